Source: an optimization exercise on an open RTL-to-GDS flow (aim: small area, a short achievable clock period and few clock cycles). Production flows keep margins and buffers that such runs may drop.
At most, simulation tests tie the RTL to the original design; equivalence was not proved.
Order is by start time. A run may have started before the one above it ended, and the first run may already hold edits.
Some runs may be left out. An edit can pass the tests and still lose a function that they never use.
No functional check of the RTL was part of runs 2 to 8, 10, 12 and 22.
Power is estimated from default activity; no workload was simulated.

==> design/flow/design.v <==
package fc_ctrl_pkg;
	typedef enum logic [1:0] {
		PH_IDLE = 2'b00,
		PH_RUN  = 2'b01,
		PH_DONE = 2'b10
	} phase_state_t;
	typedef logic [12-1:0] cnt_t;
	typedef logic [12-1:0] addr_t;
	typedef struct packed {
		addr_t addr;
		logic  ce;      
	} mem_req_t;
endpackage
package fc_data_pkg;
	typedef logic signed [8-1:0] data_t;
	typedef logic signed [32-1:0] acc_t;
	typedef data_t [4-1:0] weight_vec_t;
	typedef acc_t [4-1:0] result_vec_t;
endpackage
`timescale 1ns/1ps
module fc_phase_fsm (
	input  logic                      clk,
	input  logic                      reset_n,
	input  logic                      i_start,   
	input  logic                      i_last,    
	output fc_ctrl_pkg::phase_state_t o_state,
	output logic                      o_active
);
	fc_ctrl_pkg::phase_state_t state;
	fc_ctrl_pkg::phase_state_t state_nxt;
	always_ff @(posedge clk or negedge reset_n) begin
		if (!reset_n) begin
			state <= fc_ctrl_pkg::PH_IDLE;
		end else begin
			state <= state_nxt;
		end
	end
	always_comb begin
		state_nxt = state;
		case (state)
			fc_ctrl_pkg::PH_IDLE: begin
				if (i_start) begin
					state_nxt = fc_ctrl_pkg::PH_RUN;
				end
			end
			fc_ctrl_pkg::PH_RUN: begin
				if (i_last) begin
					state_nxt = fc_ctrl_pkg::PH_DONE;
				end
			end
			fc_ctrl_pkg::PH_DONE: begin
				state_nxt = fc_ctrl_pkg::PH_IDLE;  
			end
			default: begin
				state_nxt = fc_ctrl_pkg::PH_IDLE;  
			end
		endcase
	end
	assign o_state  = state;
	assign o_active = (state == fc_ctrl_pkg::PH_RUN);
endmodule
`timescale 1ns/1ps
module fc_step_counter (
	input  logic              clk,
	input  logic              reset_n,
	input  logic              i_start,     
	input  fc_ctrl_pkg::cnt_t i_num_cnt,   
	input  logic              i_en,        
	output fc_ctrl_pkg::cnt_t o_cnt,
	output logic              o_last
);
	fc_ctrl_pkg::cnt_t num_cnt;   
	fc_ctrl_pkg::cnt_t step_cnt;
	always_ff @(posedge clk or negedge reset_n) begin
		if (!reset_n) begin
			num_cnt <= '0;
		end else if (i_start) begin
			num_cnt <= i_num_cnt;
		end else if (o_last) begin
			num_cnt <= '0;
		end
	end
	always_ff @(posedge clk or negedge reset_n) begin
		if (!reset_n) begin
			step_cnt <= '0;
		end else if (i_start || o_last) begin
			step_cnt <= '0;
		end else if (i_en) begin
			step_cnt <= step_cnt + fc_ctrl_pkg::cnt_t'(1);
		end
	end
	assign o_last = i_en && (step_cnt == num_cnt - fc_ctrl_pkg::cnt_t'(1));
	assign o_cnt  = step_cnt;
endmodule
`timescale 1ns/1ps
module fc_mac_core (
	input  logic               clk,
	input  logic               reset_n,
	input  logic               i_clear,    
	input  logic               i_valid,    
	input  fc_data_pkg::data_t i_node,
	input  fc_data_pkg::data_t i_weight,
	output fc_data_pkg::acc_t  o_acc,
	output logic               o_valid
);
	logic signed [2*8-1:0] prod;   
	fc_data_pkg::acc_t              acc;
	logic                           valid_q;
	assign prod = i_node * i_weight;
	always_ff @(posedge clk or negedge reset_n) begin
		if (!reset_n) begin
			acc <= '0;
		end else if (i_clear) begin
			acc <= '0;
		end else if (i_valid) begin
			acc <= acc + fc_data_pkg::acc_t'(prod);  
		end
	end
	always_ff @(posedge clk or negedge reset_n) begin
		if (!reset_n) begin
			valid_q <= 1'b0;
		end else begin
			valid_q <= i_valid;
		end
	end
	assign o_acc   = acc;
	assign o_valid = valid_q;
endmodule
`timescale 1ns/1ps
module fc_layer_top (
	input  logic                     clk,
	input  logic                     reset_n,
	input  logic                     i_run,       
	input  fc_ctrl_pkg::cnt_t        i_num_cnt,   
	input  fc_data_pkg::data_t       i_node,      
	input  fc_data_pkg::weight_vec_t i_weights,   
	output logic                     o_idle,
	output logic                     o_read,
	output logic                     o_write,
	output logic                     o_done,
	output fc_ctrl_pkg::mem_req_t    o_mem_req,
	output fc_data_pkg::result_vec_t o_results
);
	fc_ctrl_pkg::phase_state_t read_state;
	fc_ctrl_pkg::phase_state_t write_state;
	logic                      read_active;
	logic                      write_active;
	logic                      read_last;
	logic                      write_last;
	fc_ctrl_pkg::cnt_t         read_cnt;
	logic                      lane_in_valid;
	logic [4-1:0]   lane_valid;
	logic                      all_valid;
	logic [4*8-1:0] weights_flat;
	logic [4*32-1:0]  results_flat;
	fc_phase_fsm u_read_fsm (
		.clk      (clk),
		.reset_n  (reset_n),
		.i_start  (i_run),
		.i_last   (read_last),
		.o_state  (read_state),
		.o_active (read_active)
	);
	fc_step_counter u_read_cnt (
		.clk       (clk),
		.reset_n   (reset_n),
		.i_start   (i_run),
		.i_num_cnt (i_num_cnt),
		.i_en      (read_active),
		.o_cnt     (read_cnt),
		.o_last    (read_last)
	);
	fc_phase_fsm u_write_fsm (
		.clk      (clk),
		.reset_n  (reset_n),
		.i_start  (i_run),
		.i_last   (write_last),
		.o_state  (write_state),
		.o_active (write_active)
	);
	fc_step_counter u_write_cnt (
		.clk       (clk),
		.reset_n   (reset_n),
		.i_start   (i_run),
		.i_num_cnt (i_num_cnt),
		.i_en      (all_valid),
		.o_cnt     (),            
		.o_last    (write_last)
	);
	assign o_mem_req.addr = fc_ctrl_pkg::addr_t'(read_cnt);
	assign o_mem_req.ce   = read_active;
	always_ff @(posedge clk or negedge reset_n) begin
		if (!reset_n) begin
			lane_in_valid <= 1'b0;
		end else begin
			lane_in_valid <= read_active;
		end
	end
	assign weights_flat = i_weights;
	assign o_results    = results_flat;
	for (genvar g = 0; g < 4; g++) begin : g_lane
		fc_mac_core u_mac_core (
			.clk      (clk),
			.reset_n  (reset_n),
			.i_clear  (i_run),
			.i_valid  (lane_in_valid),
			.i_node   (i_node),
			.i_weight (weights_flat[g*8 +: 8]),
			.o_acc    (results_flat[g*32 +: 32]),
			.o_valid  (lane_valid[g])
		);
	end
	assign all_valid = &lane_valid;
	assign o_idle  = (read_state == fc_ctrl_pkg::PH_IDLE) &&
	                 (write_state == fc_ctrl_pkg::PH_IDLE);
	assign o_read  = read_active;
	assign o_write = write_active;
	assign o_done  = (write_state == fc_ctrl_pkg::PH_DONE);  
endmodule
==> design/flow/run.sh <==
#!/bin/bash
# synth_recipe.tcl (not shown) runs the flow's synth.tcl, then flattens the netlist and writes it again
# the make line also repeats each setting of config.mk as NAME=value (left out here)
make -C /OpenROAD-flow-scripts/flow DESIGN_CONFIG=/design/flow/config.mk WORK_HOME=/design/flow/orfs CLKGATE_MAP_FILE= SYNTH_SCRIPT=/design/flow/synth_recipe.tcl finish
==> design/flow/config.mk <==
export PLATFORM = sky130hd
export DESIGN_NAME = fc_layer_top
export DESIGN_NICKNAME = fc_layer_top
export VERILOG_FILES = /design/flow/design.v
export SDC_FILE = /design/flow/constraint.sdc
export NUM_CORES = 4
export LEC_CHECK = 0
export CAP_MARGIN = 20
export CORE_MARGIN = 2
export CORE_UTILIZATION = 40
export SLEW_MARGIN = 20
==> design/flow/constraint.sdc <==
create_clock -name core_clock -period 8.0 [get_ports {clk}]
set_input_delay 1.6000 -clock core_clock [delete_from_list [all_inputs] [get_ports {clk}]]
set_output_delay 1.6000 -clock core_clock [all_outputs]
set_load 0.01 [all_outputs]
==> impl_metrics.yaml, run 1 <==
clocking:
  clockBufferDepth: 2
  cts_resized: 0
  cts-root-buf: "clkbuf_16"
  post_cts_buffers: 0
  clock_latency_ps: 520
  cts_sinks: 182
  h-tree-depth: 4
  clkTransAtPathRegs_ps: 90
  cts_tree: "done"
  hold_buffers: 0
  cts_buffers: 17
die:
  io_pins: 200
  fp.coreArea_um2: 71360
  dieArea_um2: 74130
  start_util_pct: 40.34
  core.rowCount: 98
  die_w_um: 272.3
  die_h_um: 272.3
critical_path:
  r2r_slack_ps: 2220
  reg2reg_to: "g_lane[1].u_mac_core.acc[28]"
  critical_path.max_fanout: 13
  worstPathRequired_ps: 8430
  rr_startpoint: "g_lane[1].u_mac_core.acc[6]"
  worstSetupPathType: "input port to flip-flop"
  crit_path_top_delay_cell: "clkdlybuf4s50_1"
  crit_buf_inv: 2
  reg2reg_depth: 20
  cpPeakStageDelay_ps: 700
  crit_top_cell: "fa_1"
  start_kind: "input port"
  path_delay_family: "adder cells"
  end_kind: "flip-flop"
  worst_ep_arrival_time_ps: 7780
  worstPathCellList: "clkdlybuf4s50_1 > and2_1 > buf_4 > fa_1 > fa_1 > fa_1 > fa_1 > ha_1 > ha_1 > a21o_1 > a31o_2 > a221oi_1 > o2111ai_1 > a31oi_1 > o21ai_0 > a21oi_1 > xnor2_1 > a211oi_1"
detailed_routing:
  drc: 0
  detail-route-antenna-nets: 0
  via_per_inst: 5.198
  wl_per_cell_um: 18.24
  vias: 20660
  initialDrtViolationCount: 1046
  drt_pass1_iterations: 5
  postRouteWirelength_mm: 72.50
timing:
  clock_skew_ps: 12.95
  fin_crit_sh_pct: 91.93
  slew_headroom_pct: 37.37
  fin_crit_ps: 7355
  timing.fmax_ghz: 0.1360
  slew_viol_final: 0
  worstMarginPinSlew_ps: 939.4
  finalHoldViolations: 0
  fin_tns_setup_ps: 0
  rsz0062_at_grt: "no"
  setup_violations: 0
status:
  status: "finished clean"
hold_path:
  hp-class: "flip-flop to flip-flop"
  hold_end: "u_read_fsm.state[0]"
  worstHoldPathCells: 1
  min-delay-start: "u_read_fsm.state[1]"
grt:
  grt_pass1_wl_mm: 121.5
  track_usage_pct: 20.75
  antenna_found_initial: 0
  grt_max_degree: 75
  grt_pass1_vias: 22330
  grt_overflow: 0
synth:
  netlist_area_um2: 28790
  synth-edff-count: 0
  ys_ff_latch: 182
  synth.distinct_cells: 63
  ys_warn_count: 4
  syn_nets: 3682
  synth_top_flop_cell: "dfrtp_1"
  ys_seq_area_share_pct: 15.82
  synth_async_sr_flop_share_pct: 100.0
  synth_area_leaders: "fa_1, dfrtp_1, ha_1"
  synth_area_leader_cell: "fa_1"
  synth_top_area_share_pct: 37.83
  avgSynthCellArea_um2: 10.28
  synth_cells: 2799
final_layout:
  final_cell_mix: "fa_1, inv_1, ha_1"
  utilization_pct: 46.18
  antenna_cells: 0
  syn_to_final_growth_pct: 14.48
  drive_above_1_share_pct: 4.001
  layout_commonest_cell: "fa_1"
  n_fill_cell: 6678
  nets: 3894
  fin_area_um2: 32960
placement:
  placed_cell_area_um2: 32330
  port_buffers: 199
  hpwl_mm: 57.40
  place.gp.congestion: 0.8946
run:
  cap_violations: 0
layer usage:
metal | track usage [%] | vias up | wire length, um
li1 | - | 9495 | -
met1 | 28.51 | 10710 | 32810
met2 | 34.31 | 404 | 35280
met3 | 3.773 | 53 | 3405
met4 | 4.439 | 0 | 1001
met5 | 0 | - | 0
cells in the mapped netlist, types with 17 or more instances:
cell,instances
xnor2_1,102
o21ai_0,101
fa_1,544
nand2b_1,22
ha_1,284
nor3_1,25
nand2_1,206
a22o_1,23
clkbuf_1,67
a211oi_1,33
and2_1,132
nand3_1,36
a21oi_1,89
dfrtp_1,182
nor2_1,187
nand4_1,17
a31oi_1,17
a21o_1,53
xor2_1,68
mux2i_1,65
inv_1,385
how the worst max path moves through the flow:
stage	start	endpoint	slack, ps	cells past startpoint
after CTS	i_weights[9]	g_lane[1].u_mac_core.acc[31]	730	18
after floorplan	i_node[7]	g_lane[1].u_mac_core.acc[28]	320	19
after global routing	i_weights[8]	g_lane[1].u_mac_core.acc[31]	330	20
after global placement	i_node[6]	g_lane[0].u_mac_core.acc[29]	310	20
after detailed placement	i_weights[9]	g_lane[1].u_mac_core.acc[31]	200	18
final	i_weights[9]	g_lane[1].u_mac_core.acc[31]	650	18
state kept, by name, indices dropped and copies added, names as in the netlist:
| register | count |
|---|---|
| lane_in_valid | 1 |
| u_write_cnt.num_cnt | 12 |
| u_write_cnt.step_cnt | 12 |
| u_write_fsm.state | 2 |
| g_lane.u_mac_core.valid_q | 1 |
| u_read_fsm.state | 2 |
| u_read_cnt.step_cnt | 12 |
| g_lane.u_mac_core.acc | 128 |
| u_read_cnt.num_cnt | 12 |
cell families (layout without fill, tap and decap cells):
kind of cell	after synthesis	count (layout)	share of synthesized area, %
AOI/OAI and AO/OA	399	399	9.001
DFF	182	182	15.82
and+or+nand+nor	687	687	11.37
xor gates and xnor gates	170	170	5.172
adders and majority gates	828	828	50.17
buffers and inverters	467	692	6.167
muxes	66	66	2.299
final cells by class:
type	instances	area, um^2	area share [%]
flip-flops and latches	182	4558	13.83
inverters	390	1464	4.442
multi-input cells	2150	22470	68.18
clock buffers	17	425.4	1.291
well taps	950	1189	3.607
clock inverters	15	197.7	0.5999
repair buffers	270	2651	8.045
through the flow:
| stage | setup slack, ps | hold slack, ps | instances |
|---|---|---|---|
| final | 645.4 | 482.6 | 3974 |
| after global routing | 334.8 | 519.6 | 3974 |
| after CTS | 730.3 | 494.5 | 3974 |
| after detailed placement | 204.5 | 482.5 | 3942 |
| after global placement | 313.3 | 475.3 | 3942 |
| after floorplan | 321.4 | 418.8 | 2799 |
Testbench counts, summed over its fixed seeds: cycles 35,715.
Power of run 1 is not shown: default switching activity piles up to over one toggle a cycle in this logic, so the estimate is an artifact.
==> run 2, diff against run 1 <==
==> design/flow/design.v (replaced) <==
package fc_ctrl_pkg;
	typedef enum logic [1:0] {
		PH_IDLE = 2'b00,
		PH_RUN  = 2'b01,
		PH_DONE = 2'b10
	} phase_state_t;
	typedef logic [12-1:0] cnt_t;
	typedef logic [12-1:0] addr_t;
	typedef struct packed {
		addr_t addr;
		logic  ce;      
	} mem_req_t;
endpackage
package fc_data_pkg;
	typedef logic signed [8-1:0] data_t;
	typedef logic signed [32-1:0] acc_t;
	typedef data_t [4-1:0] weight_vec_t;
	typedef acc_t [4-1:0] result_vec_t;
endpackage
`timescale 1ns/1ps
module fc_mac_core (
	input  logic                     clk,
	input  logic                     i_clear,    
	input  logic [3:0]               i_one,      
	input  logic [3:0]               i_two,      
	input  logic [3:0]               i_neg,      
	input  fc_data_pkg::data_t       i_weight,   
	output logic [32-1:0]     o_acc
);
	logic [15:0] acc_lo;
	logic [11:0] acc_hi;
	logic [1:0]  carry_q;    
	logic [28:0] pp;       
	logic [28:0] pp_q;
	logic [17:0] lo_sum;
	logic [7:0]  w;
	logic m1, r2, m3, r4, m5, r6, m7, r8, m9, r10, m11, r12, m13, r14, m15, r16, m17, r18, m19, r20, m21, r22, m23, r24, m25, r26, m27, r28, m29, r30, m31, r32, m33, r34, m35, r36, m37, r38, m39, r40, m41, r42, m43, r44, m45, r46, m47, r48, m49, r50, m51, r52, m53, r54, m55, r56, m57, r58, m59, r60, m61, r62, m63, r64, m65, r66, m67, r68, m69, r70, m71, r72, s73, c74, s75, c76, s77, c78, s79, c80, s81, c82, s83, c84, s85, c86, s87, c88, s89, c90, s91, c92, s93, c94, s95, c96, s97, c98, s99, c100, s101, c102, s103, c104, s105, c106, s107, c108, s109, c110, s111, c112, s113, c114, s115, c116, s117, c118, s119, s120, c121, s122, c123, s124, c125, s126, c127, s128, c129, s130, c131, s132, c133, s134, c135, s136, c137, s138, c139, s140, c141, s142, c143, s144, c145, s146, c147, s148, c149, s150, g151, p152, g153, p154, g155, p156, g157, p158, g159, p160, g161, p162, g163, p164, g165, p166, g167, p168, g169, p170, g171, p172, g173, p174, g175, p176, g177, p178, g179, p180, g181, p182, g183, p184, g185, p186, g187, p188, g189, p190, g191, p192, g193, p194, g195, p196, g197, p198, g199, p200, g201, p202, g203, p204, g205, p206, g207, p208, g209, p210, g211, p212, g213, p214, g215, p216, g217, p218, g219, p220, g221, p222, g223, p224, g225, p226, g227, p228, g229, p230, g231, p232, g233, p234, g235, p236, g237, p238, g239, p240, g241, p242, g243, p244, g245, p246, g247, p248, n249, n250, n251, n252, n253, n254, n255, n256, n257, n258, n259, n260, n261, n262, n263, n264;
	assign w = i_weight;
	assign m1 = i_one[0] & w[0];
	assign r2 = m1 ^ i_neg[0];
	assign m3 = (i_one[0] & w[1]) | (i_two[0] & w[0]);
	assign r4 = m3 ^ i_neg[0];
	assign m5 = (i_one[0] & w[2]) | (i_two[0] & w[1]);
	assign r6 = m5 ^ i_neg[0];
	assign m7 = (i_one[0] & w[3]) | (i_two[0] & w[2]);
	assign r8 = m7 ^ i_neg[0];
	assign m9 = (i_one[0] & w[4]) | (i_two[0] & w[3]);
	assign r10 = m9 ^ i_neg[0];
	assign m11 = (i_one[0] & w[5]) | (i_two[0] & w[4]);
	assign r12 = m11 ^ i_neg[0];
	assign m13 = (i_one[0] & w[6]) | (i_two[0] & w[5]);
	assign r14 = m13 ^ i_neg[0];
	assign m15 = (i_one[0] & w[7]) | (i_two[0] & w[6]);
	assign r16 = m15 ^ i_neg[0];
	assign m17 = (i_one[0] & w[7]) | (i_two[0] & w[7]);
	assign r18 = ~(m17 ^ i_neg[0]);
	assign m19 = i_one[1] & w[0];
	assign r20 = m19 ^ i_neg[1];
	assign m21 = (i_one[1] & w[1]) | (i_two[1] & w[0]);
	assign r22 = m21 ^ i_neg[1];
	assign m23 = (i_one[1] & w[2]) | (i_two[1] & w[1]);
	assign r24 = m23 ^ i_neg[1];
	assign m25 = (i_one[1] & w[3]) | (i_two[1] & w[2]);
	assign r26 = m25 ^ i_neg[1];
	assign m27 = (i_one[1] & w[4]) | (i_two[1] & w[3]);
	assign r28 = m27 ^ i_neg[1];
	assign m29 = (i_one[1] & w[5]) | (i_two[1] & w[4]);
	assign r30 = m29 ^ i_neg[1];
	assign m31 = (i_one[1] & w[6]) | (i_two[1] & w[5]);
	assign r32 = m31 ^ i_neg[1];
	assign m33 = (i_one[1] & w[7]) | (i_two[1] & w[6]);
	assign r34 = m33 ^ i_neg[1];
	assign m35 = (i_one[1] & w[7]) | (i_two[1] & w[7]);
	assign r36 = ~(m35 ^ i_neg[1]);
	assign m37 = i_one[2] & w[0];
	assign r38 = m37 ^ i_neg[2];
	assign m39 = (i_one[2] & w[1]) | (i_two[2] & w[0]);
	assign r40 = m39 ^ i_neg[2];
	assign m41 = (i_one[2] & w[2]) | (i_two[2] & w[1]);
	assign r42 = m41 ^ i_neg[2];
	assign m43 = (i_one[2] & w[3]) | (i_two[2] & w[2]);
	assign r44 = m43 ^ i_neg[2];
	assign m45 = (i_one[2] & w[4]) | (i_two[2] & w[3]);
	assign r46 = m45 ^ i_neg[2];
	assign m47 = (i_one[2] & w[5]) | (i_two[2] & w[4]);
	assign r48 = m47 ^ i_neg[2];
	assign m49 = (i_one[2] & w[6]) | (i_two[2] & w[5]);
	assign r50 = m49 ^ i_neg[2];
	assign m51 = (i_one[2] & w[7]) | (i_two[2] & w[6]);
	assign r52 = m51 ^ i_neg[2];
	assign m53 = (i_one[2] & w[7]) | (i_two[2] & w[7]);
	assign r54 = ~(m53 ^ i_neg[2]);
	assign m55 = i_one[3] & w[0];
	assign r56 = m55 ^ i_neg[3];
	assign m57 = (i_one[3] & w[1]) | (i_two[3] & w[0]);
	assign r58 = m57 ^ i_neg[3];
	assign m59 = (i_one[3] & w[2]) | (i_two[3] & w[1]);
	assign r60 = m59 ^ i_neg[3];
	assign m61 = (i_one[3] & w[3]) | (i_two[3] & w[2]);
	assign r62 = m61 ^ i_neg[3];
	assign m63 = (i_one[3] & w[4]) | (i_two[3] & w[3]);
	assign r64 = m63 ^ i_neg[3];
	assign m65 = (i_one[3] & w[5]) | (i_two[3] & w[4]);
	assign r66 = m65 ^ i_neg[3];
	assign m67 = (i_one[3] & w[6]) | (i_two[3] & w[5]);
	assign r68 = m67 ^ i_neg[3];
	assign m69 = (i_one[3] & w[7]) | (i_two[3] & w[6]);
	assign r70 = m69 ^ i_neg[3];
	assign m71 = (i_one[3] & w[7]) | (i_two[3] & w[7]);
	assign r72 = ~(m71 ^ i_neg[3]);
	assign s73 = r14 ^ r28;
	assign c74 = r14 & r28;
	assign s75 = r16 ^ r30;
	assign c76 = r16 & r30;
	assign s77 = r18 ^ r32 ^ r46;
	assign c78 = (r18 & r32) | (r46 & (r18 ^ r32));
	assign s79 = r34 ^ r48;
	assign c80 = r34 & r48;
	assign s81 = r10 ^ r24;
	assign c82 = r10 & r24;
	assign s83 = r12 ^ r26;
	assign c84 = r12 & r26;
	assign s85 = s73 ^ r42 ^ r56;
	assign c86 = (s73 & r42) | (r56 & (s73 ^ r42));
	assign s87 = c74 ^ s75 ^ r44;
	assign c88 = (c74 & s75) | (r44 & (c74 ^ s75));
	assign s89 = c76 ^ s77 ^ r60;
	assign c90 = (c76 & s77) | (r60 & (c76 ^ s77));
	assign s91 = c78 ^ s79 ^ r62;
	assign c92 = (c78 & s79) | (r62 & (c78 ^ s79));
	assign s93 = c80 ^ r36 ^ r50;
	assign c94 = (c80 & r36) | (r50 & (c80 ^ r36));
	assign s95 = r52 ^ r66;
	assign c96 = r52 & r66;
	assign s97 = r6 ^ r20;
	assign c98 = r6 & r20;
	assign s99 = r8 ^ r22;
	assign c100 = r8 & r22;
	assign s101 = s81 ^ r38 ^ i_neg[2];
	assign c102 = (s81 & r38) | (i_neg[2] & (s81 ^ r38));
	assign s103 = c82 ^ s83 ^ r40;
	assign c104 = (c82 & s83) | (r40 & (c82 ^ s83));
	assign s105 = c84 ^ s85 ^ i_neg[3];
	assign c106 = (c84 & s85) | (i_neg[3] & (c84 ^ s85));
	assign s107 = c86 ^ s87 ^ r58;
	assign c108 = (c86 & s87) | (r58 & (c86 ^ s87));
	assign s109 = ~(c88 ^ s89);
	assign c110 = c88 | s89;
	assign s111 = ~(c90 ^ s91);
	assign c112 = c90 | s91;
	assign s113 = c92 ^ s93 ^ r64;
	assign c114 = (c92 & s93) | (r64 & (c92 ^ s93));
	assign s115 = ~(c94 ^ s95);
	assign c116 = c94 | s95;
	assign s117 = c96 ^ r54 ^ r68;
	assign c118 = (c96 & r54) | (r68 & (c96 ^ r54));
	assign s119 = ~r70;
	assign pp[0] = r2;
	assign pp[1] = i_neg[0];
	assign pp[2] = r4;
	assign pp[3] = s97;
	assign pp[4] = i_neg[1];
	assign pp[5] = c98;
	assign pp[6] = s99;
	assign pp[7] = c100;
	assign pp[8] = s101;
	assign pp[9] = c102;
	assign pp[10] = s103;
	assign pp[11] = c104;
	assign pp[12] = s105;
	assign pp[13] = c106;
	assign pp[14] = s107;
	assign pp[15] = c108;
	assign pp[16] = s109;
	assign pp[17] = c110;
	assign pp[18] = s111;
	assign pp[19] = c112;
	assign pp[20] = s113;
	assign pp[21] = c114;
	assign pp[22] = s115;
	assign pp[23] = c116;
	assign pp[24] = s117;
	assign pp[25] = c118;
	assign pp[26] = s119;
	assign pp[27] = r70;
	assign pp[28] = r72;
	assign s120 = acc_lo[0] ^ pp_q[0];
	assign c121 = acc_lo[0] & pp_q[0];
	assign s122 = acc_lo[1] ^ pp_q[2];
	assign c123 = acc_lo[1] & pp_q[2];
	assign s124 = acc_lo[2] ^ pp_q[3] ^ pp_q[4];
	assign c125 = (acc_lo[2] & pp_q[3]) | (pp_q[4] & (acc_lo[2] ^ pp_q[3]));
	assign s126 = acc_lo[3] ^ pp_q[5] ^ pp_q[6];
	assign c127 = (acc_lo[3] & pp_q[5]) | (pp_q[6] & (acc_lo[3] ^ pp_q[5]));
	assign s128 = acc_lo[4] ^ pp_q[7] ^ pp_q[8];
	assign c129 = (acc_lo[4] & pp_q[7]) | (pp_q[8] & (acc_lo[4] ^ pp_q[7]));
	assign s130 = acc_lo[5] ^ pp_q[9] ^ pp_q[10];
	assign c131 = (acc_lo[5] & pp_q[9]) | (pp_q[10] & (acc_lo[5] ^ pp_q[9]));
	assign s132 = acc_lo[6] ^ pp_q[11] ^ pp_q[12];
	assign c133 = (acc_lo[6] & pp_q[11]) | (pp_q[12] & (acc_lo[6] ^ pp_q[11]));
	assign s134 = acc_lo[7] ^ pp_q[13] ^ pp_q[14];
	assign c135 = (acc_lo[7] & pp_q[13]) | (pp_q[14] & (acc_lo[7] ^ pp_q[13]));
	assign s136 = acc_lo[8] ^ pp_q[15] ^ pp_q[16];
	assign c137 = (acc_lo[8] & pp_q[15]) | (pp_q[16] & (acc_lo[8] ^ pp_q[15]));
	assign s138 = acc_lo[9] ^ pp_q[17] ^ pp_q[18];
	assign c139 = (acc_lo[9] & pp_q[17]) | (pp_q[18] & (acc_lo[9] ^ pp_q[17]));
	assign s140 = acc_lo[10] ^ pp_q[19] ^ pp_q[20];
	assign c141 = (acc_lo[10] & pp_q[19]) | (pp_q[20] & (acc_lo[10] ^ pp_q[19]));
	assign s142 = acc_lo[11] ^ pp_q[21] ^ pp_q[22];
	assign c143 = (acc_lo[11] & pp_q[21]) | (pp_q[22] & (acc_lo[11] ^ pp_q[21]));
	assign s144 = acc_lo[12] ^ pp_q[23] ^ pp_q[24];
	assign c145 = (acc_lo[12] & pp_q[23]) | (pp_q[24] & (acc_lo[12] ^ pp_q[23]));
	assign s146 = acc_lo[13] ^ pp_q[25] ^ pp_q[26];
	assign c147 = (acc_lo[13] & pp_q[25]) | (pp_q[26] & (acc_lo[13] ^ pp_q[25]));
	assign s148 = acc_lo[14] ^ pp_q[27] ^ pp_q[28];
	assign c149 = (acc_lo[14] & pp_q[27]) | (pp_q[28] & (acc_lo[14] ^ pp_q[27]));
	assign s150 = ~acc_lo[15];
	assign g151 = s120 & pp_q[1];
	assign p152 = s120 ^ pp_q[1];
	assign g153 = c121 & s122;
	assign p154 = c121 ^ s122;
	assign g155 = c123 & s124;
	assign p156 = c123 ^ s124;
	assign g157 = c125 & s126;
	assign p158 = c125 ^ s126;
	assign g159 = c127 & s128;
	assign p160 = c127 ^ s128;
	assign g161 = c129 & s130;
	assign p162 = c129 ^ s130;
	assign g163 = c131 & s132;
	assign p164 = c131 ^ s132;
	assign g165 = c133 & s134;
	assign p166 = c133 ^ s134;
	assign g167 = c135 & s136;
	assign p168 = c135 ^ s136;
	assign g169 = c137 & s138;
	assign p170 = c137 ^ s138;
	assign g171 = c139 & s140;
	assign p172 = c139 ^ s140;
	assign g173 = c141 & s142;
	assign p174 = c141 ^ s142;
	assign g175 = c143 & s144;
	assign p176 = c143 ^ s144;
	assign g177 = c145 & s146;
	assign p178 = c145 ^ s146;
	assign g179 = c147 & s148;
	assign p180 = c147 ^ s148;
	assign g181 = c149 & s150;
	assign p182 = c149 ^ s150;
	assign g183 = g153 | (p154 & g151);
	assign p184 = p154 & p152;
	assign g185 = g157 | (p158 & g155);
	assign p186 = p158 & p156;
	assign g187 = g161 | (p162 & g159);
	assign p188 = p162 & p160;
	assign g189 = g165 | (p166 & g163);
	assign p190 = p166 & p164;
	assign g191 = g169 | (p170 & g167);
	assign p192 = p170 & p168;
	assign g193 = g173 | (p174 & g171);
	assign p194 = p174 & p172;
	assign g195 = g177 | (p178 & g175);
	assign p196 = p178 & p176;
	assign g197 = g181 | (p182 & g179);
	assign p198 = p182 & p180;
	assign g199 = g155 | (p156 & g183);
	assign p200 = p156 & p184;
	assign g201 = g185 | (p186 & g183);
	assign p202 = p186 & p184;
	assign g203 = g163 | (p164 & g187);
	assign p204 = p164 & p188;
	assign g205 = g189 | (p190 & g187);
	assign p206 = p190 & p188;
	assign g207 = g171 | (p172 & g191);
	assign p208 = p172 & p192;
	assign g209 = g193 | (p194 & g191);
	assign p210 = p194 & p192;
	assign g211 = g179 | (p180 & g195);
	assign p212 = p180 & p196;
	assign g213 = g197 | (p198 & g195);
	assign p214 = p198 & p196;
	assign g215 = g159 | (p160 & g201);
	assign p216 = p160 & p202;
	assign g217 = g187 | (p188 & g201);
	assign p218 = p188 & p202;
	assign g219 = g203 | (p204 & g201);
	assign p220 = p204 & p202;
	assign g221 = g205 | (p206 & g201);
	assign p222 = p206 & p202;
	assign g223 = g175 | (p176 & g209);
	assign p224 = p176 & p210;
	assign g225 = g195 | (p196 & g209);
	assign p226 = p196 & p210;
	assign g227 = g211 | (p212 & g209);
	assign p228 = p212 & p210;
	assign g229 = g213 | (p214 & g209);
	assign p230 = p214 & p210;
	assign g231 = g167 | (p168 & g221);
	assign p232 = p168 & p222;
	assign g233 = g191 | (p192 & g221);
	assign p234 = p192 & p222;
	assign g235 = g207 | (p208 & g221);
	assign p236 = p208 & p222;
	assign g237 = g209 | (p210 & g221);
	assign p238 = p210 & p222;
	assign g239 = g223 | (p224 & g221);
	assign p240 = p224 & p222;
	assign g241 = g225 | (p226 & g221);
	assign p242 = p226 & p222;
	assign g243 = g227 | (p228 & g221);
	assign p244 = p228 & p222;
	assign g245 = g229 | (p230 & g221);
	assign p246 = p230 & p222;
	assign g247 = acc_lo[15] & g245;
	assign p248 = acc_lo[15] & p246;
	assign n249 = p154 ^ g151;
	assign n250 = p156 ^ g183;
	assign n251 = p158 ^ g199;
	assign n252 = p160 ^ g201;
	assign n253 = p162 ^ g215;
	assign n254 = p164 ^ g217;
	assign n255 = p166 ^ g219;
	assign n256 = p168 ^ g221;
	assign n257 = p170 ^ g231;
	assign n258 = p172 ^ g233;
	assign n259 = p174 ^ g235;
	assign n260 = p176 ^ g237;
	assign n261 = p178 ^ g239;
	assign n262 = p180 ^ g241;
	assign n263 = p182 ^ g243;
	assign n264 = acc_lo[15] ^ g245;
	assign lo_sum[0] = p152;
	assign lo_sum[1] = n249;
	assign lo_sum[2] = n250;
	assign lo_sum[3] = n251;
	assign lo_sum[4] = n252;
	assign lo_sum[5] = n253;
	assign lo_sum[6] = n254;
	assign lo_sum[7] = n255;
	assign lo_sum[8] = n256;
	assign lo_sum[9] = n257;
	assign lo_sum[10] = n258;
	assign lo_sum[11] = n259;
	assign lo_sum[12] = n260;
	assign lo_sum[13] = n261;
	assign lo_sum[14] = n262;
	assign lo_sum[15] = n263;
	assign lo_sum[16] = n264;
	assign lo_sum[17] = g247;
	always_ff @(posedge clk) begin
		pp_q <= pp;
	end
	always_ff @(posedge clk) begin
		if (i_clear) begin
			acc_lo  <= '0;
			acc_hi  <= '0;
			carry_q <= 2'd1;
		end else begin
			acc_lo  <= lo_sum[15:0];
			carry_q <= lo_sum[17:16];
			acc_hi  <= acc_hi + {{(11){carry_q == 2'd0}}, carry_q != 2'd1};
		end
	end
	assign o_acc = {{(32-28){acc_hi[11]}}, acc_hi, acc_lo};   
endmodule
`timescale 1ns/1ps
module fc_layer_top (
	input  logic                     clk,
	input  logic                     reset_n,
	input  logic                     i_run,       
	input  fc_ctrl_pkg::cnt_t        i_num_cnt,   
	input  fc_data_pkg::data_t       i_node,      
	input  fc_data_pkg::weight_vec_t i_weights,   
	output logic                     o_idle,
	output logic                     o_read,
	output logic                     o_write,
	output logic                     o_done,
	output fc_ctrl_pkg::mem_req_t    o_mem_req,
	output fc_data_pkg::result_vec_t o_results
);
	logic              idle_q;      
	logic              ce_q;        
	logic              write_q;     
	logic              done_q;
	logic              dv_q;        
	logic              clr_q;       
	logic [3:0]        last_q;      
	fc_ctrl_pkg::cnt_t addr_q;      
	logic              start;
	logic              read_last;
	logic [8:0]                node_x;   
	logic [3:0]                         one, two, neg;
	logic [3:0]                         one_q, two_q, neg_q;
	logic [4*8-1:0] weights_q;
	logic [4*32-1:0]  results_flat;
	assign start     = i_run & idle_q;
	assign read_last = ce_q & (addr_q == '0);
	always_ff @(posedge clk or negedge reset_n) begin
		if (!reset_n) begin
			idle_q  <= 1'b1;
			ce_q    <= 1'b0;
			write_q <= 1'b0;
			done_q  <= 1'b0;
			dv_q    <= 1'b0;
			clr_q   <= 1'b0;
			last_q  <= '0;
		end else begin
			idle_q  <= start ? 1'b0 : (idle_q | done_q);
			ce_q    <= start | (ce_q & ~read_last);
			write_q <= start | (write_q & ~last_q[3]);
			done_q  <= last_q[3];
			dv_q    <= ce_q;
			clr_q   <= start;
			last_q  <= {last_q[2:0], read_last};
		end
	end
	always_ff @(posedge clk) begin
		if (idle_q) begin
			addr_q <= i_num_cnt - fc_ctrl_pkg::cnt_t'(1);
		end else begin
			addr_q <= addr_q - fc_ctrl_pkg::cnt_t'(1);
		end
	end
	assign node_x = {dv_q ? i_node : '0, 1'b0};
	for (genvar i = 0; i < 4; i++) begin : g_booth
		assign one[i] = node_x[2*i] ^ node_x[2*i+1];
		assign two[i] = (node_x[2*i+2] & ~node_x[2*i+1] & ~node_x[2*i]) |
		                (~node_x[2*i+2] & node_x[2*i+1] & node_x[2*i]);
		assign neg[i] = node_x[2*i+2] & ~(node_x[2*i+1] & node_x[2*i]);
	end
	always_ff @(posedge clk) begin
		one_q     <= one;
		two_q     <= two;
		neg_q     <= neg;
		weights_q <= i_weights;
	end
	for (genvar g = 0; g < 4; g++) begin : g_lane
		fc_mac_core u_mac_core (
			.clk      (clk),
			.i_clear  (clr_q),
			.i_one    (one_q),
			.i_two    (two_q),
			.i_neg    (neg_q),
			.i_weight (weights_q[g*8 +: 8]),
			.o_acc    (results_flat[g*32 +: 32])
		);
	end
	assign o_mem_req.addr = addr_q;
	assign o_mem_req.ce   = ce_q;
	assign o_results      = results_flat;
	assign o_idle         = idle_q;
	assign o_read         = ce_q;
	assign o_write        = write_q;
	assign o_done         = done_q;
endmodule
--- a/design/flow/config.mk
+++ b/design/flow/config.mk
@@ -10,2 +10,3 @@
 export CORE_UTILIZATION = 40
+export SETUP_SLACK_MARGIN = 5.0
 export SLEW_MARGIN = 20
==> run 2 against run 1 <==
Critical endpoint is now g_lane[1].u_mac_core.carry_q[0]. Final cell count is 37% lower. Still clean on timing, DRC and antenna. Routed wire length fell by 46%. Global-route usage shrank 3.0 points. Largest cell class unchanged.
==> impl_metrics.yaml, run 2 <==
die:
  dieArea_um2: 45200
  die_h_um: 212.6
  io_pins: 200
  fp.coreArea_um2: 42980
  core.rowCount: 76
  die_w_um: 212.6
  start_util_pct: 40.50
grt:
  grt_pass1_wl_mm: 64.47
  grt_pass1_vias: 12810
  track_usage_pct: 17.80
  grt_overflow: 0
  grt_max_degree: 82
  antenna_found_initial: 1
final_layout:
  layout_commonest_cell: "dfxtp_1"
  multiInputGateArea_um2: 10560
  regMostFlops: "g_lane.u_mac_core.pp_q"
  n_fill_cell: 4056
  stdcell_count: 2501
  largest_reg_flops: 110
  register_area_um2: 6003
  antenna_cells: 0
  syn_to_final_growth_pct: 21.44
  nets: 2225
  drive_above_1_share_pct: 8.246
  reg_top3: "g_lane.u_mac_core.pp_q x110, g_lane.u_mac_core.acc_lo x64, g_lane.u_mac_core.acc_hi x48"
  final_cell_mix: "dfxtp_1, xnor2_1, inv_1"
placement:
  place_ws_ps: 4535
  hpwl_mm: 27.93
  port_buffers: 199
  place.gp.congestion: 0.8257
  placedCellCount: 2421
timing:
  fin_crit_ps: 3007
  worstMarginPinSlew_ps: 943.1
  setup_violations: 0
  rsz0062_at_grt: "yes"
  timing.fmax_ghz: 0.3326
  slew_viol_final: 0
  slew_headroom_pct: 36.90
  finalHoldViolations: 0
  timing.final.ws_setup_ps: 4993
  fin_tns_setup_ps: 0
  fin_crit_sh_pct: 37.59
  clock_skew_ps: 10.84
clocking:
  cts_tree: "done"
  hold_buffers: 0
  clkTransAtPathRegs_ps: 60
  h-tree-depth: 2
  cts_sinks: 296
  cts-root-buf: "clkbuf_16"
  clockBufferDepth: 3
  clock_latency_ps: 540
  cts_buffers: 37
synth:
  avgSynthCellArea_um2: 10.06
  ys_warn_count: 2
  synth_top_flop_cell: "dfxtp_1"
  synth-edff-count: 0
  syn_nets: 2066
  synth_area_leaders: "dfxtp_1, fa_1, ha_1"
  netlist_area_um2: 17410
  synth_common_cells: "dfxtp_1, xnor2_1, ha_1, inv_1, nor2_1"
  synth_cells: 1731
  synth.distinct_cells: 61
  synth_async_sr_flop_share_pct: 3.378
  yosysMostFrequentCell: "dfxtp_1"
  ys_seq_area_share_pct: 34.34
  synth_area_leader_cell: "dfxtp_1"
  synth_top_area_share_pct: 32.89
  ys_ff_latch: 296
critical_path:
  reg2reg_to: "g_lane[1].u_mac_core.carry_q[0]"
  rr_startpoint: "g_lane[1].u_mac_core.pp_q[14]"
  r2r_slack_ps: 4990
  worstPathRequired_ps: 8430
  crit_buf_inv: 0
  start_kind: "flip-flop"
  critical_path.max_fanout: 4
  crit_path_top_delay_cell: "fa_1"
  worst_ep_arrival_time_ps: 3440
  worstSetupPathType: "flip-flop to flip-flop"
  path_delay_family: "compound AO/OA/AOI/OAI gates"
  reg2reg_depth: 10
  end_kind: "flip-flop"
  worstPathCellList: "fa_1 > ha_4 > a211oi_2 > nor2_2 > o41a_1 > a31o_4 > a41o_1 > a21o_1 > ha_1 > or2_4"
  cpPeakStageDelay_ps: 580
detailed_routing:
  detail-route-antenna-nets: 0
  postRouteWirelength_mm: 39.05
  drc: 0
  wl_met2_mm: 18.19
  top_layer: "met5"
  drt_pass1_iterations: 5
  drt-met1-wl_mm: 17.84
  via_per_inst: 4.941
  initialDrtViolationCount: 565
  dr_wl_met3_mm: 2.269
  vias: 12360
  wl_per_cell_um: 15.61
hold_path:
  min-delay-start: "last_q[1]"
  hold_end: "last_q[2]"
  hp-class: "flip-flop to flip-flop"
  worstHoldPathCells: 0
status:
  status: "finished clean"
run:
  cap_violations: 0
==> run 2: changes by cell type in the layout (fill, tap and decap cells not counted), moves of 111 or more <==
cell and delta:
fa_1 -428, dfxtp_1 +271, inv_1 -228, dfrtp_1 -173
nand2_1 -159, dlygate4sd2_1 +144, clkdlybuf4s50_1 -143, ha_1 -130
a22oi_1 +112, and2_1 -111
==> run 2: per-stage QoR <==
stage / hold WS [ps] / utilization, % / area, um^2
finish: 353.2 / 49.18 / 21140
CTS: 359.4 / 48.89 / 21010
global route: 364.0 / 49.18 / 21140
detailed placement: 344.1 / 46.04 / 19790
floorplan: 329.0 / - / 17450
global placement: 335.5 / 46.04 / 19790
==> run 2: how the worst max path moves through the flow <==
stage,slack (ps),to,start,depth (start not counted)
floorplan,5000,g_lane[0].u_mac_core.carry_q[0],g_lane[0].u_mac_core.acc_lo[3],12
global placement,4520,addr_q[9],i_num_cnt[2],7
detailed placement,4530,addr_q[9],i_num_cnt[2],7
CTS,4910,o_idle,idle_q,1
global route,4870,g_lane[1].u_mac_core.carry_q[0],g_lane[1].u_mac_core.pp_q[14],10
finish,4990,g_lane[1].u_mac_core.carry_q[0],g_lane[1].u_mac_core.pp_q[14],10
==> run 2: metal layers <==
layer	vias to the layer above	track usage (%)
li1	6089	-
met1	5950	23.26
met2	266	29.58
met3	51	3.973
met4	2	4.992
met5	-	0
==> run 2: cells by family after synthesis <==
group           after synthesis  synth area share [%]
compound gates              315                 12.54
xor+xnor                    214                 10.77
fa+ha+maj                   280                 25.13
buf+inv                     265                 6.211
flops                       296                 34.34
mux                          25                 1.596
simple gates                336                 9.410
==> run 2: layout make-up <==
type | instances | area share, %
Multi-Input combinational cell | 1170 | 49.96
Sequential cell | 296 | 28.40
Timing Repair Buffer | 227 | 9.560
Clock buffer | 54 | 5.156
Tap cell | 585 | 3.463
Inverter | 158 | 2.806
Clock inverter | 11 | 0.6511
==> run 2: repair_timing <==
item / 4_1_cts / 5_1_grt
endpoints found under the setup margin: 156 / 14
setup buffers: 8 / 7
gates resized for setup: 175 / 19
hold endpoints to repair: 0 / 0
pin swaps: 19 / 9
==> run 2: worst register-to-register path: cells and delay by family, from the launching register on <==
family,cells,cell delay [ps]
compound gates,5,1200
fa+ha+maj,3,1070
flops,1,320
simple gates,2,300
Power of run 2 is not shown: the default activity estimate is doubtful for this run.
==> run 3, diff against run 2 <==
--- a/design/flow/config.mk
+++ b/design/flow/config.mk
@@ -10,2 +10,4 @@
 export CORE_UTILIZATION = 40
+export CTS_CLUSTER_DIAMETER = 100
+export CTS_CLUSTER_SIZE = 30
 export SETUP_SLACK_MARGIN = 5.0
==> run 3 against run 2 <==
Global-route usage shrank 0.52 points. First-iteration DRC count increased by 5.5%. Routed wire length shrank 1.7%. Synthesized area unchanged. Highest routed layer unchanged. Design area decreased by 2.8%. Die area unchanged.
==> impl_metrics.yaml, run 3 <==
die:
  die_h_um: 212.6
  fp.coreArea_um2: 42980
  io_pins: 200
  die_w_um: 212.6
  start_util_pct: 40.50
  dieArea_um2: 45200
  core.rowCount: 76
critical_path:
  critical_path.max_fanout: 4
  cpPeakStageDelay_ps: 580
  end_kind: "flip-flop"
  worstPathRequired_ps: 8420
  worstSetupPathType: "flip-flop to flip-flop"
  worstPathCellList: "fa_1 > ha_4 > a211oi_2 > nor2_2 > o41a_1 > a31o_4 > a41o_1 > a21o_1 > ha_1 > or2_4"
  crit_buf_inv: 0
  crit_path_top_delay_cell: "fa_1"
  path_delay_family: "compound AO/OA/AOI/OAI gates"
  start_kind: "flip-flop"
  worst_ep_arrival_time_ps: 3460
grt:
  grt_overflow: 0
  track_usage_pct: 17.29
  antenna_found_initial: 1
  grt_max_degree: 82
  grt_pass1_vias: 12560
  grt_pass1_wl_mm: 63.27
clocking:
  clockBufferDepth: 3
  cts_tree: "done"
  cts-root-buf: "clkbuf_16"
  h-tree-depth: 1
  cts_buffers: 16
  clock_latency_ps: 540
  cts_sinks: 296
  clkTransAtPathRegs_ps: 120
timing:
  fin_crit_ps: 3038
  timing.fmax_ghz: 0.3292
  slew_headroom_pct: 37.21
  finalHoldViolations: 0
  setup_violations: 0
  whs_ps: 363.2
  rsz0062_at_grt: "yes"
  fin_crit_sh_pct: 37.97
  timing.final.ws_setup_ps: 4962
  worstMarginPinSlew_ps: 938.4
  slew_viol_final: 0
  fin_tns_setup_ps: 0
  clock_skew_ps: 19.54
placement:
  port_buffers: 199
  hpwl_mm: 27.93
  place_ws_ps: 4535
  place.gp.congestion: 0.8257
detailed_routing:
  via_per_inst: 4.953
  wl_met2_mm: 17.92
  drc: 0
  postRouteWirelength_mm: 38.37
  detail-route-antenna-nets: 0
  top_layer: "met5"
  drt_pass1_iterations: 5
  initialDrtViolationCount: 596
  vias: 12200
  drt-met1-wl_mm: 17.83
  wl_per_cell_um: 15.57
  dr_wl_met3_mm: 2.046
final_layout:
  nets: 2205
  regMostFlops: "g_lane.u_mac_core.pp_q"
  antenna_cells: 0
  layout_commonest_cell: "dfxtp_1"
  syn_to_final_growth_pct: 18.10
  n_fill_cell: 4111
  drive_above_1_share_pct: 7.877
  largest_reg_flops: 110
  reg_top3: "g_lane.u_mac_core.pp_q x110, g_lane.u_mac_core.acc_lo x64, g_lane.u_mac_core.acc_hi x48"
  final_cell_mix: "dfxtp_1, xnor2_1, inv_1"
synth:
  synth_top_area_share_pct: 32.89
  synth_top_flop_cell: "dfxtp_1"
  ys_seq_area_share_pct: 34.34
  synth_area_leader_cell: "dfxtp_1"
  yosysMostFrequentCell: "dfxtp_1"
  avgSynthCellArea_um2: 10.06
  synth_area_leaders: "dfxtp_1, fa_1, ha_1"
  synth_cells: 1731
  synth_async_sr_flop_share_pct: 3.378
  ys_ff_latch: 296
  syn_nets: 2066
  ys_warn_count: 2
  synth_common_cells: "dfxtp_1, xnor2_1, ha_1, inv_1, nor2_1"
  synth-edff-count: 0
  netlist_area_um2: 17410
  synth.distinct_cells: 61
hold_path:
  hp-class: "flip-flop to flip-flop"
status:
  status: "finished clean"
run:
  cap_violations: 0
[run 3: cell counts after synthesis]
Identical to the previous run, type by type.
[run 3: path summary, 6_finish.rpt]
kind                       slack, ps  cells past startpoint                     startpoint                         endpoint
max                             4960                     10  g_lane[1].u_mac_core.pp_q[14]  g_lane[1].u_mac_core.carry_q[0]
min                              360                      0                      last_q[1]                        last_q[2]
max reg2reg                     4960                     10  g_lane[1].u_mac_core.pp_q[14]  g_lane[1].u_mac_core.carry_q[0]
min reg2reg                      360                      0                      last_q[1]                        last_q[2]
max in group asynchronous       6290                      1                        reset_n                            clr_q
min in group asynchronous       1370                      1                        reset_n                             dv_q
[run 3: logic make-up (layout without fill, tap and decap cells)]
group	after synthesis	in the layout	synth area share [%]
fa+ha+maj	280	280	25.13
mux	25	25	1.596
flops	296	296	34.34
buf+inv	265	413	6.211
compound gates	315	315	12.54
simple gates	336	336	9.410
xor+xnor	214	214	10.77
[run 3: worst register-to-register path: cells and delay by family (launching register included)]
family                   cells  cell delay, ps
AO/OA/AOI/OAI                5            1200
AND/OR/NAND/NOR              2             300
adder cells (fa/ha/maj)      3            1070
flip-flops                   1             340
[run 3: metrics by stage]
step / utilization (%) / std cells / cell area [um^2]
3_3_place_gp: 46.04 / 2421 / 19790
3_5_place_dp: 46.04 / 2421 / 19790
2_1_floorplan: - / 1731 / 17450
5_1_grt: 47.83 / 2464 / 20560
6_report: 47.83 / 2464 / 20560
4_1_cts: 47.53 / 2458 / 20430
[run 3: final cells by class]
type	count	area, um^2	share of cell area, %
Clock buffer	17	425.4	2.070
Clock inverter	10	167.7	0.8156
Inverter	158	593.1	2.885
Multi-Input combinational cell	1170	10580	51.45
Sequential cell	296	6033	29.35
Tap cell	585	732.0	3.561
Timing Repair Buffer	228	2028	9.867
[run 3: per-layer routing]
metal  up-vias  GRT usage (%)
met2       246          29.29
met4         2          3.641
li1       6031              -
met5         -              0
met3        33          2.747
met1      5892          23.28
[run 3: what timing repair did]
item,in CTS,in global routing
setup endpoints to repair,157,15
resized for setup,197,20
pin swaps,18,8
endpoints found under the hold margin,0,0
setup buffers,10,6
hold buffers,0,0
Power of run 3 is not shown: the default activity estimate is doubtful for this run.
==> run 4, diff against run 3 <==
--- a/design/flow/config.mk
+++ b/design/flow/config.mk
@@ -7,2 +7,3 @@
 export LEC_CHECK = 0
+export ABC_AREA = 1
 export CAP_MARGIN = 20
@@ -10,4 +11,2 @@
 export CORE_UTILIZATION = 40
-export CTS_CLUSTER_DIAMETER = 100
-export CTS_CLUSTER_SIZE = 30
 export SETUP_SLACK_MARGIN = 5.0
==> run 4 against run 3 <==
Highest routed layer is now met4. Worst setup slack better by 46 ps. Worst hold slack worse by 12 ps. Non-clock buffer count shrank 22. Global-route usage is 1.5 points higher.
==> impl_metrics.yaml, run 4 <==
status:
  status: "finished clean"
synth:
  synth_top_area_share_pct: 31.84
  synth_common_cells: "inv_1, nand2_1, dfxtp_1, nor2_1"
  ys_warn_count: 2
  avgSynthCellArea_um2: 8.288
  ys_seq_area_share_pct: 33.23
  synth-edff-count: 0
  syn_nets: 2505
  netlist_area_um2: 17980
  synth_cells: 2170
  synth.distinct_cells: 36
  synth_area_leader_cell: "dfxtp_1"
  synth_area_leaders: "dfxtp_1, fa_1, ha_1"
  synth_top_flop_cell: "dfxtp_1"
  synth_async_sr_flop_share_pct: 3.378
  ys_ff_latch: 296
critical_path:
  worstSetupPathType: "flip-flop to primary output"
  crit_path_top_delay_cell: "dfstp_4"
  cpPeakStageDelay_ps: 620
  worstPathCellList: "clkdlybuf4s15_1"
  worst_ep_arrival_time_ps: 1390
  crit_buf_inv: 1
  path_delay_family: "flip-flops"
  critical_path.max_fanout: 2
  end_kind: "primary output"
  worstPathRequired_ps: 6400
  start_kind: "flip-flop"
clocking:
  cts-root-buf: "clkbuf_16"
  hold_buffers: 0
  cts_buffers: 36
  cts_sinks: 296
  clockBufferDepth: 3
  clkTransAtPathRegs_ps: 60
  h-tree-depth: 2
  clock_latency_ps: 540
  cts_tree: "done"
timing:
  fin_crit_ps: 2992
  timing.final.ws_setup_ps: 5008
  worstMarginPinSlew_ps: 1094
  slew_viol_final: 0
  rsz0062_at_grt: "yes"
  fin_crit_sh_pct: 37.40
  timing.fmax_ghz: 0.3342
  slew_headroom_pct: 27.07
  fin_tns_setup_ps: 0
  setup_violations: 0
  clock_skew_ps: 14.56
  finalHoldViolations: 0
placement:
  hpwl_mm: 32.06
  place.gp.congestion: 0.8395
  placedCellCount: 2903
  port_buffers: 199
  place_ws_ps: 4610
detailed_routing:
  drc: 0
  initialDrtViolationCount: 843
  wl_per_cell_um: 14.55
  vias: 14260
  via_per_inst: 4.804
  detail-route-antenna-nets: 0
  drt_pass1_iterations: 5
  postRouteWirelength_mm: 43.18
final_layout:
  n_fill_cell: 4313
  reg_top3: "g_lane.u_mac_core.pp_q x110, g_lane.u_mac_core.acc_lo x64, g_lane.u_mac_core.acc_hi x48"
  stdcell_count: 2968
  final_cell_mix: "inv_1, nand2_1, dfxtp_1"
  layout_commonest_cell: "inv_1"
  syn_to_final_growth_pct: 19.99
  regMostFlops: "g_lane.u_mac_core.pp_q"
  nets: 2686
  antenna_cells: 0
  largest_reg_flops: 110
  drive_above_1_share_pct: 4.588
  utilization_pct: 48.69
grt:
  grt-busiest-layer: "met2"
  grt_overflow: 0
  grt_pass1_wl_mm: 71.28
  grt_pass1_vias: 14340
  grt_util_met3_pct: 3.101
  antenna_found_initial: 1
  use_met1_pct: 24.52
  track_usage_pct: 18.83
  use_met2_pct: 31.84
  grt_max_degree: 60
die:
  fp.coreArea_um2: 44320
  core.rowCount: 77
  die_h_um: 216.0
  die_w_um: 216.0
  start_util_pct: 40.58
  io_pins: 200
  dieArea_um2: 46670
run:
  cap_violations: 0
hold_path:
  hp-class: "flip-flop to flip-flop"
[run 4: cell count changes in the layout (fill, tap and decap cells not counted), sizes merged, moves of 59 or more]
cell / before / now
a21oi: 38 / 117
a22oi: 112 / 0
inv: 162 / 385
nand2: 47 / 370
nand3: 14 / 73
nor2: 129 / 214
o22ai: 1 / 112
xnor2: 167 / 4
xor2: 47 / 164
[run 4: stage by stage]
stage          cell area, um^2  hold slack [ps]
3_5_place_dp             20430            336.3
2_1_floorplan            17980            329.0
6_report                 21580            351.7
3_3_place_gp             20430            338.0
5_1_grt                  21580            363.8
4_1_cts                  21560            352.1
[run 4: metal layers]
layer	part of all wire [%]	routed length, um
met5	0	0
met4	2.6	1129
met2	47	20100
met3	5.0	2154
met1	46	19800
[run 4: layout make-up]
type | instances | area [um^2] | share of cell area, %
tap | 592 | 740.7 | 3.432
sequential | 296 | 5998 | 27.80
inverter | 383 | 1438 | 6.662
clock inverter | 17 | 275.3 | 1.276
timing repair buffer | 206 | 1868 | 8.657
clock buffer | 46 | 999.7 | 4.633
multi-input combinational | 1428 | 10260 | 47.54
[run 4: cell families after synthesis]
group           count (synthesis)  share of synthesized area [%]
compound gates                299                          9.399
xor+xnor                      168                          8.181
fa+ha+maj                     280                          24.32
buf+inv                       446                          9.802
flops                         296                          33.23
simple gates                  681                          15.06
[run 4: path summary, 6_finish.rpt]
path	end	cells past startpoint	slack (ps)	from
max	o_idle	1	5010	idle_q
min	last_q[1]	0	350	last_q[0]
max reg2reg	g_lane[2].u_mac_core.pp_q[12]	8	5180	one_q[0]
min reg2reg	last_q[1]	0	350	last_q[0]
max in group asynchronous	idle_q	1	6330	reset_n
min in group asynchronous	ce_q	1	1350	reset_n
[run 4: timing repair]
item                                    in CTS  in global routing
setup buffers                                2                  0
resized for setup                          156                  8
endpoints found under the setup margin     148                  7
Power of run 4 is not shown: the default activity estimate is doubtful for this run.
==> run 5, diff against run 4 <==
--- a/design/flow/config.mk
+++ b/design/flow/config.mk
@@ -7,3 +7,2 @@
 export LEC_CHECK = 0
-export ABC_AREA = 1
 export CAP_MARGIN = 20
@@ -11,2 +10,4 @@
 export CORE_UTILIZATION = 40
+export CTS_CLUSTER_DIAMETER = 80
+export CTS_CLUSTER_SIZE = 20
 export SETUP_SLACK_MARGIN = 5.0
==> run 5 against run 4 <==
Final cell count fell by 16%. Die area fell by 3.2%. Critical path depth rose by 9. Synthesized cell count fell by 20%. Fmax fell by 0.78%. Critical path type is now flip-flop to flip-flop. Sequential share of layout area rose by 1.1 points. Clock skew rose by 5.2 ps. Largest cell class unchanged. Worst setup slack got worse by 23 ps. Register-to-register slack got worse by 200 ps. Via count fell by 14%.
==> impl_metrics.yaml, run 5 <==
final_layout:
  syn_to_final_growth_pct: 19.65
  reg_top3: "g_lane.u_mac_core.pp_q x110, g_lane.u_mac_core.acc_lo x64, g_lane.u_mac_core.acc_hi x48"
  regMostFlops: "g_lane.u_mac_core.pp_q"
  fin_area_um2: 20830
  antenna_cells: 0
  final_cell_mix: "dfxtp_1, xnor2_1, inv_1"
  stdcell_count: 2483
  drive_above_1_share_pct: 7.798
  layout_commonest_cell: "dfxtp_1"
  largest_reg_flops: 110
  nets: 2215
timing:
  slew_headroom_pct: 37.21
  finalHoldViolations: 0
  clock_skew_ps: 19.77
  worstMarginPinSlew_ps: 938.3
  slew_viol_final: 0
  setup_violations: 0
  rsz0062_at_grt: "yes"
  fin_tns_setup_ps: 0
  whs_ps: 355.6
  fin_crit_sh_pct: 37.69
  fin_crit_ps: 3015
  timing.fmax_ghz: 0.3316
critical_path:
  critical_path.max_fanout: 4
  start_kind: "flip-flop"
  worstSetupPathType: "flip-flop to flip-flop"
  end_kind: "flip-flop"
  worst_ep_arrival_time_ps: 3470
  worstPathRequired_ps: 8460
synth:
  synth_top_area_share_pct: 32.89
  synth_xor_area_share_pct: 10.77
  synth_compound_area_share_pct: 12.54
  ys_ff_latch: 296
  synth_simple_gate_area_share_pct: 9.410
  synth_comb_area_leader: "adder cells"
  synth-edff-count: 0
  synth_async_sr_flop_share_pct: 3.378
  yosysMostFrequentCell: "dfxtp_1"
  syn_nets: 2066
  synth_common_cells: "dfxtp_1, xnor2_1, ha_1, inv_1, nor2_1"
  synth.distinct_cells: 61
  synth_cells: 1731
  ys_seq_area_share_pct: 34.34
  ys_warn_count: 2
  netlist_area_um2: 17410
  synth_area_leaders: "dfxtp_1, fa_1, ha_1"
  synth_area_leader_cell: "dfxtp_1"
  synth_top_flop_cell: "dfxtp_1"
  synth-adder-area-share_pct: 25.13
  avgSynthCellArea_um2: 10.06
  synth.mux.area_fraction_pct: 1.596
clocking:
  cts-root-buf: "clkbuf_16"
  clock_latency_ps: 570
  cts_tree: "done"
  h-tree-depth: 1
  clkTransAtPathRegs_ps: 80
  cts_buffers: 27
  hold_buffers: 0
  clockBufferDepth: 3
  cts_sinks: 296
grt:
  grt_pass1_wl_mm: 63.47
  grt_overflow: 0
  track_usage_pct: 17.34
  grt_max_degree: 82
  grt_pass1_vias: 12630
  antenna_found_initial: 1
detailed_routing:
  detail-route-antenna-nets: 0
  drc: 0
  via_per_inst: 4.921
  vias: 12220
  wl_per_cell_um: 15.52
  postRouteWirelength_mm: 38.53
  initialDrtViolationCount: 553
  drt_pass1_iterations: 4
run:
  cap_violations: 0
die:
  io_pins: 200
  start_util_pct: 40.50
  die_w_um: 212.6
  core.rowCount: 76
  dieArea_um2: 45200
  die_h_um: 212.6
  fp.coreArea_um2: 42980
placement:
  port_buffers: 199
  placedCellCount: 2421
  place.gp.congestion: 0.8257
  hpwl_mm: 27.93
  placed_cell_area_um2: 19790
status:
  status: "finished clean"
hold_path:
  hp-class: "flip-flop to flip-flop"
==> run 5: cell count changes after synthesis, sizes merged, moves of 111 or more <==
cell	previous run	this run
a22oi	0	112
inv	383	158
xnor2	4	167
xor2	164	47
o22ai	112	1
nand2	370	47
==> run 5: worst max-delay path, stage by stage, from the launching register on <==
cell      delay (ps)
dfxtp_2          330
fa_1             580
ha_4             230
a211oi_2         230
nor2_2            80
o41a_1           390
a31o_4           230
a41o_1           190
a21o_1           160
ha_1             260
or2_4            220
==> run 5: area by class of cell <==
| class | instances | area, um^2 |
|---|---|---|
| sequential | 296 | 6008 |
| clock inverter | 18 | 222.7 |
| clock buffer | 29 | 683.2 |
| multi-input combinational | 1170 | 10560 |
| inverter | 158 | 593.1 |
| tap | 585 | 732.0 |
| timing repair buffer | 227 | 2022 |
| fill | 4080 | 22160 |
==> run 5: kinds of logic (layout without fill, tap and decap cells) <==
group,Yosys count,count (layout)
xor+xnor,214,214
fa+ha+maj,280,280
mux,25,25
flops,296,296
compound gates,315,315
buf+inv,265,432
simple gates,336,336
==> run 5: worst paths after layout <==
path / cells past startpoint / slack [ps] / startpoint / endpoint
worst max-delay path: 10 / 4980 / g_lane[1].u_mac_core.pp_q[14] / g_lane[1].u_mac_core.carry_q[0]
worst min-delay path: 0 / 360 / last_q[1] / last_q[2]
worst max register to register: 10 / 4980 / g_lane[1].u_mac_core.pp_q[14] / g_lane[1].u_mac_core.carry_q[0]
worst min register to register: 0 / 360 / last_q[1] / last_q[2]
max in group asynchronous: 1 / 6340 / reset_n / clr_q
min in group asynchronous: 1 / 1330 / reset_n / last_q[0]
==> run 5: through the flow <==
| step | utilization [%] | worst slack, ps |
|---|---|---|
| floorplan | - | 5000 |
| global placement | 46.04 | 4524 |
| detailed placement | 46.04 | 4535 |
| CTS | 48.15 | 4886 |
| global route | 48.45 | 4864 |
| finish | 48.45 | 4985 |
==> run 5: routing by layer <==
metal  share of wire (%)  vias to the layer above  track usage [%]
li1                    -                     6064                -
met1                  46                     5853            23.12
met2                  46                      255            29.21
met3                 5.4                       46            3.176
met4                 2.0                        2            3.979
met5               0.047                        -                0
==> run 5: what timing repair did <==
action | in CTS | in global routing
endpoints found under the hold margin | 0 | 0
pin swaps | 19 | 8
setup buffers | 10 | 5
endpoints found under the setup margin | 156 | 14
gates resized for setup | 178 | 21
Power of run 5 is not shown: the default activity estimate is doubtful for this run.
==> run 6, diff against run 5 <==
==> design/flow/flow/run.sh (new file) <==
#!/bin/bash
# Standard layout, with plain buffers on the ports instead of delay buffers.
# The whole make output goes to make.log in the work folder; ORFS keeps each
# step's own log under orfs/logs/.
set -euo pipefail
cd "$(dirname "$0")/.."
bash standard.sh "BUFFER_PORTS_ARGS=-buffer_cell sky130_fd_sc_hd__buf_2" finish > make.log 2>&1
==> design/flow/standard.sh (new file) <==
#!/bin/bash
# synth_recipe.tcl (not shown) runs the flow's synth.tcl, then flattens the netlist and writes it again
# the make line also repeats each setting of config.mk as NAME=value (left out here)
make -C /OpenROAD-flow-scripts/flow DESIGN_CONFIG=/design/flow/config.mk WORK_HOME=/design/flow/orfs CLKGATE_MAP_FILE= SYNTH_SCRIPT=/design/flow/synth_recipe.tcl "${@:-finish}"
--- a/design/flow/config.mk
+++ b/design/flow/config.mk
@@ -10,4 +10,2 @@
 export CORE_UTILIZATION = 40
-export CTS_CLUSTER_DIAMETER = 80
-export CTS_CLUSTER_SIZE = 20
 export SETUP_SLACK_MARGIN = 5.0
removed: design/flow/run.sh
==> run 6 against run 5 <==
Final cell count grew 0.68%. Routed wire length grew 1.1%. Utilization shrank 1.3 points. Die area is the same. Critical path depth is the same. Critical path type unchanged. Via count grew 0.48%.
==> impl_metrics.yaml, run 6 <==
grt:
  grt_pass1_vias: 12610
  grt_pass1_wl_mm: 64.54
  track_usage_pct: 17.88
  antenna_found_initial: 1
  grt_overflow: 0
  grt_max_degree: 81
detailed_routing:
  drc: 0
  via_per_inst: 4.912
  detail-route-antenna-nets: 0
  initialDrtViolationCount: 551
  vias: 12280
  postRouteWirelength_mm: 38.96
  drt_pass1_iterations: 5
  wl_per_cell_um: 15.58
placement:
  placedCellCount: 2422
  hpwl_mm: 28.13
  port_buffers: 199
  place.gp.congestion: 0.8198
final_layout:
  stdcell_count: 2500
  reg_top3: "g_lane.u_mac_core.pp_q x110, g_lane.u_mac_core.acc_lo x64, g_lane.u_mac_core.acc_hi x48"
  drive_above_1_share_pct: 18.22
  syn_to_final_growth_pct: 16.52
  regMostFlops: "g_lane.u_mac_core.pp_q"
  nets: 2224
  layout_commonest_cell: "dfxtp_1"
  antenna_cells: 0
  largest_reg_flops: 110
  final_cell_mix: "dfxtp_1, buf_2, xnor2_1"
critical_path:
  worst_ep_arrival_time_ps: 3430
  end_kind: "flip-flop"
  rr_startpoint: "g_lane[3].u_mac_core.pp_q[13]"
  reg2reg_to: "g_lane[3].u_mac_core.carry_q[0]"
  worstSetupPathType: "flip-flop to flip-flop"
  r2r_slack_ps: 4990
  critical_path.max_fanout: 4
  start_kind: "flip-flop"
  reg2reg_depth: 10
  worstPathRequired_ps: 8420
clocking:
  cts-root-buf: "clkbuf_16"
  clockBufferDepth: 3
  cts_sinks: 296
  clkTransAtPathRegs_ps: 60
  cts_tree: "done"
  h-tree-depth: 2
  cts_buffers: 37
  hold_buffers: 0
  clock_latency_ps: 550
timing:
  fin_crit_sh_pct: 37.61
  whs_ps: 351.4
  fin_crit_ps: 3008
  timing.fmax_ghz: 0.3324
  slew_viol_final: 0
  slew_headroom_pct: 33.20
  rsz0062_at_grt: "yes"
  setup_violations: 0
  worstMarginPinSlew_ps: 998.3
  finalHoldViolations: 0
  clock_skew_ps: 20.50
  fin_tns_setup_ps: 0
synth:
  yosysMostFrequentCell: "dfxtp_1"
  ys_ff_latch: 296
  synth_cells: 1731
  avgSynthCellArea_um2: 10.06
  ys_warn_count: 2
  syn_nets: 2066
  synth_top_area_share_pct: 32.89
  netlist_area_um2: 17410
  synth_area_leader_cell: "dfxtp_1"
  synth_async_sr_flop_share_pct: 3.378
  synth_area_leaders: "dfxtp_1, fa_1, ha_1"
  synth_top_flop_cell: "dfxtp_1"
  synth.distinct_cells: 61
  synth_common_cells: "dfxtp_1, xnor2_1, ha_1, inv_1, nor2_1"
  synth-edff-count: 0
  ys_seq_area_share_pct: 34.34
die:
  start_util_pct: 40.50
  dieArea_um2: 45200
  die_h_um: 212.6
  fp.coreArea_um2: 42980
  die_w_um: 212.6
  io_pins: 200
  core.rowCount: 76
hold_path:
  hold_end: "last_q[2]"
  hp-class: "flip-flop to flip-flop"
  min-delay-start: "last_q[1]"
  worstHoldPathCells: 0
run:
  cap_violations: 0
status:
  status: "finished clean"
[run 6: cell types whose count changed in the layout (fill, tap and decap cells not counted), sizes merged]
cell,previous run,this run
buf,28,226
inv,169,161
bufinv,1,3
clkinv,5,8
clkbuf,30,48
clkdlybuf4s15,1,0
clkdlybuf4s50,54,0
dlygate4sd2,143,0
clkinvlp,1,3
[run 6: cell families after synthesis]
family,after synthesis,synth area share (%)
adder cells (fa/ha/maj),280,25.13
multiplexers,25,1.596
XOR/XNOR,214,10.77
AO/OA/AOI/OAI,315,12.54
AND/OR/NAND/NOR,336,9.410
flip-flops,296,34.34
buffers and inverters,265,6.211
[run 6: critical path, cell delays in order (launching register included)]
cell	delay [ps]
dfxtp_1	310
fa_1	570
ha_4	220
a211oi_2	250
nor2_2	70
o41a_1	320
a31o_4	230
a41o_1	220
a21o_1	180
ha_1	260
or2_2	270
[run 6: final cells by class]
class | count | area [um^2]
Fill cell | 4127 | 22700
Tap cell | 585 | 732.0
Sequential cell | 296 | 5993
Inverter | 158 | 593.1
Clock buffer | 48 | 1047
Clock inverter | 17 | 182.7
Multi-Input combinational cell | 1170 | 10530
Timing Repair Buffer | 226 | 1202
[run 6: timing repair]
item                                    CTS  global route
pin swaps                                20            15
endpoints found under the setup margin   10             7
setup buffers                            11             2
resized for setup                        18            16
[run 6: how the worst max path moves through the flow]
stage | from | endpoint | slack, ps | depth (start not counted)
2_1_floorplan | g_lane[0].u_mac_core.acc_lo[3] | g_lane[0].u_mac_core.carry_q[0] | 5000 | 12
3_3_place_gp | g_lane[3].u_mac_core.pp_q[4] | g_lane[0].u_mac_core.carry_q[0] | 4740 | 10
3_5_place_dp | g_lane[3].u_mac_core.pp_q[4] | g_lane[1].u_mac_core.carry_q[0] | 4740 | 10
4_1_cts | g_lane[3].u_mac_core.acc_lo[3] | g_lane[3].u_mac_core.carry_q[0] | 4980 | 12
5_1_grt | g_lane[3].u_mac_core.pp_q[13] | g_lane[3].u_mac_core.carry_q[0] | 4900 | 10
6_report | g_lane[3].u_mac_core.pp_q[13] | g_lane[3].u_mac_core.carry_q[0] | 4990 | 10
[run 6: per-layer routing]
| layer | wire [um] | global-route usage, % | vias up |
|---|---|---|---|
| met2 | 17870 | 29.01 | 235 |
| met1 | 18360 | 24.10 | 5890 |
| met3 | 1956 | 3.870 | 60 |
| met5 | 7 | 0 | - |
| li1 | - | - | 6092 |
| met4 | 763 | 4.750 | 2 |
[run 6: through the flow]
stage | instance area, um^2 | utilization (%) | worst slack [ps]
after floorplan | 17450 | - | 5000
after global placement | 18800 | 43.74 | 4738
after detailed placement | 18800 | 43.74 | 4745
after CTS | 20180 | 46.96 | 4980
after global routing | 20280 | 47.19 | 4903
final | 20280 | 47.19 | 4992
Power of run 6 is not shown: the default activity estimate is doubtful for this run.
==> run 7, diff against run 6 <==
--- a/design/flow/design.v
+++ b/design/flow/design.v
@@ -380,3 +380,3 @@
 );
-	logic              idle_q;      
+	logic              busy_q;      
 	logic              ce_q;        
@@ -395,3 +395,3 @@
 	logic [4*32-1:0]  results_flat;
-	assign start     = i_run & idle_q;
+	assign start     = i_run & ~busy_q;
 	assign read_last = ce_q & (addr_q == '0);
@@ -399,3 +399,3 @@
 		if (!reset_n) begin
-			idle_q  <= 1'b1;
+			busy_q  <= 1'b0;
 			ce_q    <= 1'b0;
@@ -407,3 +407,3 @@
 		end else begin
-			idle_q  <= start ? 1'b0 : (idle_q | done_q);
+			busy_q  <= start | (busy_q & ~done_q);
 			ce_q    <= start | (ce_q & ~read_last);
@@ -417,3 +417,3 @@
 	always_ff @(posedge clk) begin
-		if (idle_q) begin
+		if (!busy_q) begin
 			addr_q <= i_num_cnt - fc_ctrl_pkg::cnt_t'(1);
@@ -450,3 +450,3 @@
 	assign o_results      = results_flat;
-	assign o_idle         = idle_q;
+	assign o_idle         = ~busy_q;
 	assign o_read         = ce_q;
==> design/flow/flow/run.sh (replaced) <==
#!/bin/bash
# Standard layout (standard.sh, unchanged synthesis), with two changes:
# plain buffers on the ports instead of delay buffers, and timing repair
# aiming further below the clock period. The make output goes to make.log in
# the work folder; ORFS keeps each step's own log under orfs/logs/.
set -euo pipefail
cd "$(dirname "$0")/.."
bash standard.sh "BUFFER_PORTS_ARGS=-buffer_cell sky130_fd_sc_hd__buf_2" \
	SETUP_SLACK_MARGIN=5.4 finish > make.log 2>&1
--- a/design/flow/config.mk
+++ b/design/flow/config.mk
@@ -10,2 +10,4 @@
 export CORE_UTILIZATION = 40
+export CTS_CLUSTER_DIAMETER = 100
+export CTS_CLUSTER_SIZE = 30
 export SETUP_SLACK_MARGIN = 5.0
==> run 7 against run 6 <==
Worst setup slack gained 80 ps. Still clean on timing, DRC and antenna. First-iteration DRC count up 20%. Final cell count is 1.6% higher. Synthesized cell count hardly changed. Design area up 6.6%. Highest routed layer is now met4. Fmax rose by 2.7%. Die area about the same. Clock skew up 15 ps. Count of clock-buffer cells in the layout is 31 lower. Register-to-register slack gained 80 ps.
==> impl_metrics.yaml, run 7 <==
final_layout:
  utilization_pct: 50.20
  syn_to_final_growth_pct: 24.12
  regMostFlops: "g_lane.u_mac_core.pp_q"
  stdcell_count: 2539
  final_cell_mix: "xnor2_1, inv_1, ha_1, dfxtp_1, buf_6"
  reg_top3: "g_lane.u_mac_core.pp_q x110, g_lane.u_mac_core.acc_lo x64, g_lane.u_mac_core.acc_hi x48"
  largest_reg_flops: 110
  layout_commonest_cell: "xnor2_1"
  nets: 2279
  drive_above_1_share_pct: 28.78
  n_fill_cell: 3876
run:
  cap_violations: 0
placement:
  port_buffers: 199
  hpwl_mm: 28.15
  placedCellCount: 2422
  place_ws_ps: 4708
  place.gp.congestion: 0.7988
detailed_routing:
  initialDrtViolationCount: 662
  drc: 0
  detail-route-antenna-nets: 0
  via_per_inst: 4.966
  vias: 12610
  drt_pass1_iterations: 5
  wl_per_cell_um: 15.81
  postRouteWirelength_mm: 40.13
die:
  start_util_pct: 40.45
  die_w_um: 212.7
  die_h_um: 212.7
  dieArea_um2: 45240
  fp.coreArea_um2: 43080
  core.rowCount: 76
  io_pins: 200
synth:
  synth_comb_area_leader: "adder cells"
  synth_area_leader_cell: "dfxtp_1"
  synth-edff-count: 0
  synth_common_cells: "dfxtp_1, xnor2_1, ha_1, inv_1, nor2_1"
  ys_ff_latch: 296
  synth_compound_area_share_pct: 12.46
  ys_seq_area_share_pct: 34.30
  synth-adder-area-share_pct: 25.11
  syn_nets: 2067
  synth_async_sr_flop_share_pct: 3.378
  netlist_area_um2: 17420
  synth_xor_area_share_pct: 10.91
  synth_top_area_share_pct: 32.86
  synth_cells: 1732
  ys_warn_count: 2
  synth_top_flop_cell: "dfxtp_1"
  synth.distinct_cells: 54
  synth_area_leaders: "dfxtp_1, fa_1, ha_1"
  synth_simple_gate_area_share_pct: 9.408
  yosysMostFrequentCell: "dfxtp_1"
  avgSynthCellArea_um2: 10.06
  synth.mux.area_fraction_pct: 1.623
timing:
  timing.fmax_ghz: 0.3415
  timing.final.ws_setup_ps: 5072
  finalHoldViolations: 0
  clock_skew_ps: 35.98
  worstMarginPinSlew_ps: 912.3
  rsz0062_at_grt: "yes"
  fin_crit_sh_pct: 36.60
  slew_viol_final: 0
  fin_crit_ps: 2928
  setup_violations: 0
  fin_tns_setup_ps: 0
  slew_headroom_pct: 39.18
clocking:
  clkTransAtPathRegs_ps: 110
  cts_buffers: 16
  cts-root-buf: "clkbuf_16"
  clock_latency_ps: 540
  clockBufferDepth: 3
  h-tree-depth: 1
  cts_tree: "done"
  cts_sinks: 296
  hold_buffers: 0
critical_path:
  worst_ep_arrival_time_ps: 3360
  worstPathCellList: "fa_1 > ha_4 > a211oi_2 > nor2_2 > o41a_1 > a31o_4 > a41o_1 > a21o_1 > ha_2 > or2_4"
  worstPathRequired_ps: 8430
  path_delay_family: "compound AO/OA/AOI/OAI gates"
  start_kind: "flip-flop"
  crit_buf_inv: 0
  end_kind: "flip-flop"
  crit_path_top_delay_cell: "fa_1"
  cpPeakStageDelay_ps: 570
  worstSetupPathType: "flip-flop to flip-flop"
  critical_path.max_fanout: 4
grt:
  grt_pass1_wl_mm: 65.16
  grt_overflow: 0
  track_usage_pct: 17.82
  grt_max_degree: 86
  grt_pass1_vias: 12980
  antenna_found_initial: 0
status:
  status: "finished clean"
hold_path:
  hp-class: "flip-flop to flip-flop"
==> run 7: kinds of logic (layout without fill, tap and decap cells) <==
family,Yosys count,in the layout
AO/OA/AOI/OAI,311,311
XOR/XNOR,217,217
adder cells (fa/ha/maj),280,280
buffers and inverters,265,486
flip-flops,296,296
multiplexers,25,25
other,0,1
AND/OR/NAND/NOR,338,338
==> run 7: timing repair <==
| item | 4_1_cts | 5_1_grt |
|---|---|---|
| setup endpoints to repair | 230 | 188 |
| resized for setup | 322 | 89 |
| gates cloned | 0 | 0 |
| setup buffers | 64 | 25 |
| pin swaps | 21 | 17 |
==> run 7: final cells by class <==
| cell class | instances | area (um^2) | share of cell area (%) |
|---|---|---|---|
| well taps | 585 | 732.0 | 3.385 |
| clock buffers | 17 | 425.4 | 1.967 |
| repair buffers | 301 | 2673 | 12.36 |
| multi-input cells | 1171 | 10800 | 49.95 |
| diodes | 1 | 2.502 | 0.01157 |
| clock inverters | 10 | 161.4 | 0.7464 |
| inverters | 158 | 598.1 | 2.766 |
| flip-flops and latches | 296 | 6231 | 28.81 |
==> run 7: worst paths after layout <==
kind                                               start                               to  slack (ps)  cells after the start
max                        g_lane[2].u_mac_core.pp_q[13]  g_lane[2].u_mac_core.carry_q[0]        5070                     10
min                                            last_q[1]                        last_q[2]         360                      0
max reg2reg                g_lane[2].u_mac_core.pp_q[13]  g_lane[2].u_mac_core.carry_q[0]        5070                     10
min reg2reg                                    last_q[1]                        last_q[2]         360                      0
max in group asynchronous                        reset_n                           busy_q        6900                      1
min in group asynchronous                        reset_n                        last_q[2]         900                      1
==> run 7: metal layers <==
metal  track usage [%]  share of wire (%)  up-vias
met5                 0                  0        -
met4             4.702                1.9        0
met3             2.795                4.3       60
met2             31.90                 50      248
met1             22.27                 44     6121
li1                  -                  -     6180
==> run 7: stage by stage <==
stage,hold slack [ps],cell area (um^2)
global placement,332.9,18910
finish,364.9,21630
detailed placement,341.9,18910
CTS,366.9,21110
floorplan,329.0,17570
global route,381.5,21620
==> run 7: worst register-to-register path: cells and delay by family (launching register included) <==
family,cells,cell delay [ps]
fa+ha+maj,3,1040
simple gates,2,280
flops,1,340
compound gates,5,1180
Power of run 7 is not shown: the default activity estimate is doubtful for this run.
==> run 8, diff against run 7 <==
==> design/flow/run.sh (new file) <==
#!/bin/bash
# synth_recipe.tcl (not shown) runs the flow's synth.tcl, then flattens the netlist and writes it again
# the make line also repeats each setting of config.mk as NAME=value (left out here)
make -C /OpenROAD-flow-scripts/flow DESIGN_CONFIG=/design/flow/config.mk WORK_HOME=/design/flow/orfs CLKGATE_MAP_FILE= SYNTH_SCRIPT=/design/flow/synth_recipe.tcl finish
removed: design/flow/flow/run.sh
removed: design/flow/standard.sh
==> run 8 against run 7 <==
Final cell count decreased by 3.0%. Synthesized area unchanged. Routed wire length down 6.2%. Register-to-register slack got worse by 90 ps. Utilization decreased by 2.7 points. Synthesized cell count unchanged. Worst hold slack got worse by 1.6 ps. Flip-flop and latch count did not move. First-iteration DRC count shrank 32%.
==> impl_metrics.yaml, run 8 <==
synth:
  ys_ff_latch: 296
  ys_warn_count: 2
  ys_seq_area_share_pct: 34.30
  netlist_area_um2: 17420
  synth_common_cells: "dfxtp_1, xnor2_1, ha_1, inv_1, nor2_1"
  avgSynthCellArea_um2: 10.06
  synth_async_sr_flop_share_pct: 3.378
  synth_area_leaders: "dfxtp_1, fa_1, ha_1"
  synth.distinct_cells: 54
  synth_cells: 1732
  synth_top_area_share_pct: 32.86
  yosysMostFrequentCell: "dfxtp_1"
  syn_nets: 2067
  synth_area_leader_cell: "dfxtp_1"
  synth_top_flop_cell: "dfxtp_1"
  synth-edff-count: 0
critical_path:
  worstPathRequired_ps: 8410
  worstSetupPathType: "flip-flop to flip-flop"
  end_kind: "flip-flop"
  start_kind: "flip-flop"
  critical_path.max_fanout: 5
  worst_ep_arrival_time_ps: 3420
placement:
  hpwl_mm: 27.67
  place_ws_ps: 4546
  port_buffers: 199
  placed_cell_area_um2: 19820
  place.gp.congestion: 0.8180
final_layout:
  fin_area_um2: 20450
  antenna_cells: 0
  syn_to_final_growth_pct: 17.37
  final_cell_mix: "dfxtp_1, xnor2_1, inv_1"
  layout_commonest_cell: "dfxtp_1"
  largest_reg_flops: 110
  reg_top3: "g_lane.u_mac_core.pp_q x110, g_lane.u_mac_core.acc_lo x64, g_lane.u_mac_core.acc_hi x48"
  regMostFlops: "g_lane.u_mac_core.pp_q"
  nets: 2206
  drive_above_1_share_pct: 8.466
timing:
  worstMarginPinSlew_ps: 1028
  fin_tns_setup_ps: 0
  slew_viol_final: 0
  clock_skew_ps: 21.42
  finalHoldViolations: 0
  setup_violations: 0
  slew_headroom_pct: 31.23
  fin_crit_ps: 3018
  timing.fmax_ghz: 0.3314
  rsz0062_at_grt: "yes"
  fin_crit_sh_pct: 37.72
  timing.final.ws_setup_ps: 4982
detailed_routing:
  initialDrtViolationCount: 452
  drc: 0
  detail-route-antenna-nets: 0
  drt_pass1_iterations: 5
  via_per_inst: 4.929
  wl_per_cell_um: 15.28
  postRouteWirelength_mm: 37.63
  vias: 12140
grt:
  grt_overflow: 0
  grt_pass1_vias: 12520
  grt_pass1_wl_mm: 62.53
  antenna_found_initial: 0
  track_usage_pct: 17.06
  grt_max_degree: 95
die:
  core.rowCount: 76
  io_pins: 200
  dieArea_um2: 45240
  fp.coreArea_um2: 43080
  start_util_pct: 40.45
  die_w_um: 212.7
  die_h_um: 212.7
run:
  cap_violations: 0
clocking:
  clock_latency_ps: 520
  cts_buffers: 15
  cts-root-buf: "clkbuf_16"
  cts_sinks: 296
  clockBufferDepth: 3
  cts_tree: "done"
  h-tree-depth: 1
  clkTransAtPathRegs_ps: 110
status:
  status: "finished clean"
hold_path:
  hp-class: "flip-flop to flip-flop"
==> run 8: cell counts after synthesis <==
Identical to the previous run, type by type.
==> run 8: critical path, stage by stage (launching register included) <==
cell	delay, ps
dfxtp_1	330
fa_1	580
ha_4	220
a211oi_2	210
nor2_2	80
o41a_1	320
a31o_4	240
a41o_1	230
a21o_1	180
ha_1	250
or2_2	260
==> run 8: layer usage <==
metal | part of all wire [%] | vias up | track usage, %
met2 | 49 | 217 | 30.26
met4 | 2.1 | 0 | 4.437
met3 | 4.4 | 41 | 2.368
met1 | 45 | 5863 | 21.80
met5 | 0 | - | 0
li1 | - | 6020 | -
==> run 8: per-stage QoR <==
stage	std cells	hold WS (ps)	util, %
after CTS	2460	366.8	47.24
after detailed placement	2422	335.5	46.00
after global placement	2422	333.9	46.00
final	2463	363.2	47.47
after global routing	2463	376.8	47.47
after floorplan	1732	329.0	-
==> run 8: worst paths after layout <==
kind,slack (ps),to,start,cells after the start
max in group asynchronous,6300,clr_q,reset_n,1
min,360,last_q[3],last_q[2],0
min reg2reg,360,last_q[3],last_q[2],0
min in group asynchronous,1380,ce_q,reset_n,1
max reg2reg,4980,g_lane[2].u_mac_core.carry_q[0],g_lane[2].u_mac_core.pp_q[14],10
max,4980,g_lane[2].u_mac_core.carry_q[0],g_lane[2].u_mac_core.pp_q[14],10
==> run 8: layout make-up <==
type / count / area (um^2)
tap: 585 / 732.0
clock inverter: 6 / 72.57
fill: 4062 / 22630
sequential: 296 / 6047
timing repair buffer: 229 / 2032
multi-input combinational: 1171 / 10580
clock buffer: 18 / 396.6
inverter: 158 / 593.1
==> run 8: logic make-up (layout without fill, tap and decap cells) <==
kind of cell	count (synthesis)	after routing	synth area share (%)
and+or+nand+nor	338	338	9.408
AOI/OAI and AO/OA	311	311	12.46
DFF	296	296	34.30
adders and majority gates	280	280	25.11
buffers and inverters	265	411	6.197
xor gates and xnor gates	217	217	10.91
muxes	25	25	1.623
==> run 8: what timing repair did <==
item	4_1_cts	5_1_grt
hold endpoints to repair	0	0
cloned	0	0
resized for setup	206	25
setup endpoints to repair	158	23
hold buffers	0	0
pin swaps	24	9
setup buffers	14	3
Power of run 8 is not shown: the default activity estimate is doubtful for this run.
==> run 9, diff against run 8 <==
--- a/design/flow/design.v
+++ b/design/flow/design.v
@@ -349,2 +349,10 @@
 	assign lo_sum[17] = g247;
+	logic hi_inc, hi_dec;
+	logic [11:0] hi_flip;
+	assign hi_inc = carry_q[1];
+	assign hi_dec = ~carry_q[1] & ~carry_q[0];
+	assign hi_flip[0] = hi_inc | hi_dec;
+	for (genvar i = 1; i < 12; i++) begin : g_hi
+		assign hi_flip[i] = hi_flip[i-1] & (acc_hi[i-1] ^ hi_dec);
+	end
 	always_ff @(posedge clk) begin
@@ -360,3 +368,3 @@
 			carry_q <= lo_sum[17:16];
-			acc_hi  <= acc_hi + {{(11){carry_q == 2'd0}}, carry_q != 2'd1};
+			acc_hi  <= acc_hi ^ hi_flip;
 		end
==> run 9 against run 8 <==
Worst setup slack got worse by 16 ps. Global-route usage rose by 0.77 points. Flip-flop and latch count did not move. Synthesized area fell by 2.1%. Synthesized cell count fell by 2.1%. Routed wire length rose by 4.5%. Via count fell by 1.1%. Utilization rose by 0.40 points. Final cell count fell by 3.4%.
==> impl_metrics.yaml, run 9 <==
status:
  status: "finished clean"
synth:
  synth_common_cells: "dfxtp_1, xnor2_1, inv_1, nor2_1, ha_1"
  synth_area_leaders: "dfxtp_1, fa_1, xnor2_1"
  synth_area_leader_cell: "dfxtp_1"
  synth_top_flop_cell: "dfxtp_1"
  syn_nets: 1983
  synth_cells: 1696
  ys_warn_count: 2
  avgSynthCellArea_um2: 10.05
  ys_ff_latch: 296
  synth.distinct_cells: 71
  netlist_area_um2: 17050
  synth_async_sr_flop_share_pct: 3.378
  yosysMostFrequentCell: "dfxtp_1"
  ys_seq_area_share_pct: 35.05
  synth-edff-count: 0
  synth_top_area_share_pct: 33.58
clocking:
  clockBufferDepth: 3
  h-tree-depth: 1
  cts_buffers: 15
  cts_tree: "done"
  cts-root-buf: "clkbuf_16"
  clkTransAtPathRegs_ps: 110
  cts_sinks: 296
  clock_latency_ps: 530
final_layout:
  drive_above_1_share_pct: 13.10
  syn_to_final_growth_pct: 18.04
  fin_area_um2: 20130
  antenna_cells: 0
  regMostFlops: "g_lane.u_mac_core.pp_q"
  reg_top3: "g_lane.u_mac_core.pp_q x110, g_lane.u_mac_core.acc_lo x64, g_lane.u_mac_core.acc_hi x48"
  nets: 2121
  layout_commonest_cell: "dfxtp_1"
  largest_reg_flops: 110
  final_cell_mix: "dfxtp_1, xnor2_1, inv_1"
critical_path:
  worstSetupPathType: "flip-flop to flip-flop"
  end_kind: "flip-flop"
  r2r_slack_ps: 4970
  start_kind: "flip-flop"
  reg2reg_to: "g_lane[3].u_mac_core.carry_q[0]"
  worstPathCellList: "fa_1 > ha_4 > a211o_1 > a221o_1 > o221a_2 > a211o_1 > a21o_1 > ha_1 > or2_2"
  worst_ep_arrival_time_ps: 3430
  crit_buf_inv: 0
  cpPeakStageDelay_ps: 590
  crit_top_cell: "a211o_1"
  worstPathRequired_ps: 8400
  path_delay_family: "compound AO/OA/AOI/OAI gates"
  reg2reg_depth: 9
  critical_path.max_fanout: 6
  rr_startpoint: "g_lane[3].u_mac_core.acc_lo[9]"
  crit_path_top_delay_cell: "fa_1"
grt:
  antenna_found_initial: 1
  grt_overflow: 0
  grt_pass1_wl_mm: 63.86
  grt_max_degree: 57
  track_usage_pct: 17.83
  grt_pass1_vias: 12220
timing:
  fin_tns_setup_ps: 0
  fin_crit_ps: 3034
  setup_violations: 0
  finalHoldViolations: 0
  timing.fmax_ghz: 0.3296
  rsz0062_at_grt: "yes"
  slew_viol_final: 0
  worstMarginPinSlew_ps: 731.0
  slew_headroom_pct: 51.20
  fin_crit_sh_pct: 37.93
  clock_skew_ps: 31.64
placement:
  port_buffers: 199
  hpwl_mm: 28.18
  placed_cell_area_um2: 19200
  place.gp.congestion: 0.8218
hold_path:
  hp-class: "flip-flop to flip-flop"
  min-delay-start: "last_q[1]"
  worstHoldPathCells: 0
  hold_end: "last_q[2]"
die:
  io_pins: 200
  core.rowCount: 75
  start_util_pct: 40.56
  fp.coreArea_um2: 42040
  die_w_um: 210.5
  dieArea_um2: 44300
  die_h_um: 210.5
detailed_routing:
  via_per_inst: 5.045
  wl_per_cell_um: 16.52
  drt_pass1_iterations: 6
  vias: 12000
  detail-route-antenna-nets: 0
  drc: 0
  postRouteWirelength_mm: 39.30
  initialDrtViolationCount: 724
run:
  cap_violations: 0
[run 9: area by class of cell]
cell class	instances	area, um^2
Fill cell	3987	21910
Multi-Input combinational cell	1121	10110
Sequential cell	296	6146
Timing Repair Buffer	241	2128
Tap cell	539	674.4
Inverter	159	596.8
Clock buffer	17	392.9
Clock inverter	6	77.57
[run 9: worst max-delay path by stage]
stage | cells after the start | to | start | slack, ps
2_1_floorplan | 9 | g_lane[3].u_mac_core.carry_q[0] | g_lane[3].u_mac_core.acc_lo[9] | 4980
3_5_place_dp | 8 | addr_q[10] | i_num_cnt[0] | 4450
5_1_grt | 9 | g_lane[3].u_mac_core.carry_q[0] | g_lane[3].u_mac_core.acc_lo[9] | 4890
6_report | 9 | g_lane[3].u_mac_core.carry_q[0] | g_lane[3].u_mac_core.acc_lo[9] | 4970
3_3_place_gp | 7 | addr_q[11] | i_num_cnt[0] | 4460
4_1_cts | 9 | g_lane[3].u_mac_core.carry_q[0] | g_lane[3].u_mac_core.pp_q[18] | 4910
[run 9: stage by stage]
| step | setup slack (ps) | std cells | util (%) | hold WS [ps] |
|---|---|---|---|---|
| 6_report | 4966 | 2379 | 47.88 | 361.1 |
| 3_5_place_dp | 4455 | 2328 | 45.68 | 336.4 |
| 2_1_floorplan | 4983 | 1696 | - | 329.0 |
| 3_3_place_gp | 4459 | 2328 | 45.68 | 335.9 |
| 4_1_cts | 4912 | 2367 | 47.33 | 364.6 |
| 5_1_grt | 4893 | 2379 | 47.88 | 379.4 |
[run 9: timing repair]
item | 4_1_cts | 5_1_grt
hold buffers | 0 | 0
setup buffers | 16 | 12
resized for setup | 273 | 35
gates cloned | 0 | 0
endpoints found under the setup margin | 172 | 14
endpoints found under the hold margin | 0 | 0
pin swaps | 26 | 28
[run 9: layer usage]
layer	global-route usage, %	vias to the layer above	routed length [um]
met5	0	-	0
met4	3.303	0	527
met3	3.814	31	2275
met2	29.87	277	18210
met1	23.95	5827	18290
li1	-	5867	-
[run 9: logic make-up after synthesis]
kind of cell | after synthesis | share of synthesized area [%]
xor+xnor | 238 | 12.22
flops | 296 | 35.05
simple gates | 366 | 11.34
buf+inv | 279 | 7.323
mux | 20 | 1.247
fa+ha+maj | 232 | 21.95
compound gates | 265 | 10.86
Testbench counts for the RTL of run 9, summed over its fixed seeds: cycles 35,971.
Power of run 9 is not shown: the default activity estimate is doubtful for this run.
==> run 10, diff against run 9 <==
==> design/flow/design.v (replaced) <==
package fc_ctrl_pkg;
	typedef enum logic [1:0] {
		PH_IDLE = 2'b00,
		PH_RUN  = 2'b01,
		PH_DONE = 2'b10
	} phase_state_t;
	typedef logic [12-1:0] cnt_t;
	typedef logic [12-1:0] addr_t;
	typedef struct packed {
		addr_t addr;
		logic  ce;      
	} mem_req_t;
endpackage
package fc_data_pkg;
	typedef logic signed [8-1:0] data_t;
	typedef logic signed [32-1:0] acc_t;
	typedef data_t [4-1:0] weight_vec_t;
	typedef acc_t [4-1:0] result_vec_t;
endpackage
`timescale 1ns/1ps
module fc_mac_core (
	input  logic                     clk,
	input  logic                     i_clear,    
	input  logic [3:0]               i_one,      
	input  logic [3:0]               i_two,      
	input  logic [3:0]               i_neg,      
	input  fc_data_pkg::data_t       i_weight,   
	output logic [32-1:0]     o_acc
);
	logic [15:0] acc_lo;
	logic [11:0] acc_hi;
	logic [1:0]  carry_q;    
	logic        mid;        
	logic        mid_q;      
	logic [28:0] pp;       
	logic [28:0] pp_q;
	logic [17:0] lo_sum;
	logic [7:0]  w;
	logic m1, r2, m3, r4, m5, r6, m7, r8, m9, r10, m11, r12, m13, r14, m15, r16, m17, r18, m19, r20, m21, r22, m23, r24, m25, r26, m27, r28, m29, r30, m31, r32, m33, r34, m35, r36, m37, r38, m39, r40, m41, r42, m43, r44, m45, r46, m47, r48, m49, r50, m51, r52, m53, r54, m55, r56, m57, r58, m59, r60, m61, r62, m63, r64, m65, r66, m67, r68, m69, r70, m71, r72, s73, c74, s75, c76, s77, c78, s79, c80, s81, c82, s83, c84, s85, c86, s87, c88, s89, c90, s91, c92, s93, c94, s95, c96, s97, c98, s99, c100, s101, c102, s103, c104, s105, c106, s107, c108, s109, c110, s111, c112, s113, c114, s115, c116, s117, c118, s119, c120, s121, s122, c123, s124, c125, s126, c127, s128, c129, s130, c131, s132, c133, s134, c135, s136, c137, s138, c139, s140, c141, s142, c143, s144, c145, s146, c147, s148, c149, s150, c151, s152, g153, p154, g155, p156, g157, p158, g159, p160, g161, p162, g163, p164, g165, p166, g167, p168, g169, p170, g171, p172, g173, p174, g175, p176, g177, p178, g179, p180, g181, p182, g183, p184, g185, p186, g187, p188, g189, p190, g191, p192, n193, n194, n195, n196, n197, n198, n199, g200, p201, g202, p203, g204, p205, g206, p207, g208, p209, g210, p211, g212, p213, g214, p215, g216, p217, g218, p219, g220, p221, g222, p223, g224, p225, g226, p227, g228, p229, g230, p231, g232, p233, g234, p235, g236, p237, g238, p239, g240, p241, n242, n243, n244, n245, n246, n247, n248, n249;
	assign w = i_weight;
	assign m1 = i_one[0] & w[0];
	assign r2 = m1 ^ i_neg[0];
	assign m3 = (i_one[0] & w[1]) | (i_two[0] & w[0]);
	assign r4 = m3 ^ i_neg[0];
	assign m5 = (i_one[0] & w[2]) | (i_two[0] & w[1]);
	assign r6 = m5 ^ i_neg[0];
	assign m7 = (i_one[0] & w[3]) | (i_two[0] & w[2]);
	assign r8 = m7 ^ i_neg[0];
	assign m9 = (i_one[0] & w[4]) | (i_two[0] & w[3]);
	assign r10 = m9 ^ i_neg[0];
	assign m11 = (i_one[0] & w[5]) | (i_two[0] & w[4]);
	assign r12 = m11 ^ i_neg[0];
	assign m13 = (i_one[0] & w[6]) | (i_two[0] & w[5]);
	assign r14 = m13 ^ i_neg[0];
	assign m15 = (i_one[0] & w[7]) | (i_two[0] & w[6]);
	assign r16 = m15 ^ i_neg[0];
	assign m17 = (i_one[0] & w[7]) | (i_two[0] & w[7]);
	assign r18 = ~(m17 ^ i_neg[0]);
	assign m19 = i_one[1] & w[0];
	assign r20 = m19 ^ i_neg[1];
	assign m21 = (i_one[1] & w[1]) | (i_two[1] & w[0]);
	assign r22 = m21 ^ i_neg[1];
	assign m23 = (i_one[1] & w[2]) | (i_two[1] & w[1]);
	assign r24 = m23 ^ i_neg[1];
	assign m25 = (i_one[1] & w[3]) | (i_two[1] & w[2]);
	assign r26 = m25 ^ i_neg[1];
	assign m27 = (i_one[1] & w[4]) | (i_two[1] & w[3]);
	assign r28 = m27 ^ i_neg[1];
	assign m29 = (i_one[1] & w[5]) | (i_two[1] & w[4]);
	assign r30 = m29 ^ i_neg[1];
	assign m31 = (i_one[1] & w[6]) | (i_two[1] & w[5]);
	assign r32 = m31 ^ i_neg[1];
	assign m33 = (i_one[1] & w[7]) | (i_two[1] & w[6]);
	assign r34 = m33 ^ i_neg[1];
	assign m35 = (i_one[1] & w[7]) | (i_two[1] & w[7]);
	assign r36 = ~(m35 ^ i_neg[1]);
	assign m37 = i_one[2] & w[0];
	assign r38 = m37 ^ i_neg[2];
	assign m39 = (i_one[2] & w[1]) | (i_two[2] & w[0]);
	assign r40 = m39 ^ i_neg[2];
	assign m41 = (i_one[2] & w[2]) | (i_two[2] & w[1]);
	assign r42 = m41 ^ i_neg[2];
	assign m43 = (i_one[2] & w[3]) | (i_two[2] & w[2]);
	assign r44 = m43 ^ i_neg[2];
	assign m45 = (i_one[2] & w[4]) | (i_two[2] & w[3]);
	assign r46 = m45 ^ i_neg[2];
	assign m47 = (i_one[2] & w[5]) | (i_two[2] & w[4]);
	assign r48 = m47 ^ i_neg[2];
	assign m49 = (i_one[2] & w[6]) | (i_two[2] & w[5]);
	assign r50 = m49 ^ i_neg[2];
	assign m51 = (i_one[2] & w[7]) | (i_two[2] & w[6]);
	assign r52 = m51 ^ i_neg[2];
	assign m53 = (i_one[2] & w[7]) | (i_two[2] & w[7]);
	assign r54 = ~(m53 ^ i_neg[2]);
	assign m55 = i_one[3] & w[0];
	assign r56 = m55 ^ i_neg[3];
	assign m57 = (i_one[3] & w[1]) | (i_two[3] & w[0]);
	assign r58 = m57 ^ i_neg[3];
	assign m59 = (i_one[3] & w[2]) | (i_two[3] & w[1]);
	assign r60 = m59 ^ i_neg[3];
	assign m61 = (i_one[3] & w[3]) | (i_two[3] & w[2]);
	assign r62 = m61 ^ i_neg[3];
	assign m63 = (i_one[3] & w[4]) | (i_two[3] & w[3]);
	assign r64 = m63 ^ i_neg[3];
	assign m65 = (i_one[3] & w[5]) | (i_two[3] & w[4]);
	assign r66 = m65 ^ i_neg[3];
	assign m67 = (i_one[3] & w[6]) | (i_two[3] & w[5]);
	assign r68 = m67 ^ i_neg[3];
	assign m69 = (i_one[3] & w[7]) | (i_two[3] & w[6]);
	assign r70 = m69 ^ i_neg[3];
	assign m71 = (i_one[3] & w[7]) | (i_two[3] & w[7]);
	assign r72 = ~(m71 ^ i_neg[3]);
	assign s73 = r14 ^ r28;
	assign c74 = r14 & r28;
	assign s75 = r16 ^ r30;
	assign c76 = r16 & r30;
	assign s77 = r18 ^ r32 ^ r46;
	assign c78 = (r18 & r32) | (r46 & (r18 ^ r32));
	assign s79 = r60 ^ mid_q;
	assign c80 = r60 & mid_q;
	assign s81 = r34 ^ r48 ^ r62;
	assign c82 = (r34 & r48) | (r62 & (r34 ^ r48));
	assign s83 = r10 ^ r24;
	assign c84 = r10 & r24;
	assign s85 = r12 ^ r26;
	assign c86 = r12 & r26;
	assign s87 = s73 ^ r42 ^ r56;
	assign c88 = (s73 & r42) | (r56 & (s73 ^ r42));
	assign s89 = c74 ^ s75 ^ r44;
	assign c90 = (c74 & s75) | (r44 & (c74 ^ s75));
	assign s91 = c76 ^ s77 ^ s79;
	assign c92 = (c76 & s77) | (s79 & (c76 ^ s77));
	assign s93 = c78 ^ c80 ^ s81;
	assign c94 = (c78 & c80) | (s81 & (c78 ^ c80));
	assign s95 = c82 ^ r36 ^ r50;
	assign c96 = (c82 & r36) | (r50 & (c82 ^ r36));
	assign s97 = r52 ^ r66;
	assign c98 = r52 & r66;
	assign s99 = r6 ^ r20;
	assign c100 = r6 & r20;
	assign s101 = r8 ^ r22;
	assign c102 = r8 & r22;
	assign s103 = s83 ^ r38 ^ i_neg[2];
	assign c104 = (s83 & r38) | (i_neg[2] & (s83 ^ r38));
	assign s105 = c84 ^ s85 ^ r40;
	assign c106 = (c84 & s85) | (r40 & (c84 ^ s85));
	assign s107 = c86 ^ s87 ^ i_neg[3];
	assign c108 = (c86 & s87) | (i_neg[3] & (c86 ^ s87));
	assign s109 = c88 ^ s89 ^ r58;
	assign c110 = (c88 & s89) | (r58 & (c88 ^ s89));
	assign s111 = ~(c90 ^ s91);
	assign c112 = c90 | s91;
	assign s113 = ~(c92 ^ s93);
	assign c114 = c92 | s93;
	assign s115 = c94 ^ s95 ^ r64;
	assign c116 = (c94 & s95) | (r64 & (c94 ^ s95));
	assign s117 = ~(c96 ^ s97);
	assign c118 = c96 | s97;
	assign s119 = c98 ^ r54 ^ r68;
	assign c120 = (c98 & r54) | (r68 & (c98 ^ r54));
	assign s121 = ~r70;
	assign pp[0] = r2;
	assign pp[1] = i_neg[0];
	assign pp[2] = r4;
	assign pp[3] = s99;
	assign pp[4] = i_neg[1];
	assign pp[5] = c100;
	assign pp[6] = s101;
	assign pp[7] = c102;
	assign pp[8] = s103;
	assign pp[9] = c104;
	assign pp[10] = s105;
	assign pp[11] = c106;
	assign pp[12] = s107;
	assign pp[13] = c108;
	assign pp[14] = s109;
	assign pp[15] = c110;
	assign pp[16] = s111;
	assign pp[17] = c112;
	assign pp[18] = s113;
	assign pp[19] = c114;
	assign pp[20] = s115;
	assign pp[21] = c116;
	assign pp[22] = s117;
	assign pp[23] = c118;
	assign pp[24] = s119;
	assign pp[25] = c120;
	assign pp[26] = s121;
	assign pp[27] = r70;
	assign pp[28] = r72;
	assign s122 = acc_lo[0] ^ pp_q[0];
	assign c123 = acc_lo[0] & pp_q[0];
	assign s124 = acc_lo[1] ^ pp_q[2];
	assign c125 = acc_lo[1] & pp_q[2];
	assign s126 = acc_lo[2] ^ pp_q[3] ^ pp_q[4];
	assign c127 = (acc_lo[2] & pp_q[3]) | (pp_q[4] & (acc_lo[2] ^ pp_q[3]));
	assign s128 = acc_lo[3] ^ pp_q[5] ^ pp_q[6];
	assign c129 = (acc_lo[3] & pp_q[5]) | (pp_q[6] & (acc_lo[3] ^ pp_q[5]));
	assign s130 = acc_lo[4] ^ pp_q[7] ^ pp_q[8];
	assign c131 = (acc_lo[4] & pp_q[7]) | (pp_q[8] & (acc_lo[4] ^ pp_q[7]));
	assign s132 = acc_lo[5] ^ pp_q[9] ^ pp_q[10];
	assign c133 = (acc_lo[5] & pp_q[9]) | (pp_q[10] & (acc_lo[5] ^ pp_q[9]));
	assign s134 = acc_lo[6] ^ pp_q[11] ^ pp_q[12];
	assign c135 = (acc_lo[6] & pp_q[11]) | (pp_q[12] & (acc_lo[6] ^ pp_q[11]));
	assign s136 = acc_lo[7] ^ pp_q[13] ^ pp_q[14];
	assign c137 = (acc_lo[7] & pp_q[13]) | (pp_q[14] & (acc_lo[7] ^ pp_q[13]));
	assign s138 = acc_lo[8] ^ pp_q[15] ^ pp_q[16];
	assign c139 = (acc_lo[8] & pp_q[15]) | (pp_q[16] & (acc_lo[8] ^ pp_q[15]));
	assign s140 = acc_lo[9] ^ pp_q[17] ^ pp_q[18];
	assign c141 = (acc_lo[9] & pp_q[17]) | (pp_q[18] & (acc_lo[9] ^ pp_q[17]));
	assign s142 = acc_lo[10] ^ pp_q[19] ^ pp_q[20];
	assign c143 = (acc_lo[10] & pp_q[19]) | (pp_q[20] & (acc_lo[10] ^ pp_q[19]));
	assign s144 = acc_lo[11] ^ pp_q[21] ^ pp_q[22];
	assign c145 = (acc_lo[11] & pp_q[21]) | (pp_q[22] & (acc_lo[11] ^ pp_q[21]));
	assign s146 = acc_lo[12] ^ pp_q[23] ^ pp_q[24];
	assign c147 = (acc_lo[12] & pp_q[23]) | (pp_q[24] & (acc_lo[12] ^ pp_q[23]));
	assign s148 = acc_lo[13] ^ pp_q[25] ^ pp_q[26];
	assign c149 = (acc_lo[13] & pp_q[25]) | (pp_q[26] & (acc_lo[13] ^ pp_q[25]));
	assign s150 = acc_lo[14] ^ pp_q[27] ^ pp_q[28];
	assign c151 = (acc_lo[14] & pp_q[27]) | (pp_q[28] & (acc_lo[14] ^ pp_q[27]));
	assign s152 = ~acc_lo[15];
	assign g153 = s122 & pp_q[1];
	assign p154 = s122 ^ pp_q[1];
	assign g155 = c123 & s124;
	assign p156 = c123 ^ s124;
	assign g157 = c125 & s126;
	assign p158 = c125 ^ s126;
	assign g159 = c127 & s128;
	assign p160 = c127 ^ s128;
	assign g161 = c129 & s130;
	assign p162 = c129 ^ s130;
	assign g163 = c131 & s132;
	assign p164 = c131 ^ s132;
	assign g165 = c133 & s134;
	assign p166 = c133 ^ s134;
	assign g167 = c135 & s136;
	assign p168 = c135 ^ s136;
	assign g169 = g155 | (p156 & g153);
	assign p170 = p156 & p154;
	assign g171 = g159 | (p160 & g157);
	assign p172 = p160 & p158;
	assign g173 = g163 | (p164 & g161);
	assign p174 = p164 & p162;
	assign g175 = g167 | (p168 & g165);
	assign p176 = p168 & p166;
	assign g177 = g157 | (p158 & g169);
	assign p178 = p158 & p170;
	assign g179 = g171 | (p172 & g169);
	assign p180 = p172 & p170;
	assign g181 = g165 | (p166 & g173);
	assign p182 = p166 & p174;
	assign g183 = g175 | (p176 & g173);
	assign p184 = p176 & p174;
	assign g185 = g161 | (p162 & g179);
	assign p186 = p162 & p180;
	assign g187 = g173 | (p174 & g179);
	assign p188 = p174 & p180;
	assign g189 = g181 | (p182 & g179);
	assign p190 = p182 & p180;
	assign g191 = g183 | (p184 & g179);
	assign p192 = p184 & p180;
	assign n193 = p156 ^ g153;
	assign n194 = p158 ^ g169;
	assign n195 = p160 ^ g177;
	assign n196 = p162 ^ g179;
	assign n197 = p164 ^ g185;
	assign n198 = p166 ^ g187;
	assign n199 = p168 ^ g189;
	assign g200 = c137 & s138;
	assign p201 = c137 ^ s138;
	assign g202 = c139 & s140;
	assign p203 = c139 ^ s140;
	assign g204 = c141 & s142;
	assign p205 = c141 ^ s142;
	assign g206 = c143 & s144;
	assign p207 = c143 ^ s144;
	assign g208 = c145 & s146;
	assign p209 = c145 ^ s146;
	assign g210 = c147 & s148;
	assign p211 = c147 ^ s148;
	assign g212 = c149 & s150;
	assign p213 = c149 ^ s150;
	assign g214 = c151 & s152;
	assign p215 = c151 ^ s152;
	assign g216 = g202 | (p203 & g200);
	assign p217 = p203 & p201;
	assign g218 = g206 | (p207 & g204);
	assign p219 = p207 & p205;
	assign g220 = g210 | (p211 & g208);
	assign p221 = p211 & p209;
	assign g222 = g214 | (p215 & g212);
	assign p223 = p215 & p213;
	assign g224 = g204 | (p205 & g216);
	assign p225 = p205 & p217;
	assign g226 = g218 | (p219 & g216);
	assign p227 = p219 & p217;
	assign g228 = g212 | (p213 & g220);
	assign p229 = p213 & p221;
	assign g230 = g222 | (p223 & g220);
	assign p231 = p223 & p221;
	assign g232 = g208 | (p209 & g226);
	assign p233 = p209 & p227;
	assign g234 = g220 | (p221 & g226);
	assign p235 = p221 & p227;
	assign g236 = g228 | (p229 & g226);
	assign p237 = p229 & p227;
	assign g238 = g230 | (p231 & g226);
	assign p239 = p231 & p227;
	assign g240 = acc_lo[15] & g238;
	assign p241 = acc_lo[15] & p239;
	assign n242 = p203 ^ g200;
	assign n243 = p205 ^ g216;
	assign n244 = p207 ^ g224;
	assign n245 = p209 ^ g226;
	assign n246 = p211 ^ g232;
	assign n247 = p213 ^ g234;
	assign n248 = p215 ^ g236;
	assign n249 = acc_lo[15] ^ g238;
	assign lo_sum[0] = p154;
	assign lo_sum[1] = n193;
	assign lo_sum[2] = n194;
	assign lo_sum[3] = n195;
	assign lo_sum[4] = n196;
	assign lo_sum[5] = n197;
	assign lo_sum[6] = n198;
	assign lo_sum[7] = n199;
	assign lo_sum[8] = p201;
	assign lo_sum[9] = n242;
	assign lo_sum[10] = n243;
	assign lo_sum[11] = n244;
	assign lo_sum[12] = n245;
	assign lo_sum[13] = n246;
	assign lo_sum[14] = n247;
	assign lo_sum[15] = n248;
	assign lo_sum[16] = n249;
	assign lo_sum[17] = g240;
	assign mid = g191;
	logic hi_inc, hi_dec;
	logic [11:0] hi_flip;
	assign hi_inc = carry_q[1];
	assign hi_dec = ~carry_q[1] & ~carry_q[0];
	assign hi_flip[0] = hi_inc | hi_dec;
	for (genvar i = 1; i < 12; i++) begin : g_hi
		assign hi_flip[i] = hi_flip[i-1] & (acc_hi[i-1] ^ hi_dec);
	end
	always_ff @(posedge clk) begin
		pp_q <= pp;
	end
	always_ff @(posedge clk) begin
		if (i_clear) begin
			acc_lo  <= '0;
			acc_hi  <= '0;
			carry_q <= 2'd1;
			mid_q   <= 1'b0;
		end else begin
			acc_lo  <= lo_sum[15:0];
			carry_q <= lo_sum[17:16];
			mid_q   <= mid;
			acc_hi  <= acc_hi ^ hi_flip;
		end
	end
	assign o_acc = {{(32-28){acc_hi[11]}}, acc_hi, acc_lo};   
endmodule
`timescale 1ns/1ps
module fc_layer_top (
	input  logic                     clk,
	input  logic                     reset_n,
	input  logic                     i_run,       
	input  fc_ctrl_pkg::cnt_t        i_num_cnt,   
	input  fc_data_pkg::data_t       i_node,      
	input  fc_data_pkg::weight_vec_t i_weights,   
	output logic                     o_idle,
	output logic                     o_read,
	output logic                     o_write,
	output logic                     o_done,
	output fc_ctrl_pkg::mem_req_t    o_mem_req,
	output fc_data_pkg::result_vec_t o_results
);
	logic              busy_q;      
	logic              busy_o_q;    
	logic              ce_q;        
	logic              write_q;     
	logic              done_q;
	logic              dv_q;        
	logic              clr_q;       
	logic [5:0]        last_q;      
	fc_ctrl_pkg::cnt_t addr_q;      
	logic              start;
	logic              read_last;
	logic [8:0]                node_x;   
	logic [3:0]                         one, two, neg;
	logic [3:0]                         one_q, two_q, neg_q;
	logic [4*8-1:0] weights_q;
	logic [4*32-1:0]  results_flat;
	assign start     = i_run & ~busy_q;
	assign read_last = ce_q & (addr_q == '0);
	always_ff @(posedge clk or negedge reset_n) begin
		if (!reset_n) begin
			busy_q  <= 1'b0;
			busy_o_q <= 1'b0;
			ce_q    <= 1'b0;
			write_q <= 1'b0;
			done_q  <= 1'b0;
			dv_q    <= 1'b0;
			clr_q   <= 1'b0;
			last_q  <= '0;
		end else begin
			busy_q  <= start | (busy_q & ~done_q);
			busy_o_q <= start | (busy_q & ~done_q);
			ce_q    <= start | (ce_q & ~read_last);
			write_q <= start | (write_q & ~last_q[5]);
			done_q  <= last_q[5];
			dv_q    <= ce_q;
			clr_q   <= start;
			last_q  <= {last_q[4:0], read_last};
		end
	end
	always_ff @(posedge clk) begin
		if (!busy_q) begin
			addr_q <= i_num_cnt - fc_ctrl_pkg::cnt_t'(1);
		end else begin
			addr_q <= addr_q - fc_ctrl_pkg::cnt_t'(1);
		end
	end
	assign node_x = {dv_q ? i_node : '0, 1'b0};
	for (genvar i = 0; i < 4; i++) begin : g_booth
		assign one[i] = node_x[2*i] ^ node_x[2*i+1];
		assign two[i] = (node_x[2*i+2] & ~node_x[2*i+1] & ~node_x[2*i]) |
		                (~node_x[2*i+2] & node_x[2*i+1] & node_x[2*i]);
		assign neg[i] = node_x[2*i+2] & ~(node_x[2*i+1] & node_x[2*i]);
	end
	always_ff @(posedge clk) begin
		one_q     <= one;
		two_q     <= two;
		neg_q     <= neg;
		weights_q <= i_weights;
	end
	for (genvar g = 0; g < 4; g++) begin : g_lane
		fc_mac_core u_mac_core (
			.clk      (clk),
			.i_clear  (clr_q),
			.i_one    (one_q),
			.i_two    (two_q),
			.i_neg    (neg_q),
			.i_weight (weights_q[g*8 +: 8]),
			.o_acc    (results_flat[g*32 +: 32])
		);
	end
	assign o_mem_req.addr = addr_q;
	assign o_mem_req.ce   = ce_q;
	assign o_results      = results_flat;
	assign o_idle         = ~busy_o_q;
	assign o_read         = ce_q;
	assign o_write        = write_q;
	assign o_done         = done_q;
endmodule
==> design/flow/flow/run.sh (new file) <==
#!/bin/bash
# Standard layout (standard.sh, unchanged synthesis), with two changes:
# plain buffers on the ports instead of delay buffers, and timing repair
# aiming further below the clock period. The make output goes to make.log in
# the work folder; ORFS keeps each step's own log under orfs/logs/.
set -euo pipefail
cd "$(dirname "$0")/.."
bash standard.sh "BUFFER_PORTS_ARGS=-buffer_cell sky130_fd_sc_hd__buf_2" \
	SETUP_SLACK_MARGIN=5.3 finish > make.log 2>&1
==> design/flow/standard.sh (new file) <==
#!/bin/bash
# synth_recipe.tcl (not shown) runs the flow's synth.tcl, then flattens the netlist and writes it again
# the make line also repeats each setting of config.mk as NAME=value (left out here)
make -C /OpenROAD-flow-scripts/flow DESIGN_CONFIG=/design/flow/config.mk WORK_HOME=/design/flow/orfs CLKGATE_MAP_FILE= SYNTH_SCRIPT=/design/flow/synth_recipe.tcl "${@:-finish}"
removed: design/flow/run.sh
==> run 10 against run 9 <==
Still clean on timing, DRC and antenna. Utilization decreased by 1.3 points. Register-to-register slack improved by 300 ps. Count of clock-buffer cells in the layout is the same. Critical path depth shrank 7. Largest cell class unchanged.
==> impl_metrics.yaml, run 10 <==
status:
  status: "finished clean"
detailed_routing:
  drc: 0
  initialDrtViolationCount: 702
  drt_pass1_iterations: 5
  vias: 11460
  via_per_inst: 4.924
  postRouteWirelength_mm: 36.91
  detail-route-antenna-nets: 0
  wl_per_cell_um: 15.86
die:
  fp.coreArea_um2: 41670
  die_h_um: 208.9
  start_util_pct: 40.30
  die_w_um: 208.9
  io_pins: 200
  core.rowCount: 75
  dieArea_um2: 43630
critical_path:
  cpPeakStageDelay_ps: 500
  r2r_slack_ps: 5270
  worstPathRequired_ps: 6400
  crit_start: "busy_o_q"
  setup.worst_path.end: "o_idle"
  path_depth: 2
  rr_startpoint: "g_lane[1].u_mac_core.acc_lo[8]"
  start_kind: "flip-flop"
  crit_path_top_delay_cell: "dfrtp_4"
  worstSetupPathType: "flip-flop to primary output"
  worstPathCellList: "inv_4 > buf_6"
  path_delay_family: "flip-flops"
  reg2reg_depth: 13
  crit_buf_inv: 2
  worst_ep_arrival_time_ps: 1180
  reg2reg_to: "g_lane[1].u_mac_core.acc_lo[15]"
  critical_path.max_fanout: 3
  end_kind: "primary output"
synth:
  synth_top_area_share_pct: 34.58
  ys_seq_area_share_pct: 36.36
  synth_area_leader_cell: "dfxtp_1"
  synth_cells: 1618
  synth.distinct_cells: 53
  ys_warn_count: 2
  synth_async_sr_flop_share_pct: 3.974
  synth_area_leaders: "dfxtp_1, fa_1, xnor2_1"
  synth-edff-count: 0
  ys_ff_latch: 302
  netlist_area_um2: 16790
  syn_nets: 1913
  yosysMostFrequentCell: "dfxtp_1"
  synth_common_cells: "dfxtp_1, xnor2_1, inv_1, fa_1, ha_1"
  avgSynthCellArea_um2: 10.38
  synth_top_flop_cell: "dfxtp_1"
timing:
  rsz0062_at_grt: "yes"
  setup_violations: 0
  fin_crit_sh_pct: 34.76
  timing.fmax_ghz: 0.3596
  clock_skew_ps: 23.72
  timing.final.ws_setup_ps: 5219
  slew_headroom_pct: 48.88
  fin_crit_ps: 2781
  worstMarginPinSlew_ps: 766.9
  fin_tns_setup_ps: 0
  slew_viol_final: 0
  finalHoldViolations: 0
final_layout:
  final_cell_mix: "buf_2, xnor2_1, dfxtp_1"
  antenna_cells: 0
  layout_commonest_cell: "buf_2"
  regMostFlops: "g_lane.u_mac_core.pp_q"
  drive_above_1_share_pct: 26.34
  stdcell_count: 2327
  nets: 2077
  reg_top3: "g_lane.u_mac_core.pp_q x110, g_lane.u_mac_core.acc_lo x64, g_lane.u_mac_core.acc_hi x48"
  syn_to_final_growth_pct: 15.66
  largest_reg_flops: 110
placement:
  hpwl_mm: 26.10
  placedCellCount: 2258
  port_buffers: 199
  place.gp.congestion: 0.8239
  place_ws_ps: 4404
clocking:
  cts_tree: "done"
  clockBufferDepth: 3
  h-tree-depth: 1
  clock_latency_ps: 530
  clkTransAtPathRegs_ps: 100
  cts_buffers: 15
  hold_buffers: 0
  cts_sinks: 302
  cts-root-buf: "clkbuf_16"
grt:
  grt_pass1_vias: 11520
  antenna_found_initial: 1
  track_usage_pct: 16.95
  grt_overflow: 0
  grt_max_degree: 66
  grt_pass1_wl_mm: 60.33
hold_path:
  worstHoldPathCells: 0
  hp-class: "flip-flop to flip-flop"
run:
  cap_violations: 0
run 10: changes by cell type after synthesis, moves of 6 or more:
cell / before / now
nand4_1: 14 / 0
xnor2_1: 184 / 178
nand3_1: 18 / 2
clkbuf_1: 60 / 52
nor3_1: 28 / 40
nor2_1: 141 / 113
a21o_1: 20 / 5
fa_1: 112 / 124
o211a_1: 1 / 8
buf_2: 2 / 16
o211ai_1: 1 / 8
buf_1: 17 / 8
run 10: per-layer routing:
layer,vias up,track usage (%),wire (um)
li1,5619,-,-
met1,5558,23.02,16810
met2,250,28.51,17850
met3,30,2.299,1674
met4,0,4.384,575
met5,-,0,0
run 10: worst min path at each step:
stage,start,endpoint,slack (ps)
6_report,last_q[2],last_q[3],360
5_1_grt,last_q[2],last_q[3],370
3_5_place_dp,last_q[0],last_q[1],340
2_1_floorplan,neg_q[0],g_lane[3].u_mac_core.pp_q[1],330
3_3_place_gp,last_q[1],last_q[2],330
4_1_cts,last_q[2],last_q[3],360
run 10: kinds of logic after synthesis:
group | after synthesis | share of synthesized area [%]
DFF | 302 | 36.36
AOI/OAI and AO/OA | 256 | 10.69
xor gates and xnor gates | 230 | 12.00
adders and majority gates | 240 | 23.43
muxes | 17 | 1.043
buffers and inverters | 271 | 6.729
and+or+nand+nor | 302 | 9.754
run 10: stage by stage:
| stage | hold WS (ps) | area [um^2] | util (%) |
|---|---|---|---|
| 5_1_grt | 368.7 | 19420 | 46.61 |
| 6_report | 359.7 | 19420 | 46.61 |
| 3_5_place_dp | 337.3 | 18080 | 43.38 |
| 4_1_cts | 363.1 | 18990 | 45.59 |
| 2_1_floorplan | 329.0 | 16830 | - |
| 3_3_place_gp | 334.7 | 18080 | 43.38 |
run 10: worst register-to-register path, delay by kind of cell (launching register included):
family	cells	cell delay [ps]
DFF	1	360
AOI/OAI and AO/OA	3	460
buffers and inverters	6	690
and+or+nand+nor	1	50
adders and majority gates	3	1040
run 10: repair_timing:
item | 4_1_cts | 5_1_grt
endpoints found under the hold margin | 0 | 0
setup buffers | 27 | 19
setup endpoints to repair | 149 | 90
pin swaps | 26 | 32
resized for setup | 129 | 98
run 10: area by class of cell:
type / count / area [um^2]
clock buffers: 17 / 392.9
well taps: 539 / 674.4
fillers: 3915 / 22240
multi-input cells: 1045 / 9751
flip-flops and latches: 302 / 6346
repair buffers: 258 / 1575
inverters: 160 / 615.6
clock inverters: 6 / 66.31
Power of run 10 is not shown: the default activity estimate is doubtful for this run.
==> run 11, diff against run 10 <==
--- a/design/flow/design.v
+++ b/design/flow/design.v
@@ -379,3 +379,2 @@
 	logic              busy_q;      
-	logic              busy_o_q;    
 	logic              ce_q;        
@@ -399,3 +398,2 @@
 			busy_q  <= 1'b0;
-			busy_o_q <= 1'b0;
 			ce_q    <= 1'b0;
@@ -408,3 +406,2 @@
 			busy_q  <= start | (busy_q & ~done_q);
-			busy_o_q <= start | (busy_q & ~done_q);
 			ce_q    <= start | (ce_q & ~read_last);
@@ -451,3 +448,3 @@
 	assign o_results      = results_flat;
-	assign o_idle         = ~busy_o_q;
+	assign o_idle         = ~busy_q;
 	assign o_read         = ce_q;
==> design/flow/run.sh (new file) <==
#!/bin/bash
# synth_recipe.tcl (not shown) runs the flow's synth.tcl, then flattens the netlist and writes it again
# the make line also repeats each setting of config.mk as NAME=value (left out here)
make -C /OpenROAD-flow-scripts/flow DESIGN_CONFIG=/design/flow/config.mk WORK_HOME=/design/flow/orfs CLKGATE_MAP_FILE= SYNTH_SCRIPT=/design/flow/synth_recipe.tcl finish
removed: design/flow/flow/run.sh
removed: design/flow/standard.sh
==> run 11 against run 10 <==
Synthesized cell count stayed put. Sequential share of layout area is 0.65 points lower. Still clean on timing, DRC and antenna. Count of clock-buffer cells in the layout is 1 higher. Global-route usage is 0.083 points lower. Register-to-register slack worse by 170 ps. Design area hardly changed. Clock skew is 1.7 ps higher. Worst setup slack worse by 160 ps. Synthesized area is 0.42% lower. Fmax is 5.6% lower. Non-clock buffer count is 41 lower. First-iteration DRC count is 36% lower.
==> impl_metrics.yaml, run 11 <==
grt:
  track_usage_pct: 16.87
  antenna_found_initial: 3
  grt_pass1_vias: 11730
  grt_pass1_wl_mm: 60.39
  grt_overflow: 0
  grt_util_met3_pct: 3.366
  grt-busiest-layer: "met2"
  grt_max_degree: 72
  use_met2_pct: 29.13
  use_met1_pct: 21.83
critical_path:
  crit_path_top_delay_cell: "dfrtp_1"
  critical_path.max_fanout: 4
  worstSetupPathType: "flip-flop to primary output"
  worst_ep_arrival_time_ps: 1340
  worstPathRequired_ps: 6400
  start_kind: "flip-flop"
  end_kind: "primary output"
  worstPathCellList: "buf_4 > dlygate4sd2_1"
  cpPeakStageDelay_ps: 400
synth:
  synth_area_leader_cell: "dfxtp_1"
  synth.distinct_cells: 53
  ys_ff_latch: 302
  ys_seq_area_share_pct: 36.52
  synth_top_flop_cell: "dfxtp_1"
  synth_async_sr_flop_share_pct: 3.974
  avgSynthCellArea_um2: 10.33
  synth_cells: 1618
  synth_top_area_share_pct: 34.72
  synth-edff-count: 0
  netlist_area_um2: 16720
  synth_common_cells: "dfxtp_1, xnor2_1, inv_1, fa_1, ha_1"
  syn_nets: 1913
  synth_area_leaders: "dfxtp_1, fa_1, xnor2_1"
  yosysMostFrequentCell: "dfxtp_1"
  ys_warn_count: 2
clocking:
  clockBufferDepth: 3
  clock_latency_ps: 520
  cts_buffers: 15
  h-tree-depth: 1
  cts_sinks: 302
  hold_buffers: 0
  cts_tree: "done"
  clkTransAtPathRegs_ps: 110
  cts-root-buf: "clkbuf_16"
detailed_routing:
  postRouteWirelength_mm: 36.07
  drc: 0
  via_per_inst: 4.982
  detail-route-antenna-nets: 0
  vias: 11360
  wl_per_cell_um: 15.81
  drt_pass1_iterations: 5
  initialDrtViolationCount: 447
die:
  io_pins: 200
  start_util_pct: 40.77
  fp.coreArea_um2: 41020
  die_h_um: 208.5
  dieArea_um2: 43450
  die_w_um: 208.5
  core.rowCount: 74
pwr:
  intPower_mw: 4.797
  p_sw_mw: 3.372
  leakagePower_nw: 8.353
  p_sw_share_pct: 41.28
  powerDensity_nw_per_um2: 420.4
  clock_power_share_pct: 11.5
  finalPower_mw: 8.169
  power_frac_seq_pct: 33.4
  ir_worst_vdd_v: 0.0001666
  power_frac_comb_pct: 55.2
placement:
  hpwl_mm: 25.94
  port_buffers: 199
  place_ws_ps: 4648
  placedCellCount: 2252
  placed_cell_area_um2: 18960
  place.gp.congestion: 0.8125
timing:
  fin_crit_ps: 2945
  fin_tns_setup_ps: 0
  setup_violations: 0
  finalHoldViolations: 0
  clock_skew_ps: 25.44
  slew_headroom_pct: 46.91
  slew_viol_final: 0
  whs_ps: 330.7
  timing.final.ws_setup_ps: 5055
  rsz0062_at_grt: "yes"
  fin_crit_sh_pct: 36.81
  timing.fmax_ghz: 0.3396
  worstMarginPinSlew_ps: 796.4
final_layout:
  syn_to_final_growth_pct: 16.21
  antenna_cells: 0
  fin_area_um2: 19430
  final_cell_mix: "dfxtp_1, xnor2_1, inv_1"
  layout_commonest_cell: "dfxtp_1"
  utilization_pct: 47.37
  largest_reg_flops: 110
  drive_above_1_share_pct: 9.205
  regMostFlops: "g_lane.u_mac_core.pp_q"
  reg_top3: "g_lane.u_mac_core.pp_q x110, g_lane.u_mac_core.acc_lo x64, g_lane.u_mac_core.acc_hi x48"
  nets: 2036
  stdcell_count: 2281
hold_path:
  hp-class: "flip-flop to flip-flop"
status:
  status: "finished clean"
run:
  cap_violations: 0
run 11: cell types whose count changed after synthesis, sizes merged, moves of 2 or more:
cell	delta
nand2	-2
buf	+8
a21o	+2
clkbuf	-8
run 11: final cells by class:
class / count / area (um^2)
Clock inverter: 7 / 97.59
Tap cell: 532 / 665.6
Sequential cell: 302 / 6223
Inverter: 161 / 604.3
Multi-Input combinational cell: 1044 / 9502
Fill cell: 3896 / 21590
Timing Repair Buffer: 217 / 1942
Clock buffer: 18 / 396.6
run 11: logic make-up after synthesis:
| logic type | share of synthesized area [%] |
|---|---|
| buffers and inverters | 6.764 |
| muxes | 1.048 |
| xor gates and xnor gates | 12.05 |
| and+or+nand+nor | 9.713 |
| adders and majority gates | 23.53 |
| AOI/OAI and AO/OA | 10.39 |
| DFF | 36.52 |
run 11: timing repair:
item                                   in CTS  in global routing
setup endpoints to repair                 145                  6
pin swaps                                   0                  2
setup buffers                               3                  1
gates resized for setup                   224                  7
endpoints found under the hold margin       0                  0
run 11: power by group through the flow:
| stage | registers (mW) | clock network [mW] | logic, mW |
|---|---|---|---|
| floorplan | 2.73 | 0 | 3.21 |
| global placement | 2.72 | 0 | 4.58 |
| detailed placement | 2.74 | 0 | 4.72 |
| CTS | 2.74 | 0.980 | 4.55 |
| global route | 2.83 | 1.04 | 5.27 |
| finish | 2.72 | 0.937 | 4.51 |
run 11: routing by layer:
layer	vias up	share of wire (%)	wire, um
met5	-	0.11	39
met2	263	47	17130
li1	5540	-	-
met3	35	5.9	2129
met4	6	1.8	642
met1	5519	45	16130
run 11: worst paths after layout:
path	depth (start not counted)	endpoint	slack, ps	start
max in group asynchronous	1	busy_q	6210	reset_n
setup / recovery	2	o_read	5060	ce_q
hold / removal	0	last_q[3]	330	last_q[2]
min in group asynchronous	1	last_q[5]	1400	reset_n
setup reg to reg	9	g_lane[2].u_mac_core.carry_q[0]	5100	g_lane[2].u_mac_core.acc_lo[8]
hold reg to reg	0	last_q[3]	330	last_q[2]
run 11: critical path: cells and delay by family (launching register included):
kind / cells / cell delay [ps]
flip-flops: 1 / 400
buffers and inverters: 2 / 430
Testbench counts for the RTL of run 11, summed over its fixed seeds: cycles 36,227.
==> run 12, diff against run 11 <==
--- a/design/flow/design.v
+++ b/design/flow/design.v
@@ -31,3 +31,4 @@
 	logic [11:0] acc_hi;
-	logic [1:0]  carry_q;    
+	logic        inc_q;      
+	logic        nodec_n_q;  
 	logic        mid;        
@@ -339,4 +340,4 @@
 	logic [11:0] hi_flip;
-	assign hi_inc = carry_q[1];
-	assign hi_dec = ~carry_q[1] & ~carry_q[0];
+	assign hi_inc = inc_q;
+	assign hi_dec = nodec_n_q & ~inc_q;
 	assign hi_flip[0] = hi_inc | hi_dec;
@@ -352,3 +353,4 @@
 			acc_hi  <= '0;
-			carry_q <= 2'd1;
+			inc_q     <= 1'b0;
+			nodec_n_q <= 1'b0;
 			mid_q   <= 1'b0;
@@ -356,3 +358,4 @@
 			acc_lo  <= lo_sum[15:0];
-			carry_q <= lo_sum[17:16];
+			inc_q     <= lo_sum[17];
+			nodec_n_q <= ~lo_sum[16];
 			mid_q   <= mid;
@@ -379,2 +382,3 @@
 	logic              busy_q;      
+	logic              idle_q;      
 	logic              ce_q;        
@@ -398,2 +402,3 @@
 			busy_q  <= 1'b0;
+			idle_q  <= 1'b1;
 			ce_q    <= 1'b0;
@@ -406,2 +411,3 @@
 			busy_q  <= start | (busy_q & ~done_q);
+			idle_q  <= ~(start | (busy_q & ~done_q));
 			ce_q    <= start | (ce_q & ~read_last);
@@ -448,3 +454,3 @@
 	assign o_results      = results_flat;
-	assign o_idle         = ~busy_q;
+	assign o_idle         = idle_q;
 	assign o_read         = ce_q;
==> design/flow/flow/run.sh (new file) <==
#!/bin/bash
# Standard layout (standard.sh, unchanged synthesis), with two changes:
# plain buffers on the ports instead of delay buffers, and timing repair
# aiming further below the clock period. The make output goes to make.log in
# the work folder; ORFS keeps each step's own log under orfs/logs/.
set -euo pipefail
cd "$(dirname "$0")/.."
bash standard.sh "BUFFER_PORTS_ARGS=-buffer_cell sky130_fd_sc_hd__buf_2" \
	SETUP_SLACK_MARGIN=5.3 finish > make.log 2>&1
==> design/flow/standard.sh (new file) <==
#!/bin/bash
# synth_recipe.tcl (not shown) runs the flow's synth.tcl, then flattens the netlist and writes it again
# the make line also repeats each setting of config.mk as NAME=value (left out here)
make -C /OpenROAD-flow-scripts/flow DESIGN_CONFIG=/design/flow/config.mk WORK_HOME=/design/flow/orfs CLKGATE_MAP_FILE= SYNTH_SCRIPT=/design/flow/synth_recipe.tcl "${@:-finish}"
removed: design/flow/run.sh
==> run 12 against run 11 <==
Highest routed layer is now met4. Design area down 0.69%. Global-route usage up 0.092 points. First-iteration DRC count up 20%. Flip-flop and latch count up 1. Non-clock buffer count up 37. Register-to-register slack better by 270 ps. Final cell count up 1.8%. Worst hold slack better by 13 ps.
==> impl_metrics.yaml, run 12 <==
critical_path:
  r2r_slack_ps: 5370
  critical_path.max_fanout: 1
  worstPathCellList: "buf_6"
  start_kind: "flip-flop"
  end_kind: "primary output"
  crit_buf_inv: 1
  path_delay_family: "flip-flops"
  worstPathRequired_ps: 6400
  reg2reg_depth: 10
  worst_ep_arrival_time_ps: 1160
  crit_path_top_delay_cell: "dfstp_2"
  worstSetupPathType: "flip-flop to primary output"
  cpPeakStageDelay_ps: 540
  reg2reg_to: "g_lane[3].u_mac_core.nodec_n_q"
  rr_startpoint: "g_lane[3].u_mac_core.pp_q[16]"
synth:
  yosysMostFrequentCell: "dfxtp_1"
  synth_common_cells: "dfxtp_1, xnor2_1, inv_1, nor2_1, fa_1"
  synth_top_area_share_pct: 34.57
  synth_area_leaders: "dfxtp_1, fa_1, xnor2_1"
  synth.distinct_cells: 49
  ys_warn_count: 2
  synth-edff-count: 0
  avgSynthCellArea_um2: 10.41
  netlist_area_um2: 16790
  ys_seq_area_share_pct: 36.51
  synth_cells: 1614
  ys_ff_latch: 303
  syn_nets: 1909
  synth_area_leader_cell: "dfxtp_1"
  synth_top_flop_cell: "dfxtp_1"
  synth_async_sr_flop_share_pct: 4.290
timing:
  fin_crit_sh_pct: 34.45
  finalHoldViolations: 0
  clock_skew_ps: 26.74
  timing.fmax_ghz: 0.3628
  slew_viol_final: 0
  fin_crit_ps: 2756
  worstMarginPinSlew_ps: 916.5
  setup_violations: 0
  rsz0062_at_grt: "yes"
  fin_tns_setup_ps: 0
  slew_headroom_pct: 38.77
die:
  io_pins: 200
  core.rowCount: 75
  die_h_um: 208.9
  dieArea_um2: 43640
  fp.coreArea_um2: 41670
  die_w_um: 208.9
  start_util_pct: 40.31
grt:
  antenna_found_initial: 0
  track_usage_pct: 16.96
  grt_pass1_wl_mm: 59.93
  grt_pass1_vias: 11330
  grt_overflow: 0
  grt_max_degree: 78
detailed_routing:
  postRouteWirelength_mm: 36.57
  drc: 0
  initialDrtViolationCount: 536
  wl_per_cell_um: 15.75
  vias: 11280
  detail-route-antenna-nets: 0
  via_per_inst: 4.858
  drt_pass1_iterations: 5
final_layout:
  stdcell_count: 2322
  largest_reg_flops: 110
  layout_commonest_cell: "buf_2"
  reg_top3: "g_lane.u_mac_core.pp_q x110, g_lane.u_mac_core.acc_lo x64, g_lane.u_mac_core.acc_hi x48"
  regMostFlops: "g_lane.u_mac_core.pp_q"
  nets: 2070
  final_cell_mix: "buf_2, xnor2_1, dfxtp_1"
  drive_above_1_share_pct: 24.96
  syn_to_final_growth_pct: 14.90
  antenna_cells: 0
placement:
  placedCellCount: 2255
  hpwl_mm: 26.10
  place.gp.congestion: 0.7922
  port_buffers: 199
clocking:
  clkTransAtPathRegs_ps: 110
  cts_buffers: 16
  hold_buffers: 0
  clock_latency_ps: 540
  clockBufferDepth: 3
  cts-root-buf: "clkbuf_16"
  cts_tree: "done"
  cts_sinks: 303
  h-tree-depth: 1
run:
  cap_violations: 0
status:
  status: "finished clean"
hold_path:
  hp-class: "flip-flop to flip-flop"
  hold_end: "last_q[2]"
  worstHoldPathCells: 0
  min-delay-start: "last_q[1]"
## run 12: changes by cell type in the layout (fill, tap and decap cells not counted), sizes merged, moves of 7 or more
| cell | previous run | this run |
|---|---|---|
| buf | 18 | 251 |
| dlygate4sd2 | 144 | 0 |
| clkdlybuf4s50 | 54 | 0 |
| mux2i | 13 | 27 |
| a21oi | 50 | 37 |
| nor3 | 43 | 33 |
| nor2 | 116 | 125 |
| o211a | 8 | 0 |
| and2 | 11 | 18 |
| or2 | 8 | 1 |
## run 12: through the flow
step	area [um^2]	worst slack (ps)	hold WS, ps	util, %
final	19300	5244	343.3	46.32
after global placement	18040	4543	335.8	43.31
after detailed placement	18040	4465	339.5	43.31
after global routing	19300	5200	357.5	46.32
after CTS	19000	5198	343.5	45.60
after floorplan	16800	5317	329.0	-
## run 12: worst max path at each step
stage	to	startpoint	slack [ps]	cells past startpoint
after detailed placement	g_lane[2].u_mac_core.pp_q[20]	neg_q[3]	4470	7
after floorplan	addr_q[6]	i_num_cnt[0]	5320	6
final	o_idle	idle_q	5240	1
after CTS	o_idle	idle_q	5200	1
after global routing	o_idle	idle_q	5200	1
after global placement	g_lane[0].u_mac_core.pp_q[20]	neg_q[3]	4540	7
## run 12: repair_timing
action                                  4_1_cts  5_1_grt
gates resized for setup                     141       55
endpoints found under the setup margin      176       84
setup buffers                                18       23
pin swaps                                     5       11
endpoints found under the hold margin         0        0
gates cloned                                  0        0
## run 12: routing by layer
| layer | GRT usage, % | vias to the layer above | part of all wire, % |
|---|---|---|---|
| met1 | 22.62 | 5450 | 46 |
| met4 | 4.926 | 0 | 2.3 |
| met3 | 2.239 | 40 | 4.1 |
| li1 | - | 5573 | - |
| met5 | 0 | - | 0 |
| met2 | 28.82 | 218 | 48 |
## run 12: area by class of cell
class / instances / area [um^2]
Multi-Input combinational cell: 1036 / 9575
Timing Repair Buffer: 254 / 1470
Clock buffer: 18 / 429.2
Clock inverter: 8 / 127.6
Tap cell: 539 / 674.4
Inverter: 164 / 628.1
Fill cell: 3940 / 22370
Sequential cell: 303 / 6392
## run 12: cell families after synthesis
kind of cell	synth area share [%]
adders and majority gates	23.42
muxes	1.967
xor gates and xnor gates	12.36
AOI/OAI and AO/OA	9.461
and+or+nand+nor	9.439
DFF	36.51
buffers and inverters	6.839
Power of run 12 is not shown: the default activity estimate is doubtful for this run.
==> run 13, diff against run 12 <==
--- a/design/flow/design.v
+++ b/design/flow/design.v
@@ -382,3 +382,3 @@
 	logic              busy_q;      
-	logic              idle_q;      
+	logic              busy_o_q;    
 	logic              ce_q;        
@@ -402,3 +402,3 @@
 			busy_q  <= 1'b0;
-			idle_q  <= 1'b1;
+			busy_o_q <= 1'b0;
 			ce_q    <= 1'b0;
@@ -411,3 +411,3 @@
 			busy_q  <= start | (busy_q & ~done_q);
-			idle_q  <= ~(start | (busy_q & ~done_q));
+			busy_o_q <= start | (busy_o_q & ~done_q);
 			ce_q    <= start | (ce_q & ~read_last);
@@ -454,3 +454,3 @@
 	assign o_results      = results_flat;
-	assign o_idle         = idle_q;
+	assign o_idle         = ~busy_o_q;
 	assign o_read         = ce_q;
==> design/flow/run.sh (new file) <==
#!/bin/bash
# synth_recipe.tcl (not shown) runs the flow's synth.tcl, then flattens the netlist and writes it again
# the make line also repeats each setting of config.mk as NAME=value (left out here)
make -C /OpenROAD-flow-scripts/flow DESIGN_CONFIG=/design/flow/config.mk WORK_HOME=/design/flow/orfs CLKGATE_MAP_FILE= SYNTH_SCRIPT=/design/flow/synth_recipe.tcl finish
removed: design/flow/flow/run.sh
removed: design/flow/standard.sh
==> run 13 against run 12 <==
Clock skew is 5.9 ps lower. Worst hold slack better by 18 ps. Synthesized cell count is 0.12% higher. Critical path depth stayed put. Worst setup slack worse by 330 ps. Fmax is 11% lower. Critical endpoint is now o_results[112]. Largest cell class unchanged. Highest routed layer unchanged.
==> impl_metrics.yaml, run 13 <==
status:
  status: "finished clean"
clocking:
  clkTransAtPathRegs_ps: 110
  clock_latency_ps: 530
  hold_buffers: 0
  cts-root-buf: "clkbuf_16"
  cts_sinks: 303
  h-tree-depth: 1
  cts_tree: "done"
  clockBufferDepth: 3
  cts_buffers: 15
final_layout:
  layout_commonest_cell: "dfxtp_1"
  final_cell_mix: "dfxtp_1, xnor2_1, inv_1"
  fin_area_um2: 19480
  utilization_pct: 46.75
  nets: 2032
  largest_reg_flops: 110
  reg_top3: "g_lane.u_mac_core.pp_q x110, g_lane.u_mac_core.acc_lo x64, g_lane.u_mac_core.acc_hi x48"
  drive_above_1_share_pct: 7.745
  syn_to_final_growth_pct: 15.99
  multiInputGateArea_um2: 9523
  regMostFlops: "g_lane.u_mac_core.pp_q"
  n_fill_cell: 4066
  register_area_um2: 6251
hold_path:
  hold_end: "last_q[2]"
  min-delay-start: "last_q[1]"
  hp-class: "flip-flop to flip-flop"
  worstHoldPathCells: 0
critical_path:
  r2r_slack_ps: 5180
  cpPeakStageDelay_ps: 560
  worstPathCellList: "clkdlybuf4s50_1"
  path_delay_family: "buffers and inverters"
  end_kind: "primary output"
  worstPathRequired_ps: 6400
  worst_ep_arrival_time_ps: 1480
  worstSetupPathType: "flip-flop to primary output"
  crit_path_top_delay_cell: "clkdlybuf4s50_1"
  reg2reg_depth: 9
  crit_buf_inv: 1
  critical_path.max_fanout: 6
  reg2reg_to: "g_lane[3].u_mac_core.nodec_n_q"
  rr_startpoint: "g_lane[3].u_mac_core.acc_lo[8]"
  start_kind: "flip-flop"
synth:
  synth_comb_area_leader: "adder cells"
  ys_warn_count: 2
  synth_top_flop_cell: "dfxtp_1"
  synth_area_leaders: "dfxtp_1, fa_1, xnor2_1"
  synth_top_area_share_pct: 34.57
  synth-edff-count: 0
  synth_common_cells: "dfxtp_1, xnor2_1, inv_1, fa_1, nor2_1"
  syn_nets: 1911
  synth_simple_gate_area_share_pct: 9.433
  synth_area_leader_cell: "dfxtp_1"
  netlist_area_um2: 16790
  synth_async_sr_flop_share_pct: 4.290
  synth-adder-area-share_pct: 23.43
  synth.distinct_cells: 47
  ys_ff_latch: 303
  synth_cells: 1616
  avgSynthCellArea_um2: 10.39
  yosysMostFrequentCell: "dfxtp_1"
  synth_compound_area_share_pct: 9.433
  ys_seq_area_share_pct: 36.51
  synth_xor_area_share_pct: 12.36
  synth.mux.area_fraction_pct: 1.967
detailed_routing:
  vias: 11120
  wl_per_cell_um: 15.59
  initialDrtViolationCount: 567
  postRouteWirelength_mm: 35.60
  via_per_inst: 4.870
  drt_pass1_iterations: 5
  detail-route-antenna-nets: 0
  drc: 0
run:
  cap_violations: 0
grt:
  grt_pass1_wl_mm: 59.32
  antenna_found_initial: 1
  grt_util_met3_pct: 2.825
  grt_max_degree: 65
  grt_overflow: 0
  use_met2_pct: 28.29
  grt_pass1_vias: 11470
  use_met1_pct: 22.29
  track_usage_pct: 16.60
  grt-busiest-layer: "met2"
timing:
  slew_viol_final: 0
  timing.final.ws_setup_ps: 4916
  fin_crit_sh_pct: 38.55
  fin_tns_setup_ps: 0
  rsz0062_at_grt: "yes"
  worstMarginPinSlew_ps: 924.3
  setup_violations: 0
  timing.fmax_ghz: 0.3242
  fin_crit_ps: 3084
  slew_headroom_pct: 38.25
  finalHoldViolations: 0
  clock_skew_ps: 20.82
die:
  dieArea_um2: 43640
  core.rowCount: 75
  die_w_um: 208.9
  io_pins: 200
  die_h_um: 208.9
  start_util_pct: 40.30
  fp.coreArea_um2: 41670
placement:
  hpwl_mm: 25.41
  place_ws_ps: 4712
  place.gp.congestion: 0.8222
  port_buffers: 199
  placed_cell_area_um2: 19040
[run 13: cell types whose count changed in the layout (fill, tap and decap cells not counted), moves of 6 or more]
cell             before  now
dfxtp_2              79   54
dlygate4sd2_1         0  144
o21ai_0              31   45
dfxtp_1             169  223
buf_2               194    0
buf_4                49   13
dfxtp_4              42   13
o21ai_1              11    2
buf_6                 8    2
clkdlybuf4s50_1       0   55
[run 13: metrics by stage]
stage	hold slack, ps	instances
after floorplan	329.0	1616
after global placement	335.5	2258
after detailed placement	337.1	2258
after CTS	359.2	2282
after global routing	367.1	2282
final	360.9	2283
[run 13: per-layer routing]
metal	part of all wire (%)	up-vias
li1	-	5491
met2	46	219
met5	0	-
met4	1.8	0
met1	47	5376
met3	4.4	32
[run 13: layout make-up]
type,instances,share of cell area [%]
multi-input cells,1037,48.89
flip-flops and latches,303,32.09
repair buffers,214,9.918
well taps,539,3.462
inverters,166,3.199
clock buffers,18,2.088
clock inverters,5,0.3340
diodes,1,0.01285
[run 13: logic make-up (layout without fill, tap and decap cells)]
kind of cell	Yosys count	in the layout
compound gates	231	231
xor+xnor	237	237
fa+ha+maj	240	240
buf+inv	276	403
flops	303	303
mux	31	31
other cells	0	1
simple gates	298	298
[run 13: worst max path at each step]
| stage | slack, ps | to | cells past startpoint | from |
|---|---|---|---|---|
| 2_1_floorplan | 5300 | g_lane[0].u_mac_core.pp_q[20] | 8 | neg_q[3] |
| 3_3_place_gp | 4730 | addr_q[6] | 7 | i_num_cnt[0] |
| 3_5_place_dp | 4710 | addr_q[6] | 7 | i_num_cnt[0] |
| 4_1_cts | 4840 | o_results[112] | 1 | g_lane[3].u_mac_core.acc_hi[0] |
| 5_1_grt | 4870 | o_results[112] | 1 | g_lane[3].u_mac_core.acc_hi[0] |
| 6_report | 4920 | o_results[112] | 1 | g_lane[3].u_mac_core.acc_hi[0] |
[run 13: repair_timing]
item,CTS,global route
gates resized for setup,218,7
setup endpoints to repair,145,11
setup buffers,1,0
Testbench counts for the RTL of run 13, summed over its fixed seeds: cycles 36,227.
Power of run 13 is not shown: the default activity estimate is doubtful for this run.
==> run 14, diff against run 13 <==
==> design/flow/flow/run.sh (new file) <==
#!/bin/bash
# Standard layout (standard.sh, unchanged synthesis), with two changes:
# plain buffers on the ports instead of delay buffers, and timing repair
# aiming further below the clock period. The make output goes to make.log in
# the work folder; ORFS keeps each step's own log under orfs/logs/.
set -euo pipefail
cd "$(dirname "$0")/.."
bash standard.sh "BUFFER_PORTS_ARGS=-buffer_cell sky130_fd_sc_hd__buf_2" \
	SETUP_SLACK_MARGIN=5.3 finish > make.log 2>&1
==> design/flow/standard.sh (new file) <==
#!/bin/bash
# synth_recipe.tcl (not shown) runs the flow's synth.tcl, then flattens the netlist and writes it again
# the make line also repeats each setting of config.mk as NAME=value (left out here)
make -C /OpenROAD-flow-scripts/flow DESIGN_CONFIG=/design/flow/config.mk WORK_HOME=/design/flow/orfs CLKGATE_MAP_FILE= SYNTH_SCRIPT=/design/flow/synth_recipe.tcl "${@:-finish}"
removed: design/flow/run.sh
==> run 14 against run 13 <==
Still clean on timing, DRC and antenna. Die area stayed put. Global-route usage is 0.59 points higher. Utilization is 0.51 points lower. Critical endpoint is now o_mem_req[0]. Highest routed layer is now met5.
==> impl_metrics.yaml, run 14 <==
status:
  status: "finished clean"
detailed_routing:
  postRouteWirelength_mm: 37.05
  vias: 11340
  wl_per_cell_um: 15.97
  initialDrtViolationCount: 474
  drt_pass1_iterations: 5
  drc: 0
  detail-route-antenna-nets: 0
  via_per_inst: 4.888
synth:
  synth_common_cells: "dfxtp_1, xnor2_1, inv_1, fa_1, nor2_1"
  synth_area_leaders: "dfxtp_1, fa_1, xnor2_1"
  yosysMostFrequentCell: "dfxtp_1"
  ys_seq_area_share_pct: 36.51
  ys_ff_latch: 303
  synth_async_sr_flop_share_pct: 4.290
  synth-edff-count: 0
  synth.distinct_cells: 47
  synth_top_area_share_pct: 34.57
  netlist_area_um2: 16790
  ys_warn_count: 2
  synth_cells: 1616
  synth_area_leader_cell: "dfxtp_1"
  syn_nets: 1911
  avgSynthCellArea_um2: 10.39
  synth_top_flop_cell: "dfxtp_1"
timing:
  worstMarginPinSlew_ps: 917.2
  slew_headroom_pct: 38.73
  fin_crit_sh_pct: 33.36
  timing.fmax_ghz: 0.3747
  rsz0062_at_grt: "yes"
  fin_crit_ps: 2669
  clock_skew_ps: 28.25
  whs_ps: 358.2
  fin_tns_setup_ps: 0
  setup_violations: 0
  slew_viol_final: 0
  finalHoldViolations: 0
clocking:
  clock_latency_ps: 540
  cts_sinks: 303
  cts-root-buf: "clkbuf_16"
  clockBufferDepth: 3
  cts_buffers: 16
  hold_buffers: 0
  clkTransAtPathRegs_ps: 100
  h-tree-depth: 1
  cts_tree: "done"
critical_path:
  worstPathRequired_ps: 6400
  worstSetupPathType: "flip-flop to primary output"
  crit_path_top_delay_cell: "dfrtp_1"
  rr_startpoint: "g_lane[1].u_mac_core.acc_lo[8]"
  r2r_slack_ps: 5380
  end_kind: "primary output"
  worst_ep_arrival_time_ps: 1070
  crit_buf_inv: 1
  reg2reg_depth: 10
  start_kind: "flip-flop"
  reg2reg_to: "g_lane[1].u_mac_core.acc_lo[12]"
  critical_path.max_fanout: 3
  path_delay_family: "flip-flops"
  cpPeakStageDelay_ps: 400
  worstPathCellList: "buf_2"
final_layout:
  reg_top3: "g_lane.u_mac_core.pp_q x110, g_lane.u_mac_core.acc_lo x64, g_lane.u_mac_core.acc_hi x48"
  nets: 2068
  antenna_cells: 0
  largest_reg_flops: 110
  regMostFlops: "g_lane.u_mac_core.pp_q"
  final_cell_mix: "buf_2, xnor2_1, dfxtp_1"
  drive_above_1_share_pct: 24.71
  syn_to_final_growth_pct: 14.73
  layout_commonest_cell: "buf_2"
  n_fill_cell: 3954
die:
  core.rowCount: 75
  start_util_pct: 40.30
  die_h_um: 208.9
  io_pins: 200
  dieArea_um2: 43640
  fp.coreArea_um2: 41670
  die_w_um: 208.9
grt:
  grt_pass1_wl_mm: 61.06
  track_usage_pct: 17.19
  grt_overflow: 0
  grt_pass1_vias: 11610
  antenna_found_initial: 1
  grt_max_degree: 67
placement:
  port_buffers: 199
  place.gp.congestion: 0.8157
  hpwl_mm: 25.88
hold_path:
  min-delay-start: "last_q[1]"
  worstHoldPathCells: 0
  hp-class: "flip-flop to flip-flop"
  hold_end: "last_q[2]"
run:
  cap_violations: 0
run 14: repair_timing:
item | in CTS | in global routing
resized for setup | 133 | 67
endpoints found under the setup margin | 144 | 88
pin swaps | 4 | 13
gates cloned | 0 | 1
setup buffers | 10 | 24
run 14: cell type report:
cell class / count / area [um^2] / area share [%]
tap: 539 / 674.4 / 3.500
sequential: 303 / 6367 / 33.05
clock buffer: 18 / 429.2 / 2.228
clock inverter: 8 / 103.9 / 0.5390
timing repair buffer: 249 / 1493 / 7.748
multi-input combinational: 1037 / 9575 / 49.70
inverter: 166 / 623.1 / 3.234
run 14: worst max path at each step:
stage	startpoint	to	slack [ps]	cells past startpoint
after global placement	i_num_cnt[0]	addr_q[6]	5110	7
after detailed placement	i_num_cnt[0]	addr_q[6]	5030	7
after global routing	busy_o_q	o_idle	5270	2
after floorplan	neg_q[3]	g_lane[0].u_mac_core.pp_q[20]	5300	8
final	ce_q	o_mem_req[0]	5330	1
after CTS	g_lane[2].u_mac_core.acc_lo[8]	g_lane[2].u_mac_core.nodec_n_q	5280	9
run 14: through the flow:
step	std cells	utilization (%)	area [um^2]	setup slack (ps)
2_1_floorplan	1616	-	16790	5300
3_3_place_gp	2259	43.33	18050	5112
3_5_place_dp	2259	43.33	18050	5030
4_1_cts	2295	45.36	18900	5281
5_1_grt	2320	46.24	19270	5271
6_report	2320	46.24	19270	5331
run 14: cell families (layout without fill, tap and decap cells):
logic type / count (synthesis) / count (layout) / share of synthesized area, %
simple gates: 298 / 298 / 9.433
xor+xnor: 237 / 237 / 12.36
mux: 31 / 31 / 1.967
fa+ha+maj: 240 / 240 / 23.43
compound gates: 231 / 231 / 9.433
flops: 303 / 303 / 36.51
buf+inv: 276 / 441 / 6.870
run 14: routing by layer:
metal / vias to the layer above / track usage, % / wire, um / part of all wire, %
met1: 5489 / 23.39 / 17080 / 46
li1: 5569 / - / - / -
met3: 41 / 2.690 / 1814 / 4.9
met5: - / 0 / 11 / 0.030
met2: 239 / 28.84 / 17440 / 47
met4: 2 / 3.892 / 705 / 1.9
Power of run 14 is not shown: the default activity estimate is doubtful for this run.
==> run 15, diff against run 14 <==
--- a/design/flow/flow/run.sh
+++ b/design/flow/flow/run.sh
@@ -8,2 +8,2 @@
 bash standard.sh "BUFFER_PORTS_ARGS=-buffer_cell sky130_fd_sc_hd__buf_2" \
-	SETUP_SLACK_MARGIN=5.3 finish > make.log 2>&1
+	SETUP_SLACK_MARGIN=5.2 finish > make.log 2>&1
==> run 15 against run 14 <==
Largest cell class unchanged. Critical endpoint is now o_mem_req[6]. Highest routed layer unchanged. Design area is 3.0% lower. Via count is 1.7% lower. Non-clock buffer count is 33 lower.
==> impl_metrics.yaml, run 15 <==
synth:
  synth_cells: 1616
  syn_nets: 1911
  netlist_area_um2: 16790
  avgSynthCellArea_um2: 10.39
  synth_async_sr_flop_share_pct: 4.290
  ys_ff_latch: 303
  synth_area_leader_cell: "dfxtp_1"
  yosysMostFrequentCell: "dfxtp_1"
  synth_area_leaders: "dfxtp_1, fa_1, xnor2_1"
  synth_top_flop_cell: "dfxtp_1"
  synth-edff-count: 0
  synth.distinct_cells: 47
  ys_warn_count: 2
  ys_seq_area_share_pct: 36.51
  synth_top_area_share_pct: 34.57
  synth_common_cells: "dfxtp_1, xnor2_1, inv_1, fa_1, nor2_1"
final_layout:
  largest_reg_flops: 110
  n_fill_cell: 3995
  nets: 2035
  layout_commonest_cell: "dfxtp_1"
  regMostFlops: "g_lane.u_mac_core.pp_q"
  drive_above_1_share_pct: 17.45
  register_area_um2: 6165
  antenna_cells: 0
  final_cell_mix: "dfxtp_1, buf_2, xnor2_1"
  utilization_pct: 44.87
  multiInputGateArea_um2: 9555
  reg_top3: "g_lane.u_mac_core.pp_q x110, g_lane.u_mac_core.acc_lo x64, g_lane.u_mac_core.acc_hi x48"
  syn_to_final_growth_pct: 11.33
timing:
  slew_headroom_pct: 38.17
  setup_violations: 0
  timing.fmax_ghz: 0.3628
  rsz0062_at_grt: "no"
  worstMarginPinSlew_ps: 925.6
  timing.final.ws_setup_ps: 5244
  fin_tns_setup_ps: 0
  finalHoldViolations: 0
  whs_ps: 358.3
  slew_viol_final: 0
  fin_crit_sh_pct: 34.45
  clock_skew_ps: 25.91
  fin_crit_ps: 2756
critical_path:
  setup.worst_path.end: "o_mem_req[6]"
  crit_path_top_delay_cell: "dfxtp_1"
  worstPathCellList: "buf_2"
  path_depth: 1
  critical_path.max_fanout: 5
  start_kind: "flip-flop"
  crit_buf_inv: 1
  worstSetupPathType: "flip-flop to primary output"
  end_kind: "primary output"
  reg2reg_to: "g_lane[0].u_mac_core.pp_q[12]"
  worstPathRequired_ps: 6400
  path_delay_family: "flip-flops"
  crit_start: "addr_q[5]"
  worst_ep_arrival_time_ps: 1160
  rr_startpoint: "one_q[0]"
  cpPeakStageDelay_ps: 460
  r2r_slack_ps: 5300
  reg2reg_depth: 8
clocking:
  cts-root-buf: "clkbuf_16"
  clock_latency_ps: 540
  hold_buffers: 0
  cts_sinks: 303
  cts_tree: "done"
  h-tree-depth: 1
  cts_buffers: 16
  clkTransAtPathRegs_ps: 100
  clockBufferDepth: 3
die:
  die_h_um: 208.9
  start_util_pct: 40.30
  io_pins: 200
  dieArea_um2: 43640
  fp.coreArea_um2: 41670
  core.rowCount: 75
  die_w_um: 208.9
detailed_routing:
  initialDrtViolationCount: 491
  via_per_inst: 4.876
  vias: 11150
  drc: 0
  postRouteWirelength_mm: 36.45
  drt_pass1_iterations: 5
  wl_per_cell_um: 15.94
  detail-route-antenna-nets: 0
placement:
  port_buffers: 199
  place_ws_ps: 5030
  hpwl_mm: 25.88
  place.gp.congestion: 0.8157
run:
  cap_violations: 0
grt:
  antenna_found_initial: 1
  grt_pass1_vias: 11500
  track_usage_pct: 17.10
  grt_max_degree: 67
  grt_overflow: 0
  grt_pass1_wl_mm: 60.70
hold_path:
  worstHoldPathCells: 0
  hp-class: "flip-flop to flip-flop"
status:
  status: "finished clean"
[run 15: how the worst min path moves through the flow]
stage                                         endpoint      start
after floorplan           g_lane[3].u_mac_core.pp_q[1]   neg_q[0]
after global placement                       last_q[1]  last_q[0]
after detailed placement                     last_q[5]  last_q[4]
after CTS                                    last_q[2]  last_q[1]
after global routing                         last_q[2]  last_q[1]
final                                        last_q[2]  last_q[1]
[run 15: what timing repair did]
action	in CTS	in global routing
gates resized for setup	15	24
endpoints found under the setup margin	20	32
pin swaps	0	7
setup buffers	0	2
[run 15: cell families after synthesis]
| family | count (synthesis) | share of synthesized area (%) |
|---|---|---|
| adders and majority gates | 240 | 23.43 |
| muxes | 31 | 1.967 |
| and+or+nand+nor | 298 | 9.433 |
| DFF | 303 | 36.51 |
| buffers and inverters | 276 | 6.870 |
| xor gates and xnor gates | 237 | 12.36 |
| AOI/OAI and AO/OA | 231 | 9.433 |
[run 15: metrics by stage]
stage	cell area, um^2	cells
2_1_floorplan	16790	1616
3_3_place_gp	18050	2259
3_5_place_dp	18050	2259
4_1_cts	18630	2285
5_1_grt	18690	2287
6_report	18690	2287
[run 15: area by class of cell]
type	count	area share, %
multi-input combinational	1037	51.11
sequential	303	32.98
timing repair buffer	216	6.117
tap	539	3.608
inverter	166	3.333
clock buffer	18	2.296
clock inverter	8	0.5555
[run 15: per-layer routing]
metal	global-route usage, %	up-vias	part of all wire (%)
met3	2.690	36	4.5
li1	-	5489	-
met2	28.61	217	47
met5	0	-	0.030
met1	23.32	5408	47
met4	3.867	2	1.8
Power of run 15 is not shown: the default activity estimate is doubtful for this run.
==> run 16, diff against run 15 <==
--- a/design/flow/flow/run.sh
+++ b/design/flow/flow/run.sh
@@ -8,2 +8,2 @@
 bash standard.sh "BUFFER_PORTS_ARGS=-buffer_cell sky130_fd_sc_hd__buf_2" \
-	SETUP_SLACK_MARGIN=5.2 finish > make.log 2>&1
+	SETUP_SLACK_MARGIN=5.3 finish > make.log 2>&1
--- a/design/flow/config.mk
+++ b/design/flow/config.mk
@@ -14 +14,2 @@
 export SLEW_MARGIN = 20
+export TNS_END_PERCENT = 10
==> run 16 against run 15 <==
Still clean. Sequential share of layout area is 0.083 points lower. Count of clock-buffer cells in the layout stayed put. Via count is 0.77% higher. Routed wire length is 1.2% higher. Clock skew hardly changed. Utilization is 0.45 points higher. Fmax is 1.4% higher. Non-clock buffer count is 14 higher.
==> impl_metrics.yaml, run 16 <==
die:
  die_w_um: 208.9
  io_pins: 200
  dieArea_um2: 43640
  start_util_pct: 40.30
  die_h_um: 208.9
  core.rowCount: 75
  fp.coreArea_um2: 41670
timing:
  fin_crit_sh_pct: 33.97
  rsz0062_at_grt: "yes"
  worstMarginPinSlew_ps: 915.5
  slew_viol_final: 0
  fin_tns_setup_ps: 0
  slew_headroom_pct: 38.84
  timing.fmax_ghz: 0.3679
  fin_crit_ps: 2718
  setup_violations: 0
  finalHoldViolations: 0
  clock_skew_ps: 26.21
synth:
  synth_common_cells: "dfxtp_1, xnor2_1, inv_1, fa_1, nor2_1"
  netlist_area_um2: 16790
  synth_cells: 1616
  syn_nets: 1911
  synth-edff-count: 0
  ys_ff_latch: 303
  ys_seq_area_share_pct: 36.51
  synth_top_area_share_pct: 34.57
  synth_async_sr_flop_share_pct: 4.290
  yosysMostFrequentCell: "dfxtp_1"
  synth_area_leader_cell: "dfxtp_1"
  synth.distinct_cells: 47
  synth_top_flop_cell: "dfxtp_1"
  ys_warn_count: 2
  avgSynthCellArea_um2: 10.39
  synth_area_leaders: "dfxtp_1, fa_1, xnor2_1"
final_layout:
  regMostFlops: "g_lane.u_mac_core.pp_q"
  nets: 2049
  reg_top3: "g_lane.u_mac_core.pp_q x110, g_lane.u_mac_core.acc_lo x64, g_lane.u_mac_core.acc_hi x48"
  stdcell_count: 2301
  drive_above_1_share_pct: 19.01
  n_fill_cell: 3982
  largest_reg_flops: 110
  register_area_um2: 6211
  syn_to_final_growth_pct: 12.44
  antenna_cells: 0
  multiInputGateArea_um2: 9558
  final_cell_mix: "dfxtp_1, buf_2, xnor2_1"
  layout_commonest_cell: "dfxtp_1"
detailed_routing:
  drt_pass1_iterations: 4
  vias: 11240
  dr_wl_met3_mm: 1.770
  drc: 0
  initialDrtViolationCount: 447
  top_layer: "met5"
  wl_per_cell_um: 16.03
  wl_met2_mm: 17.15
  postRouteWirelength_mm: 36.89
  detail-route-antenna-nets: 0
  drt-met1-wl_mm: 17.27
  via_per_inst: 4.884
critical_path:
  worst_ep_arrival_time_ps: 1120
  cpPeakStageDelay_ps: 420
  crit_path_top_delay_cell: "dfxtp_1"
  rr_startpoint: "neg_q[3]"
  critical_path.max_fanout: 2
  crit_buf_inv: 1
  r2r_slack_ps: 5350
  reg2reg_depth: 8
  path_delay_family: "flip-flops"
  end_kind: "primary output"
  reg2reg_to: "g_lane[2].u_mac_core.pp_q[20]"
  worstPathCellList: "buf_2"
  start_kind: "flip-flop"
  worstSetupPathType: "flip-flop to primary output"
  worstPathRequired_ps: 6400
placement:
  hpwl_mm: 25.88
  placedCellCount: 2259
  port_buffers: 199
  place.gp.congestion: 0.8157
grt:
  grt_pass1_vias: 11570
  grt_overflow: 0
  antenna_found_initial: 1
  grt_pass1_wl_mm: 60.89
  grt_max_degree: 67
  track_usage_pct: 17.14
clocking:
  cts_sinks: 303
  cts_buffers: 16
  clock_latency_ps: 540
  clkTransAtPathRegs_ps: 100
  hold_buffers: 0
  clockBufferDepth: 3
  cts-root-buf: "clkbuf_16"
  h-tree-depth: 1
  cts_tree: "done"
hold_path:
  hp-class: "flip-flop to flip-flop"
  worstHoldPathCells: 0
  hold_end: "last_q[2]"
  min-delay-start: "last_q[1]"
run:
  cap_violations: 0
status:
  status: "finished clean"
==> run 16: cell counts after synthesis <==
No cell type changed its count.
==> run 16: cells by family after synthesis <==
logic type,Yosys count,share of synthesized area [%]
flip-flops,303,36.51
AND/OR/NAND/NOR,298,9.433
buffers and inverters,276,6.870
adder cells (fa/ha/maj),240,23.43
XOR/XNOR,237,12.36
AO/OA/AOI/OAI,231,9.433
multiplexers,31,1.967
==> run 16: area by class of cell <==
cell class / instances / area share, %
clock inverters: 8 / 0.5500
repair buffers: 230 / 6.792
clock buffers: 18 / 2.273
well taps: 539 / 3.572
flip-flops and latches: 303 / 32.89
multi-input cells: 1037 / 50.62
inverters: 166 / 3.300
==> run 16: per-layer routing <==
layer,GRT usage [%],up-vias
li1,-,5527
met1,23.40,5435
met2,28.67,235
met3,2.690,39
met4,3.892,2
met5,0,-
==> run 16: metrics by stage <==
| stage | hold slack, ps | instance area [um^2] | setup slack (ps) | util, % |
|---|---|---|---|---|
| 2_1_floorplan | 329.0 | 16790 | 5300 | - |
| 3_3_place_gp | 335.7 | 18050 | 5112 | 43.33 |
| 3_5_place_dp | 338.8 | 18050 | 5030 | 43.33 |
| 4_1_cts | 361.6 | 18700 | 5192 | 44.89 |
| 5_1_grt | 362.1 | 18880 | 5220 | 45.32 |
| 6_report | 358.1 | 18880 | 5282 | 45.32 |
==> run 16: worst max-delay path by stage <==
stage | endpoint | depth (start not counted) | start
finish | o_results[38] | 1 | g_lane[1].u_mac_core.acc_lo[6]
global route | o_results[74] | 1 | g_lane[2].u_mac_core.acc_lo[10]
CTS | o_results[118] | 1 | g_lane[3].u_mac_core.acc_hi[6]
detailed placement | addr_q[6] | 7 | i_num_cnt[0]
global placement | addr_q[6] | 7 | i_num_cnt[0]
floorplan | g_lane[0].u_mac_core.pp_q[20] | 8 | neg_q[3]
==> run 16: timing repair <==
| action | in CTS | in global routing |
|---|---|---|
| setup endpoints to repair | 144 | 179 |
| pin swaps | 3 | 8 |
| resized for setup | 22 | 47 |
| cloned | 0 | 1 |
| setup buffers | 6 | 9 |
Power of run 16 is not shown: the default activity estimate is doubtful for this run.
==> run 17, diff against run 16 <==
--- a/design/flow/config.mk
+++ b/design/flow/config.mk
@@ -9,7 +9,7 @@
 export CORE_MARGIN = 2
-export CORE_UTILIZATION = 40
+export CORE_UTILIZATION = 65
 export CTS_CLUSTER_DIAMETER = 100
 export CTS_CLUSTER_SIZE = 30
+export PLACE_DENSITY = 0.8
 export SETUP_SLACK_MARGIN = 5.0
 export SLEW_MARGIN = 20
-export TNS_END_PERCENT = 10
==> run 17 against run 16 <==
Synthesized area stayed put. First-iteration DRC count is 64% higher. Flip-flop and latch count stayed put. Count of clock-buffer cells in the layout is 2 lower. Final cell count is 9.8% lower. Routed wire length is 8.1% lower. Still clean. Via count is 1.7% higher. Global-route usage is 7.7 points higher. Fmax is 0.59% higher. Register-to-register slack hardly changed. Worst setup slack better by 16 ps.
==> impl_metrics.yaml, run 17 <==
timing:
  fin_crit_sh_pct: 33.78
  setup_violations: 0
  rsz0062_at_grt: "yes"
  clock_skew_ps: 26.57
  finalHoldViolations: 0
  timing.fmax_ghz: 0.3701
  fin_tns_setup_ps: 0
  whs_ps: 366.1
  slew_viol_final: 0
  fin_crit_ps: 2702
  slew_headroom_pct: 38.71
  worstMarginPinSlew_ps: 919.4
synth:
  synth_top_flop_cell: "dfxtp_1"
  yosysMostFrequentCell: "dfxtp_1"
  synth_cells: 1616
  ys_ff_latch: 303
  netlist_area_um2: 16790
  ys_warn_count: 2
  synth-edff-count: 0
  synth_async_sr_flop_share_pct: 4.290
  syn_nets: 1911
  ys_seq_area_share_pct: 36.51
  synth_area_leader_cell: "dfxtp_1"
  synth_area_leaders: "dfxtp_1, fa_1, xnor2_1"
  synth.distinct_cells: 47
  synth_top_area_share_pct: 34.57
  synth_common_cells: "dfxtp_1, xnor2_1, inv_1, fa_1, nor2_1"
  avgSynthCellArea_um2: 10.39
detailed_routing:
  initialDrtViolationCount: 732
  drc: 0
  wl_per_cell_um: 16.34
  via_per_inst: 5.506
  drt_pass1_iterations: 5
  vias: 11430
  detail-route-antenna-nets: 0
  postRouteWirelength_mm: 33.91
placement:
  hpwl_mm: 23.88
  place.gp.congestion: 0.8578
  port_buffers: 199
die:
  fp.coreArea_um2: 25250
  io_pins: 200
  core.rowCount: 58
  die_w_um: 164.7
  start_util_pct: 66.49
  die_h_um: 164.7
  dieArea_um2: 27140
clocking:
  clock_latency_ps: 500
  cts_buffers: 14
  h-tree-depth: 1
  clkTransAtPathRegs_ps: 110
  cts-root-buf: "clkbuf_16"
  clockBufferDepth: 3
  cts_tree: "done"
  cts_sinks: 303
status:
  status: "finished clean"
final_layout:
  largest_reg_flops: 110
  final_cell_mix: "dfxtp_1, buf_2, xnor2_1"
  antenna_cells: 0
  drive_above_1_share_pct: 20.56
  layout_commonest_cell: "dfxtp_1"
  syn_to_final_growth_pct: 10.33
  reg_top3: "g_lane.u_mac_core.pp_q x110, g_lane.u_mac_core.acc_lo x64, g_lane.u_mac_core.acc_hi x48"
  regMostFlops: "g_lane.u_mac_core.pp_q"
  utilization_pct: 73.37
  nets: 2038
grt:
  antenna_found_initial: 0
  grt_pass1_wl_mm: 54.61
  grt_overflow: 0
  track_usage_pct: 24.88
  grt_max_degree: 86
  grt_pass1_vias: 11380
critical_path:
  worstPathRequired_ps: 6400
  start_kind: "flip-flop"
  worstSetupPathType: "flip-flop to primary output"
  reg2reg_depth: 9
  rr_startpoint: "g_lane[0].u_mac_core.pp_q[16]"
  critical_path.max_fanout: 2
  crit_start: "g_lane[1].u_mac_core.acc_lo[8]"
  worst_ep_arrival_time_ps: 1100
  end_kind: "primary output"
hold_path:
  worstHoldPathCells: 0
  min-delay-start: "last_q[1]"
  hp-class: "flip-flop to flip-flop"
run:
  cap_violations: 0
-- run 17: kinds of logic (layout without fill, tap and decap cells) --
| family | Yosys count | count (layout) | synth area share [%] |
|---|---|---|---|
| DFF | 303 | 303 | 36.51 |
| adders and majority gates | 240 | 240 | 23.43 |
| and+or+nand+nor | 298 | 298 | 9.433 |
| AOI/OAI and AO/OA | 231 | 231 | 9.433 |
| muxes | 31 | 31 | 1.967 |
| buffers and inverters | 276 | 406 | 6.870 |
| xor gates and xnor gates | 237 | 237 | 12.36 |
-- run 17: final cells by class --
| class | count | area, um^2 |
|---|---|---|
| Multi-Input combinational cell | 1037 | 9602 |
| Fill cell | 1813 | 6726 |
| Sequential cell | 303 | 6248 |
| Timing Repair Buffer | 221 | 1197 |
| Inverter | 166 | 630.6 |
| Tap cell | 330 | 412.9 |
| Clock buffer | 16 | 379.1 |
| Clock inverter | 3 | 57.56 |
-- run 17: routing by layer --
metal	up-vias	wire length, um	GRT usage (%)
li1	5492	-	-
met1	5580	14780	33.91
met2	308	16550	42.03
met3	50	1792	3.265
met4	0	782	6.838
met5	-	0	0
-- run 17: stage by stage --
| step | instances | setup slack [ps] | cell area [um^2] |
|---|---|---|---|
| 2_1_floorplan | 1616 | 5300 | 16790 |
| 3_3_place_gp | 2048 | 4623 | 17780 |
| 3_5_place_dp | 2048 | 4554 | 17780 |
| 4_1_cts | 2069 | 5302 | 18330 |
| 5_1_grt | 2076 | 5262 | 18530 |
| 6_report | 2076 | 5298 | 18530 |
-- run 17: repair_timing --
item                       4_1_cts  5_1_grt
setup endpoints to repair       80       89
pin swaps                        3       21
resized for setup               49       67
hold buffers                     0        0
setup buffers                    2        7
-- run 17: critical path: stages, from the launching register on --
cell	delay [ps]
dfxtp_2	340
buf_4	130
buf_2	130
-- run 17: path summary, 6_finish.rpt --
check	endpoint	slack, ps
hold reg to reg	last_q[2]	370
max in group asynchronous	clr_q	6790
hold / removal	last_q[2]	370
setup reg to reg	g_lane[0].u_mac_core.nodec_n_q	5350
setup / recovery	o_results[40]	5300
min in group asynchronous	dv_q	960
Power of run 17 is not shown: the default activity estimate is doubtful for this run.
==> run 18, diff against run 17 <==
--- a/design/flow/config.mk
+++ b/design/flow/config.mk
@@ -9,7 +9,8 @@
 export CORE_MARGIN = 2
-export CORE_UTILIZATION = 65
+export CORE_UTILIZATION = 55
 export CTS_CLUSTER_DIAMETER = 100
 export CTS_CLUSTER_SIZE = 30
-export PLACE_DENSITY = 0.8
+export PLACE_DENSITY = 0.7
 export SETUP_SLACK_MARGIN = 5.0
 export SLEW_MARGIN = 20
+export TNS_END_PERCENT = 10
==> run 18 against run 17 <==
Still clean on timing, DRC and antenna. Register-to-register slack about the same. Flip-flop and latch count unchanged. Design area about the same. Routed wire length shrank 1.6%. Critical path depth is 1 lower. Worst hold slack better by 1.0 ps. Critical endpoint is now o_mem_req[4]. Highest routed layer unchanged.
==> impl_metrics.yaml, run 18 <==
clocking:
  cts-root-buf: "clkbuf_16"
  clockBufferDepth: 3
  cts_sinks: 303
  clock_latency_ps: 520
  cts_buffers: 14
  h-tree-depth: 1
  clkTransAtPathRegs_ps: 110
  cts_tree: "done"
synth:
  synth_top_flop_cell: "dfxtp_1"
  synth.mux.area_fraction_pct: 1.967
  synth_area_leaders: "dfxtp_1, fa_1, xnor2_1"
  netlist_area_um2: 16790
  synth_cells: 1616
  synth_area_leader_cell: "dfxtp_1"
  synth-edff-count: 0
  synth_xor_area_share_pct: 12.36
  ys_warn_count: 2
  synth_async_sr_flop_share_pct: 4.290
  synth_compound_area_share_pct: 9.433
  synth_common_cells: "dfxtp_1, xnor2_1, inv_1, fa_1, nor2_1"
  synth.distinct_cells: 47
  synth_simple_gate_area_share_pct: 9.433
  synth_top_area_share_pct: 34.57
  synth-adder-area-share_pct: 23.43
  syn_nets: 1911
  avgSynthCellArea_um2: 10.39
  synth_comb_area_leader: "adder cells"
  ys_ff_latch: 303
  ys_seq_area_share_pct: 36.51
  yosysMostFrequentCell: "dfxtp_1"
final_layout:
  largest_reg_flops: 110
  drive_above_1_share_pct: 16.87
  n_fill_cell: 2488
  antenna_cells: 0
  nets: 2032
  final_cell_mix: "dfxtp_1, buf_2, xnor2_1"
  reg_top3: "g_lane.u_mac_core.pp_q x110, g_lane.u_mac_core.acc_lo x64, g_lane.u_mac_core.acc_hi x48"
  regMostFlops: "g_lane.u_mac_core.pp_q"
  syn_to_final_growth_pct: 10.28
  layout_commonest_cell: "dfxtp_1"
critical_path:
  cpPeakStageDelay_ps: 470
  path_delay_family: "flip-flops"
  crit_buf_inv: 1
  reg2reg_depth: 6
  crit_path_top_delay_cell: "dfxtp_1"
  worstSetupPathType: "flip-flop to primary output"
  path_depth: 1
  critical_path.max_fanout: 5
  worstPathRequired_ps: 6400
  worstPathCellList: "buf_2"
  start_kind: "flip-flop"
  end_kind: "primary output"
  worst_ep_arrival_time_ps: 1170
detailed_routing:
  drc: 0
  initialDrtViolationCount: 704
  drt_pass1_iterations: 6
  detail-route-antenna-nets: 0
  wl_per_cell_um: 15.65
  vias: 11190
  via_per_inst: 5.246
  postRouteWirelength_mm: 33.38
die:
  io_pins: 200
  fp.coreArea_um2: 29870
  dieArea_um2: 31940
  core.rowCount: 63
  start_util_pct: 56.21
  die_h_um: 178.7
  die_w_um: 178.7
placement:
  port_buffers: 199
  place.gp.congestion: 0.8155
  place_ws_ps: 4500
  hpwl_mm: 23.85
grt:
  grt_overflow: 0
  grt_pass1_wl_mm: 55.23
  grt_max_degree: 88
  grt_pass1_vias: 11210
  antenna_found_initial: 0
  track_usage_pct: 21.28
timing:
  fin_tns_setup_ps: 0
  clock_skew_ps: 25.97
  timing.fmax_ghz: 0.3613
  fin_crit_ps: 2768
  rsz0062_at_grt: "yes"
  slew_headroom_pct: 36.27
  fin_crit_sh_pct: 34.60
  setup_violations: 0
  finalHoldViolations: 0
  worstMarginPinSlew_ps: 956.0
  timing.final.ws_setup_ps: 5232
  slew_viol_final: 0
hold_path:
  hp-class: "flip-flop to flip-flop"
  worstHoldPathCells: 0
status:
  status: "finished clean"
run:
  cap_violations: 0
[run 18: final cells by class]
cell class              instances  area (um^2)  share of cell area [%]
clock buffers                  17        392.9                   2.122
clock inverters                 5        106.4                  0.5743
inverters                     166        635.6                   3.432
multi-input cells            1037         9592                   51.80
flip-flops and latches        303         6157                   33.25
well taps                     390        488.0                   2.635
repair buffers                215         1146                   6.189
[run 18: cell families (layout without fill, tap and decap cells)]
logic type	count (synthesis)	after routing
adder cells (fa/ha/maj)	240	240
buffers and inverters	276	403
XOR/XNOR	237	237
flip-flops	303	303
multiplexers	31	31
AO/OA/AOI/OAI	231	231
AND/OR/NAND/NOR	298	298
[run 18: timing repair]
action,in CTS,in global routing
setup buffers,1,2
pin swaps,1,12
hold buffers,0,0
gates cloned,0,0
endpoints found under the setup margin,82,137
resized for setup,16,26
[run 18: worst paths after layout]
kind                           start                       endpoint  slack [ps]
min                        last_q[1]                      last_q[2]         370
min reg2reg                last_q[1]                      last_q[2]         370
max in group asynchronous    reset_n                          clr_q        6820
max reg2reg                 neg_q[2]  g_lane[0].u_mac_core.pp_q[20]        5350
max                        addr_q[3]                   o_mem_req[4]        5230
min in group asynchronous    reset_n                         busy_q         940
[run 18: through the flow]
stage	area [um^2]	cells	utilization (%)	hold slack [ps]
2_1_floorplan	16790	1616	-	329.0
3_3_place_gp	17850	2108	59.75	332.7
3_5_place_dp	17850	2108	59.75	336.4
4_1_cts	18420	2131	61.64	369.4
5_1_grt	18520	2133	61.98	374.4
6_report	18520	2133	61.98	367.1
[run 18: metal layers]
layer / vias up / track usage (%) / share of wire, %
met4: 0 / 5.115 / 2.2
met5: - / 0 / 0
met2: 248 / 35.34 / 46
met1: 5419 / 29.44 / 47
met3: 37 / 3.096 / 5.1
li1: 5485 / - / -
Power of run 18 is not shown: the default activity estimate is doubtful for this run.
==> run 19, diff against run 18 <==
--- a/design/flow/config.mk
+++ b/design/flow/config.mk
@@ -7,2 +7,3 @@
 export LEC_CHECK = 0
+export ABC_AREA = 1
 export CAP_MARGIN = 20
@@ -15,2 +16 @@
 export SLEW_MARGIN = 20
-export TNS_END_PERCENT = 10
==> run 19 against run 18 <==
Synthesized cell count rose by 14%. Flip-flop and latch count did not move. First-iteration DRC count rose by 0.57%. Still clean.
==> impl_metrics.yaml, run 19 <==
placement:
  hpwl_mm: 26.18
  port_buffers: 199
  place.gp.congestion: 0.8716
  place_ws_ps: 4964
  placedCellCount: 2372
critical_path:
  worstPathRequired_ps: 8370
  worstSetupPathType: "flip-flop to flip-flop"
  critical_path.max_fanout: 3
  worst_ep_arrival_time_ps: 3080
  start_kind: "flip-flop"
  end_kind: "flip-flop"
final_layout:
  nets: 2301
  largest_reg_flops: 110
  layout_commonest_cell: "inv_1"
  final_cell_mix: "inv_1, dfxtp_1, buf_2"
  regMostFlops: "g_lane.u_mac_core.pp_q"
  utilization_pct: 62.96
  stdcell_count: 2400
  drive_above_1_share_pct: 19.40
  reg_top3: "g_lane.u_mac_core.pp_q x110, g_lane.u_mac_core.acc_lo x64, g_lane.u_mac_core.acc_hi x48"
  syn_to_final_growth_pct: 12.23
  antenna_cells: 0
synth:
  synth_async_sr_flop_share_pct: 4.290
  ys_warn_count: 2
  synth_area_leaders: "dfxtp_1, fa_1, xor2_1"
  avgSynthCellArea_um2: 9.080
  netlist_area_um2: 16720
  synth_cells: 1841
  syn_nets: 2136
  synth_top_area_share_pct: 34.73
  synth.distinct_cells: 34
  synth_common_cells: "inv_1, dfxtp_1, nand2_1, xor2_1, nor2_1"
  synth-edff-count: 0
  synth_area_leader_cell: "dfxtp_1"
  ys_seq_area_share_pct: 36.68
  synth_top_flop_cell: "dfxtp_1"
  ys_ff_latch: 303
  yosysMostFrequentCell: "inv_1"
die:
  io_pins: 200
  die_w_um: 178.3
  fp.coreArea_um2: 29800
  core.rowCount: 63
  start_util_pct: 56.10
  dieArea_um2: 31800
  die_h_um: 178.3
grt:
  grt_max_degree: 51
  antenna_found_initial: 0
  grt_pass1_vias: 11770
  grt_pass1_wl_mm: 57.64
  grt_overflow: 0
  track_usage_pct: 22.51
detailed_routing:
  postRouteWirelength_mm: 35.86
  drc: 0
  drt_pass1_iterations: 5
  initialDrtViolationCount: 708
  detail-route-antenna-nets: 0
  via_per_inst: 5.133
  wl_per_cell_um: 14.94
  vias: 12320
timing:
  setup_violations: 0
  fin_tns_setup_ps: 0
  slew_headroom_pct: 36.94
  timing.final.ws_setup_ps: 5288
  slew_viol_final: 0
  fin_crit_sh_pct: 33.90
  worstMarginPinSlew_ps: 944.9
  timing.fmax_ghz: 0.3687
  fin_crit_ps: 2712
  clock_skew_ps: 25.69
  finalHoldViolations: 0
  rsz0062_at_grt: "yes"
clocking:
  hold_buffers: 0
  cts_buffers: 14
  h-tree-depth: 1
  clockBufferDepth: 3
  cts_tree: "done"
  cts-root-buf: "clkbuf_16"
  cts_sinks: 303
  clkTransAtPathRegs_ps: 120
  clock_latency_ps: 510
hold_path:
  hp-class: "flip-flop to flip-flop"
status:
  status: "finished clean"
run:
  cap_violations: 0
[run 19: logic make-up (layout without fill, tap and decap cells)]
family                   after synthesis  in the layout  synth area share, %
AND/OR/NAND/NOR                      441            441                11.59
buffers and inverters                424            593                10.01
flip-flops                           303            303                36.68
AO/OA/AOI/OAI                        255            255                8.862
adder cells (fa/ha/maj)              240            240                23.53
XOR/XNOR                             178            178                9.326
[run 19: repair_timing]
| item | 4_1_cts | 5_1_grt |
|---|---|---|
| resized for setup | 49 | 84 |
| gates cloned | 0 | 1 |
| setup buffers | 4 | 3 |
| endpoints found under the setup margin | 65 | 65 |
| pin swaps | 7 | 28 |
[run 19: area by class of cell]
cell class                 count  area [um^2]
inverter                     360         1380
sequential                   303         6211
fill                        2535        11040
clock inverter                 3        55.05
timing repair buffer         213         1180
multi-input combinational   1114         9064
clock buffer                  17        382.9
tap                          390        488.0
[run 19: path summary, 6_finish.rpt]
kind	startpoint	end	slack, ps	depth (start not counted)
max	g_lane[0].u_mac_core.pp_q[16]	g_lane[0].u_mac_core.nodec_n_q	5290	12
min	last_q[3]	last_q[4]	350	0
max reg2reg	g_lane[0].u_mac_core.pp_q[16]	g_lane[0].u_mac_core.nodec_n_q	5290	12
min reg2reg	last_q[3]	last_q[4]	350	0
max in group asynchronous	reset_n	clr_q	6810	1
min in group asynchronous	reset_n	write_q	940	1
[run 19: critical path: stages, from the launching register on]
cell and delay, ps:
dfxtp_2 340, fa_1 470, ha_2 210, fa_2 370, nand3_2 110, nand3_4 80, a21boi_4 190, nor2_2 60
nor2_2 140, nor2_2 70, or2_4 240, ha_4 260, nor2_1 30
[run 19: metal layers]
layer / vias up / wire length [um] / global-route usage [%]
met5: - / 0 / 0
met4: 0 / 694 / 4.776
met1: 5826 / 16440 / 30.91
met3: 44 / 2059 / 2.877
met2: 373 / 16660 / 38.21
li1: 6076 / - / -
[run 19: through the flow]
step                cell area, um^2  hold WS (ps)
floorplan                     16720         331.2
detailed placement            17920         337.1
CTS                           18500         359.4
global placement              17920         335.8
global route                  18760         372.3
finish                        18760         350.2
Power of run 19 is not shown: the default activity estimate is doubtful for this run.
==> run 20, diff against run 19 <==
--- a/design/flow/config.mk
+++ b/design/flow/config.mk
@@ -7,4 +7,3 @@
 export LEC_CHECK = 0
-export ABC_AREA = 1
-export CAP_MARGIN = 20
+export CAP_MARGIN = 10
 export CORE_MARGIN = 2
@@ -15,2 +14,2 @@
 export SETUP_SLACK_MARGIN = 5.0
-export SLEW_MARGIN = 20
+export SLEW_MARGIN = 10
==> run 20 against run 19 <==
Still clean. First-iteration DRC count shrank 2.8%. Utilization shrank 0.43 points. Synthesized cell count shrank 12%. Die area grew 0.44%. Via count shrank 9.0%. Count of clock-buffer cells in the layout is the same. Worst setup slack gained 26 ps. Critical endpoint is now o_idle.
==> impl_metrics.yaml, run 20 <==
timing:
  setup_violations: 0
  clock_skew_ps: 29.86
  timing.fmax_ghz: 0.3722
  finalHoldViolations: 0
  slew_viol_final: 0
  whs_ps: 367.1
  fin_tns_setup_ps: 0
  fin_crit_sh_pct: 33.58
  worstMarginPinSlew_ps: 954.0
  fin_crit_ps: 2687
  slew_headroom_pct: 36.40
  rsz0062_at_grt: "yes"
final_layout:
  reg_top3: "g_lane.u_mac_core.pp_q x110, g_lane.u_mac_core.acc_lo x64, g_lane.u_mac_core.acc_hi x48"
  layout_commonest_cell: "dfxtp_1"
  final_cell_mix: "dfxtp_1, buf_2, xnor2_1"
  antenna_cells: 0
  largest_reg_flops: 110
  nets: 2035
  syn_to_final_growth_pct: 11.24
  drive_above_1_share_pct: 21.48
  regMostFlops: "g_lane.u_mac_core.pp_q"
  stdcell_count: 2136
critical_path:
  crit_path_top_delay_cell: "dfrtp_1"
  end_kind: "primary output"
  worstPathRequired_ps: 6400
  worst_ep_arrival_time_ps: 1090
  path_depth: 2
  r2r_slack_ps: 5350
  start_kind: "flip-flop"
  worstSetupPathType: "flip-flop to primary output"
  setup.worst_path.end: "o_idle"
  reg2reg_to: "g_lane[0].u_mac_core.nodec_n_q"
  path_delay_family: "flip-flops"
  rr_startpoint: "g_lane[0].u_mac_core.pp_q[15]"
  crit_buf_inv: 2
  worstPathCellList: "inv_1 > buf_2"
  cpPeakStageDelay_ps: 380
  crit_start: "busy_o_q"
  critical_path.max_fanout: 2
  reg2reg_depth: 9
synth:
  synth-adder-area-share_pct: 23.43
  syn_nets: 1911
  netlist_area_um2: 16790
  ys_seq_area_share_pct: 36.51
  synth_common_cells: "dfxtp_1, xnor2_1, inv_1, fa_1, nor2_1"
  synth_area_leader_cell: "dfxtp_1"
  yosysMostFrequentCell: "dfxtp_1"
  ys_ff_latch: 303
  synth_cells: 1616
  synth_compound_area_share_pct: 9.433
  synth.distinct_cells: 47
  avgSynthCellArea_um2: 10.39
  synth_top_area_share_pct: 34.57
  synth_area_leaders: "dfxtp_1, fa_1, xnor2_1"
  synth-edff-count: 0
  synth_async_sr_flop_share_pct: 4.290
  ys_warn_count: 2
  synth_comb_area_leader: "adder cells"
  synth_simple_gate_area_share_pct: 9.433
  synth_top_flop_cell: "dfxtp_1"
  synth.mux.area_fraction_pct: 1.967
  synth_xor_area_share_pct: 12.36
detailed_routing:
  drt_pass1_iterations: 5
  via_per_inst: 5.249
  initialDrtViolationCount: 688
  wl_per_cell_um: 15.73
  vias: 11210
  drc: 0
  postRouteWirelength_mm: 33.60
  detail-route-antenna-nets: 0
clocking:
  cts_sinks: 303
  cts-root-buf: "clkbuf_16"
  cts_tree: "done"
  hold_buffers: 0
  clkTransAtPathRegs_ps: 110
  clockBufferDepth: 3
  clock_latency_ps: 520
  h-tree-depth: 1
  cts_buffers: 14
grt:
  antenna_found_initial: 0
  grt_pass1_wl_mm: 55.44
  use_met1_pct: 29.48
  grt_max_degree: 88
  use_met2_pct: 35.55
  track_usage_pct: 21.37
  grt_pass1_vias: 11240
  grt_overflow: 0
  grt_util_met3_pct: 3.117
  grt-busiest-layer: "met2"
die:
  start_util_pct: 56.21
  io_pins: 200
  die_h_um: 178.7
  core.rowCount: 63
  dieArea_um2: 31940
  fp.coreArea_um2: 29870
  die_w_um: 178.7
placement:
  placedCellCount: 2108
  hpwl_mm: 23.85
  port_buffers: 199
  place.gp.congestion: 0.8155
hold_path:
  hp-class: "flip-flop to flip-flop"
status:
  status: "finished clean"
run:
  cap_violations: 0
run 20: changes by cell type after synthesis, moves of 23 or more:
cell / change
inv_1: -175
xnor2_1: +174
nand2_1: -142
xor2_1: -115
a22oi_1: +112
o22ai_1: -112
nand3_1: -51
clkbuf_1: +37
nor3_1: +33
nor2_1: -31
nor2b_1: +31
mux2i_1: +23
run 20: worst register-to-register path: cells and delay by family, from the launching register on:
kind                     cells  cell delay (ps)
AO/OA/AOI/OAI                4              710
flip-flops                   1              340
adder cells (fa/ha/maj)      4             1420
AND/OR/NAND/NOR              1               30
run 20: stage by stage:
step           setup slack [ps]  utilization (%)  instance area, um^2
3_5_place_dp               4500            59.75                17850
5_1_grt                    5253            62.53                18680
4_1_cts                    5278            61.90                18490
3_3_place_gp               4614            59.75                17850
2_1_floorplan              5300                -                16790
6_report                   5313            62.53                18680
run 20: kinds of logic after synthesis:
kind of cell               Yosys count
DFF                                303
and+or+nand+nor                    298
buffers and inverters              276
adders and majority gates          240
xor gates and xnor gates           237
AOI/OAI and AO/OA                  231
muxes                               31
run 20: how the worst min path moves through the flow:
stage	start	endpoint	slack, ps	cells after the start
final	last_q[1]	last_q[2]	370	0
after global routing	last_q[1]	last_q[2]	370	0
after CTS	last_q[1]	last_q[2]	370	0
after detailed placement	last_q[2]	last_q[3]	340	0
after global placement	last_q[0]	last_q[1]	330	0
after floorplan	neg_q[0]	g_lane[3].u_mac_core.pp_q[1]	330	0
run 20: metal layers:
metal	vias up	routed length, um
li1	5493	-
met1	5412	15620
met5	-	0
met4	0	753
met3	39	1671
met2	268	15550
run 20: final cells by class:
class                      count  area (um^2)
fill                        2484        11190
multi-input combinational   1037         9604
sequential                   303         6281
timing repair buffer         218         1172
inverter                     166        635.6
tap                          390        488.0
clock buffer                  17        392.9
clock inverter                 5        106.4
run 20: timing repair:
action                     4_1_cts  5_1_grt
setup endpoints to repair       82      102
gates resized for setup         53       82
setup buffers                    4        2
pin swaps                        3       20
Power of run 20 is not shown: the default activity estimate is doubtful for this run.
==> run 21, diff against run 20 <==
--- a/design/flow/config.mk
+++ b/design/flow/config.mk
@@ -7,3 +7,3 @@
 export LEC_CHECK = 0
-export CAP_MARGIN = 10
+export CAP_MARGIN = 20
 export CORE_MARGIN = 2
@@ -14,2 +14,2 @@
 export SETUP_SLACK_MARGIN = 5.0
-export SLEW_MARGIN = 10
+export SLEW_MARGIN = 20
==> run 21 against run 20 <==
Worst setup slack unchanged. Highest routed layer unchanged. Utilization stayed put. Synthesized cell count unchanged. Flip-flop and latch count unchanged. Non-clock buffer count unchanged. Synthesized area did not move. Sequential share of layout area is the same. Clock skew unchanged. Count of clock-buffer cells in the layout stayed put. Fmax stayed put. Critical path depth did not move. Via count stayed put.
==> impl_metrics.yaml, run 21 <==
clocking:
  cts-root-buf: "clkbuf_16"
  clock_latency_ps: 520
  cts_buffers: 14
  cts_tree: "done"
  h-tree-depth: 1
  cts_sinks: 303
  clockBufferDepth: 3
  hold_buffers: 0
  clkTransAtPathRegs_ps: 110
die:
  die_w_um: 178.7
  core.rowCount: 63
  fp.coreArea_um2: 29870
  dieArea_um2: 31940
  die_h_um: 178.7
  start_util_pct: 56.21
  io_pins: 200
critical_path:
  worstSetupPathType: "flip-flop to primary output"
  reg2reg_depth: 9
  rr_startpoint: "g_lane[0].u_mac_core.pp_q[15]"
  worstPathRequired_ps: 6400
  worst_ep_arrival_time_ps: 1090
  start_kind: "flip-flop"
  r2r_slack_ps: 5350
  reg2reg_to: "g_lane[0].u_mac_core.nodec_n_q"
  critical_path.max_fanout: 2
  end_kind: "primary output"
  crit_start: "busy_o_q"
detailed_routing:
  detail-route-antenna-nets: 0
  drt_pass1_iterations: 5
  initialDrtViolationCount: 688
  postRouteWirelength_mm: 33.60
  wl_per_cell_um: 15.73
  vias: 11210
  via_per_inst: 5.249
  drc: 0
timing:
  slew_viol_final: 0
  slew_headroom_pct: 36.40
  worstMarginPinSlew_ps: 954.0
  fin_tns_setup_ps: 0
  finalHoldViolations: 0
  fin_crit_sh_pct: 33.58
  clock_skew_ps: 29.86
  timing.fmax_ghz: 0.3722
  rsz0062_at_grt: "yes"
  fin_crit_ps: 2687
  setup_violations: 0
  timing.final.ws_setup_ps: 5313
synth:
  synth_area_leader_cell: "dfxtp_1"
  avgSynthCellArea_um2: 10.39
  synth_top_area_share_pct: 34.57
  synth_async_sr_flop_share_pct: 4.290
  synth_area_leaders: "dfxtp_1, fa_1, xnor2_1"
  ys_seq_area_share_pct: 36.51
  syn_nets: 1911
  synth_top_flop_cell: "dfxtp_1"
  netlist_area_um2: 16790
  yosysMostFrequentCell: "dfxtp_1"
  ys_warn_count: 2
  synth-edff-count: 0
  synth_cells: 1616
  synth.distinct_cells: 47
  ys_ff_latch: 303
  synth_common_cells: "dfxtp_1, xnor2_1, inv_1, fa_1, nor2_1"
final_layout:
  layout_commonest_cell: "dfxtp_1"
  nets: 2035
  largest_reg_flops: 110
  regMostFlops: "g_lane.u_mac_core.pp_q"
  fin_area_um2: 18680
  reg_top3: "g_lane.u_mac_core.pp_q x110, g_lane.u_mac_core.acc_lo x64, g_lane.u_mac_core.acc_hi x48"
  final_cell_mix: "dfxtp_1, buf_2, xnor2_1"
  syn_to_final_growth_pct: 11.24
  drive_above_1_share_pct: 21.48
  n_fill_cell: 2484
  antenna_cells: 0
placement:
  place.gp.congestion: 0.8155
  port_buffers: 199
  placed_cell_area_um2: 17850
  place_ws_ps: 4500
  hpwl_mm: 23.85
hold_path:
  hold_end: "last_q[2]"
  min-delay-start: "last_q[1]"
  worstHoldPathCells: 0
  hp-class: "flip-flop to flip-flop"
grt:
  grt_pass1_wl_mm: 55.44
  track_usage_pct: 21.37
  grt_overflow: 0
  grt_max_degree: 88
  grt_pass1_vias: 11240
  antenna_found_initial: 0
run:
  cap_violations: 0
status:
  status: "finished clean"
run 21: cell counts after synthesis:
Identical to the previous run, type by type.
run 21: layout make-up:
| class | instances | area (um^2) | area share, % |
|---|---|---|---|
| flip-flops and latches | 303 | 6281 | 33.62 |
| inverters | 166 | 635.6 | 3.403 |
| well taps | 390 | 488.0 | 2.612 |
| repair buffers | 218 | 1172 | 6.276 |
| multi-input cells | 1037 | 9604 | 51.41 |
| clock inverters | 5 | 106.4 | 0.5693 |
| clock buffers | 17 | 392.9 | 2.103 |
run 21: metrics by stage:
step / cells / util (%) / hold slack (ps)
final: 2136 / 62.53 / 367.1
after global routing: 2136 / 62.53 / 374.4
after CTS: 2134 / 61.90 / 369.4
after detailed placement: 2108 / 59.75 / 336.4
after global placement: 2108 / 59.75 / 332.7
after floorplan: 1616 / - / 329.0
run 21: worst max path at each step:
| stage | to | slack [ps] |
|---|---|---|
| after floorplan | g_lane[0].u_mac_core.pp_q[20] | 5300 |
| after global placement | g_lane[3].u_mac_core.pp_q[20] | 4610 |
| after detailed placement | g_lane[3].u_mac_core.pp_q[20] | 4500 |
| after CTS | g_lane[3].u_mac_core.pp_q[20] | 5280 |
| after global routing | o_results[47] | 5250 |
| final | o_idle | 5310 |
run 21: cells by family after synthesis:
logic type,Yosys count,share of synthesized area (%)
AO/OA/AOI/OAI,231,9.433
XOR/XNOR,237,12.36
adder cells (fa/ha/maj),240,23.43
buffers and inverters,276,6.870
flip-flops,303,36.51
multiplexers,31,1.967
AND/OR/NAND/NOR,298,9.433
run 21: worst max-delay path: stages (launching register included):
cell and delay, ps:
dfrtp_1 380, inv_1 60, buf_2 120
run 21: layer usage:
layer / vias to the layer above / track usage (%) / part of all wire (%)
li1: 5493 / - / -
met1: 5412 / 29.48 / 46
met2: 268 / 35.55 / 46
met3: 39 / 3.117 / 5.0
met4: 0 / 5.183 / 2.2
met5: - / 0 / 0
run 21: repair_timing:
item,in CTS,in global routing
endpoints found under the setup margin,82,102
setup buffers,4,2
pin swaps,3,20
resized for setup,53,82
gates cloned,0,0
Power of run 21 is not shown: the default activity estimate is doubtful for this run.
==> run 22, diff against run 21 <==
--- a/design/flow/design.v
+++ b/design/flow/design.v
@@ -29,4 +29,4 @@
 );
-	logic [15:0] acc_lo;
-	logic [11:0] acc_hi;
+	logic [14:0] acc_lo;
+	logic [12:0] acc_hi;
 	logic        inc_q;      
@@ -37,5 +37,5 @@
 	logic [28:0] pp_q;
-	logic [17:0] lo_sum;
+	logic [16:0] lo_sum;
 	logic [7:0]  w;
-	logic m1, r2, m3, r4, m5, r6, m7, r8, m9, r10, m11, r12, m13, r14, m15, r16, m17, r18, m19, r20, m21, r22, m23, r24, m25, r26, m27, r28, m29, r30, m31, r32, m33, r34, m35, r36, m37, r38, m39, r40, m41, r42, m43, r44, m45, r46, m47, r48, m49, r50, m51, r52, m53, r54, m55, r56, m57, r58, m59, r60, m61, r62, m63, r64, m65, r66, m67, r68, m69, r70, m71, r72, s73, c74, s75, c76, s77, c78, s79, c80, s81, c82, s83, c84, s85, c86, s87, c88, s89, c90, s91, c92, s93, c94, s95, c96, s97, c98, s99, c100, s101, c102, s103, c104, s105, c106, s107, c108, s109, c110, s111, c112, s113, c114, s115, c116, s117, c118, s119, c120, s121, s122, c123, s124, c125, s126, c127, s128, c129, s130, c131, s132, c133, s134, c135, s136, c137, s138, c139, s140, c141, s142, c143, s144, c145, s146, c147, s148, c149, s150, c151, s152, g153, p154, g155, p156, g157, p158, g159, p160, g161, p162, g163, p164, g165, p166, g167, p168, g169, p170, g171, p172, g173, p174, g175, p176, g177, p178, g179, p180, g181, p182, g183, p184, g185, p186, g187, p188, g189, p190, g191, p192, n193, n194, n195, n196, n197, n198, n199, g200, p201, g202, p203, g204, p205, g206, p207, g208, p209, g210, p211, g212, p213, g214, p215, g216, p217, g218, p219, g220, p221, g222, p223, g224, p225, g226, p227, g228, p229, g230, p231, g232, p233, g234, p235, g236, p237, g238, p239, g240, p241, n242, n243, n244, n245, n246, n247, n248, n249;
+	logic m1, r2, m3, r4, m5, r6, m7, r8, m9, r10, m11, r12, m13, r14, m15, r16, m17, r18, m19, r20, m21, r22, m23, r24, m25, r26, m27, r28, m29, r30, m31, r32, m33, r34, m35, r36, m37, r38, m39, r40, m41, r42, m43, r44, m45, r46, m47, r48, m49, r50, m51, r52, m53, r54, m55, r56, m57, r58, m59, r60, m61, r62, m63, r64, m65, r66, m67, r68, m69, r70, m71, r72, s73, c74, s75, c76, s77, c78, s79, c80, s81, c82, s83, c84, s85, c86, s87, c88, s89, c90, s91, c92, s93, c94, s95, c96, s97, c98, s99, c100, s101, c102, s103, c104, s105, c106, s107, c108, s109, c110, s111, c112, s113, c114, s115, c116, s117, c118, s119, c120, s121, s122, c123, s124, c125, s126, c127, s128, c129, s130, c131, s132, c133, s134, c135, s136, c137, s138, c139, s140, c141, s142, c143, s144, c145, s146, c147, s148, c149, s150, c151, g152, p153, g154, p155, g156, p157, g158, p159, g160, p161, g162, p163, g164, p165, g166, p167, g168, p169, g170, p171, g172, p173, g174, p175, g176, p177, g178, p179, g180, p181, g182, p183, g184, p185, g186, p187, g188, p189, g190, p191, n192, n193, n194, n195, n196, n197, n198, g199, p200, g201, p202, g203, p204, g205, p206, g207, p208, g209, p210, g211, p212, g213, p214, g215, p216, g217, p218, g219, p220, g221, p222, g223, p224, g225, p226, g227, p228, g229, p230, g231, p232, g233, p234, g235, p236, n237, n238, n239, n240, n241, n242, n243;
 	assign w = i_weight;
@@ -221,121 +221,114 @@
 	assign c151 = (acc_lo[14] & pp_q[27]) | (pp_q[28] & (acc_lo[14] ^ pp_q[27]));
-	assign s152 = ~acc_lo[15];
-	assign g153 = s122 & pp_q[1];
-	assign p154 = s122 ^ pp_q[1];
-	assign g155 = c123 & s124;
-	assign p156 = c123 ^ s124;
-	assign g157 = c125 & s126;
-	assign p158 = c125 ^ s126;
-	assign g159 = c127 & s128;
-	assign p160 = c127 ^ s128;
-	assign g161 = c129 & s130;
-	assign p162 = c129 ^ s130;
-	assign g163 = c131 & s132;
-	assign p164 = c131 ^ s132;
-	assign g165 = c133 & s134;
-	assign p166 = c133 ^ s134;
-	assign g167 = c135 & s136;
-	assign p168 = c135 ^ s136;
-	assign g169 = g155 | (p156 & g153);
-	assign p170 = p156 & p154;
-	assign g171 = g159 | (p160 & g157);
-	assign p172 = p160 & p158;
-	assign g173 = g163 | (p164 & g161);
-	assign p174 = p164 & p162;
-	assign g175 = g167 | (p168 & g165);
-	assign p176 = p168 & p166;
-	assign g177 = g157 | (p158 & g169);
-	assign p178 = p158 & p170;
-	assign g179 = g171 | (p172 & g169);
-	assign p180 = p172 & p170;
-	assign g181 = g165 | (p166 & g173);
-	assign p182 = p166 & p174;
-	assign g183 = g175 | (p176 & g173);
-	assign p184 = p176 & p174;
-	assign g185 = g161 | (p162 & g179);
-	assign p186 = p162 & p180;
-	assign g187 = g173 | (p174 & g179);
-	assign p188 = p174 & p180;
-	assign g189 = g181 | (p182 & g179);
-	assign p190 = p182 & p180;
-	assign g191 = g183 | (p184 & g179);
-	assign p192 = p184 & p180;
-	assign n193 = p156 ^ g153;
-	assign n194 = p158 ^ g169;
-	assign n195 = p160 ^ g177;
-	assign n196 = p162 ^ g179;
-	assign n197 = p164 ^ g185;
-	assign n198 = p166 ^ g187;
-	assign n199 = p168 ^ g189;
-	assign g200 = c137 & s138;
-	assign p201 = c137 ^ s138;
-	assign g202 = c139 & s140;
-	assign p203 = c139 ^ s140;
-	assign g204 = c141 & s142;
-	assign p205 = c141 ^ s142;
-	assign g206 = c143 & s144;
-	assign p207 = c143 ^ s144;
-	assign g208 = c145 & s146;
-	assign p209 = c145 ^ s146;
-	assign g210 = c147 & s148;
-	assign p211 = c147 ^ s148;
-	assign g212 = c149 & s150;
-	assign p213 = c149 ^ s150;
-	assign g214 = c151 & s152;
-	assign p215 = c151 ^ s152;
-	assign g216 = g202 | (p203 & g200);
-	assign p217 = p203 & p201;
-	assign g218 = g206 | (p207 & g204);
-	assign p219 = p207 & p205;
-	assign g220 = g210 | (p211 & g208);
-	assign p221 = p211 & p209;
-	assign g222 = g214 | (p215 & g212);
-	assign p223 = p215 & p213;
-	assign g224 = g204 | (p205 & g216);
-	assign p225 = p205 & p217;
-	assign g226 = g218 | (p219 & g216);
-	assign p227 = p219 & p217;
-	assign g228 = g212 | (p213 & g220);
-	assign p229 = p213 & p221;
-	assign g230 = g222 | (p223 & g220);
-	assign p231 = p223 & p221;
-	assign g232 = g208 | (p209 & g226);
-	assign p233 = p209 & p227;
-	assign g234 = g220 | (p221 & g226);
-	assign p235 = p221 & p227;
-	assign g236 = g228 | (p229 & g226);
-	assign p237 = p229 & p227;
-	assign g238 = g230 | (p231 & g226);
-	assign p239 = p231 & p227;
-	assign g240 = acc_lo[15] & g238;
-	assign p241 = acc_lo[15] & p239;
-	assign n242 = p203 ^ g200;
-	assign n243 = p205 ^ g216;
-	assign n244 = p207 ^ g224;
-	assign n245 = p209 ^ g226;
-	assign n246 = p211 ^ g232;
-	assign n247 = p213 ^ g234;
-	assign n248 = p215 ^ g236;
-	assign n249 = acc_lo[15] ^ g238;
-	assign lo_sum[0] = p154;
-	assign lo_sum[1] = n193;
-	assign lo_sum[2] = n194;
-	assign lo_sum[3] = n195;
-	assign lo_sum[4] = n196;
-	assign lo_sum[5] = n197;
-	assign lo_sum[6] = n198;
-	assign lo_sum[7] = n199;
-	assign lo_sum[8] = p201;
-	assign lo_sum[9] = n242;
-	assign lo_sum[10] = n243;
-	assign lo_sum[11] = n244;
-	assign lo_sum[12] = n245;
-	assign lo_sum[13] = n246;
-	assign lo_sum[14] = n247;
-	assign lo_sum[15] = n248;
-	assign lo_sum[16] = n249;
-	assign lo_sum[17] = g240;
-	assign mid = g191;
+	assign g152 = s122 & pp_q[1];
+	assign p153 = s122 ^ pp_q[1];
+	assign g154 = c123 & s124;
+	assign p155 = c123 ^ s124;
+	assign g156 = c125 & s126;
+	assign p157 = c125 ^ s126;
+	assign g158 = c127 & s128;
+	assign p159 = c127 ^ s128;
+	assign g160 = c129 & s130;
+	assign p161 = c129 ^ s130;
+	assign g162 = c131 & s132;
+	assign p163 = c131 ^ s132;
+	assign g164 = c133 & s134;
+	assign p165 = c133 ^ s134;
+	assign g166 = c135 & s136;
+	assign p167 = c135 ^ s136;
+	assign g168 = g154 | (p155 & g152);
+	assign p169 = p155 & p153;
+	assign g170 = g158 | (p159 & g156);
+	assign p171 = p159 & p157;
+	assign g172 = g162 | (p163 & g160);
+	assign p173 = p163 & p161;
+	assign g174 = g166 | (p167 & g164);
+	assign p175 = p167 & p165;
+	assign g176 = g156 | (p157 & g168);
+	assign p177 = p157 & p169;
+	assign g178 = g170 | (p171 & g168);
+	assign p179 = p171 & p169;
+	assign g180 = g164 | (p165 & g172);
+	assign p181 = p165 & p173;
+	assign g182 = g174 | (p175 & g172);
+	assign p183 = p175 & p173;
+	assign g184 = g160 | (p161 & g178);
+	assign p185 = p161 & p179;
+	assign g186 = g172 | (p173 & g178);
+	assign p187 = p173 & p179;
+	assign g188 = g180 | (p181 & g178);
+	assign p189 = p181 & p179;
+	assign g190 = g182 | (p183 & g178);
+	assign p191 = p183 & p179;
+	assign n192 = p155 ^ g152;
+	assign n193 = p157 ^ g168;
+	assign n194 = p159 ^ g176;
+	assign n195 = p161 ^ g178;
+	assign n196 = p163 ^ g184;
+	assign n197 = p165 ^ g186;
+	assign n198 = p167 ^ g188;
+	assign g199 = c137 & s138;
+	assign p200 = c137 ^ s138;
+	assign g201 = c139 & s140;
+	assign p202 = c139 ^ s140;
+	assign g203 = c141 & s142;
+	assign p204 = c141 ^ s142;
+	assign g205 = c143 & s144;
+	assign p206 = c143 ^ s144;
+	assign g207 = c145 & s146;
+	assign p208 = c145 ^ s146;
+	assign g209 = c147 & s148;
+	assign p210 = c147 ^ s148;
+	assign g211 = c149 & s150;
+	assign p212 = c149 ^ s150;
+	assign g213 = g201 | (p202 & g199);
+	assign p214 = p202 & p200;
+	assign g215 = g205 | (p206 & g203);
+	assign p216 = p206 & p204;
+	assign g217 = g209 | (p210 & g207);
+	assign p218 = p210 & p208;
+	assign g219 = c151 & g211;
+	assign p220 = c151 & p212;
+	assign g221 = g203 | (p204 & g213);
+	assign p222 = p204 & p214;
+	assign g223 = g215 | (p216 & g213);
+	assign p224 = p216 & p214;
+	assign g225 = g211 | (p212 & g217);
+	assign p226 = p212 & p218;
+	assign g227 = g219 | (p220 & g217);
+	assign p228 = p220 & p218;
+	assign g229 = g207 | (p208 & g223);
+	assign p230 = p208 & p224;
+	assign g231 = g217 | (p218 & g223);
+	assign p232 = p218 & p224;
+	assign g233 = g225 | (p226 & g223);
+	assign p234 = p226 & p224;
+	assign g235 = g227 | (p228 & g223);
+	assign p236 = p228 & p224;
+	assign n237 = p202 ^ g199;
+	assign n238 = p204 ^ g213;
+	assign n239 = p206 ^ g221;
+	assign n240 = p208 ^ g223;
+	assign n241 = p210 ^ g229;
+	assign n242 = p212 ^ g231;
+	assign n243 = c151 ^ g233;
+	assign lo_sum[0] = p153;
+	assign lo_sum[1] = n192;
+	assign lo_sum[2] = n193;
+	assign lo_sum[3] = n194;
+	assign lo_sum[4] = n195;
+	assign lo_sum[5] = n196;
+	assign lo_sum[6] = n197;
+	assign lo_sum[7] = n198;
+	assign lo_sum[8] = p200;
+	assign lo_sum[9] = n237;
+	assign lo_sum[10] = n238;
+	assign lo_sum[11] = n239;
+	assign lo_sum[12] = n240;
+	assign lo_sum[13] = n241;
+	assign lo_sum[14] = n242;
+	assign lo_sum[15] = n243;
+	assign lo_sum[16] = g235;
+	assign mid = g190;
 	logic hi_inc, hi_dec;
-	logic [11:0] hi_flip;
+	logic [12:0] hi_flip;
 	assign hi_inc = inc_q;
@@ -343,3 +336,3 @@
 	assign hi_flip[0] = hi_inc | hi_dec;
-	for (genvar i = 1; i < 12; i++) begin : g_hi
+	for (genvar i = 1; i < 13; i++) begin : g_hi
 		assign hi_flip[i] = hi_flip[i-1] & (acc_hi[i-1] ^ hi_dec);
@@ -357,5 +350,5 @@
 		end else begin
-			acc_lo  <= lo_sum[15:0];
-			inc_q     <= lo_sum[17];
-			nodec_n_q <= ~lo_sum[16];
+			acc_lo  <= lo_sum[14:0];
+			inc_q     <= lo_sum[16];
+			nodec_n_q <= ~lo_sum[15];
 			mid_q   <= mid;
@@ -364,3 +357,3 @@
 	end
-	assign o_acc = {{(32-28){acc_hi[11]}}, acc_hi, acc_lo};   
+	assign o_acc = {{(32-28){acc_hi[12]}}, acc_hi, acc_lo};   
 endmodule
==> run 22 against run 21 <==
Still clean on timing, DRC and antenna. Register-to-register slack better by 60 ps. Design area decreased by 1.3%. Worst setup slack better by 1.9 ps. Synthesized cell count is 1.6% lower. Worst hold slack lost 8.3 ps. Critical path type unchanged. Critical endpoint is now o_mem_req[0].
==> impl_metrics.yaml, run 22 <==
status:
  status: "finished clean"
die:
  io_pins: 200
  start_util_pct: 56.11
  core.rowCount: 63
  die_h_um: 178.4
  dieArea_um2: 31810
  fp.coreArea_um2: 29800
  die_w_um: 178.4
detailed_routing:
  postRouteWirelength_mm: 33.48
  drc: 0
  initialDrtViolationCount: 656
  via_per_inst: 5.362
  wl_per_cell_um: 15.91
  drt_pass1_iterations: 5
  detail-route-antenna-nets: 0
  vias: 11280
critical_path:
  reg2reg_to: "g_lane[3].u_mac_core.pp_q[20]"
  worstPathCellList: "buf_2"
  crit_buf_inv: 1
  worstSetupPathType: "flip-flop to primary output"
  critical_path.max_fanout: 5
  path_delay_family: "flip-flops"
  r2r_slack_ps: 5410
  reg2reg_depth: 8
  cpPeakStageDelay_ps: 430
  worst_ep_arrival_time_ps: 1080
  crit_path_top_delay_cell: "dfrtp_1"
  end_kind: "primary output"
  start_kind: "flip-flop"
  rr_startpoint: "neg_q[3]"
  worstPathRequired_ps: 6400
timing:
  clock_skew_ps: 20.64
  fin_crit_sh_pct: 33.56
  finalHoldViolations: 0
  rsz0062_at_grt: "yes"
  worstMarginPinSlew_ps: 887.1
  fin_tns_setup_ps: 0
  setup_violations: 0
  fin_crit_ps: 2685
  slew_headroom_pct: 40.86
  slew_viol_final: 0
  timing.fmax_ghz: 0.3725
synth:
  synth_cells: 1590
  ys_seq_area_share_pct: 36.67
  ys_ff_latch: 303
  ys_warn_count: 2
  synth_common_cells: "dfxtp_1, xnor2_1, inv_1, fa_1, a22oi_1"
  yosysMostFrequentCell: "dfxtp_1"
  synth_async_sr_flop_share_pct: 4.290
  netlist_area_um2: 16720
  synth_top_flop_cell: "dfxtp_1"
  synth.distinct_cells: 46
  synth_top_area_share_pct: 34.72
  synth_area_leader_cell: "dfxtp_1"
  avgSynthCellArea_um2: 10.52
  synth-edff-count: 0
  synth_area_leaders: "dfxtp_1, fa_1, xnor2_1"
  syn_nets: 1877
final_layout:
  n_fill_cell: 2483
  largest_reg_flops: 110
  final_cell_mix: "dfxtp_1, xnor2_1, buf_2"
  fin_area_um2: 18440
  syn_to_final_growth_pct: 10.27
  regMostFlops: "g_lane.u_mac_core.pp_q"
  nets: 1996
  stdcell_count: 2104
  antenna_cells: 0
  layout_commonest_cell: "dfxtp_1"
  reg_top3: "g_lane.u_mac_core.pp_q x110, g_lane.u_mac_core.acc_lo x60, g_lane.u_mac_core.acc_hi x52"
  drive_above_1_share_pct: 21.06
grt:
  grt_overflow: 0
  grt_max_degree: 73
  track_usage_pct: 21.05
  grt_pass1_wl_mm: 54.38
  grt_pass1_vias: 10900
  antenna_found_initial: 0
placement:
  hpwl_mm: 24.07
  placedCellCount: 2078
  port_buffers: 199
  placed_cell_area_um2: 17760
  place.gp.congestion: 0.8200
clocking:
  clockBufferDepth: 3
  cts_sinks: 303
  cts-root-buf: "clkbuf_16"
  cts_buffers: 14
  clkTransAtPathRegs_ps: 110
  cts_tree: "done"
  h-tree-depth: 1
  clock_latency_ps: 500
hold_path:
  worstHoldPathCells: 0
  hold_end: "last_q[5]"
  hp-class: "flip-flop to flip-flop"
  min-delay-start: "last_q[4]"
pwr:
  ir_worst_vdd_v: 0.0002742
  leakagePower_nw: 7.795
  powerDensity_nw_per_um2: 452.4
run:
  cap_violations: 0
-- run 22: timing repair --
item / 4_1_cts / 5_1_grt
resized for setup: 55 / 64
hold buffers: 0 / 0
setup buffers: 0 / 4
endpoints found under the setup margin: 74 / 81
cloned: 0 / 1
-- run 22: stage by stage --
| step | setup WS (ps) | hold WS (ps) | total power [mW] | utilization, % |
|---|---|---|---|---|
| global route | 5277 | 366.4 | 9.288 | 61.88 |
| global placement | 4877 | 335.3 | 7.287 | 59.59 |
| CTS | 5283 | 360.1 | 8.378 | 61.27 |
| finish | 5315 | 358.8 | 8.342 | 61.88 |
| floorplan | 5272 | 325.8 | 6.266 | - |
| detailed placement | 4783 | 336.4 | 7.455 | 59.59 |
-- run 22: worst max path at each step --
stage / start / depth (start not counted) / endpoint
floorplan: i_num_cnt[6] / 5 / addr_q[10]
global placement: neg_q[3] / 8 / g_lane[3].u_mac_core.pp_q[20]
detailed placement: neg_q[3] / 8 / g_lane[3].u_mac_core.pp_q[20]
CTS: ce_q / 1 / o_mem_req[0]
global route: ce_q / 1 / o_mem_req[0]
finish: ce_q / 1 / o_mem_req[0]
-- run 22: final cells by class --
cell class                 instances  area (um^2)  share of cell area (%)
multi-input combinational       1046         9563                   51.87
sequential                       303         6285                   34.09
timing repair buffer             218         1209                   6.556
tap                              390        488.0                   2.647
inverter                         126        478.0                   2.592
clock buffer                      17        382.9                   2.077
clock inverter                     4        31.28                  0.1697
-- run 22: cell families after synthesis --
group / share of synthesized area (%)
xor+xnor: 12.68
buf+inv: 6.271
fa+ha+maj: 22.93
compound gates: 9.945
flops: 36.67
mux: 1.616
simple gates: 9.893
-- run 22: report_power, final --
group / total [mW] / switching (mW) / internal [mW]
logic: 4.77 / 2.44 / 2.33
clock network: 0.833 / 0.481 / 0.352
registers: 2.74 / 0.513 / 2.22
total: 8.34 / 3.43 / 4.91
-- run 22: per-layer routing --
layer	vias to the layer above	GRT usage (%)	part of all wire [%]
li1	5463	-	-
met1	5473	29.88	47
met2	308	35.14	46
met3	38	2.707	5.8
met4	0	3.354	1.2
met5	-	0	0
==> run 23, diff against run 22 <==
==> design/flow/design.v (replaced) <==
package fc_ctrl_pkg;
	typedef enum logic [1:0] {
		PH_IDLE = 2'b00,
		PH_RUN  = 2'b01,
		PH_DONE = 2'b10
	} phase_state_t;
	typedef logic [12-1:0] cnt_t;
	typedef logic [12-1:0] addr_t;
	typedef struct packed {
		addr_t addr;
		logic  ce;      
	} mem_req_t;
endpackage
package fc_data_pkg;
	typedef logic signed [8-1:0] data_t;
	typedef logic signed [32-1:0] acc_t;
	typedef data_t [4-1:0] weight_vec_t;
	typedef acc_t [4-1:0] result_vec_t;
endpackage
`timescale 1ns/1ps
module fc_mac_core (
	input  logic                     clk,
	input  logic                     i_clear,    
	input  logic [3:0]               i_one,      
	input  logic [3:0]               i_two,      
	input  logic [3:0]               i_neg,      
	input  fc_data_pkg::data_t       i_weight,   
	output logic [32-1:0]     o_acc
);
	logic [14:0] acc_lo;
	logic [12:0] acc_hi;
	logic        inc_q;      
	logic        nodec_n_q;  
	logic        mid;        
	logic        mid_q;      
	logic [28:0] pp;       
	logic [28:0] pp_q;
	logic [16:0] lo_sum;
	logic [7:0]  w;
	logic m1, r2, m3, r4, m5, r6, m7, r8, m9, r10, m11, r12, m13, r14, m15, r16, m17, r18, m19, r20, m21, r22, m23, r24, m25, r26, m27, r28, m29, r30, m31, r32, m33, r34, m35, r36, m37, r38, m39, r40, m41, r42, m43, r44, m45, r46, m47, r48, m49, r50, m51, r52, m53, r54, m55, r56, m57, r58, m59, r60, m61, r62, m63, r64, m65, r66, m67, r68, m69, r70, m71, r72, mq73, s74, c75, s76, c77, s78, c79, s80, c81, s82, c83, s84, c85, s86, c87, s88, c89, s90, c91, s92, c93, s94, c95, s96, c97, s98, c99, s100, c101, s102, c103, s104, c105, s106, c107, s108, c109, s110, c111, s112, c113, s114, c115, s116, c117, s118, c119, s120, c121, s122, s123, c124, s125, c126, s127, c128, s129, c130, s131, c132, s133, c134, s135, c136, s137, c138, s139, c140, s141, c142, s143, c144, s145, c146, s147, c148, s149, c150, s151, c152, g153, p154, g155, p156, g157, p158, g159, p160, g161, p162, g163, p164, g165, p166, g167, p168, g169, p170, g171, p172, g173, p174, g175, p176, g177, p178, g179, p180, g181, p182, g183, p184, g185, p186, g187, p188, g189, p190, g191, p192, n193, n194, n195, n196, n197, n198, n199, g200, p201, g202, p203, g204, p205, g206, p207, g208, p209, g210, p211, g212, p213, g214, p215, g216, p217, g218, p219, g220, p221, g222, p223, g224, p225, g226, p227, g228, p229, g230, p231, g232, p233, g234, p235, g236, p237, n238, n239, n240, n241, n242, n243, n244;
	assign w = i_weight;
	assign m1 = i_one[0] & w[0];
	assign r2 = m1 ^ i_neg[0];
	assign m3 = (i_one[0] & w[1]) | (i_two[0] & w[0]);
	assign r4 = m3 ^ i_neg[0];
	assign m5 = (i_one[0] & w[2]) | (i_two[0] & w[1]);
	assign r6 = m5 ^ i_neg[0];
	assign m7 = (i_one[0] & w[3]) | (i_two[0] & w[2]);
	assign r8 = m7 ^ i_neg[0];
	assign m9 = (i_one[0] & w[4]) | (i_two[0] & w[3]);
	assign r10 = m9 ^ i_neg[0];
	assign m11 = (i_one[0] & w[5]) | (i_two[0] & w[4]);
	assign r12 = m11 ^ i_neg[0];
	assign m13 = (i_one[0] & w[6]) | (i_two[0] & w[5]);
	assign r14 = m13 ^ i_neg[0];
	assign m15 = (i_one[0] & w[7]) | (i_two[0] & w[6]);
	assign r16 = m15 ^ i_neg[0];
	assign m17 = (i_one[0] & w[7]) | (i_two[0] & w[7]);
	assign r18 = ~(m17 ^ i_neg[0]);
	assign m19 = i_one[1] & w[0];
	assign r20 = m19 ^ i_neg[1];
	assign m21 = (i_one[1] & w[1]) | (i_two[1] & w[0]);
	assign r22 = m21 ^ i_neg[1];
	assign m23 = (i_one[1] & w[2]) | (i_two[1] & w[1]);
	assign r24 = m23 ^ i_neg[1];
	assign m25 = (i_one[1] & w[3]) | (i_two[1] & w[2]);
	assign r26 = m25 ^ i_neg[1];
	assign m27 = (i_one[1] & w[4]) | (i_two[1] & w[3]);
	assign r28 = m27 ^ i_neg[1];
	assign m29 = (i_one[1] & w[5]) | (i_two[1] & w[4]);
	assign r30 = m29 ^ i_neg[1];
	assign m31 = (i_one[1] & w[6]) | (i_two[1] & w[5]);
	assign r32 = m31 ^ i_neg[1];
	assign m33 = (i_one[1] & w[7]) | (i_two[1] & w[6]);
	assign r34 = m33 ^ i_neg[1];
	assign m35 = (i_one[1] & w[7]) | (i_two[1] & w[7]);
	assign r36 = ~(m35 ^ i_neg[1]);
	assign m37 = i_one[2] & w[0];
	assign r38 = m37 ^ i_neg[2];
	assign m39 = (i_one[2] & w[1]) | (i_two[2] & w[0]);
	assign r40 = m39 ^ i_neg[2];
	assign m41 = (i_one[2] & w[2]) | (i_two[2] & w[1]);
	assign r42 = m41 ^ i_neg[2];
	assign m43 = (i_one[2] & w[3]) | (i_two[2] & w[2]);
	assign r44 = m43 ^ i_neg[2];
	assign m45 = (i_one[2] & w[4]) | (i_two[2] & w[3]);
	assign r46 = m45 ^ i_neg[2];
	assign m47 = (i_one[2] & w[5]) | (i_two[2] & w[4]);
	assign r48 = m47 ^ i_neg[2];
	assign m49 = (i_one[2] & w[6]) | (i_two[2] & w[5]);
	assign r50 = m49 ^ i_neg[2];
	assign m51 = (i_one[2] & w[7]) | (i_two[2] & w[6]);
	assign r52 = m51 ^ i_neg[2];
	assign m53 = (i_one[2] & w[7]) | (i_two[2] & w[7]);
	assign r54 = ~(m53 ^ i_neg[2]);
	assign m55 = i_one[3] & w[0];
	assign r56 = m55 ^ i_neg[3];
	assign m57 = (i_one[3] & w[1]) | (i_two[3] & w[0]);
	assign r58 = m57 ^ i_neg[3];
	assign m59 = (i_one[3] & w[2]) | (i_two[3] & w[1]);
	assign r60 = m59 ^ i_neg[3];
	assign m61 = (i_one[3] & w[3]) | (i_two[3] & w[2]);
	assign r62 = m61 ^ i_neg[3];
	assign m63 = (i_one[3] & w[4]) | (i_two[3] & w[3]);
	assign r64 = m63 ^ i_neg[3];
	assign m65 = (i_one[3] & w[5]) | (i_two[3] & w[4]);
	assign r66 = m65 ^ i_neg[3];
	assign m67 = (i_one[3] & w[6]) | (i_two[3] & w[5]);
	assign r68 = m67 ^ i_neg[3];
	assign m69 = (i_one[3] & w[7]) | (i_two[3] & w[6]);
	assign r70 = m69 ^ i_neg[3];
	assign m71 = (i_one[3] & w[7]) | (i_two[3] & w[7]);
	assign r72 = ~(m71 ^ i_neg[3]);
	assign mq73 = mid_q & ~i_clear;
	assign s74 = r14 ^ r28;
	assign c75 = r14 & r28;
	assign s76 = r16 ^ r30;
	assign c77 = r16 & r30;
	assign s78 = r18 ^ r32 ^ r46;
	assign c79 = (r18 & r32) | (r46 & (r18 ^ r32));
	assign s80 = r60 ^ mq73;
	assign c81 = r60 & mq73;
	assign s82 = r34 ^ r48 ^ r62;
	assign c83 = (r34 & r48) | (r62 & (r34 ^ r48));
	assign s84 = r10 ^ r24;
	assign c85 = r10 & r24;
	assign s86 = r12 ^ r26;
	assign c87 = r12 & r26;
	assign s88 = s74 ^ r42 ^ r56;
	assign c89 = (s74 & r42) | (r56 & (s74 ^ r42));
	assign s90 = c75 ^ s76 ^ r44;
	assign c91 = (c75 & s76) | (r44 & (c75 ^ s76));
	assign s92 = c77 ^ s78 ^ s80;
	assign c93 = (c77 & s78) | (s80 & (c77 ^ s78));
	assign s94 = c79 ^ c81 ^ s82;
	assign c95 = (c79 & c81) | (s82 & (c79 ^ c81));
	assign s96 = c83 ^ r36 ^ r50;
	assign c97 = (c83 & r36) | (r50 & (c83 ^ r36));
	assign s98 = r52 ^ r66;
	assign c99 = r52 & r66;
	assign s100 = r6 ^ r20;
	assign c101 = r6 & r20;
	assign s102 = r8 ^ r22;
	assign c103 = r8 & r22;
	assign s104 = s84 ^ r38 ^ i_neg[2];
	assign c105 = (s84 & r38) | (i_neg[2] & (s84 ^ r38));
	assign s106 = c85 ^ s86 ^ r40;
	assign c107 = (c85 & s86) | (r40 & (c85 ^ s86));
	assign s108 = c87 ^ s88 ^ i_neg[3];
	assign c109 = (c87 & s88) | (i_neg[3] & (c87 ^ s88));
	assign s110 = c89 ^ s90 ^ r58;
	assign c111 = (c89 & s90) | (r58 & (c89 ^ s90));
	assign s112 = ~(c91 ^ s92);
	assign c113 = c91 | s92;
	assign s114 = ~(c93 ^ s94);
	assign c115 = c93 | s94;
	assign s116 = c95 ^ s96 ^ r64;
	assign c117 = (c95 & s96) | (r64 & (c95 ^ s96));
	assign s118 = ~(c97 ^ s98);
	assign c119 = c97 | s98;
	assign s120 = c99 ^ r54 ^ r68;
	assign c121 = (c99 & r54) | (r68 & (c99 ^ r54));
	assign s122 = ~r70;
	assign pp[0] = r2;
	assign pp[1] = i_neg[0];
	assign pp[2] = r4;
	assign pp[3] = s100;
	assign pp[4] = i_neg[1];
	assign pp[5] = c101;
	assign pp[6] = s102;
	assign pp[7] = c103;
	assign pp[8] = s104;
	assign pp[9] = c105;
	assign pp[10] = s106;
	assign pp[11] = c107;
	assign pp[12] = s108;
	assign pp[13] = c109;
	assign pp[14] = s110;
	assign pp[15] = c111;
	assign pp[16] = s112;
	assign pp[17] = c113;
	assign pp[18] = s114;
	assign pp[19] = c115;
	assign pp[20] = s116;
	assign pp[21] = c117;
	assign pp[22] = s118;
	assign pp[23] = c119;
	assign pp[24] = s120;
	assign pp[25] = c121;
	assign pp[26] = s122;
	assign pp[27] = r70;
	assign pp[28] = r72;
	assign s123 = acc_lo[0] ^ pp_q[0];
	assign c124 = acc_lo[0] & pp_q[0];
	assign s125 = acc_lo[1] ^ pp_q[2];
	assign c126 = acc_lo[1] & pp_q[2];
	assign s127 = acc_lo[2] ^ pp_q[3] ^ pp_q[4];
	assign c128 = (acc_lo[2] & pp_q[3]) | (pp_q[4] & (acc_lo[2] ^ pp_q[3]));
	assign s129 = acc_lo[3] ^ pp_q[5] ^ pp_q[6];
	assign c130 = (acc_lo[3] & pp_q[5]) | (pp_q[6] & (acc_lo[3] ^ pp_q[5]));
	assign s131 = acc_lo[4] ^ pp_q[7] ^ pp_q[8];
	assign c132 = (acc_lo[4] & pp_q[7]) | (pp_q[8] & (acc_lo[4] ^ pp_q[7]));
	assign s133 = acc_lo[5] ^ pp_q[9] ^ pp_q[10];
	assign c134 = (acc_lo[5] & pp_q[9]) | (pp_q[10] & (acc_lo[5] ^ pp_q[9]));
	assign s135 = acc_lo[6] ^ pp_q[11] ^ pp_q[12];
	assign c136 = (acc_lo[6] & pp_q[11]) | (pp_q[12] & (acc_lo[6] ^ pp_q[11]));
	assign s137 = acc_lo[7] ^ pp_q[13] ^ pp_q[14];
	assign c138 = (acc_lo[7] & pp_q[13]) | (pp_q[14] & (acc_lo[7] ^ pp_q[13]));
	assign s139 = acc_lo[8] ^ pp_q[15] ^ pp_q[16];
	assign c140 = (acc_lo[8] & pp_q[15]) | (pp_q[16] & (acc_lo[8] ^ pp_q[15]));
	assign s141 = acc_lo[9] ^ pp_q[17] ^ pp_q[18];
	assign c142 = (acc_lo[9] & pp_q[17]) | (pp_q[18] & (acc_lo[9] ^ pp_q[17]));
	assign s143 = acc_lo[10] ^ pp_q[19] ^ pp_q[20];
	assign c144 = (acc_lo[10] & pp_q[19]) | (pp_q[20] & (acc_lo[10] ^ pp_q[19]));
	assign s145 = acc_lo[11] ^ pp_q[21] ^ pp_q[22];
	assign c146 = (acc_lo[11] & pp_q[21]) | (pp_q[22] & (acc_lo[11] ^ pp_q[21]));
	assign s147 = acc_lo[12] ^ pp_q[23] ^ pp_q[24];
	assign c148 = (acc_lo[12] & pp_q[23]) | (pp_q[24] & (acc_lo[12] ^ pp_q[23]));
	assign s149 = acc_lo[13] ^ pp_q[25] ^ pp_q[26];
	assign c150 = (acc_lo[13] & pp_q[25]) | (pp_q[26] & (acc_lo[13] ^ pp_q[25]));
	assign s151 = acc_lo[14] ^ pp_q[27] ^ pp_q[28];
	assign c152 = (acc_lo[14] & pp_q[27]) | (pp_q[28] & (acc_lo[14] ^ pp_q[27]));
	assign g153 = s123 & pp_q[1];
	assign p154 = s123 ^ pp_q[1];
	assign g155 = c124 & s125;
	assign p156 = c124 ^ s125;
	assign g157 = c126 & s127;
	assign p158 = c126 ^ s127;
	assign g159 = c128 & s129;
	assign p160 = c128 ^ s129;
	assign g161 = c130 & s131;
	assign p162 = c130 ^ s131;
	assign g163 = c132 & s133;
	assign p164 = c132 ^ s133;
	assign g165 = c134 & s135;
	assign p166 = c134 ^ s135;
	assign g167 = c136 & s137;
	assign p168 = c136 ^ s137;
	assign g169 = g155 | (p156 & g153);
	assign p170 = p156 & p154;
	assign g171 = g159 | (p160 & g157);
	assign p172 = p160 & p158;
	assign g173 = g163 | (p164 & g161);
	assign p174 = p164 & p162;
	assign g175 = g167 | (p168 & g165);
	assign p176 = p168 & p166;
	assign g177 = g157 | (p158 & g169);
	assign p178 = p158 & p170;
	assign g179 = g171 | (p172 & g169);
	assign p180 = p172 & p170;
	assign g181 = g165 | (p166 & g173);
	assign p182 = p166 & p174;
	assign g183 = g175 | (p176 & g173);
	assign p184 = p176 & p174;
	assign g185 = g161 | (p162 & g179);
	assign p186 = p162 & p180;
	assign g187 = g173 | (p174 & g179);
	assign p188 = p174 & p180;
	assign g189 = g181 | (p182 & g179);
	assign p190 = p182 & p180;
	assign g191 = g183 | (p184 & g179);
	assign p192 = p184 & p180;
	assign n193 = p156 ^ g153;
	assign n194 = p158 ^ g169;
	assign n195 = p160 ^ g177;
	assign n196 = p162 ^ g179;
	assign n197 = p164 ^ g185;
	assign n198 = p166 ^ g187;
	assign n199 = p168 ^ g189;
	assign g200 = c138 & s139;
	assign p201 = c138 ^ s139;
	assign g202 = c140 & s141;
	assign p203 = c140 ^ s141;
	assign g204 = c142 & s143;
	assign p205 = c142 ^ s143;
	assign g206 = c144 & s145;
	assign p207 = c144 ^ s145;
	assign g208 = c146 & s147;
	assign p209 = c146 ^ s147;
	assign g210 = c148 & s149;
	assign p211 = c148 ^ s149;
	assign g212 = c150 & s151;
	assign p213 = c150 ^ s151;
	assign g214 = g202 | (p203 & g200);
	assign p215 = p203 & p201;
	assign g216 = g206 | (p207 & g204);
	assign p217 = p207 & p205;
	assign g218 = g210 | (p211 & g208);
	assign p219 = p211 & p209;
	assign g220 = c152 & g212;
	assign p221 = c152 & p213;
	assign g222 = g204 | (p205 & g214);
	assign p223 = p205 & p215;
	assign g224 = g216 | (p217 & g214);
	assign p225 = p217 & p215;
	assign g226 = g212 | (p213 & g218);
	assign p227 = p213 & p219;
	assign g228 = g220 | (p221 & g218);
	assign p229 = p221 & p219;
	assign g230 = g208 | (p209 & g224);
	assign p231 = p209 & p225;
	assign g232 = g218 | (p219 & g224);
	assign p233 = p219 & p225;
	assign g234 = g226 | (p227 & g224);
	assign p235 = p227 & p225;
	assign g236 = g228 | (p229 & g224);
	assign p237 = p229 & p225;
	assign n238 = p203 ^ g200;
	assign n239 = p205 ^ g214;
	assign n240 = p207 ^ g222;
	assign n241 = p209 ^ g224;
	assign n242 = p211 ^ g230;
	assign n243 = p213 ^ g232;
	assign n244 = c152 ^ g234;
	assign lo_sum[0] = p154;
	assign lo_sum[1] = n193;
	assign lo_sum[2] = n194;
	assign lo_sum[3] = n195;
	assign lo_sum[4] = n196;
	assign lo_sum[5] = n197;
	assign lo_sum[6] = n198;
	assign lo_sum[7] = n199;
	assign lo_sum[8] = p201;
	assign lo_sum[9] = n238;
	assign lo_sum[10] = n239;
	assign lo_sum[11] = n240;
	assign lo_sum[12] = n241;
	assign lo_sum[13] = n242;
	assign lo_sum[14] = n243;
	assign lo_sum[15] = n244;
	assign lo_sum[16] = g236;
	assign mid = g191;
	logic hi_inc, hi_dec;
	logic [12:0] hi_flip;
	assign hi_inc = inc_q;
	assign hi_dec = nodec_n_q & ~inc_q;
	assign hi_flip[0] = hi_inc | hi_dec;
	for (genvar i = 1; i < 13; i++) begin : g_hi
		assign hi_flip[i] = hi_flip[i-1] & (acc_hi[i-1] ^ hi_dec);
	end
	always_ff @(posedge clk) begin
		pp_q <= pp;
	end
	always_ff @(posedge clk) begin
		if (i_clear) begin
			acc_lo  <= '0;
			acc_hi  <= '0;
			inc_q     <= 1'b0;
			nodec_n_q <= 1'b0;
			mid_q   <= 1'b0;
		end else begin
			acc_lo  <= lo_sum[14:0];
			inc_q     <= lo_sum[16];
			nodec_n_q <= ~lo_sum[15];
			mid_q   <= mid;
			acc_hi  <= acc_hi ^ hi_flip;
		end
	end
	assign o_acc = {{(32-28){acc_hi[12]}}, acc_hi, acc_lo};   
endmodule
`timescale 1ns/1ps
module fc_layer_top (
	input  logic                     clk,
	input  logic                     reset_n,
	input  logic                     i_run,       
	input  fc_ctrl_pkg::cnt_t        i_num_cnt,   
	input  fc_data_pkg::data_t       i_node,      
	input  fc_data_pkg::weight_vec_t i_weights,   
	output logic                     o_idle,
	output logic                     o_read,
	output logic                     o_write,
	output logic                     o_done,
	output fc_ctrl_pkg::mem_req_t    o_mem_req,
	output fc_data_pkg::result_vec_t o_results
);
	logic              busy_q;      
	logic              busy_o_q;    
	logic              ce_q;        
	logic              write_q;     
	logic              done_q;
	logic              dv_q;        
	logic              clr_q;       
	logic [5:0]        last_q;      
	fc_ctrl_pkg::cnt_t addr_q;      
	logic              start;
	logic              read_last;
	logic [8:0]                node_x;   
	logic [3:0]                         one, two, neg;
	logic [3:0]                         one_q, two_q, neg_q;
	logic [4*8-1:0] weights_q;
	logic [4*32-1:0]  results_flat;
	assign start     = i_run & ~busy_q;
	assign read_last = ce_q & (addr_q == '0);
	always_ff @(posedge clk or negedge reset_n) begin
		if (!reset_n) begin
			busy_q  <= 1'b0;
			busy_o_q <= 1'b0;
			ce_q    <= 1'b0;
			write_q <= 1'b0;
			done_q  <= 1'b0;
			dv_q    <= 1'b0;
			clr_q   <= 1'b0;
			last_q  <= '0;
		end else begin
			busy_q  <= start | (busy_q & ~done_q);
			busy_o_q <= start | (busy_o_q & ~done_q);
			ce_q    <= start | (ce_q & ~read_last);
			write_q <= start | (write_q & ~last_q[5]);
			done_q  <= last_q[5];
			dv_q    <= ce_q;
			clr_q   <= start;
			last_q  <= {last_q[4:0], read_last};
		end
	end
	always_ff @(posedge clk) begin
		if (!busy_q) begin
			addr_q <= i_num_cnt - fc_ctrl_pkg::cnt_t'(1);
		end else begin
			addr_q <= addr_q - fc_ctrl_pkg::cnt_t'(1);
		end
	end
	assign node_x = {dv_q ? i_node : '0, 1'b0};
	for (genvar i = 0; i < 4; i++) begin : g_booth
		assign one[i] = node_x[2*i] ^ node_x[2*i+1];
		assign two[i] = (node_x[2*i+2] & ~node_x[2*i+1] & ~node_x[2*i]) |
		                (~node_x[2*i+2] & node_x[2*i+1] & node_x[2*i]);
		assign neg[i] = node_x[2*i+2] & ~(node_x[2*i+1] & node_x[2*i]);
	end
	always_ff @(posedge clk) begin
		one_q     <= one;
		two_q     <= two;
		neg_q     <= neg;
		weights_q <= i_weights;
	end
	for (genvar g = 0; g < 4; g++) begin : g_lane
		fc_mac_core u_mac_core (
			.clk      (clk),
			.i_clear  (clr_q),
			.i_one    (one_q),
			.i_two    (two_q),
			.i_neg    (neg_q),
			.i_weight (weights_q[g*8 +: 8]),
			.o_acc    (results_flat[g*32 +: 32])
		);
	end
	assign o_mem_req.addr = addr_q;
	assign o_mem_req.ce   = ce_q;
	assign o_results      = results_flat;
	assign o_idle         = ~busy_o_q;
	assign o_read         = ce_q;
	assign o_write        = write_q;
	assign o_done         = done_q;
endmodule
==> run 23 against run 22 <==
Final cell count is 0.62% higher. First-iteration DRC count up 9.0%. Worst setup slack gained 18 ps. Routed wire length rose by 2.5%. Non-clock buffer count fell by 3. Fmax grew 0.66%. Synthesized cell count increased by 0.38%. Clock skew shrank 8.0 ps. Register-to-register slack improved by 30 ps. Die area grew 0.66%. Design area rose by 0.48%. Sequential share of layout area barely moved.
==> impl_metrics.yaml, run 23 <==
timing:
  worstMarginPinSlew_ps: 911.8
  timing.fmax_ghz: 0.3749
  rsz0062_at_grt: "yes"
  clock_skew_ps: 12.62
  fin_tns_setup_ps: 0
  finalHoldViolations: 0
  fin_crit_ps: 2667
  setup_violations: 0
  slew_headroom_pct: 39.21
  slew_viol_final: 0
  fin_crit_sh_pct: 33.34
die:
  io_pins: 200
  fp.coreArea_um2: 30350
  die_w_um: 178.9
  core.rowCount: 64
  dieArea_um2: 32020
  start_util_pct: 55.46
  die_h_um: 178.9
synth:
  yosysMostFrequentCell: "dfxtp_1"
  synth-edff-count: 0
  synth_cells: 1596
  synth.distinct_cells: 47
  synth_area_leaders: "dfxtp_1, fa_1, xnor2_1"
  ys_warn_count: 2
  netlist_area_um2: 16830
  synth_area_leader_cell: "dfxtp_1"
  ys_seq_area_share_pct: 36.42
  synth_async_sr_flop_share_pct: 4.290
  syn_nets: 1883
  synth_top_flop_cell: "dfxtp_1"
  ys_ff_latch: 303
  avgSynthCellArea_um2: 10.55
  synth_top_area_share_pct: 34.49
  synth_common_cells: "dfxtp_1, xnor2_1, fa_1, inv_1, a22oi_1"
run:
  cap_violations: 0
final_layout:
  fin_area_um2: 18530
  largest_reg_flops: 110
  syn_to_final_growth_pct: 10.06
  drive_above_1_share_pct: 21.28
  reg_top3: "g_lane.u_mac_core.pp_q x110, g_lane.u_mac_core.acc_lo x60, g_lane.u_mac_core.acc_hi x52"
  layout_commonest_cell: "buf_2"
  utilization_pct: 61.04
  regMostFlops: "g_lane.u_mac_core.pp_q"
  nets: 2000
  final_cell_mix: "buf_2, xnor2_1, dfxtp_1"
  n_fill_cell: 2537
clocking:
  h-tree-depth: 1
  hold_buffers: 0
  cts_tree: "done"
  cts-root-buf: "clkbuf_16"
  cts_buffers: 14
  clkTransAtPathRegs_ps: 110
  cts_sinks: 303
  clockBufferDepth: 3
  clock_latency_ps: 510
hold_path:
  hp-class: "flip-flop to flip-flop"
grt:
  grt_pass1_vias: 11060
  grt_overflow: 0
  grt_max_degree: 68
  antenna_found_initial: 3
  grt_pass1_wl_mm: 55.82
  track_usage_pct: 21.73
critical_path:
  start_kind: "flip-flop"
  end_kind: "primary output"
  crit_path_top_delay_cell: "dfrtp_1"
  path_delay_family: "flip-flops"
  worst_ep_arrival_time_ps: 1070
  r2r_slack_ps: 5440
  crit_buf_inv: 1
  critical_path.max_fanout: 4
  worstPathCellList: "buf_2"
  worstPathRequired_ps: 6400
  worstSetupPathType: "flip-flop to primary output"
  cpPeakStageDelay_ps: 420
detailed_routing:
  via_per_inst: 5.320
  postRouteWirelength_mm: 34.33
  detail-route-antenna-nets: 0
  wl_per_cell_um: 16.22
  drc: 0
  vias: 11260
  initialDrtViolationCount: 715
  drt_pass1_iterations: 5
status:
  status: "finished clean"
placement:
  placed_cell_area_um2: 17840
  port_buffers: 199
  hpwl_mm: 24.39
  place.gp.congestion: 0.8273
==> run 23: cell count changes after synthesis, sizes merged, moves of 5 or more <==
cell    before  now
a31oi        5    0
nand2       35   40
nand2b      13    8
nor3b       10   16
nor4b        6    0
xnor2      198  193
==> run 23: repair_timing <==
| action | CTS | global route |
|---|---|---|
| setup buffers | 2 | 1 |
| resized for setup | 56 | 73 |
| setup endpoints to repair | 101 | 91 |
==> run 23: cell type report <==
cell class / instances / area (um^2) / area share (%)
Tap cell: 396 / 495.5 / 2.675
Antenna cell: 1 / 2.502 / 0.01351
Multi-Input combinational cell: 1056 / 9652 / 52.10
Inverter: 123 / 469.2 / 2.533
Clock buffer: 18 / 386.6 / 2.087
Sequential cell: 303 / 6306 / 34.04
Clock inverter: 5 / 36.28 / 0.1959
Timing Repair Buffer: 215 / 1177 / 6.356
==> run 23: per-layer routing <==
metal | global-route usage, % | wire, um | vias to the layer above | share of wire [%]
li1 | - | - | 5494 | -
met1 | 28.92 | 15160 | 5446 | 44
met2 | 36.78 | 16500 | 273 | 48
met3 | 3.520 | 1863 | 45 | 5.4
met4 | 5.827 | 793 | 4 | 2.3
met5 | 0 | 21 | - | 0.061
==> run 23: worst paths after layout <==
kind,cells past startpoint,endpoint,from
min in group asynchronous,1,busy_o_q,reset_n
min reg2reg,0,last_q[2],last_q[1]
max in group asynchronous,1,clr_q,reset_n
min,0,last_q[2],last_q[1]
max,1,o_read,ce_q
max reg2reg,7,g_lane[2].u_mac_core.pp_q[20],one_q[1]
==> run 23: kinds of logic after synthesis <==
| logic type | Yosys count | synth area share (%) |
|---|---|---|
| AOI/OAI and AO/OA | 248 | 10.44 |
| muxes | 27 | 1.724 |
| DFF | 303 | 36.42 |
| xor gates and xnor gates | 238 | 12.38 |
| and+or+nand+nor | 311 | 10.01 |
| adders and majority gates | 232 | 22.78 |
| buffers and inverters | 237 | 6.237 |
==> run 23: per-stage QoR <==
| step | std cells | hold slack, ps | setup slack [ps] |
|---|---|---|---|
| finish | 2117 | 359.6 | 5333 |
| global route | 2117 | 380.3 | 5274 |
| CTS | 2115 | 365.6 | 5292 |
| detailed placement | 2090 | 335.7 | 4518 |
| global placement | 2090 | 332.8 | 4601 |
| floorplan | 1596 | 329.0 | 5306 |
Testbench counts for the RTL of run 23, summed over its fixed seeds: cycles 36,227.
Power of run 23 is not shown: the default activity estimate is doubtful for this run.
==> run 24, diff against run 23 <==
==> design/flow/run.sh (new file) <==
#!/bin/bash
# synth_recipe.tcl (not shown) runs the flow's synth.tcl, then flattens the netlist and writes it again
# the make line also repeats each setting of config.mk as NAME=value (left out here)
make -C /OpenROAD-flow-scripts/flow DESIGN_CONFIG=/design/flow/config.mk WORK_HOME=/design/flow/orfs CLKGATE_MAP_FILE= SYNTH_SCRIPT=/design/flow/synth_recipe.tcl finish
removed: design/flow/flow/run.sh
removed: design/flow/standard.sh
==> run 24 against run 23 <==
Register-to-register slack worse by 260 ps. Worst setup slack got worse by 160 ps. Largest cell class unchanged. Sequential share of layout area shrank 1.5 points. Highest routed layer unchanged. Non-clock buffer count shrank 1. Still clean on timing, DRC and antenna.
==> impl_metrics.yaml, run 24 <==
die:
  io_pins: 200
  dieArea_um2: 32020
  fp.coreArea_um2: 30350
  start_util_pct: 55.46
  die_w_um: 178.9
  die_h_um: 178.9
  core.rowCount: 64
timing:
  timing.fmax_ghz: 0.3538
  worstMarginPinSlew_ps: 908.0
  finalHoldViolations: 0
  rsz0062_at_grt: "no"
  slew_headroom_pct: 39.46
  fin_tns_setup_ps: 0
  setup_violations: 0
  fin_crit_sh_pct: 35.33
  clock_skew_ps: 19.30
  slew_viol_final: 0
  fin_crit_ps: 2826
clocking:
  clockBufferDepth: 3
  cts_tree: "done"
  clkTransAtPathRegs_ps: 120
  cts_sinks: 303
  clock_latency_ps: 510
  cts_buffers: 14
  h-tree-depth: 1
  hold_buffers: 0
  cts-root-buf: "clkbuf_16"
final_layout:
  syn_to_final_growth_pct: 14.62
  reg_top3: "g_lane.u_mac_core.pp_q x110, g_lane.u_mac_core.acc_lo x60, g_lane.u_mac_core.acc_hi x52"
  regMostFlops: "g_lane.u_mac_core.pp_q"
  nets: 1999
  register_area_um2: 6269
  layout_commonest_cell: "dfxtp_1"
  largest_reg_flops: 110
  drive_above_1_share_pct: 8.324
  multiInputGateArea_um2: 9652
  final_cell_mix: "dfxtp_1, xnor2_1, dlygate4sd2_1"
  n_fill_cell: 2505
synth:
  synth.distinct_cells: 47
  synth_top_area_share_pct: 34.49
  synth_top_flop_cell: "dfxtp_1"
  ys_warn_count: 2
  synth_common_cells: "dfxtp_1, xnor2_1, fa_1, inv_1, a22oi_1"
  syn_nets: 1883
  yosysMostFrequentCell: "dfxtp_1"
  ys_ff_latch: 303
  synth-edff-count: 0
  synth_async_sr_flop_share_pct: 4.290
  synth_area_leader_cell: "dfxtp_1"
  synth_cells: 1596
  avgSynthCellArea_um2: 10.55
  ys_seq_area_share_pct: 36.42
  synth_area_leaders: "dfxtp_1, fa_1, xnor2_1"
  netlist_area_um2: 16830
grt:
  grt_pass1_vias: 11220
  grt_overflow: 0
  antenna_found_initial: 5
  track_usage_pct: 21.84
  grt_max_degree: 66
  grt_pass1_wl_mm: 56.22
critical_path:
  path_delay_family: "flip-flops"
  crit_buf_inv: 1
  cpPeakStageDelay_ps: 410
  crit_path_top_delay_cell: "dfxtp_1"
  start_kind: "flip-flop"
  worstPathCellList: "dlygate4sd2_1"
  end_kind: "primary output"
  worstSetupPathType: "flip-flop to primary output"
  worst_ep_arrival_time_ps: 1230
  worstPathRequired_ps: 6400
  critical_path.max_fanout: 4
detailed_routing:
  drt-met1-wl_mm: 15.02
  drt_pass1_iterations: 6
  vias: 11330
  wl_met2_mm: 16.81
  dr_wl_met3_mm: 1.765
  wl_per_cell_um: 16.37
  via_per_inst: 5.353
  drc: 0
  initialDrtViolationCount: 743
  detail-route-antenna-nets: 0
  postRouteWirelength_mm: 34.64
  top_layer: "met5"
run:
  cap_violations: 0
placement:
  port_buffers: 199
  place.gp.congestion: 0.8298
  hpwl_mm: 24.39
status:
  status: "finished clean"
hold_path:
  hp-class: "flip-flop to flip-flop"
run 24: cell counts after synthesis:
No cell type changed its count.
run 24: per-stage QoR:
| step | std cells | hold WS [ps] | instance area (um^2) | setup WS (ps) | utilization [%] |
|---|---|---|---|---|---|
| final | 2116 | 356.5 | 19290 | 5174 | 63.57 |
| after global routing | 2116 | 370.1 | 19290 | 5042 | 63.57 |
| after CTS | 2113 | 353.5 | 19270 | 5080 | 63.49 |
| after detailed placement | 2090 | 335.5 | 18840 | 4441 | 62.07 |
| after global placement | 2090 | 332.5 | 18840 | 4530 | 62.07 |
| after floorplan | 1596 | 329.0 | 16830 | 5306 | - |
run 24: cell families (layout without fill, tap and decap cells):
kind of cell | count (synthesis) | in the layout | share of synthesized area, %
and+or+nand+nor | 311 | 311 | 10.01
DFF | 303 | 303 | 36.42
AOI/OAI and AO/OA | 248 | 248 | 10.44
xor gates and xnor gates | 238 | 238 | 12.38
buffers and inverters | 237 | 359 | 6.237
adders and majority gates | 232 | 232 | 22.78
muxes | 27 | 27 | 1.724
other | 0 | 2 | 0
run 24: worst paths after layout:
| path | startpoint | to | slack (ps) | cells after the start |
|---|---|---|---|---|
| min in group asynchronous | reset_n | busy_q | 1440 | 1 |
| min reg2reg | last_q[2] | last_q[3] | 360 | 0 |
| max reg2reg | neg_q[3] | g_lane[2].u_mac_core.pp_q[20] | 5180 | 7 |
| max | addr_q[9] | o_mem_req[10] | 5170 | 1 |
| max in group asynchronous | reset_n | clr_q | 6140 | 1 |
| min | last_q[2] | last_q[3] | 360 | 0 |
run 24: layer usage:
layer	up-vias	global-route usage (%)
li1	5502	-
met1	5473	28.84
met2	287	37.28
met3	58	3.117
met4	6	6.369
met5	-	0
run 24: what timing repair did:
| item | 4_1_cts | 5_1_grt |
|---|---|---|
| setup endpoints to repair | 171 | 3 |
| gates cloned | 0 | 0 |
| setup buffers | 1 | 1 |
| resized for setup | 237 | 0 |
run 24: area by class of cell:
type                            count  share of cell area, %
Tap cell                          396                  2.568
Timing Repair Buffer              214                  10.05
Inverter                          123                  2.419
Antenna cell                        2                0.02594
Clock inverter                      3                 0.2853
Clock buffer                       19                  2.134
Sequential cell                   303                  32.49
Multi-Input combinational cell   1056                  50.03
Power of run 24 is not shown: the default activity estimate is doubtful for this run.
==> run 25, diff against run 24 <==
==> design/flow/flow/run.sh (new file) <==
#!/bin/bash
# Standard layout (standard.sh, unchanged synthesis), with two changes:
# plain buffers on the ports instead of delay buffers, and timing repair
# aiming further below the clock period. The make output goes to make.log in
# the work folder; ORFS keeps each step's own log under orfs/logs/.
set -euo pipefail
cd "$(dirname "$0")/.."
bash standard.sh "BUFFER_PORTS_ARGS=-buffer_cell sky130_fd_sc_hd__buf_2" \
	SETUP_SLACK_MARGIN=5.3 finish > make.log 2>&1
==> design/flow/standard.sh (new file) <==
#!/bin/bash
# synth_recipe.tcl (not shown) runs the flow's synth.tcl, then flattens the netlist and writes it again
# the make line also repeats each setting of config.mk as NAME=value (left out here)
make -C /OpenROAD-flow-scripts/flow DESIGN_CONFIG=/design/flow/config.mk WORK_HOME=/design/flow/orfs CLKGATE_MAP_FILE= SYNTH_SCRIPT=/design/flow/synth_recipe.tcl "${@:-finish}"
--- a/design/flow/config.mk
+++ b/design/flow/config.mk
@@ -9,6 +9,6 @@
 export CORE_MARGIN = 2
-export CORE_UTILIZATION = 55
+export CORE_UTILIZATION = 65
 export CTS_CLUSTER_DIAMETER = 100
 export CTS_CLUSTER_SIZE = 30
-export PLACE_DENSITY = 0.7
+export PLACE_DENSITY = 0.8
 export SETUP_SLACK_MARGIN = 5.0
removed: design/flow/run.sh
==> run 25 against run 24 <==
Synthesized cell count unchanged. Largest cell class unchanged. Die area down 15%. Critical path depth stayed put. Clock skew is 10 ps higher.
==> impl_metrics.yaml, run 25 <==
critical_path:
  path_delay_family: "flip-flops"
  cpPeakStageDelay_ps: 410
  path_depth: 1
  reg2reg_depth: 7
  worstSetupPathType: "flip-flop to primary output"
  start_kind: "flip-flop"
  crit_path_top_delay_cell: "dfrtp_1"
  worst_ep_arrival_time_ps: 1080
  worstPathRequired_ps: 6400
  critical_path.max_fanout: 3
  worstPathCellList: "buf_2"
  crit_buf_inv: 1
  end_kind: "primary output"
detailed_routing:
  via_per_inst: 5.583
  vias: 11440
  initialDrtViolationCount: 785
  postRouteWirelength_mm: 34.66
  detail-route-antenna-nets: 0
  drc: 0
  wl_per_cell_um: 16.92
  drt_pass1_iterations: 8
clocking:
  clockBufferDepth: 3
  hold_buffers: 0
  clkTransAtPathRegs_ps: 110
  cts_buffers: 14
  cts_sinks: 303
  clock_latency_ps: 520
  cts-root-buf: "clkbuf_16"
  cts_tree: "done"
  h-tree-depth: 1
final_layout:
  syn_to_final_growth_pct: 9.440
  regMostFlops: "g_lane.u_mac_core.pp_q"
  final_cell_mix: "dfxtp_1, buf_2, xnor2_1"
  layout_commonest_cell: "dfxtp_1"
  fin_area_um2: 18420
  drive_above_1_share_pct: 20.56
  largest_reg_flops: 110
  nets: 1998
  n_fill_cell: 1872
  reg_top3: "g_lane.u_mac_core.pp_q x110, g_lane.u_mac_core.acc_lo x60, g_lane.u_mac_core.acc_hi x52"
timing:
  timing.fmax_ghz: 0.3737
  setup_violations: 0
  clock_skew_ps: 29.42
  slew_viol_final: 0
  fin_crit_ps: 2676
  slew_headroom_pct: 41.78
  rsz0062_at_grt: "no"
  fin_tns_setup_ps: 0
  finalHoldViolations: 0
  fin_crit_sh_pct: 33.45
  worstMarginPinSlew_ps: 873.3
die:
  start_util_pct: 66.46
  die_h_um: 164.9
  core.rowCount: 58
  dieArea_um2: 27200
  fp.coreArea_um2: 25330
  die_w_um: 164.9
  io_pins: 200
synth:
  ys_seq_area_share_pct: 36.42
  ys_ff_latch: 303
  ys_warn_count: 2
  synth_area_leader_cell: "dfxtp_1"
  synth_top_flop_cell: "dfxtp_1"
  synth_async_sr_flop_share_pct: 4.290
  synth_area_leaders: "dfxtp_1, fa_1, xnor2_1"
  synth_common_cells: "dfxtp_1, xnor2_1, fa_1, inv_1, a22oi_1"
  synth_top_area_share_pct: 34.49
  syn_nets: 1883
  synth.distinct_cells: 47
  avgSynthCellArea_um2: 10.55
  synth_cells: 1596
  netlist_area_um2: 16830
  yosysMostFrequentCell: "dfxtp_1"
  synth-edff-count: 0
placement:
  placed_cell_area_um2: 17750
  port_buffers: 199
  place.gp.congestion: 0.8434
  hpwl_mm: 24.31
grt:
  antenna_found_initial: 2
  grt_overflow: 0
  grt_pass1_wl_mm: 55.86
  grt_max_degree: 83
  track_usage_pct: 25.58
  grt_pass1_vias: 11480
hold_path:
  worstHoldPathCells: 0
  hp-class: "flip-flop to flip-flop"
status:
  status: "finished clean"
run:
  cap_violations: 0
==> run 25: changes by cell type in the layout (fill, tap and decap cells not counted), sizes merged <==
cell,previous run,this run
clkinv,4,3
buf,15,213
inv,121,124
clkdlybuf4s50,54,0
clkbuf,19,17
dlygate4sd2,145,0
==> run 25: worst register-to-register path: stages, from the launching register on <==
cell,delay [ps]
dfxtp_4,480
buf_6,250
a22oi_1,140
xor2_1,200
fa_1,540
inv_1,50
fa_1,380
fa_1,490
==> run 25: area by class of cell <==
cell class	count	area, um^2	area share, %
Inverter	123	469.2	2.547
Antenna cell	2	5.005	0.02717
Sequential cell	303	6270	34.04
Timing Repair Buffer	213	1170	6.351
Tap cell	330	412.9	2.241
Clock buffer	17	382.9	2.078
Multi-Input combinational cell	1056	9654	52.41
Clock inverter	5	57.56	0.3124
==> run 25: kinds of logic (layout without fill, tap and decap cells) <==
| kind of cell | after synthesis | count (layout) | share of synthesized area, % |
|---|---|---|---|
| fa+ha+maj | 232 | 232 | 22.78 |
| buf+inv | 237 | 358 | 6.237 |
| compound gates | 248 | 248 | 10.44 |
| mux | 27 | 27 | 1.724 |
| other cells | 0 | 2 | 0 |
| simple gates | 311 | 311 | 10.01 |
| flops | 303 | 303 | 36.42 |
| xor+xnor | 238 | 238 | 12.38 |
==> run 25: worst paths after layout <==
| check | start | endpoint | slack [ps] |
|---|---|---|---|
| worst max-delay path | done_q | o_done | 5320 |
| worst min-delay path | last_q[0] | last_q[1] | 360 |
| worst max register to register | one_q[2] | g_lane[3].u_mac_core.pp_q[20] | 5340 |
| worst min register to register | last_q[0] | last_q[1] | 360 |
| max in group asynchronous | reset_n | clr_q | 6820 |
| min in group asynchronous | reset_n | dv_q | 940 |
==> run 25: timing repair <==
item                                    4_1_cts  5_1_grt
cloned                                        0        0
setup buffers                                 1        1
gates resized for setup                      54       57
endpoints found under the setup margin      104       75
==> run 25: per-stage QoR <==
step	worst slack, ps	cells	hold WS (ps)	utilization, %
CTS	5302	2046	365.2	72.20
global route	5285	2048	378.1	72.73
floorplan	5306	1596	329.0	-
detailed placement	4519	2023	337.8	70.09
global placement	4612	2023	333.4	70.09
finish	5324	2049	364.3	72.73
==> run 25: metal layers <==
layer  global-route usage (%)  vias to the layer above  routed length (um)
li1                         -                     5482                   -
met1                    32.86                     5542               14510
met2                    44.62                      350               17180
met3                    3.792                       66                1881
met4                    8.182                        0                1087
met5                        0                        -                   0
Power of run 25 is not shown: the default activity estimate is doubtful for this run.
==> run 26, diff against run 25 <==
--- a/design/flow/flow/run.sh
+++ b/design/flow/flow/run.sh
@@ -8,2 +8,2 @@
 bash standard.sh "BUFFER_PORTS_ARGS=-buffer_cell sky130_fd_sc_hd__buf_2" \
-	SETUP_SLACK_MARGIN=5.3 finish > make.log 2>&1
+	SETUP_SLACK_MARGIN=5.35 finish > make.log 2>&1
--- a/design/flow/config.mk
+++ b/design/flow/config.mk
@@ -9,6 +9,6 @@
 export CORE_MARGIN = 2
-export CORE_UTILIZATION = 65
+export CORE_UTILIZATION = 55
 export CTS_CLUSTER_DIAMETER = 100
 export CTS_CLUSTER_SIZE = 30
-export PLACE_DENSITY = 0.8
+export PLACE_DENSITY = 0.7
 export SETUP_SLACK_MARGIN = 5.0
==> run 26 against run 25 <==
Still clean on timing, DRC and antenna. Die area grew 18%. Synthesized cell count is the same. Critical path depth grew 1. Global-route usage shrank 3.5 points. Register-to-register slack gained 100 ps.
==> impl_metrics.yaml, run 26 <==
detailed_routing:
  initialDrtViolationCount: 768
  detail-route-antenna-nets: 0
  via_per_inst: 5.320
  wl_per_cell_um: 16.42
  postRouteWirelength_mm: 35.88
  drc: 0
  vias: 11630
  drt_pass1_iterations: 5
timing:
  timing.fmax_ghz: 0.3745
  fin_tns_setup_ps: 0
  fin_crit_ps: 2670
  clock_skew_ps: 18.01
  fin_crit_sh_pct: 33.37
  finalHoldViolations: 0
  worstMarginPinSlew_ps: 878.6
  slew_viol_final: 0
  rsz0062_at_grt: "yes"
  setup_violations: 0
  timing.final.ws_setup_ps: 5330
  slew_headroom_pct: 41.43
critical_path:
  end_kind: "primary output"
  r2r_slack_ps: 5440
  crit_start: "busy_o_q"
  critical_path.max_fanout: 2
  start_kind: "flip-flop"
  reg2reg_to: "g_lane[2].u_mac_core.pp_q[20]"
  worstSetupPathType: "flip-flop to primary output"
  worstPathRequired_ps: 6400
  crit_path_top_delay_cell: "dfrtp_1"
  cpPeakStageDelay_ps: 380
  setup.worst_path.end: "o_idle"
  worstPathCellList: "inv_1 > buf_2"
  rr_startpoint: "neg_q[3]"
  worst_ep_arrival_time_ps: 1070
  reg2reg_depth: 7
placement:
  hpwl_mm: 24.58
  placedCellCount: 2090
  place.gp.congestion: 0.8292
  place_ws_ps: 4501
  port_buffers: 199
grt:
  grt_util_met3_pct: 3.032
  grt_pass1_vias: 11370
  grt_pass1_wl_mm: 57.01
  use_met2_pct: 36.84
  antenna_found_initial: 3
  track_usage_pct: 22.10
  grt-busiest-layer: "met2"
  grt_overflow: 0
  use_met1_pct: 29.64
  grt_max_degree: 68
synth:
  synth.distinct_cells: 47
  ys_ff_latch: 303
  synth_top_area_share_pct: 34.49
  synth_cells: 1596
  synth_xor_area_share_pct: 12.38
  ys_seq_area_share_pct: 36.42
  yosysMostFrequentCell: "dfxtp_1"
  synth_comb_area_leader: "adder cells"
  ys_warn_count: 2
  avgSynthCellArea_um2: 10.55
  synth_area_leaders: "dfxtp_1, fa_1, xnor2_1"
  synth-edff-count: 0
  netlist_area_um2: 16830
  synth_common_cells: "dfxtp_1, xnor2_1, fa_1, inv_1, a22oi_1"
  syn_nets: 1883
  synth-adder-area-share_pct: 22.78
  synth_simple_gate_area_share_pct: 10.01
  synth.mux.area_fraction_pct: 1.725
  synth_top_flop_cell: "dfxtp_1"
  synth_area_leader_cell: "dfxtp_1"
  synth_async_sr_flop_share_pct: 4.290
  synth_compound_area_share_pct: 10.44
final_layout:
  reg_top3: "g_lane.u_mac_core.pp_q x110, g_lane.u_mac_core.acc_lo x60, g_lane.u_mac_core.acc_hi x52"
  regMostFlops: "g_lane.u_mac_core.pp_q"
  nets: 2067
  layout_commonest_cell: "xnor2_1"
  stdcell_count: 2185
  drive_above_1_share_pct: 25.91
  largest_reg_flops: 110
  syn_to_final_growth_pct: 15.32
  final_cell_mix: "xnor2_1, dfxtp_1, buf_2"
hold_path:
  worstHoldPathCells: 0
  hp-class: "flip-flop to flip-flop"
clocking:
  clkTransAtPathRegs_ps: 120
  cts_buffers: 14
  cts_sinks: 303
  clock_latency_ps: 510
  h-tree-depth: 1
  cts-root-buf: "clkbuf_16"
  hold_buffers: 0
  cts_tree: "done"
  clockBufferDepth: 3
run:
  cap_violations: 0
die:
  die_h_um: 178.9
  fp.coreArea_um2: 30350
  die_w_um: 178.9
  start_util_pct: 55.46
  core.rowCount: 64
  dieArea_um2: 32020
  io_pins: 200
status:
  status: "finished clean"
-- run 26: changes by cell type in the layout (fill, tap and decap cells not counted), sizes merged --
cell	previous run	this run
inv	124	122
buf	213	281
bufinv	1	0
clkinv	3	5
clkinvlp	0	1
clkbuf	17	19
-- run 26: routing by layer --
metal | up-vias | wire length, um
li1 | 5624 | -
met1 | 5640 | 15570
met4 | 2 | 1072
met5 | - | 13
met2 | 310 | 17310
met3 | 49 | 1913
-- run 26: how the worst min path moves through the flow --
stage | slack, ps | to | startpoint
2_1_floorplan | 330 | g_lane[3].u_mac_core.pp_q[1] | neg_q[0]
4_1_cts | 350 | last_q[3] | last_q[2]
5_1_grt | 350 | last_q[3] | last_q[2]
6_report | 350 | last_q[3] | last_q[2]
3_5_place_dp | 340 | last_q[1] | last_q[0]
3_3_place_gp | 330 | last_q[1] | last_q[0]
-- run 26: kinds of logic (layout without fill, tap and decap cells) --
| kind of cell | Yosys count | in the layout |
|---|---|---|
| AOI/OAI and AO/OA | 248 | 248 |
| xor gates and xnor gates | 238 | 238 |
| adders and majority gates | 232 | 232 |
| buffers and inverters | 237 | 428 |
| DFF | 303 | 303 |
| muxes | 27 | 27 |
| other | 0 | 2 |
| and+or+nand+nor | 311 | 311 |
-- run 26: area by class of cell --
| class | instances | area [um^2] |
|---|---|---|
| fillers | 2477 | 10940 |
| flip-flops and latches | 303 | 6401 |
| repair buffers | 282 | 1936 |
| well taps | 396 | 495.5 |
| clock inverters | 5 | 35.03 |
| clock buffers | 18 | 396.6 |
| inverters | 123 | 474.2 |
| diodes | 2 | 5.005 |
| multi-input cells | 1056 | 9668 |
-- run 26: worst max-delay path: cells and delay by family (launching register included) --
kind,cells,cell delay [ps]
DFF,1,380
buffers and inverters,2,180
-- run 26: metrics by stage --
step	area (um^2)	hold slack [ps]	utilization, %
floorplan	16840	329.0	-
global placement	17850	332.8	58.81
detailed placement	17850	335.6	58.81
CTS	18770	350.7	61.86
global route	19410	353.8	63.96
finish	19410	347.9	63.96
-- run 26: timing repair --
action,4_1_cts,5_1_grt
resized for setup,164,66
setup buffers,26,44
endpoints found under the setup margin,182,103
gates cloned,0,0
Power of run 26 is not shown: the default activity estimate is doubtful for this run.

re-timing with driven ports:
The flow's constraints put no driver on any port. The routed layouts listed below were extracted and timed again, unchanged, in two steps. Step 1 (the two cells are an assumption about what drives the block):
set clk [get_ports {clk}]
set_driving_cell -lib_cell sky130_fd_sc_hd__clkbuf_16 $clk
set_driving_cell -lib_cell sky130_fd_sc_hd__buf_2 [delete_from_list [all_inputs] $clk]
Step 2 moves the port delays by t, midway between the first and last clock arrival at a register: inputs arrive t later, outputs are due t later. That takes back most of the time a late clock gives input paths. Slacks: ideal / step 1 / step 2; pairs: ideal / step 1.
run | t, ns | setup slack, ns | slew at the worst register clock pin (ns)
run 1 | 0.578 | 0.645 / 0.684 / 0.106 | 0.10 / 0.10
run 2 | 0.591 | 4.993 / 4.993 / 4.577 | 0.06 / 0.06
run 3 | 0.582 | 4.962 / 4.962 / 4.573 | 0.12 / 0.12
run 4 | 0.590 | 5.008 / 4.953 / 4.591 | 0.06 / 0.06
run 5 | 0.611 | 4.985 / 4.985 / 4.583 | 0.08 / 0.08
run 6 | 0.590 | 4.991 / 4.991 / 4.839 | 0.06 / 0.06
run 7 | 0.578 | 5.072 / 5.072 / 4.996 | 0.13 / 0.13
run 8 | 0.561 | 4.982 / 4.982 / 4.679 | 0.12 / 0.12
run 9 | 0.565 | 4.966 / 4.966 / 4.595 | 0.11 / 0.11
run 10 | 0.571 | 5.219 / 5.165 / 5.032 | 0.12 / 0.12
run 11 | 0.560 | 5.055 / 5.005 / 4.677 | 0.11 / 0.11
run 12 | 0.589 | 5.244 / 5.184 / 5.054 | 0.12 / 0.12
run 13 | 0.569 | 4.916 / 4.865 / 4.720 | 0.12 / 0.12
run 14 | 0.581 | 5.331 / 5.274 / 5.019 | 0.11 / 0.11
run 15 | 0.585 | 5.244 / 5.185 / 5.026 | 0.12 / 0.12
run 16 | 0.582 | 5.282 / 5.224 / 5.021 | 0.11 / 0.11
run 17 | 0.541 | 5.298 / 5.248 / 5.032 | 0.12 / 0.12
run 18 | 0.550 | 5.232 / 5.185 / 4.953 | 0.11 / 0.11
run 19 | 0.553 | 5.288 / 5.262 / 5.255 | 0.12 / 0.12
run 20 | 0.551 | 5.313 / 5.266 / 4.946 | 0.11 / 0.11
run 21 | 0.551 | 5.313 / 5.266 / 4.946 | 0.11 / 0.11
run 22 | 0.540 | 5.315 / 5.266 / 5.027 | 0.11 / 0.11
run 23 | 0.556 | 5.333 / 5.280 / 5.051 | 0.11 / 0.11
run 24 | 0.554 | 5.174 / 5.122 / 4.715 | 0.12 / 0.12
run 25 | 0.553 | 5.324 / 5.274 / 5.045 | 0.11 / 0.11
run 26 | 0.552 | 5.330 / 5.279 / 5.095 | 0.12 / 0.12
After both steps setup and hold are still met in every run listed. For run 1, which loses most, drivers alone change the setup slack by +0.039 ns; drivers and shift together by -0.539 ns.
